This is an optimization exercise on Yosys and OpenROAD, whose aim is small area, not a production implementation.
At most, simulation tests tie the RTL to the original design; equivalence was not proved.
The runs stand in the order in which they began. Some may have run side by side, so a run need not build on the results above it, and the first need not be the original design.
Not every run is shown, and edits may drop behaviour that the tests do not exercise.
Function not checked in runs 3, 4 and 20 to 23: the RTL went through the layout flow alone.
No activity file was given, so power comes from the tool's default toggle rates.

==> flow/design.v <==
module axi_dma_mc_sched #(
  parameter int NUM_CH     = 4,
  parameter int AXI_ADDR_W = 32,
  parameter int AXI_DATA_W = 128,
  parameter int LEN_W      = 24,
  parameter int MAX_BURST  = 16,
  parameter int MAX_OUT    = 8
) (
  input  logic                   clk,
  input  logic                   rst_n,
  input  logic [NUM_CH-1:0]            ch_req_valid,
  output logic [NUM_CH-1:0]            ch_req_ready,
  input  logic [NUM_CH*AXI_ADDR_W-1:0] ch_req_src,
  input  logic [NUM_CH*AXI_ADDR_W-1:0] ch_req_dst,
  input  logic [NUM_CH*LEN_W-1:0]      ch_req_len,
  output logic                         cmd_valid,
  input  logic                         cmd_ready,
  output logic [((NUM_CH > 1) ? $clog2(NUM_CH) : 1)-1:0] cmd_ch,
  output logic [AXI_ADDR_W-1:0]        cmd_src,
  output logic [AXI_ADDR_W-1:0]        cmd_dst,
  output logic [7:0]                   cmd_len,
  output logic                         cmd_last,
  input  logic                         cpl_valid,
  input  logic [((NUM_CH > 1) ? $clog2(NUM_CH) : 1)-1:0] cpl_ch,
  input  logic                         cpl_err,
  output logic [NUM_CH-1:0]      ch_busy,
  output logic [NUM_CH-1:0]      ch_done,
  output logic [NUM_CH-1:0]      ch_err,
  input  logic [NUM_CH-1:0]      intr_en,
  input  logic [NUM_CH-1:0]      intr_clr,
  output logic                   intr_pend,
  output logic                   proto_err
);
  localparam int CH_W  = (NUM_CH > 1) ? $clog2(NUM_CH) : 1;
  localparam int BB    = AXI_DATA_W / 8;
  localparam int OFS_W = $clog2(BB);
  localparam int OUT_W = $clog2(MAX_OUT + 1);
  localparam int BCAP  = (MAX_BURST > 256) ? 256 : MAX_BURST;
  localparam logic [AXI_ADDR_W-1:0] ADDR_MASK = {AXI_ADDR_W{1'b1}} << OFS_W;
  typedef enum logic [1:0] {ST_IDLE = 2'd0, ST_ISSUE = 2'd1, ST_DRAIN = 2'd2} st_e;
  st_e                   state_q [NUM_CH];
  st_e                   state_d [NUM_CH];
  logic [AXI_ADDR_W-1:0] src_q [NUM_CH];
  logic [AXI_ADDR_W-1:0] src_d [NUM_CH];
  logic [AXI_ADDR_W-1:0] dst_q [NUM_CH];
  logic [AXI_ADDR_W-1:0] dst_d [NUM_CH];
  logic [LEN_W-1:0]      rem_q [NUM_CH];
  logic [LEN_W-1:0]      rem_d [NUM_CH];
  logic [OUT_W-1:0]      out_q [NUM_CH];
  logic [OUT_W-1:0]      out_d [NUM_CH];
  logic [NUM_CH-1:0]     err_q, err_d, done_q, done_d, stat_q, stat_d;
  logic                  intr_pend_q, intr_pend_d, proto_err_q, proto_err_d;
  logic [CH_W-1:0]       ptr_q, ptr_d;
  logic                  cmd_valid_q, cmd_valid_d, cmd_last_q, cmd_last_d;
  logic [CH_W-1:0]       cmd_ch_q, cmd_ch_d;
  logic [AXI_ADDR_W-1:0] cmd_src_q, cmd_src_d, cmd_dst_q, cmd_dst_d;
  logic [7:0]            cmd_len_q, cmd_len_d;
  logic [LEN_W-1:0]      req_beats_s [NUM_CH];
  logic [8:0]            beats_s [NUM_CH];
  logic [NUM_CH-1:0]     elig_s, acc_s, iss_s, cpl_hit_s, dec_s, ready_s;
  logic                  gnt_valid_s, load_s, hit_s;
  logic [CH_W-1:0]       gnt_ch_s, idx_s;
  function automatic logic [8:0] burst_beats(input logic [11:0] s, input logic [11:0] d,
                                             input logic [LEN_W-1:0] r);
    logic [12:0] sb, db, c;
    sb = (13'h1000 - {1'b0, s}) >> OFS_W;
    db = (13'h1000 - {1'b0, d}) >> OFS_W;
    c  = 13'(BCAP);
    c  = (sb < c) ? sb : c;
    c  = (db < c) ? db : c;
    c  = (r < LEN_W'(c)) ? 13'(r) : c;
    burst_beats = c[8:0];
  endfunction
  function automatic logic [CH_W-1:0] rr_idx(input logic [CH_W-1:0] p, input int k);
    int s;
    s = int'(p) + k;
    rr_idx = CH_W'((s >= NUM_CH) ? (s - NUM_CH) : s);
  endfunction
  for (genvar i = 0; i < NUM_CH; i++) begin : g_ch
    assign req_beats_s[i] = ch_req_len[i*LEN_W +: LEN_W] >> OFS_W;
    assign beats_s[i]     = burst_beats(src_q[i][11:0], dst_q[i][11:0], rem_q[i]);
    assign elig_s[i]      = (state_q[i] == ST_ISSUE) && (out_q[i] < OUT_W'(MAX_OUT));
    assign acc_s[i]       = (state_q[i] == ST_IDLE) && ch_req_valid[i];
    assign iss_s[i]       = load_s && (gnt_ch_s == CH_W'(i));
    assign cpl_hit_s[i]   = cpl_valid && (cpl_ch == CH_W'(i));
    assign dec_s[i]       = cpl_hit_s[i] && (out_q[i] != {OUT_W{1'b0}});
    assign ready_s[i]     = (state_q[i] == ST_IDLE);
    assign ch_busy[i]     = (state_q[i] != ST_IDLE);
  end
  always_comb begin
    gnt_valid_s = 1'b0;
    gnt_ch_s    = ptr_q;
    idx_s       = ptr_q;
    hit_s       = 1'b0;
    for (int k = 1; k <= NUM_CH; k++) begin
      idx_s       = rr_idx(ptr_q, k);
      hit_s       = !gnt_valid_s && elig_s[idx_s];
      gnt_ch_s    = hit_s ? idx_s : gnt_ch_s;
      gnt_valid_s = gnt_valid_s | hit_s;
    end
    load_s = gnt_valid_s && (!cmd_valid_q || cmd_ready);
  end
  always_comb begin
    ptr_d       = load_s ? gnt_ch_s : ptr_q;
    proto_err_d = proto_err_q | (cpl_valid && ((cpl_hit_s & ~dec_s) != {NUM_CH{1'b0}}));
    for (int i = 0; i < NUM_CH; i++) begin
      state_d[i] = state_q[i];
      src_d[i]   = src_q[i];
      dst_d[i]   = dst_q[i];
      rem_d[i]   = rem_q[i];
      done_d[i]  = 1'b0;
      out_d[i]   = out_q[i] + OUT_W'(iss_s[i]) - OUT_W'(dec_s[i]);
      err_d[i]   = err_q[i] | (dec_s[i] & cpl_err);
      case (state_q[i])
        ST_IDLE: begin
          if (acc_s[i]) begin
            src_d[i] = ch_req_src[i*AXI_ADDR_W +: AXI_ADDR_W] & ADDR_MASK;
            dst_d[i] = ch_req_dst[i*AXI_ADDR_W +: AXI_ADDR_W] & ADDR_MASK;
            rem_d[i] = req_beats_s[i];
            err_d[i] = 1'b0;
            if (req_beats_s[i] == {LEN_W{1'b0}}) begin
              state_d[i] = ST_DRAIN;
              done_d[i]  = 1'b1;
            end else begin
              state_d[i] = ST_ISSUE;
            end
          end else begin
            state_d[i] = ST_IDLE;
          end
        end
        ST_ISSUE: begin
          if (iss_s[i]) begin
            src_d[i]   = src_q[i] + (AXI_ADDR_W'(beats_s[i]) << OFS_W);
            dst_d[i]   = dst_q[i] + (AXI_ADDR_W'(beats_s[i]) << OFS_W);
            rem_d[i]   = rem_q[i] - LEN_W'(beats_s[i]);
            state_d[i] = (rem_q[i] == LEN_W'(beats_s[i])) ? ST_DRAIN : ST_ISSUE;
          end else begin
            state_d[i] = ST_ISSUE;
          end
        end
        ST_DRAIN: begin
          if (done_q[i]) begin
            state_d[i] = ST_IDLE;
          end else if (out_d[i] == {OUT_W{1'b0}}) begin
            done_d[i]  = 1'b1;
          end else begin
            state_d[i] = ST_DRAIN;
          end
        end
        default: state_d[i] = ST_IDLE;
      endcase
      stat_d[i] = (stat_q[i] & ~intr_clr[i]) | done_q[i];
    end
    intr_pend_d = |(stat_d & intr_en);
  end
  always_comb begin
    cmd_valid_d = cmd_valid_q;
    cmd_ch_d    = cmd_ch_q;
    cmd_src_d   = cmd_src_q;
    cmd_dst_d   = cmd_dst_q;
    cmd_len_d   = cmd_len_q;
    cmd_last_d  = cmd_last_q;
    if (load_s) begin
      cmd_valid_d = 1'b1;
      cmd_ch_d    = gnt_ch_s;
      cmd_src_d   = src_q[gnt_ch_s];
      cmd_dst_d   = dst_q[gnt_ch_s];
      cmd_len_d   = 8'(beats_s[gnt_ch_s] - 9'd1);
      cmd_last_d  = (rem_q[gnt_ch_s] == LEN_W'(beats_s[gnt_ch_s]));
    end else if (cmd_ready) begin
      cmd_valid_d = 1'b0;
    end else begin
      cmd_valid_d = cmd_valid_q;
    end
  end
  always_ff @(posedge clk or negedge rst_n) begin
    if (!rst_n) begin
      for (int i = 0; i < NUM_CH; i++) begin
        state_q[i] <= ST_IDLE;
        src_q[i]   <= {AXI_ADDR_W{1'b0}};
        dst_q[i]   <= {AXI_ADDR_W{1'b0}};
        rem_q[i]   <= {LEN_W{1'b0}};
        out_q[i]   <= {OUT_W{1'b0}};
      end
      err_q       <= {NUM_CH{1'b0}};
      done_q      <= {NUM_CH{1'b0}};
      stat_q      <= {NUM_CH{1'b0}};
      intr_pend_q <= 1'b0;
      proto_err_q <= 1'b0;
      ptr_q       <= {CH_W{1'b0}};
      cmd_valid_q <= 1'b0;
      cmd_ch_q    <= {CH_W{1'b0}};
      cmd_src_q   <= {AXI_ADDR_W{1'b0}};
      cmd_dst_q   <= {AXI_ADDR_W{1'b0}};
      cmd_len_q   <= 8'd0;
      cmd_last_q  <= 1'b0;
    end else begin
      for (int i = 0; i < NUM_CH; i++) begin
        state_q[i] <= state_d[i];
        src_q[i]   <= src_d[i];
        dst_q[i]   <= dst_d[i];
        rem_q[i]   <= rem_d[i];
        out_q[i]   <= out_d[i];
      end
      err_q       <= err_d;
      done_q      <= done_d;
      stat_q      <= stat_d;
      intr_pend_q <= intr_pend_d;
      proto_err_q <= proto_err_d;
      ptr_q       <= ptr_d;
      cmd_valid_q <= cmd_valid_d;
      cmd_ch_q    <= cmd_ch_d;
      cmd_src_q   <= cmd_src_d;
      cmd_dst_q   <= cmd_dst_d;
      cmd_len_q   <= cmd_len_d;
      cmd_last_q  <= cmd_last_d;
    end
  end
  assign ch_req_ready     = ready_s;
  assign cmd_valid        = cmd_valid_q;
  assign cmd_ch           = cmd_ch_q;
  assign cmd_src          = cmd_src_q;
  assign cmd_dst          = cmd_dst_q;
  assign cmd_len          = cmd_len_q;
  assign cmd_last         = cmd_last_q;
  assign ch_done          = done_q;
  assign ch_err           = err_q;
  assign intr_pend        = intr_pend_q;
  assign proto_err        = proto_err_q;
endmodule
==> flow/run.sh <==
#!/bin/bash
# synth_recipe.tcl (not shown) runs the flow's synth.tcl, then flattens the netlist and writes it again
# the make line also repeats each setting of config.mk as NAME=value (left out here)
make -C /OpenROAD-flow-scripts/flow DESIGN_CONFIG=/design/flow/config.mk WORK_HOME=/design/flow/orfs CLKGATE_MAP_FILE= SYNTH_SCRIPT=/design/flow/synth_recipe.tcl finish
==> flow/config.mk <==
export PLATFORM = sky130hd
export DESIGN_NAME = axi_dma_mc_sched
export DESIGN_NICKNAME = axi_dma_mc_sched
export VERILOG_FILES = /design/flow/design.v
export SDC_FILE = /design/flow/constraint.sdc
export NUM_CORES = 4
export LEC_CHECK = 0
export CAP_MARGIN = 20
export CORE_MARGIN = 2
export CORE_UTILIZATION = 40
export SLEW_MARGIN = 20
==> flow/constraint.sdc <==
create_clock -name core_clock -period 9.0 [get_ports {clk}]
set_input_delay 1.8000 -clock core_clock [delete_from_list [all_inputs] [get_ports {clk}]]
set_output_delay 1.8000 -clock core_clock [all_outputs]
set_load 0.01 [all_outputs]
==> results.cfg, run 1 <==
[cells_and_area]
syn_to_final_growth_pct = 22.1
final_util_pct = 49.4
final_cells = 5747
nNetsFinal = 5219
drive_gt1_share_pct = 5.69
fillers = 8027

[synth]
yosysUniqueCellTypes = 98
yosysWarnings = 13
synth.ff_latch_count = 427
ys_async_sr_fraction_pct = 100
synth-edff-count = 0
ys.flop_type = dfrtp_1
synth.avg_cell_area_um2 = 7.71
synthCells = 4305
synth_area_um2 = 33200
ys_seq_area_share_pct = 32.2

[place]
place_congestion = 0.980
hpwl_um = 107000
place_inst = 5642
io_buffers = 416

[timing]
max_slew_margin_pct = 22.6
fin_crit_sh_pct = 92.6
tightest_slew_ns = 1.14
setup-violations-final = 0
finalSetupTns_ns = 0
slew_violations = 0
fin_hold_ws_ns = 0.470
rsz0062_at_grt = false
max_freq_mhz = 120
skew_ns = 0.0675
final_hold_viol_count = 0
finalCriticalPeriod_ns = 8.33

[clock_network]
clkTransAtPathRegs_ns = 0.06
cts_max_level = 2
post_cts_buffers = 0
cts.sinks = 427
cts_root_buf = clkbuf_16
cts_tree = built
cts_max_path_buffers = 3
clock_latency_ns = 0.66
cts_buffers = 55

[worst_setup_path]
critPathRequiredTime_ns = 9.54
setup.worst_path.start_class = flop
slowest_delay_ns = 0.56
critical_path_class = reg -> reg
crit_arrival_ns = 8.88
critPathCaptureType = flop
worstPathMaxFanout = 25
worst-path-buf-inv = 4
slowest_stage = or4_1
critPathTopFamily = simple AND/OR/NAND/NOR gates
crit_top_cell = ha_1

[global_routing]
grt_use_total_pct = 31.5
globalRouteOverflowTotal = 0
grt_max_degree = 144
grt_pass1_vias = 31700
grt_first_pass_wirelength_um = 204000
antenna_found_initial = 2

[detailed_routing]
drt-pass1-iter-count = 7
wl_um = 138000
ant_nets = 0
drtIter0Drc = 3721
viasPerCell = 5.96
detail_route.wl_per_cell_um = 24.0
drcViolationCount = 0
routed-via-count = 34200

[die]
fp.coreArea_um2 = 82100
die_width_um = 292
initial_core_util_pct = 40.4
io_pins = 465
num_rows = 105
dieArea_um2 = 85300
fp.dieH_um = 292

[run]
drv_cap = 0

[hold_path]
holdCritPathClass = reg -> reg

[run_status]
status = complete, no violations
-- worst register-to-register path, delay by kind of cell (launching register included) --
kind	cells	cell delay (ns)
and+or+nand+nor	10	2.95
adders and majority gates	4	1.19
DFF	1	0.43
AOI/OAI and AO/OA	12	2.90
buffers and inverters	4	0.79
-- cell families (layout without fill, tap and decap cells) --
group | after synthesis | after routing | synth area share (%)
and+or+nand+nor | 1667 | 1667 | 23.4
AOI/OAI and AO/OA | 1311 | 1311 | 24.5
buffers and inverters | 478 | 834 | 5.53
DFF | 427 | 427 | 32.2
adders and majority gates | 226 | 226 | 8.83
xor gates and xnor gates | 130 | 130 | 3.43
muxes | 65 | 65 | 2.10
other | 1 | 17 | 0.0113
-- layout by cell type (no fill, tap or decap), drive strengths merged, types with 16 or more instances in the layout --
cell type	count
nor2b	35
o22ai	78
o211ai	30
nor3b	24
mux2i	39
a22oi	18
xor2	44
o31ai	21
inv	230
nor4	45
nand2	637
and3	76
or4	25
o21bai	37
conb	16
buf	86
nor2	365
nand2b	24
clkbuf	83
a21o	53
o22a	24
o21a	28
mux2	25
and2	30
dfrtp	427
nand3	194
nor3	81
fa	16
a31oi	56
a21oi	448
o21ai	304
xnor2	86
or3	38
a211oi	45
clkdlybuf4s50	415
ha	203
nand4	40
o2bb2ai	16
-- what timing repair did --
item	4_1_cts	5_1_grt
endpoints found under the setup margin	0	18
gates resized for setup	0	4
endpoints found under the hold margin	0	0
hold buffers	0	0
-- routing by layer --
layer	up-vias	GRT usage, %	wire length (µm)
met5	-	0	0
met4	0	13.8	6710
met3	222	4.54	10700
met2	1452	47.5	60000
met1	16500	44.7	60800
li1	16100	-	-
-- final cells by class --
cell class                 count  area, µm²  share of cell area, %
antenna                        1       2.50                0.00618
inverter                     229        860                   2.12
clock inverter                21        265                  0.655
sequential                   427      10700                   26.4
tap                         1070       1340                   3.30
timing repair buffer         501       4860                   12.0
multi-input combinational   3415      20900                   51.5
clock buffer                  83       1650                   4.08
-- state kept, by name (all words and copies together) (netlist names), 8 cells and up --
signal	flops
dst_q	112
src_q	112
rem_q	96
cmd_dst_q	29
cmd_src_q	28
out_q	16
cmd_len_q	8
state_q	8
-- final timing paths --
check	startpoint	endpoint	slack, ns	cells past startpoint
max	src_q[0][4]	rem_q[0][14]	0.67	30
min	proto_err_q	proto_err_q	0.47	1
max reg2reg	src_q[0][4]	rem_q[0][14]	0.67	30
min reg2reg	proto_err_q	proto_err_q	0.47	1
max in group asynchronous	rst_n	cmd_src_q[13]	6.60	2
min in group asynchronous	rst_n	stat_q[1]	1.13	1
-- per-stage QoR --
stage	setup WS (ns)	area, µm²
3_5_place_dp	0.546	38600
2_1_floorplan	0.948	33300
5_1_grt	0.0863	40500
4_1_cts	0.530	40500
6_report	0.669	40500
3_3_place_gp	0.579	38600
-- synth_stat cells, types with 40 or more instances --
master      n  share of area [%]
clkbuf_1  204                2.3
a211oi_1   45                1.0
xnor2_1    86                2.3
nor2_1    365                4.1
inv_1     229                2.6
nor3_1     80                1.2
a31oi_1    56                1.1
and3_1     76                1.4
a21oi_1   447                6.7
xor2_1     44                1.2
nand3_1   194                2.9
a21o_1     53                1.2
ha_1      203                7.7
nand4_1    40               0.75
o21ai_0   284                4.3
dfrtp_1   427                 32
nand2_1   637                7.2
nor4_1     45               0.85
o22ai_1    78                1.5
Power of run 1 is not shown: the default activity estimate is doubtful for this run.
==> run 2: changes to the inputs <==
==> flow/design.v (replaced) <==
module axi_dma_mc_sched #(
  parameter int NUM_CH     = 4,
  parameter int AXI_ADDR_W = 32,
  parameter int AXI_DATA_W = 128,
  parameter int LEN_W      = 24,
  parameter int MAX_BURST  = 16,
  parameter int MAX_OUT    = 8
) (
  input  logic                   clk,
  input  logic                   rst_n,
  input  logic [NUM_CH-1:0]            ch_req_valid,
  output logic [NUM_CH-1:0]            ch_req_ready,
  input  logic [NUM_CH*AXI_ADDR_W-1:0] ch_req_src,
  input  logic [NUM_CH*AXI_ADDR_W-1:0] ch_req_dst,
  input  logic [NUM_CH*LEN_W-1:0]      ch_req_len,
  output logic                         cmd_valid,
  input  logic                         cmd_ready,
  output logic [((NUM_CH > 1) ? $clog2(NUM_CH) : 1)-1:0] cmd_ch,
  output logic [AXI_ADDR_W-1:0]        cmd_src,
  output logic [AXI_ADDR_W-1:0]        cmd_dst,
  output logic [7:0]                   cmd_len,
  output logic                         cmd_last,
  input  logic                         cpl_valid,
  input  logic [((NUM_CH > 1) ? $clog2(NUM_CH) : 1)-1:0] cpl_ch,
  input  logic                         cpl_err,
  output logic [NUM_CH-1:0]      ch_busy,
  output logic [NUM_CH-1:0]      ch_done,
  output logic [NUM_CH-1:0]      ch_err,
  input  logic [NUM_CH-1:0]      intr_en,
  input  logic [NUM_CH-1:0]      intr_clr,
  output logic                   intr_pend,
  output logic                   proto_err
);
  localparam int AW = 28;
  localparam int RW = 20;
  logic [3:0]    busy_q, iss_q, done_q, err_q, stat_q;
  logic [3:0]    out_q [4];
  logic          intr_pend_q, proto_err_q, cmd_valid_q;
  logic [1:0]    ptr_q;
  logic [AW-1:0] src_q [4];
  logic [AW-1:0] dst_q [4];
  logic [RW-1:0] rem_q [4];
  logic [AW-1:0] cmd_src_q, cmd_dst_q;
  logic [3:0]    cmd_len_q;
  logic          cmd_last_q;
  logic [3:0] elig, gnt;
  logic [1:0] gnt_idx;
  logic       any_elig, take, load;
  always_comb begin
    for (int i = 0; i < 4; i++) elig[i] = iss_q[i] & ~out_q[i][3];
  end
  always_comb begin
    logic [3:0] rot;
    logic [1:0] k;
    case (ptr_q)
      2'd0: rot = {elig[0], elig[3], elig[2], elig[1]};
      2'd1: rot = {elig[1], elig[0], elig[3], elig[2]};
      2'd2: rot = {elig[2], elig[1], elig[0], elig[3]};
      default: rot = elig;
    endcase
    k = rot[0] ? 2'd0 : rot[1] ? 2'd1 : rot[2] ? 2'd2 : 2'd3;
    gnt_idx = ptr_q + 2'd1 + k;
    any_elig = |elig;
    for (int i = 0; i < 4; i++) gnt[i] = any_elig && (gnt_idx == 2'(i));
  end
  assign take = ~cmd_valid_q | cmd_ready;
  assign load = any_elig & take;
  logic [AW-1:0] s_src, s_dst, n_src, n_dst;
  logic [RW-1:0] s_rem, n_rem;
  logic [3:0]    s_m1, d_m1, r_m1, sd_m1, m1;
  logic          r_small, c_sd, c_r, last;
  always_comb begin
    s_src = '0;
    s_dst = '0;
    s_rem = '0;
    for (int i = 0; i < 4; i++) begin
      s_src = s_src | ({AW{gnt[i]}} & src_q[i]);
      s_dst = s_dst | ({AW{gnt[i]}} & dst_q[i]);
      s_rem = s_rem | ({RW{gnt[i]}} & rem_q[i]);
    end
    s_m1    = (s_src[7:4] == 4'hF) ? ~s_src[3:0] : 4'hF;
    d_m1    = (s_dst[7:4] == 4'hF) ? ~s_dst[3:0] : 4'hF;
    r_m1    = (s_rem[RW-1:4] == '0) ? (s_rem[3:0] - 4'd1) : 4'hF;
    r_small = (s_rem[RW-1:5] == '0) && (!s_rem[4] || (s_rem[3:0] == 4'd0));
    c_sd    = (s_m1 <= d_m1);
    sd_m1   = c_sd ? s_m1 : d_m1;
    c_r     = (r_m1 <= sd_m1);
    m1      = c_r ? r_m1 : sd_m1;
    last    = r_small & c_r;
    n_src   = s_src + {{(AW-4){1'b0}}, m1} + 1'b1;
    n_dst   = s_dst + {{(AW-4){1'b0}}, m1} + 1'b1;
    n_rem   = s_rem - {{(RW-4){1'b0}}, m1} - 1'b1;
  end
  always_ff @(posedge clk) begin
    for (int i = 0; i < 4; i++) begin
      logic ld, up, hd;
      ld = ~busy_q[i];
      up = busy_q[i] & load & gnt[i];
      hd = busy_q[i] & ~(load & gnt[i]);
      src_q[i] <= ({AW{ld}} & ch_req_src[i*32+4 +: AW]) | ({AW{up}} & n_src) | ({AW{hd}} & src_q[i]);
      dst_q[i] <= ({AW{ld}} & ch_req_dst[i*32+4 +: AW]) | ({AW{up}} & n_dst) | ({AW{hd}} & dst_q[i]);
      rem_q[i] <= ({RW{ld}} & ch_req_len[i*24+4 +: RW]) | ({RW{up}} & n_rem) | ({RW{hd}} & rem_q[i]);
    end
  end
  always_ff @(posedge clk) begin
    if (take) begin
      cmd_src_q  <= s_src;
      cmd_dst_q  <= s_dst;
      cmd_len_q  <= m1;
      cmd_last_q <= last;
    end
  end
  logic [3:0] cpl_hit, dec, acc, zlen, issue_now;
  logic [3:0] out_d [4];
  logic [3:0] stat_d;
  always_comb begin
    for (int i = 0; i < 4; i++) begin
      cpl_hit[i]   = cpl_valid && (cpl_ch == 2'(i));
      dec[i]       = cpl_hit[i] && (out_q[i] != 4'd0);
      acc[i]       = ~busy_q[i] & ch_req_valid[i];
      zlen[i]      = (ch_req_len[i*24+4 +: RW] == '0);
      issue_now[i] = load & gnt[i];
      out_d[i]     = out_q[i] + {3'd0, issue_now[i]} - {3'd0, dec[i]};
      stat_d[i]    = (stat_q[i] & ~intr_clr[i]) | done_q[i];
    end
  end
  always_ff @(posedge clk or negedge rst_n) begin
    if (!rst_n) begin
      busy_q      <= '0;
      iss_q       <= '0;
      done_q      <= '0;
      err_q       <= '0;
      stat_q      <= '0;
      for (int i = 0; i < 4; i++) out_q[i] <= '0;
      intr_pend_q <= 1'b0;
      proto_err_q <= 1'b0;
      cmd_valid_q <= 1'b0;
      ptr_q       <= 2'd0;
    end else begin
      for (int i = 0; i < 4; i++) begin
        out_q[i] <= out_d[i];
        err_q[i] <= acc[i] ? 1'b0 : (err_q[i] | (dec[i] & cpl_err));
        if (!busy_q[i]) begin
          busy_q[i] <= ch_req_valid[i];
          iss_q[i]  <= ch_req_valid[i] & ~zlen[i];
          done_q[i] <= ch_req_valid[i] & zlen[i];
        end else if (iss_q[i]) begin
          if (issue_now[i] && last) iss_q[i] <= 1'b0;
          done_q[i] <= 1'b0;
        end else begin
          if (done_q[i]) begin
            busy_q[i] <= 1'b0;
            done_q[i] <= 1'b0;
          end else begin
            done_q[i] <= (out_d[i] == 4'd0);
          end
        end
      end
      stat_q      <= stat_d;
      intr_pend_q <= |(stat_d & intr_en);
      proto_err_q <= proto_err_q | (|(cpl_hit & ~dec));
      if (take) cmd_valid_q <= any_elig;
      if (load) ptr_q <= gnt_idx;
    end
  end
  assign ch_req_ready = ~busy_q;
  assign ch_busy      = busy_q;
  assign ch_done      = done_q;
  assign ch_err       = err_q;
  assign intr_pend    = intr_pend_q;
  assign proto_err    = proto_err_q;
  assign cmd_valid    = cmd_valid_q;
  assign cmd_ch       = ptr_q;
  assign cmd_src      = {cmd_src_q, 4'd0};
  assign cmd_dst      = {cmd_dst_q, 4'd0};
  assign cmd_len      = {4'd0, cmd_len_q};
  assign cmd_last     = cmd_last_q;
endmodule
--- a/flow/config.mk
+++ b/flow/config.mk
@@ -6,4 +6,5 @@
 export NUM_CORES = 4
 export LEC_CHECK = 0
+export ABC_AREA = 1
 export CAP_MARGIN = 20
 export CORE_MARGIN = 2
==> run 2 against run 1 <==
Net effect:
- highest routed layer unchanged
- via count shrank 35%
- die area decreased by 34%
- worst hold slack worse by 0.012 ns
- fmax is 0.46% lower
- sequential share of layout area up 5.8 points
- still clean on timing, DRC and antenna
- global-route usage decreased by 0.97 points
- count of clock-buffer cells in the layout down 32
- routed wire length is 36% lower
==> results.cfg, run 2 <==
[synth]
synth_area_leaders = dfxtp_1 (28%), nand2_1 (18%), edfxtp_1 (8.5%)
yosysMostFrequentCell = nand2_1
synth_top_area_cell = dfxtp_1
synth.avg_cell_area_um2 = 7.22
ys.flop_type = dfxtp_1
synth.ff_latch_count = 406
synthTopCellsByCount = nand2_1 (1,016), inv_1 (365), nand3_1 (338)
synth-edff-count = 61
synth_top_area_share_pct = 28.1
synthCells = 3001
ys_seq_area_share_pct = 41.3
ys_async_sr_fraction_pct = 10.1
synth_area_um2 = 21700
yosysWarnings = 6
yosysUniqueCellTypes = 60

[clock_network]
hold_buffers = 0
cts_root_buf = clkbuf_16
cts_tree = built
clkTransAtPathRegs_ns = 0.06
cts_buffers = 47
cts.sinks = 406
cts_max_level = 2
cts_max_path_buffers = 3
clock_latency_ns = 0.60

[cells_and_area]
top_regs = dst_q: 112 flops, src_q: 112 flops, rem_q: 80 flops
seq_area_um2 = 8940
drive_gt1_share_pct = 7.73
final_cell_mix = nand2_1 (1,015), clkdlybuf4s50_1 (403), inv_1 (360)
multi_input_area_um2 = 10600
fillers = 5129
nNetsFinal = 3783
final_common_cell = nand2_1
syn_to_final_growth_pct = 28.4

[worst_setup_path]
slowest_stage = dfrtp_1
crit_arrival_ns = 8.86
r2r-start = ptr_q[1]
crit_top_cell = nand2_1
setup.worst_path.start_class = flop
slowest_delay_ns = 0.52
worstSetupStartpoint = ptr_q[1]
critPathCaptureType = flop
critPathRequiredTime_ns = 9.49
worstPathMaxFanout = 20
critical_path_class = reg -> reg

[run_status]
status = complete, no violations

[timing]
tightest_slew_ns = 1.14
fin_hold_ws_ns = 0.458
max_freq_mhz = 119
rsz0062_at_grt = false
fin_crit_sh_pct = 93.0
finalCriticalPeriod_ns = 8.37
slew_violations = 0
finalSetupTns_ns = 0
max_slew_margin_pct = 23.8
setup_ws_ns = 0.631
skew_ns = 0.0267
setup-violations-final = 0
final_hold_viol_count = 0

[global_routing]
grt_first_pass_wirelength_um = 131000
antenna_found_initial = 5
grt_use_total_pct = 30.5
globalRouteOverflowTotal = 0
grt_max_degree = 65
grt_pass1_vias = 21800

[die]
die_width_um = 237
num_rows = 85
fp.dieH_um = 237
fp.coreArea_um2 = 53700
io_pins = 465
initial_core_util_pct = 40.3
dieArea_um2 = 56000

[run]
drv_cap = 0

[hold_path]
min_from = rem_q[3][1]
holdCritPathClass = reg -> reg

[place]
pre_cts_slack_ns = 0.682
place_congestion = 0.908
io_buffers = 404
hpwl_um = 60900

[detailed_routing]
drtIter0Drc = 2200
routed-via-count = 22200
drcViolationCount = 0
ant_nets = 0
drt-pass1-iter-count = 5
wl_um = 87900
viasPerCell = 5.42
detail_route.wl_per_cell_um = 21.4
==> run 2: changes by cell type after synthesis, moves of 218 or more <==
cell,delta
a21oi_1,-429
o21ai_0,-231
dfxtp_1,+304
nor2_1,-218
dfrtp_1,-386
nand2_1,+379
==> run 2: what timing repair did <==
item / CTS / global route
setup endpoints to repair: 0 / 42
setup buffers: 0 / 1
resized for setup: 0 / 1
==> run 2: cell families after synthesis <==
kind of cell    share of synthesized area, %
fa+ha+maj                               3.07
other cells                           0.0173
flops                                   41.3
xor+xnor                                2.28
simple gates                            35.3
buf+inv                                 10.2
compound gates                          7.87
==> run 2: worst paths after layout <==
| check | depth (start not counted) | slack, ns | to |
|---|---|---|---|
| min in group asynchronous | 1 | 1.36 | done_q[2] |
| hold reg to reg | 2 | 0.46 | rem_q[3][1] |
| setup / recovery | 49 | 0.63 | dst_q[3][23] |
| setup reg to reg | 49 | 0.63 | dst_q[3][23] |
| hold / removal | 2 | 0.46 | rem_q[3][1] |
| max in group asynchronous | 1 | 7.04 | cmd_valid_q |
==> run 2: worst max-delay path: cells and delay by family, from the launching register on <==
kind	cells	cell delay, ns
xor gates and xnor gates	1	0.28
buffers and inverters	8	0.98
DFF	1	0.52
AOI/OAI and AO/OA	6	0.93
adders and majority gates	4	1.02
and+or+nand+nor	30	4.49
==> run 2: cell type report <==
type / count / area share, %
multi-input combinational: 2075 / 38.2
sequential: 406 / 32.2
timing repair buffer: 440 / 15.5
inverter: 393 / 5.33
clock buffer: 51 / 4.36
tap: 696 / 3.13
clock inverter: 37 / 1.28
antenna: 5 / 0.0450
==> run 2: layer usage <==
metal / vias to the layer above / routed length [µm] / GRT usage, %
met2: 1114 / 41300 / 50.5
met5: - / 0 / 0
met1: 10600 / 36200 / 40.0
met4: 0 / 2890 / 11.9
met3: 169 / 7540 / 4.86
li1: 10400 / - / -
==> run 2: stage by stage <==
step	std cells	util (%)	instance area [µm²]
floorplan	3012	-	21700
global placement	4009	48.8	26200
detailed placement	4009	48.8	26200
CTS	4097	51.7	27800
global route	4103	51.8	27800
finish	4103	51.8	27800
Power of run 2 is left out: the tool's default activity adds up to more than one toggle a clock period on the data nets, which glitch-free logic cannot reach.
==> run 3: changes to the inputs <==
--- a/flow/design.v
+++ b/flow/design.v
@@ -51,16 +51,12 @@
   end
   always_comb begin
-    logic [3:0] rot;
-    logic [1:0] k;
     case (ptr_q)
-      2'd0: rot = {elig[0], elig[3], elig[2], elig[1]};
-      2'd1: rot = {elig[1], elig[0], elig[3], elig[2]};
-      2'd2: rot = {elig[2], elig[1], elig[0], elig[3]};
-      default: rot = elig;
+      2'd0: gnt = elig[1] ? 4'b0010 : elig[2] ? 4'b0100 : elig[3] ? 4'b1000 : {3'b000, elig[0]};
+      2'd1: gnt = elig[2] ? 4'b0100 : elig[3] ? 4'b1000 : elig[0] ? 4'b0001 : {2'b00, elig[1], 1'b0};
+      2'd2: gnt = elig[3] ? 4'b1000 : elig[0] ? 4'b0001 : elig[1] ? 4'b0010 : {1'b0, elig[2], 2'b00};
+      default: gnt = elig[0] ? 4'b0001 : elig[1] ? 4'b0010 : elig[2] ? 4'b0100 : {elig[3], 3'b000};
     endcase
-    k = rot[0] ? 2'd0 : rot[1] ? 2'd1 : rot[2] ? 2'd2 : 2'd3;
-    gnt_idx = ptr_q + 2'd1 + k;
+    gnt_idx  = {gnt[3] | gnt[2], gnt[3] | gnt[1]};
     any_elig = |elig;
-    for (int i = 0; i < 4; i++) gnt[i] = any_elig && (gnt_idx == 2'(i));
   end
   assign take = ~cmd_valid_q | cmd_ready;
@@ -70,4 +66,7 @@
   logic [3:0]    s_m1, d_m1, r_m1, sd_m1, m1;
   logic          r_small, c_sd, c_r, last;
+  logic [4:0]    s_lo, d_lo, r_lo;
+  logic [AW-5:0] s_hi_inc, d_hi_inc;
+  logic [RW-5:0] r_hi_dec;
   always_comb begin
     s_src = '0;
@@ -88,7 +87,13 @@
     m1      = c_r ? r_m1 : sd_m1;
     last    = r_small & c_r;
-    n_src   = s_src + {{(AW-4){1'b0}}, m1} + 1'b1;
-    n_dst   = s_dst + {{(AW-4){1'b0}}, m1} + 1'b1;
-    n_rem   = s_rem - {{(RW-4){1'b0}}, m1} - 1'b1;
+    s_lo     = {1'b0, s_src[3:0]} + {1'b0, m1} + 5'd1;
+    d_lo     = {1'b0, s_dst[3:0]} + {1'b0, m1} + 5'd1;
+    r_lo     = {1'b0, s_rem[3:0]} - {1'b0, m1} - 5'd1;
+    s_hi_inc = s_src[AW-1:4] + 1'b1;
+    d_hi_inc = s_dst[AW-1:4] + 1'b1;
+    r_hi_dec = s_rem[RW-1:4] - 1'b1;
+    n_src    = {s_lo[4] ? s_hi_inc : s_src[AW-1:4], s_lo[3:0]};
+    n_dst    = {d_lo[4] ? d_hi_inc : s_dst[AW-1:4], d_lo[3:0]};
+    n_rem    = {r_lo[4] ? r_hi_dec : s_rem[RW-1:4], r_lo[3:0]};
   end
   always_ff @(posedge clk) begin
==> flow/flow/run.sh (new file) <==
#!/bin/bash
# Own layout flow: the standard ORFS flow (standard.sh), with
#  - synthesis run unchanged except for an area-oriented ABC mapping script
#    (registers are mapped by dfflibmap before ABC, so they are the standard ones);
#  - port buffers of the smallest buffer cell;
#  - a clock tree from small clock buffers, without dummy loads.
# Each tool's output goes to a log file of its own in the work folder.
set -euo pipefail
W=$(pwd)
rm -rf "$W/orfs_scripts"
cp -r "$FLOW_HOME/scripts" "$W/orfs_scripts"
cp "$W/flow/abc_area.script" "$W/orfs_scripts/abc_area.script"
bash standard.sh SCRIPTS_DIR="$W/orfs_scripts" ABC_AREA=1 synth > "$W/flow_synth.log" 2>&1
source "$W/flow/knobs.sh"
bash standard.sh "${KNOBS[@]}" finish > "$W/flow_layout.log" 2>&1
==> flow/flow/abc_area.script (new file) <==
strash; &get -n; &fraig -x; &put; scorr; dc2; dretime; strash; &get -n; &dch -f; &nf -R 1000; &put; topo
==> flow/flow/knobs.sh (new file) <==
KNOBS=(
  "BUFFER_PORTS_ARGS=-buffer_cell sky130_fd_sc_hd__buf_1"
  "CTS_ARGS=-sink_clustering_enable -repair_clock_nets -dont_use_dummy_load -buf_list sky130_fd_sc_hd__clkbuf_4 sky130_fd_sc_hd__clkbuf_8"
)
==> flow/standard.sh (new file) <==
#!/bin/bash
# synth_recipe.tcl (not shown) runs the flow's synth.tcl, then flattens the netlist and writes it again
# the make line also repeats each setting of config.mk as NAME=value (left out here)
make -C /OpenROAD-flow-scripts/flow DESIGN_CONFIG=/design/flow/config.mk WORK_HOME=/design/flow/orfs CLKGATE_MAP_FILE= SYNTH_SCRIPT=/design/flow/synth_recipe.tcl "${@:-finish}"
--- a/flow/config.mk
+++ b/flow/config.mk
@@ -6,5 +6,4 @@
 export NUM_CORES = 4
 export LEC_CHECK = 0
-export ABC_AREA = 1
 export CAP_MARGIN = 20
 export CORE_MARGIN = 2
removed: flow/run.sh
==> run 3 against run 2 <==
Net effect:
- the run now fails in clock tree synthesis
- synthesized cell count fell by 35%
- area after synthesis is 15% lower
==> results.cfg, run 3 <==
[die]
fp.dieH_um = 219
io_pins = 465
num_rows = 78
die_width_um = 219
initial_core_util_pct = 40.6

[place]
place_congestion = 0.906
hpwl_um = 50500
place_inst = 3017
io_buffers = 404

[synth]
ys_seq_area_share_pct = 48.6
yosys.area_share.xor_xnor_pct = 3.04
synth.ff_latch_count = 406
synth-compound-area-share_pct = 28.7
synth_comb_area_leader = compound AO/OA/AOI/OAI gates
ys_async_sr_fraction_pct = 10.1
yosys.area_share.adder_pct = 3.68
synth_top_area_cell = dfxtp_1
synth-edff-count = 61
yosysUniqueCellTypes = 50
synth_mux_area_share_pct = 0.224
yosysWarnings = 6
yosysMostFrequentCell = dfxtp_1
synth.avg_cell_area_um2 = 9.50
synth_area_um2 = 18400
synth_top_area_share_pct = 33.0
synthTopCellsByCount = dfxtp_1 (304), clkinv_1 (278), o21ai_0 (258)
ys.flop_type = dfxtp_1
yosys.area_share.simple_pct = 9.58
synth_area_leaders = dfxtp_1 (33%), a22oi_1 (10%), edfxtp_1 (9.9%)
synthCells = 1939

[run_status]
status = aborted with a tool error
firstError = [ERROR STA-0564] clock_tree_synthesis positional arguments not supported.
stop_stage = clock tree synthesis
run 3: logic make-up after synthesis:
kind of cell / count (synthesis)
AOI/OAI and AO/OA: 758
xor gates and xnor gates: 64
adders and majority gates: 50
buffers and inverters: 290
DFF: 406
muxes: 4
other: 1
and+or+nand+nor: 366
run 3: worst min path at each step:
| stage | endpoint | slack [ns] | cells past startpoint |
|---|---|---|---|
| floorplan | dst_q[1][15] | 0.44 | 2 |
| global placement | rem_q[3][16] | 0.45 | 2 |
| detailed placement | rem_q[1][17] | 0.46 | 2 |
run 3: stage by stage:
stage,hold WS (ns),setup TNS [ns],utilization [%],instance area (µm²),setup WS (ns)
after detailed placement,0.459,-3.24,47.0,21300,-0.244
after global placement,0.455,-0.0482,47.0,21300,-0.0132
after floorplan,0.443,0,-,18500,0.0289
==> run 4: changes to the inputs <==
==> flow/flow/knobs.sh (replaced) <==
KNOBS=(
  "BUFFER_PORTS_ARGS=-buffer_cell sky130_fd_sc_hd__buf_1"
  "CTS_ARGS=-sink_clustering_enable -repair_clock_nets -dont_use_dummy_load -buf_list {sky130_fd_sc_hd__clkbuf_4 sky130_fd_sc_hd__clkbuf_8}"
)
==> run 4 against run 3 <==
Net effect:
- the run now finishes clean
- synthesized cell count is the same
- area after synthesis is the same
==> results.cfg, run 4 <==
[clock_network]
cts_root_buf = clkbuf_8
cts.sinks = 406
hold_buffers = 0
cts_max_path_buffers = 3
cts_buffers = 72
clock_latency_ns = 0.65
clkTransAtPathRegs_ns = 0.06
cts_tree = built
cts_max_level = 3

[run]
drv_cap = 0

[timing]
max_slew_margin_pct = 27.2
tightest_slew_ns = 1.09
setup-violations-final = 0
max_freq_mhz = 117
skew_ns = 0.0396
finalCriticalPeriod_ns = 8.56
fin_hold_ws_ns = 0.473
fin_crit_sh_pct = 95.1
final_hold_viol_count = 0
slew_violations = 0
setup_ws_ns = 0.443

[synth]
yosysWarnings = 6
synthCells = 1939
synth_area_leaders = dfxtp_1 (33%), a22oi_1 (10%), edfxtp_1 (9.9%)
synth_top_area_cell = dfxtp_1
synth.ff_latch_count = 406
synth.avg_cell_area_um2 = 9.50
ys.flop_type = dfxtp_1
ys_seq_area_share_pct = 48.6
ys_async_sr_fraction_pct = 10.1
yosysMostFrequentCell = dfxtp_1
synth_area_um2 = 18400
synth-edff-count = 61
synth_top_area_share_pct = 33.0
yosysUniqueCellTypes = 50
synthTopCellsByCount = dfxtp_1 (304), clkinv_1 (278), o21ai_0 (258)

[worst_setup_path]
worstPathMaxFanout = 6
slowest_delay_ns = 0.42
crit_arrival_ns = 9.05
critical_path_class = reg -> reg
crit_top_cell = o21ai_1
critPathCaptureType = flop
setup.worst_path.start_class = flop
slowest_stage = fa_1
critPathRequiredTime_ns = 9.50

[place]
io_buffers = 404
place_congestion = 0.906
hpwl_um = 50500
pre_cts_slack_ns = -0.244

[power_and_ir_drop]
power.leakage_uw = 0.00845
p_sw_share_pct = 45.7
p_per_area_nw_per_um2 = 413
p_seq_share_pct = 33.7
vdd_drop_max_mv = 0.188
p_int_uw = 5060
p_switching_uw = 4260
clkPwrFrac_pct = 15.2
comb_power_share_pct = 51.0

[detailed_routing]
routed-via-count = 18700
drcViolationCount = 0
wl_um = 76100
drtIter0Drc = 2815
viasPerCell = 6.03
drt-pass1-iter-count = 8
ant_nets = 0
detail_route.wl_per_cell_um = 24.5

[die]
fp.coreArea_um2 = 45400
die_width_um = 219
fp.dieH_um = 219
io_pins = 465
num_rows = 78
dieArea_um2 = 47800
initial_core_util_pct = 40.6

[global_routing]
grt_pass1_vias = 18400
grt_use_total_pct = 30.8
antenna_found_initial = 7
grt_max_degree = 58
grt_first_pass_wirelength_um = 111000
globalRouteOverflowTotal = 0

[cells_and_area]
top_regs = dst_q: 112 flops, src_q: 112 flops, rem_q: 80 flops
nNetsFinal = 2920
final_cell_mix = buf_1 (403), dfxtp_1 (304), clkinv_1 (272)
final_common_cell = buf_1
fillers = 4390
syn_to_final_growth_pct = 22.4
drive_gt1_share_pct = 8.45

[run_status]
status = complete, no violations

[hold_path]
holdCritPathClass = reg -> reg
==> run 4: cell counts after synthesis <==
Identical to the previous run, type by type.
==> run 4: metal layers <==
metal / part of all wire, % / global-route usage (%) / wire length [µm] / up-vias
li1: - / - / - / 8324
met1: 41 / 40.9 / 31000 / 9046
met2: 46 / 49.1 / 34800 / 1153
met3: 9.5 / 5.66 / 7260 / 193
met4: 3.9 / 13.1 / 2980 / 4
met5: 0.030 / 0 / 23 / -
==> run 4: final timing paths <==
kind / startpoint / to / cells past startpoint / slack [ns]
max: iss_q[2] / src_q[0][27] / 45 / 0.44
min: rem_q[1][17] / rem_q[1][17] / 2 / 0.47
max reg2reg: iss_q[2] / src_q[0][27] / 45 / 0.44
min reg2reg: rem_q[1][17] / rem_q[1][17] / 2 / 0.47
max in group asynchronous: rst_n / busy_q[1] / 1 / 7.05
min in group asynchronous: rst_n / intr_pend_q / 1 / 1.30
==> run 4: layout make-up <==
class | count | area, µm² | area share (%)
clock buffers | 72 | 991 | 4.39
multi-input cells | 1254 | 8650 | 38.3
inverters | 278 | 1040 | 4.63
diodes | 6 | 15.0 | 0.0666
flip-flops and latches | 406 | 8950 | 39.7
well taps | 600 | 751 | 3.33
repair buffers | 487 | 2160 | 9.56
==> run 4: logic make-up (layout without fill, tap and decap cells) <==
logic type               after synthesis  after routing  share of synthesized area [%]
buffers and inverters                290            837                           6.15
adder cells (fa/ha/maj)               50             50                           3.68
XOR/XNOR                              64             64                           3.04
AO/OA/AOI/OAI                        758            758                           28.7
flip-flops                           406            406                           48.6
AND/OR/NAND/NOR                      366            366                           9.58
other                                  1             18                         0.0204
multiplexers                           4              4                          0.224
==> run 4: power by group through the flow <==
stage	Sequential (µW)	Combinational, µW	Clock, µW
after detailed placement	3150	4570	0
final	3140	4760	1420
after CTS	3120	4620	1440
after global placement	3120	4490	0
after floorplan	3130	2770	0
after global routing	3210	5130	1520
==> run 4: critical path: cells and delay by family (launching register included) <==
| kind | cells | cell delay [ns] |
|---|---|---|
| and+or+nand+nor | 19 | 3.22 |
| AOI/OAI and AO/OA | 13 | 2.28 |
| adders and majority gates | 5 | 1.42 |
| buffers and inverters | 6 | 0.66 |
| DFF | 1 | 0.37 |
| muxes | 1 | 0.24 |
| xor gates and xnor gates | 1 | 0.23 |
==> run 4: timing repair <==
| item | 4_1_cts | 5_1_grt |
|---|---|---|
| resized for setup | 7 | 39 |
| pin swaps | 3 | 11 |
| endpoints found under the setup margin | 24 | 78 |
| setup buffers | 6 | 2 |
==> run 4: stage by stage <==
step | TNS, ns | instance area, µm² | instances | total power [µW] | util (%)
final | 0 | 22600 | 3103 | 9320 | 49.7
after global placement | -0.0482 | 21300 | 3017 | 7610 | 47.0
after floorplan | 0 | 18500 | 1950 | 5900 | -
after global routing | -0.250 | 22600 | 3102 | 9860 | 49.7
after detailed placement | -3.24 | 21300 | 3017 | 7720 | 47.0
after CTS | 0 | 22400 | 3095 | 9180 | 49.3
==> run 5: changes to the inputs <==
--- a/flow/design.v
+++ b/flow/design.v
@@ -64,6 +64,6 @@
   logic [AW-1:0] s_src, s_dst, n_src, n_dst;
   logic [RW-1:0] s_rem, n_rem;
-  logic [3:0]    s_m1, d_m1, r_m1, sd_m1, m1;
-  logic          r_small, c_sd, c_r, last;
+  logic [3:0]    s_m1, d_m1, r_m1, m1;
+  logic          r_small, c_sd, c_sr, c_dr, pick_s, pick_d, pick_r, last;
   logic [4:0]    s_lo, d_lo, r_lo;
   logic [AW-5:0] s_hi_inc, d_hi_inc;
@@ -74,7 +74,7 @@
     s_rem = '0;
     for (int i = 0; i < 4; i++) begin
-      s_src = s_src | ({AW{gnt[i]}} & src_q[i]);
-      s_dst = s_dst | ({AW{gnt[i]}} & dst_q[i]);
-      s_rem = s_rem | ({RW{gnt[i]}} & rem_q[i]);
+      s_src = s_src | ({AW{gnt[i]}} & ~src_q[i]);
+      s_dst = s_dst | ({AW{gnt[i]}} & ~dst_q[i]);
+      s_rem = s_rem | ({RW{gnt[i]}} & ~rem_q[i]);
     end
     s_m1    = (s_src[7:4] == 4'hF) ? ~s_src[3:0] : 4'hF;
@@ -83,17 +83,14 @@
     r_small = (s_rem[RW-1:5] == '0) && (!s_rem[4] || (s_rem[3:0] == 4'd0));
     c_sd    = (s_m1 <= d_m1);
-    sd_m1   = c_sd ? s_m1 : d_m1;
-    c_r     = (r_m1 <= sd_m1);
-    m1      = c_r ? r_m1 : sd_m1;
-    last    = r_small & c_r;
-    s_lo     = {1'b0, s_src[3:0]} + {1'b0, m1} + 5'd1;
-    d_lo     = {1'b0, s_dst[3:0]} + {1'b0, m1} + 5'd1;
-    r_lo     = {1'b0, s_rem[3:0]} - {1'b0, m1} - 5'd1;
-    s_hi_inc = s_src[AW-1:4] + 1'b1;
-    d_hi_inc = s_dst[AW-1:4] + 1'b1;
-    r_hi_dec = s_rem[RW-1:4] - 1'b1;
-    n_src    = {s_lo[4] ? s_hi_inc : s_src[AW-1:4], s_lo[3:0]};
-    n_dst    = {d_lo[4] ? d_hi_inc : s_dst[AW-1:4], d_lo[3:0]};
-    n_rem    = {r_lo[4] ? r_hi_dec : s_rem[RW-1:4], r_lo[3:0]};
+    c_sr    = (s_m1 < r_m1);
+    c_dr    = (d_m1 < r_m1);
+    pick_s  = c_sd & c_sr;
+    pick_d  = ~c_sd & c_dr;
+    pick_r  = ~(pick_s | pick_d);
+    m1      = ({4{pick_s}} & s_m1) | ({4{pick_d}} & d_m1) | ({4{pick_r}} & r_m1);
+    last    = r_small & pick_r;
+    n_src   = s_src + {{(AW-4){1'b0}}, m1} + 1'b1;
+    n_dst   = s_dst + {{(AW-4){1'b0}}, m1} + 1'b1;
+    n_rem   = s_rem - {{(RW-4){1'b0}}, m1} - 1'b1;
   end
   always_ff @(posedge clk) begin
@@ -103,7 +100,7 @@
       up = busy_q[i] & load & gnt[i];
       hd = busy_q[i] & ~(load & gnt[i]);
-      src_q[i] <= ({AW{ld}} & ch_req_src[i*32+4 +: AW]) | ({AW{up}} & n_src) | ({AW{hd}} & src_q[i]);
-      dst_q[i] <= ({AW{ld}} & ch_req_dst[i*32+4 +: AW]) | ({AW{up}} & n_dst) | ({AW{hd}} & dst_q[i]);
-      rem_q[i] <= ({RW{ld}} & ch_req_len[i*24+4 +: RW]) | ({RW{up}} & n_rem) | ({RW{hd}} & rem_q[i]);
+      src_q[i] <= ~(({AW{ld}} & ch_req_src[i*32+4 +: AW]) | ({AW{up}} & n_src) | ({AW{hd}} & ~src_q[i]));
+      dst_q[i] <= ~(({AW{ld}} & ch_req_dst[i*32+4 +: AW]) | ({AW{up}} & n_dst) | ({AW{hd}} & ~dst_q[i]));
+      rem_q[i] <= ~(({RW{ld}} & ch_req_len[i*24+4 +: RW]) | ({RW{up}} & n_rem) | ({RW{hd}} & ~rem_q[i]));
     end
   end
==> flow/flow/knobs.sh (replaced) <==
KNOBS=(
  "BUFFER_PORTS_ARGS=-buffer_cell sky130_fd_sc_hd__buf_1"
  "CTS_ARGS=-sink_clustering_enable -repair_clock_nets -dont_use_dummy_load -sink_clustering_size 16 -sink_clustering_max_diameter 60 -buf_list {sky130_fd_sc_hd__clkbuf_8}"
)
--- a/flow/config.mk
+++ b/flow/config.mk
@@ -8,4 +8,4 @@
 export CAP_MARGIN = 20
 export CORE_MARGIN = 2
-export CORE_UTILIZATION = 40
+export CORE_UTILIZATION = 60
 export SLEW_MARGIN = 20
==> run 5 against run 4 <==
Net effect:
- clock power is 33% lower
- synthesized cell count is 3.0% lower
- worst hold slack better by 0.010 ns
- sequential share of layout area is 3.6 points higher
- fmax is 0.19% lower
- cell count is 11% lower
- die area is 36% lower
- clock skew is 0.034 ns higher
- register-to-register slack worse by 0.02 ns
- non-clock buffer count is 31 lower
==> results.cfg, run 5 <==
[run_status]
status = complete, no violations

[synth]
ys.flop_type = dfxtp_1
ys_async_sr_fraction_pct = 10.1
synth_area_leaders = dfxtp_1 (35%), edfxtp_1 (10%), nor2_1 (8.5%)
synth.avg_cell_area_um2 = 9.35
yosysMostFrequentCell = nor2_1
synth_top_area_cell = dfxtp_1
yosysUniqueCellTypes = 52
synth_top_area_share_pct = 34.6
synth-edff-count = 61
synth_area_um2 = 17600
synth.ff_latch_count = 406
yosysWarnings = 6
synthTopCellsByCount = nor2_1 (396), dfxtp_1 (304), o22ai_1 (201)
ys_seq_area_share_pct = 50.9
synthCells = 1880

[detailed_routing]
ant_nets = 0
highest_layer = met5
detail_route.wl_per_cell_um = 24.3
drtIter0Drc = 2210
wl_met1_um = 25100
drt-pass1-iter-count = 7
drcViolationCount = 0
wl_um = 67200
viasPerCell = 6.71
wl_met2_um = 29900
routed-wl-met3_um = 8460
routed-via-count = 18600

[cells_and_area]
drive_gt1_share_pct = 5.35
top_regs = dst_q: 112 flops, src_q: 112 flops, rem_q: 80 flops
final_common_cell = buf_1
final_cell_mix = buf_1 (403), nor2_1 (396), dfxtp_1 (304)
nNetsFinal = 2791
syn_to_final_growth_pct = 17.6
fillers = 2364

[place]
hpwl_um = 43100
place_congestion = 0.962
io_buffers = 404

[clock_network]
cts.sinks = 406
clkTransAtPathRegs_ns = 0.10
hold_buffers = 0
cts_root_buf = clkbuf_8
cts_buffers = 35
clock_latency_ns = 0.59
cts_tree = built
cts_max_level = 2
cts_max_path_buffers = 3

[power_and_ir_drop]
comb_power_share_pct = 55.4
power.leakage_uw = 0.00731
vdd_drop_max_mv = 0.319
p_seq_share_pct = 34.1
p_per_area_nw_per_um2 = 439
p_int_uw = 4660
finalPower_uw = 9090
clkPwrFrac_pct = 10.5
p_sw_share_pct = 48.8
p_switching_uw = 4430

[worst_setup_path]
worstPathMaxFanout = 24
slowest_stage = dfrtp_1
worst-path-buf-inv = 4
critPathCaptureType = flop
slowest_delay_ns = 0.49
setup.worst_path.start_class = flop
critical_path_class = reg -> reg
crit_arrival_ns = 9.06
critPathRequiredTime_ns = 9.49
critPathTopFamily = simple AND/OR/NAND/NOR gates

[timing]
final_hold_viol_count = 0
tightest_slew_ns = 1.05
slew_violations = 0
finalCriticalPeriod_ns = 8.57
fin_crit_sh_pct = 95.3
finalSetupTns_ns = 0
setup-violations-final = 0
skew_ns = 0.0737
fin_hold_ws_ns = 0.484
max_slew_margin_pct = 30.2
max_freq_mhz = 117

[die]
dieArea_um2 = 30700
die_width_um = 175
initial_core_util_pct = 61.1
io_pins = 465
fp.coreArea_um2 = 28800
num_rows = 62
fp.dieH_um = 175

[global_routing]
grt_max_degree = 67
grt_use_total_pct = 42.2
globalRouteOverflowTotal = 0
grt_first_pass_wirelength_um = 101000
antenna_found_initial = 14
grt_pass1_vias = 18200

[run]
drv_cap = 0

[hold_path]
holdCritPathClass = reg -> reg
-- run 5: power by group through the flow --
stage          clock, µW  combinational (µW)  sequential, µW
2_1_floorplan          0                3180            3090
3_3_place_gp           0                4630            3080
3_5_place_dp           0                4750            3110
4_1_cts              940                4780            3080
5_1_grt             1010                5410            3170
6_report             951                5040            3100
-- run 5: logic make-up after synthesis --
group	count (synthesis)	synth area share, %
flops	406	50.9
buf+inv	102	2.43
simple gates	615	14.9
xor+xnor	62	3.09
other cells	1	0.0213
compound gates	648	25.1
fa+ha+maj	46	3.57
-- run 5: path summary, 6_finish.rpt --
kind                           start            to  slack [ns]  depth (start not counted)
min reg2reg                stat_q[3]     stat_q[3]        0.48                          1
max in group asynchronous      rst_n   out_q[1][1]        7.03                          1
min in group asynchronous      rst_n   out_q[0][1]        1.38                          1
min                        stat_q[3]     stat_q[3]        0.48                          1
max                         ptr_q[1]  src_q[0][24]        0.43                         36
max reg2reg                 ptr_q[1]  src_q[0][24]        0.43                         36
-- run 5: worst reg2reg max path: cells and delay by family, from the launching register on --
kind	cells	cell delay [ns]
simple gates	18	3.98
flops	1	0.49
fa+ha+maj	2	0.76
buf+inv	4	0.81
xor+xnor	1	0.31
compound gates	11	2.17
-- run 5: repair_timing --
item	4_1_cts	5_1_grt
setup buffers	0	9
resized for setup	0	21
endpoints found under the setup margin	0	50
-- run 5: area by class of cell --
class | instances | area, µm² | area share [%]
antenna | 11 | 27.5 | 0.133
clock buffer | 35 | 482 | 2.33
inverter | 90 | 339 | 1.64
multi-input combinational | 1385 | 8490 | 41.0
sequential | 406 | 8940 | 43.2
tap | 384 | 480 | 2.32
timing repair buffer | 456 | 1920 | 9.30
-- run 5: stage by stage --
step | util (%) | cells | setup slack (ns) | area (µm²)
4_1_cts | 71.1 | 2745 | 0.308 | 20500
3_3_place_gp | 69.4 | 2710 | 0.595 | 20000
6_report | 71.9 | 2767 | 0.426 | 20700
3_5_place_dp | 69.4 | 2710 | 0.358 | 20000
2_1_floorplan | - | 1891 | 0.0932 | 17600
5_1_grt | 71.8 | 2762 | -0.0427 | 20700
-- run 5: metal layers --
metal,global-route usage (%),up-vias
met3,10.6,284
met5,0,-
met2,65.9,1362
li1,-,8109
met4,24.0,14
met1,53.3,8806
==> run 6: changes to the inputs <==
==> flow/flow/knobs.sh (replaced) <==
KNOBS=(
  "BUFFER_PORTS_ARGS=-buffer_cell sky130_fd_sc_hd__buf_1"
  "CTS_ARGS=-sink_clustering_enable -repair_clock_nets -dont_use_dummy_load -sink_clustering_size 24 -sink_clustering_max_diameter 50 -buf_list {sky130_fd_sc_hd__clkbuf_16}"
)
==> run 6 against run 5 <==
Net effect:
- still clean
- via count down 0.12%
- combinational power hardly changed
- worst hold slack lost 0.0047 ns
- setup slack better by 0.030 ns
- non-clock buffer count decreased by 7
- sequential power about the same
- sequential share of layout area is 0.84 points lower
- global-route usage increased by 0.071 points
- synthesized cell count unchanged
- count of clock-buffer cells in the layout up 3
- critical endpoint unchanged
- largest cell class unchanged
==> results.cfg, run 6 <==
[die]
io_pins = 465
fp.coreArea_um2 = 28800
dieArea_um2 = 30700
num_rows = 62
initial_core_util_pct = 61.1
fp.dieH_um = 175
die_width_um = 175

[clock_network]
cts_max_level = 2
hold_buffers = 0
clock_latency_ns = 0.54
cts_max_path_buffers = 3
cts_root_buf = clkbuf_16
cts_buffers = 38
clkTransAtPathRegs_ns = 0.06
cts_tree = built
cts.sinks = 406

[place]
place_congestion = 0.962
place_area_um2 = 20000
place_inst = 2710
hpwl_um = 43100
io_buffers = 404

[detailed_routing]
drcViolationCount = 0
viasPerCell = 6.71
ant_nets = 0
wl_um = 67400
routed-via-count = 18600
detail_route.wl_per_cell_um = 24.4
drtIter0Drc = 2287
drt-pass1-iter-count = 8

[synth]
synth_area_um2 = 17600
synth.ff_latch_count = 406
synth.avg_cell_area_um2 = 9.35
yosysUniqueCellTypes = 52
yosysMostFrequentCell = nor2_1
synth_top_area_share_pct = 34.6
synth_top_area_cell = dfxtp_1
ys_seq_area_share_pct = 50.9
synth-edff-count = 61
synth_area_leaders = dfxtp_1 (35%), edfxtp_1 (10%), nor2_1 (8.5%)
yosysWarnings = 6
ys.flop_type = dfxtp_1
ys_async_sr_fraction_pct = 10.1
synthTopCellsByCount = nor2_1 (396), dfxtp_1 (304), o22ai_1 (201)
synthCells = 1880

[cells_and_area]
fillers = 2293
final_common_cell = buf_1
syn_to_final_growth_pct = 19.9
top_regs = dst_q: 112 flops, src_q: 112 flops, rem_q: 80 flops
final_area_um2 = 21100
drive_gt1_share_pct = 5.24
final_cell_mix = buf_1 (403), nor2_1 (395), dfxtp_1 (304)
nNetsFinal = 2787
final_cells = 2764
final_util_pct = 73.3
seq_area_um2 = 8940
multi_input_area_um2 = 8480

[timing]
fin_crit_sh_pct = 94.9
fin_hold_ws_ns = 0.479
finalCriticalPeriod_ns = 8.54
max_slew_margin_pct = 30.0
finalSetupTns_ns = 0
skew_ns = 0.0364
slew_violations = 0
tightest_slew_ns = 1.05
max_freq_mhz = 117
final_hold_viol_count = 0
setup-violations-final = 0

[hold_path]
holdPathStages = 1
hold-path-endpoint = stat_q[3]
min_from = stat_q[3]
holdCritPathClass = reg -> reg

[power_and_ir_drop]
power.leakage_uw = 0.00748
vdd_drop_max_mv = 0.309
p_per_area_nw_per_um2 = 452

[run_status]
status = complete, no violations

[global_routing]
antenna_found_initial = 16
grt_pass1_vias = 18200
globalRouteOverflowTotal = 0
grt_max_degree = 67
grt_first_pass_wirelength_um = 101000
grt_use_total_pct = 42.2

[run]
drv_cap = 0

[worst_setup_path]
crit_arrival_ns = 8.98
r2r-start = ptr_q[1]
critPathRequiredTime_ns = 9.43
slowest_stage = dfrtp_1
worstPathMaxFanout = 24
setup.worst_path.start_class = flop
critical_path_class = reg -> reg
critPathCaptureType = flop
rr_worst_depth = 36
slowest_delay_ns = 0.48
worst-r2r-setup-slack_ns = 0.46
worstReg2RegEnd = src_q[0][24]
[run 6: cell counts after synthesis]
Identical to the previous run, type by type.
[run 6: metal layers]
| layer | track usage [%] | part of all wire (%) |
|---|---|---|
| met4 | 24.3 | 5.5 |
| met1 | 52.7 | 37 |
| met3 | 10.5 | 13 |
| met5 | 0 | 0.16 |
| met2 | 66.8 | 45 |
[run 6: metrics by stage]
| step | power, µW | setup WS, ns |
|---|---|---|
| 6_report | 9540 | 0.457 |
| 5_1_grt | 10000 | -0.0814 |
| 4_1_cts | 9260 | 0.269 |
| 3_5_place_dp | 7860 | 0.358 |
| 3_3_place_gp | 7710 | 0.595 |
| 2_1_floorplan | 6270 | 0.0932 |
[run 6: worst max path at each step]
stage                         endpoint  startpoint
after floorplan            dst_q[0][0]   cmd_ready
after CTS                 src_q[2][25]    ptr_q[1]
after global placement    dst_q[2][26]    ptr_q[1]
after detailed placement  src_q[2][25]    ptr_q[1]
final                     src_q[0][24]    ptr_q[1]
after global routing      dst_q[3][27]    ptr_q[1]
[run 6: logic make-up (layout without fill, tap and decap cells)]
logic type                 count (synthesis)  count (layout)  synth area share, %
buffers and inverters                    102             577                 2.43
adders and majority gates                 46              46                 3.57
xor gates and xnor gates                  62              62                 3.09
AOI/OAI and AO/OA                        648             650                 25.1
and+or+nand+nor                          615             615                 14.9
other                                      1              24               0.0213
DFF                                      406             406                 50.9
[run 6: area by class of cell]
class	count	area share (%)
Sequential cell	406	42.4
Tap cell	384	2.28
Inverter	90	1.61
Clock buffer	38	4.51
Multi-Input combinational cell	1385	40.2
Antenna cell	12	0.142
Timing Repair Buffer	449	8.86
[run 6: worst max-delay path: cells and delay by family, from the launching register on]
kind / cells / cell delay (ns)
simple gates: 18 / 3.90
flops: 1 / 0.48
compound gates: 11 / 2.11
buf+inv: 4 / 0.83
fa+ha+maj: 2 / 0.76
xor+xnor: 1 / 0.31
[run 6: power by group]
| part | switching (µW) | internal, µW |
|---|---|---|
| registers | 409 | 2700 |
| logic | 3440 | 1600 |
| clock network | 652 | 743 |
[run 6: timing repair]
item                       4_1_cts  5_1_grt
setup endpoints to repair        0       52
setup buffers                    0        2
gates resized for setup          0       21
==> run 7: changes to the inputs <==
==> flow/flow/abc_area.script (replaced) <==
strash; &get -n; &fraig -x; &put; scorr; dc2; dretime; strash; &get -n; &dch -f; &nf -R 1000; &put; strash; dc2; &get -n; &dch -f; &nf -R 1000; &put; topo
==> flow/flow/knobs.sh (replaced) <==
KNOBS=(
  "BUFFER_PORTS_ARGS=-buffer_cell sky130_fd_sc_hd__buf_1"
  "CTS_ARGS=-sink_clustering_enable -repair_clock_nets -dont_use_dummy_load -sink_clustering_size 16 -sink_clustering_max_diameter 60 -buf_list {sky130_fd_sc_hd__clkbuf_8}"
)
--- a/flow/config.mk
+++ b/flow/config.mk
@@ -6,6 +6,7 @@
 export NUM_CORES = 4
 export LEC_CHECK = 0
-export CAP_MARGIN = 20
+export CAP_MARGIN = 5
 export CORE_MARGIN = 2
 export CORE_UTILIZATION = 60
-export SLEW_MARGIN = 20
+export GPL_TIMING_DRIVEN = 0
+export SLEW_MARGIN = 5
==> run 7 against run 6 <==
Net effect:
- routed wire length shrank 2.3%
- setup slack got worse by 0.0042 ns
- total power fell by 4.4%
- largest cell class unchanged
==> results.cfg, run 7 <==
[place]
hpwl_um = 42800
place_inst = 2694
pre_cts_slack_ns = 0.0329
place_area_um2 = 20400
place_congestion = 0.911
io_buffers = 404

[cells_and_area]
final_cell_mix = buf_1 (403), nor2_1 (308), o22ai_1 (306)
drive_gt1_share_pct = 6.60
syn_to_final_growth_pct = 20.8
fillers = 2274
final_area_um2 = 21000
final_cells = 2753
nNetsFinal = 2768
final_common_cell = buf_1
top_regs = dst_q: 112 flops, src_q: 112 flops, rem_q: 80 flops

[hold_path]
holdCritPathClass = reg -> reg

[synth]
synth_top_area_cell = dfxtp_1
ys_seq_area_share_pct = 51.5
ys_async_sr_fraction_pct = 10.1
synth_area_leaders = dfxtp_1 (35%), o22ai_1 (11%), edfxtp_1 (11%)
synth_top_area_share_pct = 35.0
ys.flop_type = dfxtp_1
synth-edff-count = 61
yosysUniqueCellTypes = 48
synth.avg_cell_area_um2 = 9.35
synthTopCellsByCount = nor2_1 (310), o22ai_1 (306), dfxtp_1 (304)
yosysMostFrequentCell = nor2_1
synth.ff_latch_count = 406
synthCells = 1858
synth_area_um2 = 17400
yosysWarnings = 6

[clock_network]
cts_tree = built
cts_root_buf = clkbuf_8
cts_buffers = 31
cts_max_path_buffers = 3
cts_max_level = 1
cts.sinks = 406
clock_latency_ns = 0.64
clkTransAtPathRegs_ns = 0.10

[timing]
finalSetupTns_ns = 0
setup_ws_ns = 0.453
final_hold_viol_count = 0
fin_crit_sh_pct = 95.0
setup-violations-final = 0
tightest_slew_ns = 1.14
fin_hold_ws_ns = 0.495
slew_violations = 0
max_freq_mhz = 117
finalCriticalPeriod_ns = 8.55
skew_ns = 0.0350
max_slew_margin_pct = 23.5

[run_status]
status = complete, no violations

[die]
fp.dieH_um = 174
fp.coreArea_um2 = 28600
die_width_um = 174
num_rows = 62
initial_core_util_pct = 60.7
dieArea_um2 = 30300
io_pins = 465

[worst_setup_path]
crit_arrival_ns = 9.01
critical_path_class = reg -> reg
slowest_delay_ns = 0.45
critPathRequiredTime_ns = 9.47
slowest_stage = or4_4
critPathCaptureType = flop
setup.worst_path.start_class = flop
worstPathMaxFanout = 28

[power_and_ir_drop]
p_per_area_nw_per_um2 = 434
power.leakage_uw = 0.00739
vdd_drop_max_mv = 0.248

[detailed_routing]
drt-pass1-iter-count = 7
ant_nets = 0
drtIter0Drc = 2344
routed-via-count = 18400
drcViolationCount = 0
detail_route.wl_per_cell_um = 23.9
viasPerCell = 6.69
wl_um = 65900

[run]
drv_cap = 0

[global_routing]
grt_pass1_vias = 17700
globalRouteOverflowTotal = 0
grt_use_total_pct = 41.3
antenna_found_initial = 16
grt_max_degree = 83
grt_first_pass_wirelength_um = 98000
[run 7: where the power goes]
| group | switching (µW) | internal [µW] |
|---|---|---|
| clock | 590 | 306 |
| sequential | 409 | 2690 |
| combinational | 3360 | 1760 |
| total | 4360 | 4760 |
[run 7: metal layers]
layer | track usage, % | up-vias | share of wire [%]
met5 | 0 | - | 0.020
met4 | 20.6 | 2 | 5.1
met3 | 9.45 | 255 | 13
met2 | 64.8 | 1456 | 45
met1 | 53.7 | 8634 | 37
li1 | - | 8081 | -
[run 7: final cells by class]
| class | count | area, µm² | share of cell area [%] |
|---|---|---|---|
| sequential | 406 | 8950 | 42.6 |
| multi-input combinational | 1351 | 8430 | 40.2 |
| timing repair buffer | 448 | 2170 | 10.4 |
| tap | 384 | 480 | 2.29 |
| inverter | 101 | 399 | 1.90 |
| clock buffer | 31 | 427 | 2.03 |
| buffer | 12 | 90.1 | 0.429 |
| antenna | 20 | 50.0 | 0.238 |
[run 7: repair_timing]
action | CTS | global route
gates resized for setup | 0 | 10
endpoints found under the setup margin | 0 | 57
setup buffers | 0 | 6
hold buffers | 0 | 0
[run 7: final timing paths]
kind | cells after the start | to | slack (ns) | start
max in group asynchronous | 2 | out_q[0][2] | 7.38 | rst_n
hold / removal | 2 | rem_q[1][13] | 0.50 | rem_q[1][13]
setup reg to reg | 35 | dst_q[0][27] | 0.45 | iss_q[2]
min in group asynchronous | 1 | stat_q[1] | 1.13 | rst_n
setup / recovery | 35 | dst_q[0][27] | 0.45 | iss_q[2]
hold reg to reg | 2 | rem_q[1][13] | 0.50 | rem_q[1][13]
[run 7: per-stage QoR]
stage,power [µW],util [%]
after CTS,8850,72.8
final,9120,73.4
after floorplan,6290,-
after global placement,7690,68.7
after detailed placement,7970,71.3
after global routing,9610,73.3
[run 7: cell families (layout without fill, tap and decap cells)]
logic type	after synthesis	count (layout)	share of synthesized area, %
other	1	32	0.0216
AO/OA/AOI/OAI	720	720	26.2
XOR/XNOR	66	66	3.33
buffers and inverters	113	592	2.70
AND/OR/NAND/NOR	506	507	12.7
adder cells (fa/ha/maj)	46	46	3.61
flip-flops	406	406	51.5
[run 7: worst max-delay path: cells and delay by family, from the launching register on]
| kind | cells | cell delay [ns] |
|---|---|---|
| flops | 1 | 0.39 |
| buf+inv | 1 | 0.25 |
| xor+xnor | 1 | 0.33 |
| compound gates | 10 | 1.66 |
| simple gates | 21 | 5.22 |
| fa+ha+maj | 2 | 0.49 |
==> run 8: changes to the inputs <==
==> flow/flow/abc_area.script (replaced) <==
strash; &get -n; &fraig -x; &put; scorr; dc2; dretime; strash; &get -n; &dch -f; &nf -R 20; &put; strash; dc2; &get -n; &dch -f; &nf -R 20; &put; topo
--- a/flow/config.mk
+++ b/flow/config.mk
@@ -6,7 +6,6 @@
 export NUM_CORES = 4
 export LEC_CHECK = 0
-export CAP_MARGIN = 5
+export CAP_MARGIN = 20
 export CORE_MARGIN = 2
 export CORE_UTILIZATION = 60
-export GPL_TIMING_DRIVEN = 0
-export SLEW_MARGIN = 5
+export SLEW_MARGIN = 20
==> run 8 against run 7 <==
Net effect:
- still clean on timing, DRC and antenna
- fmax grew 1.3%
- utilization shrank 1.4 points
- non-clock buffer count grew 1
- setup slack gained 0.11 ns
- global-route usage grew 0.41 points
- clock skew grew 0.022 ns
- critical path depth shrank 2
- area after synthesis grew 1.8%
- routed wire length grew 0.58%
- via count grew 2.1%
- count of clock-buffer cells in the layout grew 4
- first-iteration DRC count shrank 0.38%
- critical path type unchanged
- largest cell class unchanged
==> results.cfg, run 8 <==
[worst_setup_path]
critical_path_class = reg -> reg
slowest_stage = or4_1
worstPathMaxFanout = 22
critPathCaptureType = flop
slowest_delay_ns = 0.59
critPathRequiredTime_ns = 9.47
crit_arrival_ns = 8.90
setup.worst_path.start_class = flop

[synth]
yosysUniqueCellTypes = 54
synth_area_um2 = 17700
yosysWarnings = 6
yosys.area_share.adder_pct = 3.55
synth_comb_area_leader = compound AO/OA/AOI/OAI gates
synth.avg_cell_area_um2 = 9.36
synth_top_area_cell = dfxtp_1
synth-edff-count = 61
synth_top_area_share_pct = 34.4
synth_mux_area_share_pct = 0
synth_area_leaders = dfxtp_1 (34%), edfxtp_1 (10%), o22ai_1 (10%)
synth.ff_latch_count = 406
synthTopCellsByCount = dfxtp_1 (304), o22ai_1 (284), nor2_1 (257)
ys_async_sr_fraction_pct = 10.1
synthCells = 1891
ys_seq_area_share_pct = 50.5
synth-compound-area-share_pct = 25.6
ys.flop_type = dfxtp_1
yosys.area_share.simple_pct = 14.3
yosysMostFrequentCell = dfxtp_1
yosys.area_share.xor_xnor_pct = 3.46

[global_routing]
globalRouteOverflowTotal = 0
grt_first_pass_wirelength_um = 100000
antenna_found_initial = 10
grt_use_total_pct = 41.7
grt_max_degree = 77
grt_pass1_vias = 18300

[timing]
skew_ns = 0.0574
finalSetupTns_ns = 0
slew_violations = 0
final_hold_viol_count = 0
setup-violations-final = 0
max_freq_mhz = 119
rsz0062_at_grt = false
fin_crit_sh_pct = 93.7
tightest_slew_ns = 1.18
max_slew_margin_pct = 21.2
finalCriticalPeriod_ns = 8.44

[cells_and_area]
final_common_cell = buf_1
multi_input_area_um2 = 8540
fillers = 2413
seq_area_um2 = 8940
drive_gt1_share_pct = 5.41
syn_to_final_growth_pct = 17.4
final_cell_mix = buf_1 (403), dfxtp_1 (304), o22ai_1 (284)
top_regs = dst_q: 112 flops, src_q: 112 flops, rem_q: 80 flops
nNetsFinal = 2805

[die]
fp.coreArea_um2 = 28900
die_width_um = 176
initial_core_util_pct = 61.3
fp.dieH_um = 176
num_rows = 62
io_pins = 465
dieArea_um2 = 30900

[clock_network]
cts_tree = built
cts_root_buf = clkbuf_8
clock_latency_ns = 0.59
cts_max_level = 2
clkTransAtPathRegs_ns = 0.10
cts_max_path_buffers = 3
cts.sinks = 406
cts_buffers = 35
hold_buffers = 0

[detailed_routing]
wl_met1_um = 24700
highest_layer = met4
routed-via-count = 18800
drtIter0Drc = 2335
wl_um = 66200
drcViolationCount = 0
viasPerCell = 6.76
ant_nets = 0
routed-wl-met3_um = 8040
detail_route.wl_per_cell_um = 23.8
drt-pass1-iter-count = 6
wl_met2_um = 29900

[run]
drv_cap = 0

[run_status]
status = complete, no violations

[place]
place_congestion = 0.930
io_buffers = 404
hpwl_um = 43300

[hold_path]
holdCritPathClass = reg -> reg
run 8: layout make-up:
| class | instances | area share [%] |
|---|---|---|
| antenna | 11 | 0.132 |
| tap | 384 | 2.31 |
| sequential | 406 | 43.0 |
| clock buffer | 35 | 2.32 |
| multi-input combinational | 1392 | 41.1 |
| timing repair buffer | 461 | 9.42 |
| inverter | 92 | 1.66 |
run 8: stage by stage:
stage	utilization (%)	setup WS, ns	hold slack [ns]	std cells	instance area [µm²]
detailed placement	69.9	0.0448	0.468	2733	20200
finish	72.0	0.564	0.495	2781	20800
CTS	71.5	0.0118	0.493	2768	20600
global placement	69.9	0.202	0.457	2733	20200
global route	72.0	0.0203	0.510	2779	20800
floorplan	-	0.299	0.445	1902	17800
run 8: path summary, 6_finish.rpt:
check                                from           end  slack, ns  depth (start not counted)
worst min register to register  stat_q[2]     stat_q[2]       0.50                          1
worst min-delay path            stat_q[2]     stat_q[2]       0.50                          1
max in group asynchronous           rst_n   out_q[2][2]       7.06                          1
worst max register to register   ptr_q[1]  dst_q[3][26]       0.56                         33
min in group asynchronous           rst_n      err_q[0]       1.35                          1
worst max-delay path             ptr_q[1]  dst_q[3][26]       0.56                         33
run 8: repair_timing:
action | 4_1_cts | 5_1_grt
gates resized for setup | 0 | 16
setup buffers | 0 | 2
endpoints found under the setup margin | 0 | 40
run 8: cell families after synthesis:
kind of cell | after synthesis
other | 1
AOI/OAI and AO/OA | 729
and+or+nand+nor | 535
DFF | 406
buffers and inverters | 104
adders and majority gates | 46
xor gates and xnor gates | 70
run 8: metal layers:
metal | GRT usage (%) | vias up
met1 | 54.2 | 8767
met3 | 7.32 | 266
met4 | 22.1 | 0
li1 | - | 8283
met5 | 0 | -
met2 | 66.6 | 1492
run 8: worst max-delay path: cells and delay by family, from the launching register on:
family                   cells  cell delay, ns
AND/OR/NAND/NOR             17            4.61
buffers and inverters        4            0.78
AO/OA/AOI/OAI                9            1.49
adder cells (fa/ha/maj)      2            0.72
flip-flops                   1            0.49
XOR/XNOR                     1            0.21
Power of run 8 is not shown: the default activity estimate is doubtful for this run.
==> run 9: changes to the inputs <==
==> flow/flow/abc_area.script (replaced) <==
strash; &get -n; &fraig -x; &put; scorr; dc2; dretime; strash; &get -n; &dch -f; &nf -R 1000; &put; strash; dc2; &get -n; &dch -f; &nf -R 1000; &put; topo
==> run 9 against run 8 <==
Net effect:
- utilization shrank 0.47 points
- highest routed layer is now met5
- critical path type unchanged
- sequential cell count unchanged
- worst hold slack got worse by 0.013 ns
- synthesized cell count decreased by 1.7%
- clock skew down 0.021 ns
==> results.cfg, run 9 <==
[global_routing]
antenna_found_initial = 8
grt_first_pass_wirelength_um = 99000
globalRouteOverflowTotal = 0
grt_use_total_pct = 41.7
grt_pass1_vias = 17900
grt_max_degree = 64

[power_and_ir_drop]
finalPower_uw = 8920
p_switching_uw = 4300
p_sw_share_pct = 48.2
power.leakage_uw = 0.00716
vdd_drop_max_mv = 0.242
p_int_uw = 4620
clkPwrFrac_pct = 10.7
p_seq_share_pct = 34.8
comb_power_share_pct = 54.6
p_per_area_nw_per_um2 = 436

[synth]
synth.ff_latch_count = 406
ys_async_sr_fraction_pct = 10.1
synth_comb_area_leader = compound AO/OA/AOI/OAI gates
synth.avg_cell_area_um2 = 9.35
yosys.area_share.simple_pct = 12.7
ys.flop_type = dfxtp_1
synth_area_um2 = 17400
synth_mux_area_share_pct = 0
synthTopCellsByCount = nor2_1 (310), o22ai_1 (306), dfxtp_1 (304)
yosysMostFrequentCell = nor2_1
synth-edff-count = 61
synth-compound-area-share_pct = 26.2
yosys.area_share.xor_xnor_pct = 3.33
yosys.area_share.adder_pct = 3.61
synth_top_area_share_pct = 35.0
synthCells = 1858
synth_top_area_cell = dfxtp_1
yosysUniqueCellTypes = 48
ys_seq_area_share_pct = 51.5
synth_area_leaders = dfxtp_1 (35%), o22ai_1 (11%), edfxtp_1 (11%)
yosysWarnings = 6

[detailed_routing]
wl_um = 65300
viasPerCell = 6.69
ant_nets = 0
drcViolationCount = 0
drtIter0Drc = 2265
detail_route.wl_per_cell_um = 23.9
routed-via-count = 18300
drt-pass1-iter-count = 8

[clock_network]
cts_buffers = 35
cts_tree = built
cts.sinks = 406
post_cts_buffers = 0
clkTransAtPathRegs_ns = 0.09
cts_root_buf = clkbuf_8
cts_max_path_buffers = 3
cts_max_level = 2
clock_latency_ns = 0.58

[timing]
slew_violations = 0
setup_ws_ns = 0.500
finalSetupTns_ns = 0
fin_crit_sh_pct = 94.4
max_slew_margin_pct = 26.3
final_hold_viol_count = 0
max_freq_mhz = 118
setup-violations-final = 0
tightest_slew_ns = 1.10
rsz0062_at_grt = false
skew_ns = 0.0364
finalCriticalPeriod_ns = 8.50
fin_hold_ws_ns = 0.482

[hold_path]
holdCritPathClass = reg -> reg
min_from = stat_q[3]

[die]
fp.dieH_um = 174
io_pins = 465
num_rows = 62
dieArea_um2 = 30300
initial_core_util_pct = 60.7
die_width_um = 174
fp.coreArea_um2 = 28600

[cells_and_area]
multi_input_area_um2 = 8370
seq_area_um2 = 8950
top_regs = dst_q: 112 flops, src_q: 112 flops, rem_q: 80 flops
syn_to_final_growth_pct = 17.8
nNetsFinal = 2748
final_common_cell = buf_1
fillers = 2334
final_util_pct = 71.5
drive_gt1_share_pct = 5.58
final_cell_mix = buf_1 (403), nor2_1 (309), o22ai_1 (306)

[place]
hpwl_um = 41800
place_congestion = 0.897
pre_cts_slack_ns = 0.601
io_buffers = 404

[worst_setup_path]
crit_arrival_ns = 8.90
r2r-start = iss_q[1]
critical_path_class = reg -> reg
worstSetupStartpoint = iss_q[1]
setup.worst_path.start_class = flop
critPathRequiredTime_ns = 9.40
slowest_delay_ns = 0.63
critPathCaptureType = flop
worstPathMaxFanout = 38
slowest_stage = o21ai_0

[run]
drv_cap = 0

[run_status]
status = complete, no violations
[run 9: final cells by class]
cell class | instances | share of cell area, %
multi-input combinational | 1350 | 40.9
sequential | 406 | 43.7
inverter | 101 | 1.88
tap | 384 | 2.35
clock buffer | 35 | 2.35
timing repair buffer | 437 | 8.68
antenna | 15 | 0.183
[run 9: logic make-up after synthesis]
kind of cell | after synthesis
compound gates | 720
fa+ha+maj | 46
simple gates | 506
xor+xnor | 66
buf+inv | 113
flops | 406
other cells | 1
[run 9: path summary, 6_finish.rpt]
| check | end | slack [ns] | depth (start not counted) |
|---|---|---|---|
| max | dst_q[3][27] | 0.50 | 32 |
| min reg2reg | stat_q[3] | 0.48 | 1 |
| max in group asynchronous | ptr_q[1] | 7.01 | 1 |
| min | stat_q[3] | 0.48 | 1 |
| min in group asynchronous | out_q[1][1] | 1.36 | 1 |
| max reg2reg | dst_q[3][27] | 0.50 | 32 |
[run 9: power by group through the flow]
stage	Sequential [µW]	Clock [µW]	Combinational (µW)
2_1_floorplan	3100	0	3190
3_3_place_gp	3090	0	4590
3_5_place_dp	3110	0	4700
4_1_cts	3080	945	4730
5_1_grt	3160	1010	5240
6_report	3100	950	4870
[run 9: what timing repair did]
item / 4_1_cts / 5_1_grt
hold buffers: 0 / 0
endpoints found under the setup margin: 0 / 3
gates resized for setup: 0 / 1
[run 9: metal layers]
metal / GRT usage [%] / share of wire (%) / vias up
li1: - / - / 8010
met2: 65.8 / 45 / 1404
met1: 53.4 / 37 / 8572
met4: 22.7 / 5.2 / 4
met3: 9.41 / 13 / 264
met5: 0 / 0.041 / -
[run 9: metrics by stage]
stage                     std cells  area (µm²)
after floorplan                1869       17700
after global placement         2678       20000
after detailed placement       2678       20000
after CTS                      2713       20400
after global routing           2719       20500
final                          2728       20500
[run 9: worst max-delay path: cells and delay by family, from the launching register on]
kind,cells,cell delay (ns)
DFF,1,0.40
xor gates and xnor gates,1,0.33
and+or+nand+nor,19,4.91
buffers and inverters,2,0.15
AOI/OAI and AO/OA,8,2.04
adders and majority gates,2,0.48
==> run 10: changes to the inputs <==
==> flow/flow/knobs.sh (replaced) <==
KNOBS=(
  "BUFFER_PORTS_ARGS=-buffer_cell sky130_fd_sc_hd__buf_1"
  "CTS_ARGS=-sink_clustering_enable -repair_clock_nets -dont_use_dummy_load -sink_clustering_size 16 -sink_clustering_max_diameter 60 -buf_list {sky130_fd_sc_hd__clkbuf_8}"
  "REMOVE_ABC_BUFFERS=1"
)
==> run 10 against run 9 <==
Net effect:
- routed wire length up 0.51%
- total power increased by 0.95%
- via count increased by 1.3%
- largest power group unchanged
- sequential share of layout area fell by 0.085 points
- die area unchanged
- critical endpoint is now src_q[0][27]
- highest routed layer unchanged
- final area increased by 0.20%
- utilization grew 0.14 points
- global-route usage shrank 0.29 points
- area after synthesis unchanged
- clock power decreased by 2.2%
==> results.cfg, run 10 <==
[worst_setup_path]
slowest_stage = or3_1
r2r-start = iss_q[2]
slowest_delay_ns = 0.50
crit_arrival_ns = 8.95
worstSetupStartpoint = iss_q[2]
worst-r2r-setup-slack_ns = 0.45
worstPathMaxFanout = 17
worstReg2RegEnd = src_q[0][27]
critPathTopFamily = simple AND/OR/NAND/NOR gates
setup.worst_path.start_class = flop
worst-path-buf-inv = 3
critPathCaptureType = flop
rr_worst_depth = 36
critical_path_class = reg -> reg
critPathRequiredTime_ns = 9.40

[timing]
tightest_slew_ns = 1.20
skew_ns = 0.0424
finalCriticalPeriod_ns = 8.55
final_hold_viol_count = 0
max_slew_margin_pct = 20.2
setup-violations-final = 0
fin_crit_sh_pct = 95.0
slew_violations = 0
setup_ws_ns = 0.448
max_freq_mhz = 117

[die]
io_pins = 465
die_width_um = 174
initial_core_util_pct = 60.7
fp.coreArea_um2 = 28600
num_rows = 62
fp.dieH_um = 174
dieArea_um2 = 30300

[synth]
ys_seq_area_share_pct = 51.5
synthTopCellsByCount = nor2_1 (310), o22ai_1 (306), dfxtp_1 (304)
ys.flop_type = dfxtp_1
yosysWarnings = 6
yosysUniqueCellTypes = 48
yosysMostFrequentCell = nor2_1
synth_area_um2 = 17400
synth-edff-count = 61
synth_area_leaders = dfxtp_1 (35%), o22ai_1 (11%), edfxtp_1 (11%)
synthCells = 1858
synth_top_area_cell = dfxtp_1
synth.ff_latch_count = 406
synth.avg_cell_area_um2 = 9.35
ys_async_sr_fraction_pct = 10.1
synth_top_area_share_pct = 35.0

[detailed_routing]
detail_route.wl_per_cell_um = 23.8
viasPerCell = 6.72
routed-via-count = 18500
drcViolationCount = 0
ant_nets = 0
wl_um = 65600
drtIter0Drc = 2458
drt-pass1-iter-count = 6

[clock_network]
cts_tree = built
clkTransAtPathRegs_ns = 0.10
cts_buffers = 34
cts_max_path_buffers = 3
clock_latency_ns = 0.58
cts.sinks = 406
cts_max_level = 2
cts_root_buf = clkbuf_8

[global_routing]
globalRouteOverflowTotal = 0
grt.busiest_layer = met2
grt_first_pass_wirelength_um = 98200
gr-usage-met2_pct = 65.6
grt_use_total_pct = 41.4
grtUsageMet3_pct = 9.23
grt_max_degree = 81
grt_use_met1_pct = 53.3
antenna_found_initial = 16
grt_pass1_vias = 17800

[power_and_ir_drop]
power.leakage_uw = 0.00720
p_per_area_nw_per_um2 = 439
vdd_drop_max_mv = 0.244

[place]
place_area_um2 = 19800
place_congestion = 0.915
pre_cts_slack_ns = 0.0801
io_buffers = 404
hpwl_um = 41800

[cells_and_area]
top_regs = dst_q: 112 flops, src_q: 112 flops, rem_q: 80 flops
final_common_cell = buf_1
syn_to_final_growth_pct = 18.0
final_cell_mix = buf_1 (403), nor2_1 (309), o22ai_1 (306)
drive_gt1_share_pct = 5.66
final_area_um2 = 20500
nNetsFinal = 2770

[hold_path]
holdPathStages = 1
hold-path-endpoint = stat_q[2]
holdCritPathClass = reg -> reg
min_from = stat_q[2]

[run_status]
status = complete, no violations

[run]
drv_cap = 0
## run 10: area by class of cell
cell class | instances | area, µm²
Antenna cell | 17 | 42.5
Fill cell | 2392 | 8110
Tap cell | 384 | 480
Multi-Input combinational cell | 1352 | 8250
Timing Repair Buffer | 458 | 1950
Sequential cell | 406 | 8950
Inverter | 101 | 384
Clock buffer | 34 | 468
## run 10: metal layers
metal  share of wire [%]  vias up  routed length (µm)
met5               0.041        -                  27
met4                 5.3        4                3470
met3                  12      237                8000
met2                  45     1401               29300
met1                  38     8763               24800
li1                    -     8086                   -
## run 10: cells by family (layout without fill, tap and decap cells)
kind of cell | Yosys count | in the layout | share of synthesized area [%]
AO/OA/AOI/OAI | 720 | 720 | 26.2
AND/OR/NAND/NOR | 506 | 508 | 12.7
flip-flops | 406 | 406 | 51.5
buffers and inverters | 113 | 593 | 2.70
XOR/XNOR | 66 | 66 | 3.33
adder cells (fa/ha/maj) | 46 | 46 | 3.61
other | 1 | 29 | 0.0216
## run 10: report_power, final
part / total, µW / internal, µW / switching [µW]
clock: 929 / 341 / 588
sequential: 3100 / 2690 / 407
combinational: 4980 / 1670 / 3300
total: 9010 / 4710 / 4300
## run 10: worst max path at each step
stage / slack (ns) / cells after the start / to
after floorplan: -1.15 / 32 / dst_q[0][27]
after global placement: 0.30 / 34 / src_q[2][26]
after detailed placement: 0.08 / 34 / src_q[2][26]
after CTS: 0.06 / 34 / src_q[2][26]
after global routing: -0.12 / 35 / src_q[3][26]
final: 0.45 / 36 / src_q[0][27]
## run 10: metrics by stage
| stage | util [%] | total power (µW) | hold WS (ns) | std cells | setup TNS [ns] |
|---|---|---|---|---|---|
| floorplan | - | 6190 | 0.445 | 1857 | -100.96 |
| global placement | 69.3 | 7660 | 0.456 | 2693 | 0 |
| detailed placement | 69.3 | 7800 | 0.466 | 2693 | 0 |
| CTS | 70.9 | 8720 | 0.489 | 2727 | 0 |
| global route | 71.6 | 9520 | 0.512 | 2747 | -1.16 |
| finish | 71.7 | 9010 | 0.485 | 2752 | 0 |
## run 10: timing repair
| item | 4_1_cts | 5_1_grt |
|---|---|---|
| endpoints found under the setup margin | 0 | 53 |
| hold endpoints to repair | 0 | 0 |
| hold buffers | 0 | 0 |
| gates resized for setup | 0 | 24 |
| setup buffers | 0 | 6 |
==> run 11: changes to the inputs <==
==> flow/flow/knobs.sh (replaced) <==
KNOBS=(
  "BUFFER_PORTS_ARGS=-buffer_cell sky130_fd_sc_hd__buf_1"
  "CTS_ARGS=-sink_clustering_enable -repair_clock_nets -dont_use_dummy_load -sink_clustering_size 19 -sink_clustering_max_diameter 60 -buf_list {sky130_fd_sc_hd__clkbuf_8}"
)
==> run 11 against run 10 <==
Net effect:
- worst hold slack lost 0.00087 ns
- first-iteration DRC count shrank 5.1%
- sequential share of layout area grew 0.096 points
- via count shrank 1.1%
- utilization shrank 0.16 points
- clock skew grew 0.036 ns
- synthesized cell count is the same
- total power shrank 0.99%
- combinational power shrank 2%
- fmax shrank 0.19%
- routed wire length shrank 0.80%
- sequential cell count is the same
- largest power group unchanged
==> results.cfg, run 11 <==
[run_status]
status = complete, no violations

[synth]
synth_comb_area_leader = compound AO/OA/AOI/OAI gates
yosysUniqueCellTypes = 48
synth_area_leaders = dfxtp_1 (35%), o22ai_1 (11%), edfxtp_1 (11%)
synth.avg_cell_area_um2 = 9.35
synthTopCellsByCount = nor2_1 (310), o22ai_1 (306), dfxtp_1 (304)
yosysMostFrequentCell = nor2_1
ys.flop_type = dfxtp_1
yosys.area_share.simple_pct = 12.7
synth_top_area_cell = dfxtp_1
yosys.area_share.adder_pct = 3.61
synth-edff-count = 61
synth_top_area_share_pct = 35.0
ys_async_sr_fraction_pct = 10.1
synth.ff_latch_count = 406
ys_seq_area_share_pct = 51.5
synth-compound-area-share_pct = 26.2
synth_mux_area_share_pct = 0
yosysWarnings = 6
yosys.area_share.xor_xnor_pct = 3.33
synth_area_um2 = 17400
synthCells = 1858

[cells_and_area]
final_cell_mix = buf_1 (403), nor2_1 (309), o22ai_1 (306)
drive_gt1_share_pct = 5.58
final_cells = 2726
final_common_cell = buf_1
nNetsFinal = 2748
top_regs = dst_q: 112 flops, src_q: 112 flops, rem_q: 80 flops
final_util_pct = 71.5
syn_to_final_growth_pct = 17.8
final_area_um2 = 20500

[detailed_routing]
wl_met2_um = 29000
detail_route.wl_per_cell_um = 23.9
highest_layer = met5
ant_nets = 0
wl_um = 65100
wl_met1_um = 24000
routed-wl-met3_um = 8520
viasPerCell = 6.71
drcViolationCount = 0
drtIter0Drc = 2332
drt-pass1-iter-count = 5
routed-via-count = 18300

[clock_network]
hold_buffers = 0
cts.sinks = 406
clkTransAtPathRegs_ns = 0.09
post_cts_buffers = 0
cts_buffers = 35
cts_root_buf = clkbuf_8
ctsResizeCount = 0
cts_max_level = 2
cts_tree = built
cts_max_path_buffers = 3
clock_latency_ns = 0.59

[worst_setup_path]
cp.depth = 32
critPathRequiredTime_ns = 9.40
r2r-start = iss_q[1]
worst-r2r-setup-slack_ns = 0.43
critPathTopFamily = simple AND/OR/NAND/NOR gates
critical_path_class = reg -> reg
rr_worst_depth = 32
worstPathMaxFanout = 38
setup.worst_path.start_class = flop
worstReg2RegEnd = dst_q[3][27]
worst-path-buf-inv = 2
critPathCaptureType = flop
crit_arrival_ns = 8.97
slowest_delay_ns = 0.63
slowest_stage = o21ai_0

[timing]
max_freq_mhz = 117
slew_violations = 0
setup-violations-final = 0
finalCriticalPeriod_ns = 8.57
final_hold_viol_count = 0
skew_ns = 0.0780
tightest_slew_ns = 1.14
rsz0062_at_grt = false
max_slew_margin_pct = 23.4
fin_crit_sh_pct = 95.2

[global_routing]
grt_pass1_vias = 17900
grt_max_degree = 64
grt_first_pass_wirelength_um = 98900
antenna_found_initial = 7
grt_use_total_pct = 41.7
globalRouteOverflowTotal = 0

[hold_path]
hold-path-endpoint = stat_q[3]
min_from = stat_q[3]
holdCritPathClass = reg -> reg
holdPathStages = 1

[die]
fp.dieH_um = 174
dieArea_um2 = 30300
die_width_um = 174
io_pins = 465
num_rows = 62
fp.coreArea_um2 = 28600
initial_core_util_pct = 60.7

[run]
drv_cap = 0

[place]
io_buffers = 404
place_area_um2 = 20000
hpwl_um = 41800
place_inst = 2678
place_congestion = 0.897

[power_and_ir_drop]
vdd_drop_max_mv = 0.253
p_per_area_nw_per_um2 = 436
power.leakage_uw = 0.00716
-- run 11: through the flow --
step | power (µW) | worst slack [ns] | TNS (ns) | hold WS (ns)
6_report | 8920 | 0.431 | 0 | 0.484
3_5_place_dp | 7810 | 0.601 | 0 | 0.467
4_1_cts | 8740 | 0.603 | 0 | 0.486
3_3_place_gp | 7680 | 0.824 | 0 | 0.455
2_1_floorplan | 6290 | -0.507 | -9.04 | 0.445
5_1_grt | 9410 | 0.0187 | 0 | 0.505
-- run 11: worst reg2reg max path: cells and delay by family (launching register included) --
| family | cells | cell delay (ns) |
|---|---|---|
| XOR/XNOR | 1 | 0.33 |
| AO/OA/AOI/OAI | 8 | 2.05 |
| AND/OR/NAND/NOR | 19 | 4.95 |
| buffers and inverters | 2 | 0.15 |
| flip-flops | 1 | 0.40 |
| adder cells (fa/ha/maj) | 2 | 0.48 |
-- run 11: worst max-delay path by stage --
stage                     startpoint      endpoint  slack, ns
after global placement      iss_q[2]  dst_q[3][27]       0.82
after detailed placement    iss_q[2]  dst_q[1][27]       0.60
after global routing        iss_q[1]  dst_q[1][27]       0.02
final                       iss_q[1]  dst_q[3][27]       0.43
after floorplan             ptr_q[0]  dst_q[0][25]      -0.51
after CTS                   iss_q[1]  dst_q[1][27]       0.60
-- run 11: power breakdown --
group / internal [µW] / switching [µW] / leakage [µW]
sequential: 2690 / 405 / 0.00365
clock: 350 / 598 / 0.000252
combinational: 1580 / 3290 / 0.00326
-- run 11: metal layers --
metal | GRT usage, % | vias up
li1 | - | 8009
met1 | 53.0 | 8651
met2 | 65.7 | 1379
met3 | 9.86 | 253
met4 | 23.0 | 2
met5 | 0 | -
-- run 11: cell families after synthesis --
logic type / count (synthesis)
flops: 406
other cells: 1
compound gates: 720
fa+ha+maj: 46
xor+xnor: 66
buf+inv: 113
simple gates: 506
-- run 11: final cells by class --
| type | instances | area (µm²) |
|---|---|---|
| Clock buffer | 35 | 482 |
| Inverter | 101 | 384 |
| Antenna cell | 13 | 32.5 |
| Tap cell | 384 | 480 |
| Timing Repair Buffer | 437 | 1780 |
| Sequential cell | 406 | 8950 |
| Multi-Input combinational cell | 1350 | 8370 |
| Fill cell | 2335 | 8160 |
==> run 12: changes to the inputs <==
--- a/flow/design.v
+++ b/flow/design.v
@@ -65,5 +65,5 @@
   logic [RW-1:0] s_rem, n_rem;
   logic [3:0]    s_m1, d_m1, r_m1, m1;
-  logic          r_small, c_sd, c_sr, c_dr, pick_s, pick_d, pick_r, last;
+  logic          r_small, c_sd, c_sr, c_dr, pick_s, pick_d, pick_r, last, pg_s, pg_d;
   logic [4:0]    s_lo, d_lo, r_lo;
   logic [AW-5:0] s_hi_inc, d_hi_inc;
@@ -90,6 +90,8 @@
     m1      = ({4{pick_s}} & s_m1) | ({4{pick_d}} & d_m1) | ({4{pick_r}} & r_m1);
     last    = r_small & pick_r;
-    n_src   = s_src + {{(AW-4){1'b0}}, m1} + 1'b1;
-    n_dst   = s_dst + {{(AW-4){1'b0}}, m1} + 1'b1;
+    pg_s    = (s_src[7:4] == 4'hF) & c_sd & ~(r_m1 < s_m1);
+    pg_d    = (s_dst[7:4] == 4'hF) & ~c_sd & c_dr | (s_dst[7:4] == 4'hF) & (d_m1 == s_m1) & ~(r_m1 < d_m1);
+    n_src   = {s_src[AW-1:8] + {{(AW-9){1'b0}}, pg_s}, s_src[7:0] + {4'd0, m1} + 8'd1};
+    n_dst   = {s_dst[AW-1:8] + {{(AW-9){1'b0}}, pg_d}, s_dst[7:0] + {4'd0, m1} + 8'd1};
     n_rem   = s_rem - {{(RW-4){1'b0}}, m1} - 1'b1;
   end
==> flow/flow/knobs.sh (replaced) <==
KNOBS=(
  "BUFFER_PORTS_ARGS=-buffer_cell sky130_fd_sc_hd__buf_1"
  "CTS_ARGS=-sink_clustering_enable -repair_clock_nets -dont_use_dummy_load -sink_clustering_size 16 -sink_clustering_max_diameter 60 -buf_list {sky130_fd_sc_hd__clkbuf_8}"
)
--- a/flow/config.mk
+++ b/flow/config.mk
@@ -6,6 +6,6 @@
 export NUM_CORES = 4
 export LEC_CHECK = 0
-export CAP_MARGIN = 20
+export CAP_MARGIN = 10
 export CORE_MARGIN = 2
 export CORE_UTILIZATION = 60
-export SLEW_MARGIN = 20
+export SLEW_MARGIN = 10
==> run 12 against run 11 <==
Net effect:
- still clean on timing, DRC and antenna
- first-iteration DRC count increased by 3.0%
- final area decreased by 0.94%
- sequential power increased by 3%
- fmax grew 3.1%
- non-clock buffer count grew 7
- global-route usage fell by 0.91 points
- total power is 6.1% higher
- area after synthesis about the same
- register-to-register slack gained 0.25 ns
- clock skew down 0.019 ns
- setup slack improved by 0.25 ns
- sequential cell count did not move
- critical path type unchanged
- largest power group unchanged
- highest routed layer unchanged
==> results.cfg, run 12 <==
[clock_network]
cts_root_buf = clkbuf_8
clock_latency_ns = 0.57
ctsResizeCount = 0
cts_tree = built
clkTransAtPathRegs_ns = 0.10
cts_buffers = 34
post_cts_buffers = 0
cts_max_level = 2
hold_buffers = 0
cts_max_path_buffers = 3
cts.sinks = 406

[cells_and_area]
final_area_um2 = 20300
drive_gt1_share_pct = 4.43
top_regs = dst_q: 112 flops, src_q: 112 flops, rem_q: 80 flops
final_common_cell = buf_1
final_cell_mix = buf_1 (403), dfxtp_1 (304), nor2_1 (222)
nNetsFinal = 2639
syn_to_final_growth_pct = 16.6

[synth]
synth.avg_cell_area_um2 = 10.0
synth_top_area_cell = dfxtp_1
yosysMostFrequentCell = dfxtp_1
synthTopCellsByCount = dfxtp_1 (304), nor2_1 (222), a21oi_1 (192)
synth_area_um2 = 17400
synth-edff-count = 61
ys_async_sr_fraction_pct = 10.1
synth_top_area_share_pct = 35.0
yosysUniqueCellTypes = 48
yosysWarnings = 6
synthCells = 1733
synth_area_leaders = dfxtp_1 (35%), edfxtp_1 (11%), o22ai_1 (6.2%)
ys.flop_type = dfxtp_1
ys_seq_area_share_pct = 51.4
synth.ff_latch_count = 406

[worst_setup_path]
critPathRequiredTime_ns = 9.50
worstPathMaxFanout = 21
setup.worst_path.start_class = flop
worst-r2r-setup-slack_ns = 0.69
slowest_stage = a2111o_2
critical_path_class = reg -> reg
crit_top_cell = nand2_1
slowest_delay_ns = 0.68
crit_arrival_ns = 8.81
critPathCaptureType = flop
rr_worst_depth = 37

[detailed_routing]
wl_um = 64000
detail_route.wl_per_cell_um = 24.6
drt-pass1-iter-count = 9
viasPerCell = 6.83
ant_nets = 0
drcViolationCount = 0
routed-via-count = 17800
drtIter0Drc = 2401

[die]
fp.dieH_um = 174
dieArea_um2 = 30400
fp.coreArea_um2 = 28600
die_width_um = 174
io_pins = 465
num_rows = 62
initial_core_util_pct = 60.8

[place]
place_congestion = 0.928
hpwl_um = 41200
place_area_um2 = 19800
io_buffers = 404
pre_cts_slack_ns = 0.581

[global_routing]
grt_use_total_pct = 40.8
grt_max_degree = 63
globalRouteOverflowTotal = 0
grt_pass1_vias = 17400
antenna_found_initial = 19
grt_first_pass_wirelength_um = 96900

[timing]
max_freq_mhz = 120
final_hold_viol_count = 0
finalCriticalPeriod_ns = 8.31
tightest_slew_ns = 1.05
max_slew_margin_pct = 30.2
finalSetupTns_ns = 0
fin_hold_ws_ns = 0.500
skew_ns = 0.0586
slew_violations = 0
fin_crit_sh_pct = 92.4
setup-violations-final = 0
rsz0062_at_grt = false
setup_ws_ns = 0.686

[power_and_ir_drop]
power.leakage_uw = 0.00722
vdd_drop_max_mv = 0.378
p_per_area_nw_per_um2 = 466

[run]
drv_cap = 0

[run_status]
status = complete, no violations

[hold_path]
holdPathStages = 2
holdCritPathClass = reg -> reg
run 12: worst paths after layout:
path	from	end
min in group asynchronous	rst_n	err_q[0]
max in group asynchronous	rst_n	done_q[3]
min reg2reg	rem_q[3][9]	rem_q[3][9]
max	ptr_q[1]	rem_q[0][19]
max reg2reg	ptr_q[1]	rem_q[0][19]
min	rem_q[3][9]	rem_q[3][9]
run 12: final cells by class:
| class | count | area [µm²] |
|---|---|---|
| Fill cell | 2340 | 8350 |
| Inverter | 66 | 248 |
| Multi-Input combinational cell | 1260 | 8290 |
| Clock buffer | 34 | 468 |
| Timing Repair Buffer | 444 | 1820 |
| Tap cell | 384 | 480 |
| Antenna cell | 12 | 30.0 |
| Sequential cell | 406 | 8940 |
run 12: kinds of logic (layout without fill, tap and decap cells):
| kind of cell | Yosys count | after routing | share of synthesized area (%) |
|---|---|---|---|
| buffers and inverters | 78 | 544 | 1.94 |
| flip-flops | 406 | 406 | 51.4 |
| other | 1 | 24 | 0.0216 |
| XOR/XNOR | 61 | 61 | 3.07 |
| adder cells (fa/ha/maj) | 56 | 56 | 4.33 |
| AO/OA/AOI/OAI | 708 | 708 | 28.2 |
| AND/OR/NAND/NOR | 423 | 423 | 11.0 |
run 12: metal layers:
| metal | global-route usage (%) | vias to the layer above | wire length, µm |
|---|---|---|---|
| met2 | 64.7 | 1291 | 29100 |
| met3 | 10.5 | 220 | 7920 |
| met5 | 0 | - | 88 |
| met4 | 20.0 | 14 | 2980 |
| li1 | - | 7784 | - |
| met1 | 51.9 | 8489 | 23900 |
run 12: worst max-delay path, delay by kind of cell, from the launching register on:
kind                     cells  cell delay (ns)
AO/OA/AOI/OAI               12             2.59
XOR/XNOR                     1             0.30
adder cells (fa/ha/maj)      2             0.59
buffers and inverters        4             0.68
flip-flops                   1             0.47
AND/OR/NAND/NOR             18             3.61
run 12: stage by stage:
| step | cells | utilization (%) | total power [µW] |
|---|---|---|---|
| after floorplan | 1744 | - | 6710 |
| after global placement | 2560 | 69.0 | 8200 |
| after detailed placement | 2560 | 69.0 | 8350 |
| after CTS | 2594 | 70.7 | 9280 |
| after global routing | 2601 | 70.8 | 10000 |
| final | 2606 | 70.8 | 9460 |
run 12: power breakdown:
| part | switching, µW | internal [µW] | total, µW | leakage, µW |
|---|---|---|---|---|
| sequential | 433 | 2760 | 3190 | 0.00365 |
| combinational | 3510 | 1830 | 5350 | 0.00333 |
| clock | 583 | 341 | 925 | 0.000245 |
==> run 13: changes to the inputs <==
--- a/flow/config.mk
+++ b/flow/config.mk
@@ -6,6 +6,7 @@
 export NUM_CORES = 4
 export LEC_CHECK = 0
-export CAP_MARGIN = 10
+export CAP_MARGIN = 20
 export CORE_MARGIN = 2
 export CORE_UTILIZATION = 60
-export SLEW_MARGIN = 10
+export GPL_TIMING_DRIVEN = 0
+export SLEW_MARGIN = 20
==> run 13 against run 12 <==
Net effect:
- setup slack worse by 0.28 ns
- via count rose by 0.44%
- clock power rose by 0.5%
==> results.cfg, run 13 <==
[die]
io_pins = 465
fp.coreArea_um2 = 28600
fp.dieH_um = 174
num_rows = 62
initial_core_util_pct = 60.8
dieArea_um2 = 30400
die_width_um = 174

[detailed_routing]
drt-pass1-iter-count = 7
drcViolationCount = 0
routed-via-count = 17900
drtIter0Drc = 2381
wl_um = 65900
ant_nets = 0
detail_route.wl_per_cell_um = 25.1
viasPerCell = 6.80

[cells_and_area]
top_regs = dst_q: 112 flops, src_q: 112 flops, rem_q: 80 flops
final_cells = 2627
syn_to_final_growth_pct = 21.0
fillers = 2199
final_common_cell = buf_1
multi_input_area_um2 = 8360
seq_area_um2 = 8940
nNetsFinal = 2662
drive_gt1_share_pct = 5.60
final_util_pct = 73.5
final_cell_mix = buf_1 (403), dfxtp_1 (304), nor2_1 (222)

[clock_network]
hold_buffers = 0
cts.sinks = 406
cts_max_path_buffers = 3
clock_latency_ns = 0.57
cts_tree = built
cts_root_buf = clkbuf_8
cts_buffers = 34
cts_max_level = 2
clkTransAtPathRegs_ns = 0.10

[synth]
synthTopCellsByCount = dfxtp_1 (304), nor2_1 (222), a21oi_1 (192)
synth_top_area_share_pct = 35.0
synth.avg_cell_area_um2 = 10.0
synth.ff_latch_count = 406
ys.flop_type = dfxtp_1
synth_top_area_cell = dfxtp_1
synth-edff-count = 61
yosysWarnings = 6
synthCells = 1733
synth_area_um2 = 17400
ys_seq_area_share_pct = 51.4
yosysUniqueCellTypes = 48
ys_async_sr_fraction_pct = 10.1
yosysMostFrequentCell = dfxtp_1
synth_area_leaders = dfxtp_1 (35%), edfxtp_1 (11%), o22ai_1 (6.2%)

[worst_setup_path]
critical_path_class = reg -> reg
slowest_stage = a2111o_2
crit_arrival_ns = 9.07
worstPathMaxFanout = 29
slowest_delay_ns = 0.58
setup.worst_path.start_class = flop
critPathCaptureType = flop
worst-r2r-setup-slack_ns = 0.41
critPathRequiredTime_ns = 9.47

[timing]
final_hold_viol_count = 0
skew_ns = 0.0576
setup-violations-final = 0
max_freq_mhz = 116
fin_crit_sh_pct = 95.5
max_slew_margin_pct = 28.0
finalCriticalPeriod_ns = 8.59
rsz0062_at_grt = false
finalSetupTns_ns = 0
slew_violations = 0
tightest_slew_ns = 1.08

[global_routing]
grt_pass1_vias = 17500
grt_first_pass_wirelength_um = 98000
globalRouteOverflowTotal = 0
antenna_found_initial = 17
grt_max_degree = 81
grt_use_total_pct = 41.6

[power_and_ir_drop]
power.leakage_uw = 0.00754
p_per_area_nw_per_um2 = 469
vdd_drop_max_mv = 0.404

[place]
io_buffers = 404
hpwl_um = 43800
place_congestion = 0.931
place_inst = 2577

[run]
drv_cap = 0

[hold_path]
holdCritPathClass = reg -> reg

[run_status]
status = complete, no violations
==> run 13: cell count changes in the layout (fill, tap and decap cells not counted), moves of 4 or more <==
cell      previous run  this run
buf_6                0         7
inv_2                4         0
nand2_4              0         4
buf_16               0        20
buf_8                0         4
buf_4               40        24
buf_12               0         6
clkinv_4             0         4
==> run 13: report_power, final <==
part	switching (µW)	total [µW]	leakage (µW)	internal (µW)
Combinational	3640	5750	0.00365	2100
Sequential	439	3190	0.00365	2750
Clock	588	930	0.000245	341
==> run 13: cell families (layout without fill, tap and decap cells) <==
| group | Yosys count | in the layout | share of synthesized area, % |
|---|---|---|---|
| XOR/XNOR | 61 | 61 | 3.07 |
| AND/OR/NAND/NOR | 423 | 423 | 11.0 |
| AO/OA/AOI/OAI | 708 | 710 | 28.2 |
| buffers and inverters | 78 | 565 | 1.94 |
| other | 1 | 22 | 0.0216 |
| adder cells (fa/ha/maj) | 56 | 56 | 4.33 |
| flip-flops | 406 | 406 | 51.4 |
==> run 13: path summary, 6_finish.rpt <==
check                                  start            to  depth (start not counted)
worst max-delay path                ptr_q[1]  rem_q[3][19]                         36
worst min-delay path            dst_q[2][27]  dst_q[2][27]                          2
worst max register to register      ptr_q[1]  rem_q[3][19]                         36
worst min register to register  dst_q[2][27]  dst_q[2][27]                          2
max in group asynchronous              rst_n      iss_q[3]                          2
min in group asynchronous              rst_n     busy_q[1]                          1
==> run 13: cell type report <==
| type | instances | area share, % |
|---|---|---|
| clock buffer | 34 | 2.22 |
| sequential | 406 | 42.5 |
| inverter | 66 | 1.27 |
| tap | 384 | 2.28 |
| antenna | 10 | 0.119 |
| buffer | 12 | 0.428 |
| timing repair buffer | 453 | 11.5 |
| multi-input combinational | 1262 | 39.7 |
==> run 13: worst max-delay path: cells and delay by family (launching register included) <==
family	cells	cell delay [ns]
simple gates	18	4.08
compound gates	12	2.63
fa+ha+maj	2	0.60
flops	1	0.48
buf+inv	3	0.43
xor+xnor	1	0.25
==> run 13: timing repair <==
action,4_1_cts,5_1_grt
setup buffers,2,2
endpoints found under the setup margin,4,16
hold endpoints to repair,0,0
pin swaps,3,1
resized for setup,2,6
cloned,2,0
==> run 13: metrics by stage <==
| stage | hold slack, ns | total power (µW) | setup WS [ns] | instance area (µm²) |
|---|---|---|---|---|
| floorplan | 0.445 | 6710 | 0.0925 | 17500 |
| global placement | 0.476 | 8200 | -6.80 | 19400 |
| detailed placement | 0.484 | 8660 | -0.0828 | 20500 |
| CTS | 0.496 | 9650 | 0.0443 | 21000 |
| global route | 0.517 | 10400 | 0.0186 | 21000 |
| finish | 0.500 | 9870 | 0.406 | 21000 |
==> run 13: metal layers <==
layer  vias to the layer above  share of wire [%]  global-route usage (%)
li1                       7850                  -                       -
met1                      8396                 37                    52.5
met2                      1335                 45                    66.3
met3                       281                 12                    10.1
met4                        14                5.5                    22.1
met5                         -               0.14                       0
==> run 14: changes to the inputs <==
--- a/flow/config.mk
+++ b/flow/config.mk
@@ -9,4 +9,3 @@
 export CORE_MARGIN = 2
 export CORE_UTILIZATION = 60
-export GPL_TIMING_DRIVEN = 0
 export SLEW_MARGIN = 20
==> run 14 against run 13 <==
Net effect:
- sequential power is essentially flat
- sequential cell count unchanged
- via count fell by 0.37%
- register-to-register slack better by 0.28 ns
- die area stayed put
- worst hold slack worse by 0.00057 ns
- utilization down 2.7 points
- global-route usage down 0.79 points
- non-clock buffer count fell by 21
- fmax up 3.3%
- still clean
==> results.cfg, run 14 <==
[run_status]
status = complete, no violations

[synth]
synth.avg_cell_area_um2 = 10.0
synth_top_area_share_pct = 35.0
yosysWarnings = 6
ys_seq_area_share_pct = 51.4
synth-edff-count = 61
yosysMostFrequentCell = dfxtp_1
synth_top_area_cell = dfxtp_1
synth_area_leaders = dfxtp_1 (35%), edfxtp_1 (11%), o22ai_1 (6.2%)
synthTopCellsByCount = dfxtp_1 (304), nor2_1 (222), a21oi_1 (192)
synth.ff_latch_count = 406
synth_area_um2 = 17400
ys_async_sr_fraction_pct = 10.1
yosysUniqueCellTypes = 48
synthCells = 1733
ys.flop_type = dfxtp_1

[hold_path]
min_from = rem_q[3][9]
holdCritPathClass = reg -> reg
hold-path-endpoint = rem_q[3][9]
holdPathStages = 2

[worst_setup_path]
worst-r2r-setup-slack_ns = 0.68
critPathRequiredTime_ns = 9.50
critPathCaptureType = flop
setup.worst_path.start_class = flop
slowest_stage = a2111o_2
worstReg2RegEnd = rem_q[0][19]
crit_top_cell = nand2_1
rr_worst_depth = 37
critical_path_class = reg -> reg
r2r-start = ptr_q[1]
worstPathMaxFanout = 21
slowest_delay_ns = 0.68
crit_arrival_ns = 8.81

[die]
initial_core_util_pct = 60.8
fp.coreArea_um2 = 28600
dieArea_um2 = 30400
die_width_um = 174
io_pins = 465
fp.dieH_um = 174
num_rows = 62

[cells_and_area]
nNetsFinal = 2639
fillers = 2340
final_common_cell = buf_1
drive_gt1_share_pct = 4.43
syn_to_final_growth_pct = 16.6
final_cell_mix = buf_1 (403), dfxtp_1 (304), nor2_1 (222)
final_util_pct = 70.8
top_regs = dst_q: 112 flops, src_q: 112 flops, rem_q: 80 flops

[global_routing]
grt_pass1_vias = 17400
grt_use_met1_pct = 51.9
grt_max_degree = 63
globalRouteOverflowTotal = 0
grtUsageMet3_pct = 10.5
antenna_found_initial = 19
gr-usage-met2_pct = 64.7
grt.busiest_layer = met2
grt_first_pass_wirelength_um = 96900
grt_use_total_pct = 40.8

[timing]
fin_crit_sh_pct = 92.4
setup_ws_ns = 0.682
finalCriticalPeriod_ns = 8.32
setup-violations-final = 0
slew_violations = 0
max_slew_margin_pct = 29.9
final_hold_viol_count = 0
max_freq_mhz = 120
skew_ns = 0.0581
tightest_slew_ns = 1.05
finalSetupTns_ns = 0
rsz0062_at_grt = false

[detailed_routing]
drcViolationCount = 0
ant_nets = 0
routed-via-count = 17800
wl_um = 64000
detail_route.wl_per_cell_um = 24.5
drt-pass1-iter-count = 9
drtIter0Drc = 2401
viasPerCell = 6.83

[clock_network]
cts_buffers = 34
clock_latency_ns = 0.57
clkTransAtPathRegs_ns = 0.10
cts_max_path_buffers = 3
cts_max_level = 2
cts_tree = built
cts.sinks = 406
cts_root_buf = clkbuf_8

[power_and_ir_drop]
vdd_drop_max_mv = 0.378
p_per_area_nw_per_um2 = 467
power.leakage_uw = 0.00722
finalPower_uw = 9460

[place]
place_congestion = 0.928
io_buffers = 404
hpwl_um = 41200
pre_cts_slack_ns = 0.581

[run]
drv_cap = 0
==> run 14: how the worst max path moves through the flow <==
stage,from,endpoint,slack (ns),cells past startpoint
finish,ptr_q[1],rem_q[0][19],0.68,37
global route,ptr_q[1],rem_q[3][19],0.04,37
CTS,ptr_q[1],rem_q[0][19],0.54,34
detailed placement,ptr_q[1],rem_q[0][19],0.58,35
global placement,ptr_q[1],rem_q[2][19],0.73,34
floorplan,cmd_ready,dst_q[2][0],0.09,5
==> run 14: cell type report <==
type | count | area, µm² | area share [%]
sequential | 406 | 8940 | 44.1
multi-input combinational | 1260 | 8290 | 40.9
antenna | 12 | 30.0 | 0.148
timing repair buffer | 444 | 1820 | 8.97
tap | 384 | 480 | 2.37
clock buffer | 34 | 468 | 2.31
inverter | 66 | 248 | 1.22
==> run 14: repair_timing <==
item / 4_1_cts / 5_1_grt
setup buffers: 0 / 0
endpoints found under the setup margin: 0 / 12
gates resized for setup: 0 / 3
hold buffers: 0 / 0
==> run 14: routing by layer <==
metal  up-vias  share of wire, %
met5         -              0.14
met4        14               4.6
met3       219                12
met2      1273                46
met1      8517                38
li1       7787                 -
==> run 14: cell families after synthesis <==
kind of cell               share of synthesized area (%)
xor gates and xnor gates                            3.07
and+or+nand+nor                                     11.0
DFF                                                 51.4
adders and majority gates                           4.33
AOI/OAI and AO/OA                                   28.2
buffers and inverters                               1.94
other                                             0.0216
==> run 14: per-stage QoR <==
stage,hold slack (ns),cell area (µm²),std cells
finish,0.500,20300,2606
floorplan,0.445,17500,1744
global placement,0.473,19800,2560
global route,0.514,20300,2601
CTS,0.497,20200,2594
detailed placement,0.485,19800,2560
==> run 14: power by group <==
part           internal (µW)  switching, µW
clock network            341            585
logic                   1830           3520
registers               2760            433
total                   4930           4530
==> run 14: worst max-delay path, delay by kind of cell (launching register included) <==
kind | cells | cell delay (ns)
and+or+nand+nor | 18 | 3.60
AOI/OAI and AO/OA | 12 | 2.59
buffers and inverters | 4 | 0.69
adders and majority gates | 2 | 0.59
DFF | 1 | 0.47
xor gates and xnor gates | 1 | 0.30
==> run 15: changes to the inputs <==
==> flow/flow/abc_area.script (replaced) <==
strash; &get -n; &fraig -x; &put; scorr; dc2; dretime; strash; &get -n; &dch -f; &nf -R 1000; &put; strash; dc2; &get -n; &dch -f; &nf -R 1000; &put; strash; &get -n; &dch -f; &nf -R 1000 -p; &put; topo
==> run 15 against run 14 <==
Net effect:
- setup slack improved by 0.34 ns
- register-to-register slack improved by 0.34 ns
- die area decreased by 0.21%
- sequential cell count unchanged
- synthesized cell count increased by 2.6%
- utilization decreased by 0.096 points
==> results.cfg, run 15 <==
[detailed_routing]
detail_route.wl_per_cell_um = 24.3
drcViolationCount = 0
wl_um = 64400
drt-pass1-iter-count = 8
viasPerCell = 6.78
drtIter0Drc = 2384
routed-via-count = 18000
ant_nets = 0

[cells_and_area]
final_common_cell = buf_1
final_cell_mix = buf_1 (403), dfxtp_1 (304), o22ai_1 (268)
syn_to_final_growth_pct = 16.7
drive_gt1_share_pct = 4.26
top_regs = dst_q: 112 flops, src_q: 112 flops, rem_q: 80 flops
final_area_um2 = 20300
fillers = 2392
nNetsFinal = 2683

[timing]
setup-violations-final = 0
fin_crit_sh_pct = 88.6
tightest_slew_ns = 1.18
final_hold_viol_count = 0
slew_violations = 0
max_slew_margin_pct = 21.2
skew_ns = 0.0394
setup_ws_ns = 1.02
finalCriticalPeriod_ns = 7.98
finalSetupTns_ns = 0
rsz0062_at_grt = false
max_freq_mhz = 125

[clock_network]
cts_buffers = 35
cts_max_level = 2
hold_buffers = 0
cts_tree = built
clock_latency_ns = 0.56
clkTransAtPathRegs_ns = 0.09
cts_max_path_buffers = 3
cts.sinks = 406
post_cts_buffers = 0
ctsResizeCount = 0
cts_root_buf = clkbuf_8

[synth]
synth_top_area_share_pct = 35.1
yosysWarnings = 6
ys.flop_type = dfxtp_1
ys_seq_area_share_pct = 51.5
synth.ff_latch_count = 406
synth-edff-count = 61
synth_area_um2 = 17400
yosysUniqueCellTypes = 43
synth_area_leaders = dfxtp_1 (35%), edfxtp_1 (11%), o22ai_1 (9.7%)
synthCells = 1778
synthTopCellsByCount = dfxtp_1 (304), o22ai_1 (268), nor2_1 (225)
ys_async_sr_fraction_pct = 10.1
synth_top_area_cell = dfxtp_1
yosysMostFrequentCell = dfxtp_1
synth.avg_cell_area_um2 = 9.76

[global_routing]
grt_pass1_vias = 17700
grt.busiest_layer = met2
antenna_found_initial = 14
grt_max_degree = 80
grtUsageMet3_pct = 8.81
globalRouteOverflowTotal = 0
grt_first_pass_wirelength_um = 98100
gr-usage-met2_pct = 66.2
grt_use_total_pct = 41.3
grt_use_met1_pct = 52.4

[die]
io_pins = 465
initial_core_util_pct = 60.6
fp.dieH_um = 174
num_rows = 62
fp.coreArea_um2 = 28600
die_width_um = 174
dieArea_um2 = 30300

[worst_setup_path]
critPathRequiredTime_ns = 9.48
setup.worst_path.start_class = flop
slowest_stage = nand2_4
crit_arrival_ns = 8.46
worstPathMaxFanout = 48
slowest_delay_ns = 0.56
critical_path_class = reg -> reg
critPathCaptureType = flop

[place]
hpwl_um = 41300
place_area_um2 = 19700
io_buffers = 404
place_congestion = 0.922
pre_cts_slack_ns = 0.800

[run_status]
status = complete, no violations

[run]
drv_cap = 0

[hold_path]
holdCritPathClass = reg -> reg
## run 15: routing by layer
layer / routed length, µm / up-vias
met5: 44 / -
met4: 3260 / 6
met3: 8110 / 241
met2: 29400 / 1347
met1: 23600 / 8511
li1: - / 7867
## run 15: path summary, 6_finish.rpt
kind                       startpoint           end  slack (ns)  cells past startpoint
setup / recovery             iss_q[0]  rem_q[1][15]        1.02                     30
hold / removal              stat_q[3]     stat_q[3]        0.48                      1
setup reg to reg             iss_q[0]  rem_q[1][15]        1.02                     30
hold reg to reg             stat_q[3]     stat_q[3]        0.48                      1
max in group asynchronous       rst_n     done_q[3]        7.04                      1
min in group asynchronous       rst_n     stat_q[2]        1.37                      1
## run 15: logic make-up (layout without fill, tap and decap cells)
kind of cell             count (synthesis)  after routing  synth area share, %
buffers and inverters                  104            569                 2.51
other                                    1             24               0.0216
XOR/XNOR                                65             65                 3.28
flip-flops                             406            406                 51.5
AO/OA/AOI/OAI                          721            721                 27.4
adder cells (fa/ha/maj)                 56             56                 4.34
AND/OR/NAND/NOR                        425            425                 10.9
## run 15: layout make-up
class	count	area (µm²)	share of cell area [%]
antenna	12	30.0	0.148
timing repair buffer	442	1820	8.98
tap	384	480	2.37
sequential	406	8940	44.2
inverter	92	350	1.73
clock buffer	35	482	2.38
multi-input combinational	1279	8150	40.2
## run 15: critical path, delay by kind of cell (launching register included)
| family | cells | cell delay, ns |
|---|---|---|
| and+or+nand+nor | 17 | 4.56 |
| AOI/OAI and AO/OA | 9 | 1.86 |
| adders and majority gates | 2 | 0.65 |
| DFF | 1 | 0.38 |
| xor gates and xnor gates | 1 | 0.33 |
| buffers and inverters | 1 | 0.13 |
## run 15: per-stage QoR
stage,instances,utilization [%],hold slack [ns]
after floorplan,1789,-,0.445
after global placement,2602,68.9,0.460
after detailed placement,2602,68.9,0.468
after CTS,2637,70.6,0.483
after global routing,2648,70.7,0.512
final,2650,70.7,0.480
Power of run 15 is not shown: the default activity estimate is doubtful for this run.
==> run 16: changes to the inputs <==
==> flow/flow/run.sh (replaced) <==
#!/bin/bash
# Own layout flow: the standard ORFS flow (standard.sh), with
#  - synthesis run unchanged except that ABC uses an area-oriented mapping script
#    (flow/abc_area.script) and Yosys does not pre-extract half/full adder cells, so
#    ABC maps that logic too. Registers are mapped by dfflibmap before ABC, so they
#    are the standard synthesis's registers, with the same names and cells;
#  - port buffers of the smallest buffer cell;
#  - a clock tree of clkbuf_8 cells, without dummy loads.
# Each tool's output goes to a log file of its own in the work folder.
set -euo pipefail
W=$(pwd)
rm -rf "$W/orfs_scripts"
cp -r "$FLOW_HOME/scripts" "$W/orfs_scripts"
cp "$W/flow/abc_area.script" "$W/orfs_scripts/abc_area.script"
bash standard.sh SCRIPTS_DIR="$W/orfs_scripts" ABC_AREA=1 ADDER_MAP_FILE= synth > "$W/flow_synth.log" 2>&1
source "$W/flow/knobs.sh"
bash standard.sh "${KNOBS[@]}" finish > "$W/flow_layout.log" 2>&1
==> run 16 against run 15 <==
Net effect:
- register-to-register slack got worse by 0.50 ns
- sequential cell count unchanged
- count of clock-buffer cells in the layout unchanged
- final area decreased by 1.3%
- sequential share of layout area increased by 0.60 points
- via count increased by 0.37%
- routed wire length decreased by 1.8%
- setup slack got worse by 0.50 ns
- critical endpoint is now src_q[2][25]
- largest cell class unchanged
==> results.cfg, run 16 <==
[place]
hpwl_um = 38800
io_buffers = 404
place_area_um2 = 19200
place_congestion = 0.917

[cells_and_area]
multi_input_area_um2 = 7940
fillers = 2302
syn_to_final_growth_pct = 19.2
final_cell_mix = buf_1 (403), o22ai_1 (349), dfxtp_1 (304)
final_common_cell = buf_1
top_regs = dst_q: 112 flops, src_q: 112 flops, rem_q: 80 flops
nNetsFinal = 2689
seq_area_um2 = 8950
final_area_um2 = 20000
drive_gt1_share_pct = 6.43

[detailed_routing]
drcViolationCount = 0
viasPerCell = 6.67
ant_nets = 0
routed-via-count = 18000
drt-pass1-iter-count = 9
drtIter0Drc = 2296
detail_route.wl_per_cell_um = 23.4
wl_um = 63200

[global_routing]
grt_pass1_vias = 17200
antenna_found_initial = 13
grt_max_degree = 79
globalRouteOverflowTotal = 0
grtUsageMet3_pct = 10.8
grt_first_pass_wirelength_um = 92300
gr-usage-met2_pct = 64.2
grt_use_total_pct = 40.8
grt.busiest_layer = met2
grt_use_met1_pct = 50.7

[worst_setup_path]
worstReg2RegEnd = src_q[2][25]
r2r-start = ptr_q[1]
crit_arrival_ns = 8.98
setup.worst_path.start_class = flop
rr_worst_depth = 41
slowest_stage = dfrtp_2
worst-r2r-setup-slack_ns = 0.53
critPathCaptureType = flop
worstPathMaxFanout = 12
critPathRequiredTime_ns = 9.50
critical_path_class = reg -> reg
cp.depth = 41
worst-path-buf-inv = 3
critPathTopFamily = simple AND/OR/NAND/NOR gates
worstSetupStartpoint = ptr_q[1]
slowest_delay_ns = 0.54
crit_path_end = src_q[2][25]

[power_and_ir_drop]
vdd_drop_max_mv = 0.254
p_sw_share_pct = 48.7
comb_power_share_pct = 55.8
p_per_area_nw_per_um2 = 462
p_switching_uw = 4500
clkPwrFrac_pct = 10.2
p_seq_share_pct = 33.9
power.leakage_uw = 0.00689
p_int_uw = 4740

[die]
die_width_um = 171
fp.dieH_um = 171
num_rows = 61
initial_core_util_pct = 60.7
dieArea_um2 = 29300
io_pins = 465
fp.coreArea_um2 = 27600

[synth]
synth_area_um2 = 16800
synth_top_area_share_pct = 36.3
synthTopCellsByCount = o22ai_1 (349), dfxtp_1 (304), a21oi_1 (276)
synth-compound-area-share_pct = 27.5
synth.avg_cell_area_um2 = 9.23
yosys.area_share.simple_pct = 13.3
ys_async_sr_fraction_pct = 10.1
synth_area_leaders = dfxtp_1 (36%), o22ai_1 (13%), edfxtp_1 (11%)
yosys.area_share.xor_xnor_pct = 4.34
yosysUniqueCellTypes = 45
ys.flop_type = dfxtp_1
yosysWarnings = 6
synth_top_area_cell = dfxtp_1
synthCells = 1817
synth_mux_area_share_pct = 0
synth_comb_area_leader = compound AO/OA/AOI/OAI gates
yosysMostFrequentCell = o22ai_1
synth-edff-count = 61
synth.ff_latch_count = 406
yosys.area_share.adder_pct = 0.0597
ys_seq_area_share_pct = 53.3

[clock_network]
cts.sinks = 406
clock_latency_ns = 0.58
cts_root_buf = clkbuf_8
cts_tree = built
cts_buffers = 35
cts_max_path_buffers = 3
cts_max_level = 2
clkTransAtPathRegs_ns = 0.10

[timing]
skew_ns = 0.0433
final_hold_viol_count = 0
max_freq_mhz = 118
setup-violations-final = 0
finalCriticalPeriod_ns = 8.47
fin_hold_ws_ns = 0.481
finalSetupTns_ns = 0
slew_violations = 0
max_slew_margin_pct = 16.4
tightest_slew_ns = 1.25
fin_crit_sh_pct = 94.2

[run_status]
status = complete, no violations

[run]
drv_cap = 0

[hold_path]
holdCritPathClass = reg -> reg
## run 16: worst reg2reg max path, delay by kind of cell (launching register included)
family                 cells  cell delay, ns
AND/OR/NAND/NOR           20            3.87
buffers and inverters      3            0.64
XOR/XNOR                   3            0.69
flip-flops                 1            0.54
AO/OA/AOI/OAI             15            2.66
## run 16: repair_timing
action,4_1_cts,5_1_grt
resized for setup,3,45
pin swaps,0,3
endpoints found under the setup margin,4,44
setup buffers,0,11
hold buffers,0,0
gates cloned,1,4
## run 16: kinds of logic after synthesis
logic type,after synthesis
compound gates,772
buf+inv,53
simple gates,501
other cells,1
fa+ha+maj,1
flops,406
xor+xnor,83
## run 16: how the worst min path moves through the flow
stage	from	cells after the start	endpoint	slack, ns
final	stat_q[2]	1	stat_q[2]	0.48
after CTS	stat_q[2]	1	stat_q[2]	0.48
after detailed placement	stat_q[2]	1	stat_q[2]	0.46
after floorplan	stat_q[1]	1	stat_q[1]	0.45
after global routing	src_q[3][27]	2	src_q[3][27]	0.52
after global placement	proto_err_q	1	proto_err_q	0.46
## run 16: metrics by stage
stage               std cells  power (µW)  utilization [%]  worst slack (ns)
global placement         2642        7740             69.4             0.211
finish                   2706        9240             72.3             0.525
global route             2702        9730             72.3           -0.0715
detailed placement       2642        7890             69.4           -0.0888
CTS                      2678        8830             71.1            0.0857
floorplan                1828        6270                -             0.347
## run 16: power by group through the flow
stage          Combinational, µW  Clock [µW]  Sequential, µW
3_5_place_dp                4750           0            3140
2_1_floorplan               3140           0            3130
5_1_grt                     5510        1010            3210
6_report                    5160         944            3140
3_3_place_gp                4640           0            3110
4_1_cts                     4790         935            3110
## run 16: area by class of cell
| class | instances | area share (%) |
|---|---|---|
| diodes | 12 | 0.150 |
| clock buffers | 35 | 2.41 |
| repair buffers | 460 | 9.77 |
| multi-input cells | 1374 | 39.7 |
| flip-flops and latches | 406 | 44.8 |
| well taps | 378 | 2.37 |
| inverters | 41 | 0.795 |
## run 16: routing by layer
metal / share of wire [%] / wire, µm
met5: 0.081 / 51
met2: 45 / 28500
met1: 36 / 23000
met3: 13 / 8330
met4: 5.3 / 3350
==> run 17: changes to the inputs <==
--- a/flow/design.v
+++ b/flow/design.v
@@ -115,5 +115,5 @@
     end
   end
-  logic [3:0] cpl_hit, dec, acc, zlen, issue_now;
+  logic [3:0] cpl_hit, dec, acc, zlen, issue_now, cnt_up, cnt_dn;
   logic [3:0] out_d [4];
   logic [3:0] stat_d;
@@ -125,5 +125,10 @@
       zlen[i]      = (ch_req_len[i*24+4 +: RW] == '0);
       issue_now[i] = load & gnt[i];
-      out_d[i]     = out_q[i] + {3'd0, issue_now[i]} - {3'd0, dec[i]};
+      cnt_up[i]    = issue_now[i] & ~dec[i];
+      cnt_dn[i]    = dec[i] & ~issue_now[i];
+      out_d[i][0]  = out_q[i][0] ^ (cnt_up[i] | cnt_dn[i]);
+      out_d[i][1]  = out_q[i][1] ^ (cnt_up[i] & out_q[i][0] | cnt_dn[i] & ~out_q[i][0]);
+      out_d[i][2]  = out_q[i][2] ^ (cnt_up[i] & (&out_q[i][1:0]) | cnt_dn[i] & ~(|out_q[i][1:0]));
+      out_d[i][3]  = out_q[i][3] ^ (cnt_up[i] & (&out_q[i][2:0]) | cnt_dn[i] & ~(|out_q[i][2:0]));
       stat_d[i]    = (stat_q[i] & ~intr_clr[i]) | done_q[i];
     end
@@ -157,5 +162,5 @@
             done_q[i] <= 1'b0;
           end else begin
-            done_q[i] <= (out_d[i] == 4'd0);
+            done_q[i] <= (out_q[i] == 4'd0) | ((out_q[i] == 4'd1) & cpl_hit[i]);
           end
         end
==> run 17 against run 16 <==
Net effect:
- still clean
- register-to-register slack lost 0.07 ns
- die area down 0.14%
- area after synthesis is 0.14% lower
- critical path depth is 3 lower
- total power down 17%
- clock power is 6.7% lower
- synthesized cell count fell by 0.72%
- routed wire length fell by 2.0%
- count of clock-buffer cells in the layout shrank 4
- fmax is 0.83% lower
- sequential cell count did not move
- first-iteration DRC count grew 8.4%
- critical path type unchanged
- highest routed layer unchanged
==> results.cfg, run 17 <==
[global_routing]
grtUsageMet3_pct = 9.37
grt.busiest_layer = met2
antenna_found_initial = 16
grt_first_pass_wirelength_um = 91500
globalRouteOverflowTotal = 0
grt_use_met1_pct = 52.8
grt_max_degree = 78
grt_use_total_pct = 40.3
grt_pass1_vias = 16700
gr-usage-met2_pct = 62.1

[clock_network]
cts_root_buf = clkbuf_8
cts.sinks = 406
clkTransAtPathRegs_ns = 0.11
cts_max_path_buffers = 3
clock_latency_ns = 0.63
hold_buffers = 0
cts_buffers = 31
cts_tree = built
cts_max_level = 1

[power_and_ir_drop]
p_per_area_nw_per_um2 = 389
finalPower_uw = 7680
power.leakage_uw = 0.00685
vdd_drop_max_mv = 0.206

[timing]
setup_ws_ns = 0.455
slew_violations = 0
setup-violations-final = 0
max_slew_margin_pct = 19.6
max_freq_mhz = 117
skew_ns = 0.0401
finalCriticalPeriod_ns = 8.55
final_hold_viol_count = 0
fin_crit_sh_pct = 94.9
tightest_slew_ns = 1.21
fin_hold_ws_ns = 0.492

[synth]
synthCells = 1804
synth_top_area_cell = dfxtp_1
yosysUniqueCellTypes = 47
synth.avg_cell_area_um2 = 9.28
yosysMostFrequentCell = o22ai_1
ys.flop_type = dfxtp_1
synth.ff_latch_count = 406
synth_top_area_share_pct = 36.3
ys_seq_area_share_pct = 53.4
synthTopCellsByCount = o22ai_1 (343), dfxtp_1 (304), a21oi_1 (282)
yosysWarnings = 6
synth_area_um2 = 16700
ys_async_sr_fraction_pct = 10.1
synth-edff-count = 61
synth_area_leaders = dfxtp_1 (36%), o22ai_1 (13%), edfxtp_1 (11%)

[die]
fp.dieH_um = 171
num_rows = 61
die_width_um = 171
dieArea_um2 = 29300
io_pins = 465
fp.coreArea_um2 = 27600
initial_core_util_pct = 60.6

[place]
place_inst = 2628
place_congestion = 0.954
place_area_um2 = 19100
io_buffers = 404
pre_cts_slack_ns = -0.0656
hpwl_um = 38800

[worst_setup_path]
critical_path_class = reg -> reg
crit_arrival_ns = 9.01
worst-r2r-setup-slack_ns = 0.45
r2r-start = out_q[2][3]
critPathCaptureType = flop
slowest_stage = or4_4
critPathRequiredTime_ns = 9.46
worstReg2RegEnd = src_q[0][27]
rr_worst_depth = 38
setup.worst_path.start_class = flop
slowest_delay_ns = 0.47
crit_top_cell = o21ai_0
worstPathMaxFanout = 14

[cells_and_area]
final_area_um2 = 19700
final_cells = 2683
syn_to_final_growth_pct = 17.9
top_regs = dst_q: 112 flops, src_q: 112 flops, rem_q: 80 flops
final_common_cell = buf_1
final_cell_mix = buf_1 (403), o22ai_1 (343), dfxtp_1 (304)
drive_gt1_share_pct = 5.33
nNetsFinal = 2660

[detailed_routing]
ant_nets = 0
wl_um = 62000
drt-pass1-iter-count = 6
viasPerCell = 6.61
drcViolationCount = 0
detail_route.wl_per_cell_um = 23.1
routed-via-count = 17700
drtIter0Drc = 2488

[hold_path]
hold-path-endpoint = out_q[3][2]
min_from = out_q[3][2]
holdCritPathClass = reg -> reg
holdPathStages = 1

[run]
drv_cap = 0

[run_status]
status = complete, no violations
[run 17: cell types whose count changed in the layout (fill, tap and decap cells not counted), sizes merged, moves of 7 or more]
| cell | previous run | this run |
|---|---|---|
| a221oi | 48 | 37 |
| and3 | 8 | 15 |
| clkinv | 41 | 18 |
| nand2 | 88 | 72 |
| nor2 | 250 | 266 |
| nor3 | 42 | 18 |
| o21ai | 55 | 76 |
| xor2 | 25 | 39 |
[run 17: what timing repair did]
item	in CTS	in global routing
setup endpoints to repair	8	47
setup buffers	3	3
pin swaps	1	5
resized for setup	3	25
[run 17: per-layer routing]
layer  routed length, µm  vias to the layer above
met2               27900                     1343
met1               23100                     8288
met5                   6                        -
li1                    -                     7875
met4                3130                        2
met3                7820                      233
[run 17: cells by family after synthesis]
group           Yosys count  synth area share, %
flops                   406                 53.4
simple gates            490                 13.1
xor+xnor                 92                 4.81
compound gates          779                 27.5
other cells               1               0.0224
buf+inv                  34                 1.03
fa+ha+maj                 2                0.120
[run 17: worst max-delay path: cells and delay by family (launching register included)]
kind	cells	cell delay, ns
and+or+nand+nor	23	5.10
AOI/OAI and AO/OA	11	1.69
xor gates and xnor gates	2	0.52
DFF	1	0.42
adders and majority gates	1	0.39
buffers and inverters	1	0.26
[run 17: stage by stage]
stage	TNS (ns)	utilization, %
6_report	0	71.5
5_1_grt	-0.0526	71.4
4_1_cts	0	70.9
3_5_place_dp	-0.415	69.2
3_3_place_gp	0	69.2
2_1_floorplan	0	-
[run 17: where the power goes]
part	internal (µW)	leakage [µW]	switching, µW
Clock	307	0.000223	575
Sequential	2710	0.00365	423
Combinational	1250	0.00298	2410
[run 17: cell type report]
class,count,area (µm²)
sequential,406,8940
fill,2339,7880
multi-input combinational,1375,7880
timing repair buffer,453,1900
tap,378,473
clock buffer,31,427
inverter,22,82.6
antenna,18,45.0
[run 17: worst max path at each step]
stage / startpoint / endpoint / slack (ns) / cells past startpoint
finish: out_q[2][3] / src_q[0][27] / 0.45 / 38
detailed placement: out_q[2][3] / rem_q[2][19] / -0.07 / 39
floorplan: out_q[0][3] / rem_q[3][19] / 0.05 / 38
global placement: out_q[2][3] / src_q[0][27] / 0.13 / 37
CTS: out_q[2][3] / rem_q[0][19] / 0.02 / 41
global route: out_q[0][3] / src_q[3][27] / -0.05 / 38
==> run 18: changes to the inputs <==
==> flow/flow/abc_area.script (replaced) <==
strash; &get -n; &fraig -x; &put; scorr; dc2; dretime; strash; &get -n; &dch -f; &nf -R 1000 -C 32 -p; &put; strash; dc2; &get -n; &dch -f; &nf -R 1000 -C 32 -p; &put; strash; &get -n; &dch -f; &nf -R 1000 -C 32 -p; &put; topo
==> run 18 against run 17 <==
Net effect:
- still clean
- first-iteration DRC count decreased by 9.0%
- count of clock-buffer cells in the layout rose by 4
- final area increased by 1.5%
- largest cell class unchanged
==> results.cfg, run 18 <==
[run_status]
status = complete, no violations

[synth]
synth-edff-count = 61
synth.avg_cell_area_um2 = 9.99
synth_area_leaders = dfxtp_1 (36%), edfxtp_1 (11%), o22ai_1 (10%)
ys_seq_area_share_pct = 53.6
synthTopCellsByCount = dfxtp_1 (304), a21oi_1 (271), o22ai_1 (269)
yosysUniqueCellTypes = 47
synth.ff_latch_count = 406
ys_async_sr_fraction_pct = 10.1
synthCells = 1669
ys.flop_type = dfxtp_1
yosysWarnings = 6
synth_top_area_cell = dfxtp_1
synth_top_area_share_pct = 36.5
synth_area_um2 = 16700
yosysMostFrequentCell = dfxtp_1

[worst_setup_path]
critPathRequiredTime_ns = 9.48
critPathCaptureType = flop
slowest_stage = or3_1
slowest_delay_ns = 0.44
setup.worst_path.start_class = flop
worstPathMaxFanout = 12
critPathTopFamily = simple AND/OR/NAND/NOR gates
crit_arrival_ns = 8.93
critical_path_class = reg -> reg
worst-path-buf-inv = 3
crit_top_cell = nor2_1

[global_routing]
grt_use_total_pct = 41.7
grt_pass1_vias = 17200
antenna_found_initial = 19
grt_first_pass_wirelength_um = 93700
grt_max_degree = 77
globalRouteOverflowTotal = 0

[clock_network]
cts_tree = built
cts_max_path_buffers = 3
clkTransAtPathRegs_ns = 0.10
clock_latency_ns = 0.57
cts.sinks = 406
hold_buffers = 0
cts_root_buf = clkbuf_8
cts_buffers = 35
cts_max_level = 2

[die]
fp.dieH_um = 171
fp.coreArea_um2 = 27600
initial_core_util_pct = 60.5
io_pins = 465
dieArea_um2 = 29100
die_width_um = 171
num_rows = 61

[timing]
fin_hold_ws_ns = 0.478
max_freq_mhz = 118
max_slew_margin_pct = 22.8
setup-violations-final = 0
slew_violations = 0
final_hold_viol_count = 0
skew_ns = 0.0456
finalCriticalPeriod_ns = 8.45
fin_crit_sh_pct = 93.9
tightest_slew_ns = 1.16

[detailed_routing]
highest_layer = met5
drcViolationCount = 0
viasPerCell = 6.85
drtIter0Drc = 2263
drt-pass1-iter-count = 6
detail_route.wl_per_cell_um = 24.5
routed-via-count = 17700
wl_met2_um = 28500
ant_nets = 0
wl_um = 63200
routed-wl-met3_um = 7800
wl_met1_um = 23400

[cells_and_area]
final_cell_mix = buf_1 (403), dfxtp_1 (304), a21oi_1 (269), o22ai_1 (269), nor2_1 (128)
nNetsFinal = 2553
top_regs = dst_q: 112 flops, src_q: 112 flops, rem_q: 80 flops
drive_gt1_share_pct = 6.88
final_common_cell = buf_1
final_util_pct = 72.7
syn_to_final_growth_pct = 20.2
fillers = 2194

[place]
io_buffers = 404
hpwl_um = 38800
place_congestion = 0.884

[run]
drv_cap = 0

[power_and_ir_drop]
power.leakage_uw = 0.00694
vdd_drop_max_mv = 0.183
p_per_area_nw_per_um2 = 355

[hold_path]
holdCritPathClass = reg -> reg
==> run 18: final cells by class <==
type	instances	area (µm²)	area share [%]
well taps	378	473	2.36
flip-flops and latches	406	8940	44.6
repair buffers	476	2160	10.8
diodes	23	57.6	0.287
multi-input cells	1239	7830	39.1
clock buffers	35	482	2.40
inverters	24	92.6	0.462
==> run 18: kinds of logic after synthesis <==
logic type,after synthesis,share of synthesized area (%)
AO/OA/AOI/OAI,781,30.4
flip-flops,406,53.6
AND/OR/NAND/NOR,347,9.64
XOR/XNOR,93,4.88
buffers and inverters,36,1.08
adder cells (fa/ha/maj),5,0.300
other,1,0.0225
==> run 18: per-stage QoR <==
stage | total power (µW) | setup TNS (ns) | area (µm²) | cells | setup WS [ns]
after floorplan | 5000 | 0 | 16800 | 1680 | 0.0276
after global placement | 5860 | 0 | 19200 | 2512 | 0.0387
after detailed placement | 5970 | -1.26 | 19200 | 2512 | -0.259
after CTS | 6910 | 0 | 19800 | 2551 | 0.0438
after global routing | 7460 | -0.0680 | 20000 | 2570 | -0.0384
final | 7110 | 0 | 20000 | 2581 | 0.548
==> run 18: worst paths after layout <==
check	cells after the start	from	slack [ns]	to
worst min register to register	1	stat_q[2]	0.48	stat_q[2]
worst max-delay path	41	out_q[3][3]	0.55	src_q[1][27]
min in group asynchronous	1	rst_n	1.37	ptr_q[1]
worst max register to register	41	out_q[3][3]	0.55	src_q[1][27]
worst min-delay path	1	stat_q[2]	0.48	stat_q[2]
max in group asynchronous	1	rst_n	7.04	done_q[2]
==> run 18: what timing repair did <==
action | 4_1_cts | 5_1_grt
cloned | 1 | 0
endpoints found under the setup margin | 8 | 25
setup buffers | 3 | 5
pin swaps | 1 | 3
resized for setup | 6 | 28
==> run 18: metal layers <==
metal,GRT usage [%],vias up
li1,-,7675
met1,52.0,8332
met2,66.1,1431
met3,9.02,246
met4,25.8,4
met5,0,-
==> run 18: report_power, final <==
part           internal [µW]  switching (µW)
Combinational           1130            1910
Sequential              2700             431
Clock                    351             596
==> run 19: changes to the inputs <==
==> flow/flow/abc_area.script (replaced) <==
strash; &get -n; &fraig -x; &put; scorr; dc2; dretime; strash; &get -n; &dch -f; &nf -R 1000; &put; strash; dc2; &get -n; &dch -f; &nf -R 1000; &put; strash; &get -n; &dch -f; &nf -R 1000 -p; &put; topo
--- a/flow/config.mk
+++ b/flow/config.mk
@@ -8,4 +8,4 @@
 export CAP_MARGIN = 20
 export CORE_MARGIN = 2
-export CORE_UTILIZATION = 60
+export CORE_UTILIZATION = 70
 export SLEW_MARGIN = 20
==> run 19 against run 18 <==
Net effect:
- sequential share of layout area is 0.96 points higher
- synthesized cell count rose by 8.1%
- sequential power about the same
- worst hold slack better by 0.0046 ns
- global-route usage increased by 4.9 points
- critical endpoint is now src_q[0][27]
- area after synthesis up 0.41%
- non-clock buffer count fell by 25
- critical path type unchanged
- critical path depth is 2 lower
- final area down 2.1%
- total power up 8.3%
- fmax shrank 2.1%
- register-to-register slack got worse by 0.18 ns
==> results.cfg, run 19 <==
[run_status]
status = complete, no violations

[die]
io_pins = 465
fp.dieH_um = 159
fp.coreArea_um2 = 23500
dieArea_um2 = 25200
die_width_um = 159
initial_core_util_pct = 71.3
num_rows = 56

[worst_setup_path]
crit_path_end = src_q[0][27]
worstReg2RegEnd = src_q[0][27]
critical_path_class = reg -> reg
cp.depth = 39
worst-r2r-setup-slack_ns = 0.37
crit_arrival_ns = 9.15
slowest_stage = or4_1
slowest_delay_ns = 0.48
critPathTopFamily = simple AND/OR/NAND/NOR gates
setup.worst_path.start_class = flop
critPathCaptureType = flop
worstSetupStartpoint = out_q[3][3]
rr_worst_depth = 39
crit_top_cell = o21ai_0
r2r-start = out_q[3][3]
worst-path-buf-inv = 2
critPathRequiredTime_ns = 9.52
worstPathMaxFanout = 11

[synth]
ys_async_sr_fraction_pct = 10.1
yosysMostFrequentCell = o22ai_1
synth.ff_latch_count = 406
synth_area_um2 = 16700
synth_top_area_share_pct = 36.3
synth_mux_area_share_pct = 0
synth_area_leaders = dfxtp_1 (36%), o22ai_1 (13%), edfxtp_1 (11%)
yosysWarnings = 6
synthTopCellsByCount = o22ai_1 (343), dfxtp_1 (304), a21oi_1 (282)
synth_comb_area_leader = compound AO/OA/AOI/OAI gates
ys.flop_type = dfxtp_1
yosysUniqueCellTypes = 47
yosys.area_share.simple_pct = 13.1
ys_seq_area_share_pct = 53.4
synth-edff-count = 61
synth_top_area_cell = dfxtp_1
yosys.area_share.xor_xnor_pct = 4.81
synth-compound-area-share_pct = 27.5
synthCells = 1804
synth.avg_cell_area_um2 = 9.28
yosys.area_share.adder_pct = 0.120

[global_routing]
grt_pass1_vias = 17400
grt_use_total_pct = 46.6
grt_max_degree = 80
antenna_found_initial = 16
globalRouteOverflowTotal = 0
grt_first_pass_wirelength_um = 90900

[place]
hpwl_um = 38700
place_area_um2 = 19000
place_congestion = 0.969
io_buffers = 404

[timing]
skew_ns = 0.0419
fin_crit_sh_pct = 95.9
finalCriticalPeriod_ns = 8.63
max_freq_mhz = 116
final_hold_viol_count = 0
tightest_slew_ns = 1.17
finalSetupTns_ns = 0
setup-violations-final = 0
max_slew_margin_pct = 21.8
slew_violations = 0

[detailed_routing]
viasPerCell = 7.01
drcViolationCount = 0
detail_route.wl_per_cell_um = 23.4
wl_um = 61400
ant_nets = 0
drtIter0Drc = 3041
drt-pass1-iter-count = 7
routed-via-count = 18400

[hold_path]
holdCritPathClass = reg -> reg

[cells_and_area]
nNetsFinal = 2658
final_common_cell = buf_1
top_regs = dst_q: 112 flops, src_q: 112 flops, rem_q: 80 flops
final_cell_mix = buf_1 (403), o22ai_1 (343), dfxtp_1 (304)
drive_gt1_share_pct = 4.90
final_area_um2 = 19600
syn_to_final_growth_pct = 17.2

[power_and_ir_drop]
finalPower_uw = 7700
power.leakage_uw = 0.00684
p_per_area_nw_per_um2 = 392
vdd_drop_max_mv = 0.234

[run]
drv_cap = 0

[clock_network]
cts_root_buf = clkbuf_8
hold_buffers = 0
cts_tree = built
clkTransAtPathRegs_ns = 0.10
cts_max_level = 1
cts_buffers = 31
clock_latency_ns = 0.63
cts_max_path_buffers = 3
cts.sinks = 406
[run 19: area by class of cell]
cell class | count | area, µm²
Inverter | 22 | 82.6
Timing Repair Buffer | 451 | 1890
Antenna cell | 15 | 37.5
Sequential cell | 406 | 8940
Fill cell | 1520 | 3850
Clock buffer | 31 | 427
Tap cell | 319 | 399
Multi-Input combinational cell | 1375 | 7840
[run 19: worst min path at each step]
| stage | end | slack [ns] | cells past startpoint | from |
|---|---|---|---|---|
| 2_1_floorplan | stat_q[3] | 0.45 | 1 | stat_q[3] |
| 3_3_place_gp | stat_q[1] | 0.46 | 1 | stat_q[1] |
| 3_5_place_dp | proto_err_q | 0.46 | 1 | proto_err_q |
| 4_1_cts | proto_err_q | 0.48 | 1 | proto_err_q |
| 5_1_grt | stat_q[1] | 0.51 | 1 | stat_q[1] |
| 6_report | proto_err_q | 0.48 | 1 | proto_err_q |
[run 19: worst register-to-register path, delay by kind of cell, from the launching register on]
kind / cells / cell delay [ns]
AND/OR/NAND/NOR: 21 / 4.89
AO/OA/AOI/OAI: 13 / 2.14
flip-flops: 1 / 0.45
XOR/XNOR: 2 / 0.38
adder cells (fa/ha/maj): 1 / 0.36
buffers and inverters: 2 / 0.31
[run 19: cell families (layout without fill, tap and decap cells)]
kind of cell,Yosys count,after routing
adder cells (fa/ha/maj),2,2
AO/OA/AOI/OAI,779,779
XOR/XNOR,92,92
other,1,27
flip-flops,406,406
AND/OR/NAND/NOR,490,490
buffers and inverters,34,504
[run 19: where the power goes]
group	switching, µW	leakage, µW	total [µW]	internal (µW)
registers	439	0.00365	3150	2710
clock network	571	0.000223	878	307
logic	2440	0.00296	3670	1230
total	3450	0.00684	7700	4250
[run 19: through the flow]
| step | hold slack (ns) | utilization (%) | worst slack (ns) | std cells |
|---|---|---|---|---|
| 3_5_place_dp | 0.460 | 81.0 | -0.0307 | 2566 |
| 2_1_floorplan | 0.445 | - | 0.0539 | 1815 |
| 5_1_grt | 0.512 | 83.6 | -0.129 | 2618 |
| 3_3_place_gp | 0.456 | 81.0 | 0.263 | 2566 |
| 4_1_cts | 0.483 | 82.8 | 0.0681 | 2597 |
| 6_report | 0.482 | 83.6 | 0.366 | 2619 |
[run 19: what timing repair did]
action	CTS	global route
pin swaps	0	4
setup buffers	0	6
gates resized for setup	2	23
endpoints found under the setup margin	8	64
[run 19: routing by layer]
metal	share of wire (%)	GRT usage (%)	routed length, µm
met5	0.021	0	13
met4	7.1	32.7	4350
met3	15	13.6	9420
met2	44	70.3	26800
met1	34	57.5	20800
==> run 20: changes to the inputs <==
--- a/flow/design.v
+++ b/flow/design.v
@@ -62,4 +62,6 @@
   assign take = ~cmd_valid_q | cmd_ready;
   assign load = any_elig & take;
+  logic [3:0] sel;
+  assign sel = gnt & {4{take}};
   logic [AW-1:0] s_src, s_dst, n_src, n_dst;
   logic [RW-1:0] s_rem, n_rem;
@@ -74,7 +76,7 @@
     s_rem = '0;
     for (int i = 0; i < 4; i++) begin
-      s_src = s_src | ({AW{gnt[i]}} & ~src_q[i]);
-      s_dst = s_dst | ({AW{gnt[i]}} & ~dst_q[i]);
-      s_rem = s_rem | ({RW{gnt[i]}} & ~rem_q[i]);
+      s_src = s_src | ({AW{sel[i]}} & ~src_q[i]);
+      s_dst = s_dst | ({AW{sel[i]}} & ~dst_q[i]);
+      s_rem = s_rem | ({RW{sel[i]}} & ~rem_q[i]);
     end
     s_m1    = (s_src[7:4] == 4'hF) ? ~s_src[3:0] : 4'hF;
@@ -100,6 +102,6 @@
       logic ld, up, hd;
       ld = ~busy_q[i];
-      up = busy_q[i] & load & gnt[i];
-      hd = busy_q[i] & ~(load & gnt[i]);
+      up = sel[i];
+      hd = busy_q[i] & ~sel[i];
       src_q[i] <= ~(({AW{ld}} & ch_req_src[i*32+4 +: AW]) | ({AW{up}} & n_src) | ({AW{hd}} & ~src_q[i]));
       dst_q[i] <= ~(({AW{ld}} & ch_req_dst[i*32+4 +: AW]) | ({AW{up}} & n_dst) | ({AW{hd}} & ~dst_q[i]));
@@ -108,10 +110,8 @@
   end
   always_ff @(posedge clk) begin
-    if (take) begin
-      cmd_src_q  <= s_src;
-      cmd_dst_q  <= s_dst;
-      cmd_len_q  <= m1;
-      cmd_last_q <= last;
-    end
+    cmd_src_q  <= s_src | ({AW{~take}} & cmd_src_q);
+    cmd_dst_q  <= s_dst | ({AW{~take}} & cmd_dst_q);
+    cmd_len_q  <= ({4{take}} & m1) | ({4{~take}} & cmd_len_q);
+    cmd_last_q <= (take & last) | (~take & cmd_last_q);
   end
   logic [3:0] cpl_hit, dec, acc, zlen, issue_now, cnt_up, cnt_dn;
@@ -124,5 +124,5 @@
       acc[i]       = ~busy_q[i] & ch_req_valid[i];
       zlen[i]      = (ch_req_len[i*24+4 +: RW] == '0);
-      issue_now[i] = load & gnt[i];
+      issue_now[i] = sel[i];
       cnt_up[i]    = issue_now[i] & ~dec[i];
       cnt_dn[i]    = dec[i] & ~issue_now[i];
--- a/flow/config.mk
+++ b/flow/config.mk
@@ -8,4 +8,4 @@
 export CAP_MARGIN = 20
 export CORE_MARGIN = 2
-export CORE_UTILIZATION = 70
+export CORE_UTILIZATION = 60
 export SLEW_MARGIN = 20
==> run 20 against run 19 <==
Net effect:
- still clean on timing, DRC and antenna
- die area up 13%
- final area about the same
- non-clock buffer count grew 23
- combinational power grew 23%
- clock skew up 0.0012 ns
- area after synthesis is 2.8% lower
- global-route usage is 8.3 points lower
- sequential power is 3% lower
- via count fell by 3.2%
- sequential share of layout area down 2.8 points
- setup slack better by 0.10 ns
- total power rose by 11%
- critical path type is now in -> reg
- largest power group unchanged
==> results.cfg, run 20 <==
[timing]
finalCriticalPeriod_ns = 8.53
rsz0062_at_grt = false
slew_violations = 0
tightest_slew_ns = 1.19
finalSetupTns_ns = 0
fin_crit_sh_pct = 94.8
setup_ws_ns = 0.470
skew_ns = 0.0431
final_hold_viol_count = 0
max_slew_margin_pct = 20.5
setup-violations-final = 0
max_freq_mhz = 117

[detailed_routing]
drcViolationCount = 0
detail_route.wl_per_cell_um = 21.2
drtIter0Drc = 1928
wl_um = 57500
ant_nets = 0
viasPerCell = 6.56
routed-via-count = 17800
drt-pass1-iter-count = 5

[place]
io_buffers = 404
place_congestion = 0.908
hpwl_um = 38000
pre_cts_slack_ns = -0.0718

[cells_and_area]
top_regs = dst_q: 112 flops, src_q: 112 flops, rem_q: 80 flops
nNetsFinal = 2718
syn_to_final_growth_pct = 20.5
final_common_cell = o22ai_1
final_cell_mix = o22ai_1 (451), buf_1 (403), dfxtp_1 (360)
drive_gt1_share_pct = 6.74

[synth]
yosysWarnings = 6
synthCells = 1836
ys_async_sr_fraction_pct = 10.1
synth.ff_latch_count = 406
synth_top_area_share_pct = 44.3
synth.avg_cell_area_um2 = 8.87
synthTopCellsByCount = o22ai_1 (451), dfxtp_1 (360), a21oi_1 (326)
synth_top_area_cell = dfxtp_1
yosysUniqueCellTypes = 42
ys_seq_area_share_pct = 51.5
synth_area_leaders = dfxtp_1 (44%), o22ai_1 (17%), a21oi_1 (10%)
synth-edff-count = 5
synth_area_um2 = 16300
ys.flop_type = dfxtp_1
yosysMostFrequentCell = o22ai_1

[global_routing]
gr-usage-met2_pct = 62.1
grt_max_degree = 78
grt_use_total_pct = 38.3
globalRouteOverflowTotal = 0
grt_pass1_vias = 16800
grtUsageMet3_pct = 7.88
grt.busiest_layer = met2
grt_use_met1_pct = 49.1
antenna_found_initial = 23
grt_first_pass_wirelength_um = 87000

[die]
die_width_um = 169
fp.coreArea_um2 = 26800
initial_core_util_pct = 60.7
io_pins = 465
fp.dieH_um = 169
dieArea_um2 = 28500
num_rows = 60

[worst_setup_path]
worst-path-buf-inv = 3
worstSetupStartpoint = cmd_ready
critPathTopFamily = simple AND/OR/NAND/NOR gates
crit_arrival_ns = 9.00
slowest_stage = or4_1
critical_path_class = in -> reg
critPathCaptureType = flop
worstPathMaxFanout = 12
slowest_delay_ns = 0.58
setup.worst_path.start_class = primary input
r2r-start = ptr_q[1]
critPathRequiredTime_ns = 9.47

[power_and_ir_drop]
vdd_drop_max_mv = 0.433
power.leakage_uw = 0.00714
comb_power_share_pct = 53.0
p_per_area_nw_per_um2 = 434
clkPwrFrac_pct = 10.9
p_switching_uw = 3910
p_seq_share_pct = 36.1
p_sw_share_pct = 45.9
p_int_uw = 4600

[clock_network]
cts.sinks = 406
clock_latency_ns = 0.57
cts_max_path_buffers = 3
cts_buffers = 35
cts_root_buf = clkbuf_8
cts_max_level = 2
hold_buffers = 0
clkTransAtPathRegs_ns = 0.09
cts_tree = built

[hold_path]
holdCritPathClass = reg -> reg
min_from = cmd_dst_q[23]

[run]
drv_cap = 0

[run_status]
status = complete, no violations
run 20: cell types whose count changed in the layout (fill, tap and decap cells not counted), moves of 12 or more:
cell,change
nor2_1,-115
a221oi_1,-37
nand2_1,+98
dfxtp_1,+56
and3_1,-12
o21ai_0,-43
a21oi_1,+43
a21o_1,+14
edfxtp_1,-56
o22ai_1,+108
buf_4,+21
xor2_1,-12
run 20: worst reg2reg max path: cells and delay by family, from the launching register on:
family	cells	cell delay, ns
compound gates	8	1.41
xor+xnor	1	0.25
buf+inv	1	0.30
flops	1	0.46
simple gates	23	5.54
run 20: per-stage QoR:
stage	instances	power (µW)	area, µm²	utilization [%]	hold WS (ns)
final	2708	8510	19600	73.2	0.444
after global placement	2647	7290	19000	71.0	0.430
after detailed placement	2647	7470	19000	71.0	0.433
after CTS	2682	8370	19500	72.8	0.445
after floorplan	1847	6080	16600	-	0.445
after global routing	2702	9040	19600	73.1	0.460
run 20: worst paths after layout:
kind / end / slack, ns / cells past startpoint
hold reg to reg: cmd_dst_q[23] / 0.44 / 2
min in group asynchronous: err_q[1] / 1.36 / 1
max in group asynchronous: out_q[3][2] / 7.08 / 1
setup / recovery: src_q[2][27] / 0.47 / 37
hold / removal: cmd_dst_q[23] / 0.44 / 2
setup reg to reg: src_q[2][27] / 0.96 / 33
run 20: cells by family (layout without fill, tap and decap cells):
group                      count (synthesis)  in the layout  share of synthesized area (%)
xor gates and xnor gates                  81             81                           4.36
adders and majority gates                  3              3                          0.184
buffers and inverters                     30            527                          0.968
AOI/OAI and AO/OA                        849            850                           30.3
and+or+nand+nor                          466            466                           12.6
other                                      1             34                         0.0230
DFF                                      406            406                           51.5
run 20: cell type report:
cell class              count  area [µm²]
repair buffers            474        2090
clock buffers              35         482
diodes                     22        55.1
multi-input cells        1412        8110
inverters                  18        67.6
well taps                 341         427
fillers                  2247        7190
flip-flops and latches    406        8380
run 20: what timing repair did:
item,CTS,global route
endpoints found under the setup margin,0,18
resized for setup,0,1
endpoints found under the hold margin,0,0
setup buffers,0,3
run 20: power groups by stage:
stage                     Sequential [µW]  Combinational (µW)  Clock, µW
after floorplan                      3060                3020          0
after global placement               3050                4240          0
after detailed placement             3080                4390          0
after CTS                            3050                4400        922
after global routing                 3150                4910        988
final                                3070                4510        923
run 20: layer usage:
| metal | wire [µm] | share of wire, % | vias up |
|---|---|---|---|
| met5 | 55 | 0.096 | - |
| met4 | 2500 | 4.3 | 8 |
| met3 | 6230 | 11 | 172 |
| met2 | 26400 | 46 | 1131 |
| met1 | 22300 | 39 | 8388 |
| li1 | - | - | 8078 |
==> run 21: changes to the inputs <==
==> flow/flow/knobs.sh (replaced) <==
KNOBS=(
  "BUFFER_PORTS_ARGS=-buffer_cell sky130_fd_sc_hd__buf_1"
  "CTS_ARGS=-sink_clustering_enable -repair_clock_nets -dont_use_dummy_load -sink_clustering_size 16 -sink_clustering_max_diameter 60 -buf_list {sky130_fd_sc_hd__clkbuf_8}"
  "REMOVE_ABC_BUFFERS=1"
)
==> run 21 against run 20 <==
Net effect:
- still clean
- die area did not move
- synthesized cell count unchanged
- utilization is 0.19 points lower
- cell count grew 0.66%
- routed wire length shrank 0.80%
- via count down 1.3%
- critical path type unchanged
- critical endpoint is now dst_q[3][27]
==> results.cfg, run 21 <==
[synth]
ys_async_sr_fraction_pct = 10.1
synth_top_area_cell = dfxtp_1
synth.ff_latch_count = 406
synthTopCellsByCount = o22ai_1 (451), dfxtp_1 (360), a21oi_1 (326)
synthCells = 1836
yosysUniqueCellTypes = 42
synth_top_area_share_pct = 44.3
yosysMostFrequentCell = o22ai_1
synth.avg_cell_area_um2 = 8.87
ys_seq_area_share_pct = 51.5
synth_area_um2 = 16300
synth-edff-count = 5
yosysWarnings = 6
ys.flop_type = dfxtp_1
synth_area_leaders = dfxtp_1 (44%), o22ai_1 (17%), a21oi_1 (10%)

[global_routing]
globalRouteOverflowTotal = 0
grt_pass1_vias = 16600
grt_max_degree = 78
antenna_found_initial = 14
grt_first_pass_wirelength_um = 86300
grt_use_total_pct = 38.1

[worst_setup_path]
critPathRequiredTime_ns = 9.41
r2r-start = ptr_q[1]
setup.worst_path.start_class = primary input
worst-r2r-setup-slack_ns = 0.87
critPathTopFamily = simple AND/OR/NAND/NOR gates
worstReg2RegEnd = dst_q[3][27]
crit_arrival_ns = 8.96
slowest_delay_ns = 0.50
worstSetupStartpoint = cmd_ready
critical_path_class = in -> reg
slowest_stage = or4_1
worst-path-buf-inv = 3
crit_top_cell = nand2_1
cp.depth = 34
rr_worst_depth = 31
critPathCaptureType = flop
worstPathMaxFanout = 12
crit_path_end = dst_q[3][27]

[die]
io_pins = 465
num_rows = 60
dieArea_um2 = 28500
initial_core_util_pct = 60.7
fp.dieH_um = 169
die_width_um = 169
fp.coreArea_um2 = 26800

[clock_network]
hold_buffers = 0
cts_max_level = 2
clock_latency_ns = 0.57
cts_root_buf = clkbuf_8
cts_tree = built
clkTransAtPathRegs_ns = 0.09
cts.sinks = 406
cts_buffers = 35
cts_max_path_buffers = 3

[cells_and_area]
final_cells = 2726
final_cell_mix = o22ai_1 (451), buf_1 (403), dfxtp_1 (360)
final_common_cell = o22ai_1
multi_input_area_um2 = 7890
final_util_pct = 73.0
drive_gt1_share_pct = 6.29
top_regs = dst_q: 112 flops, src_q: 112 flops, rem_q: 80 flops
nNetsFinal = 2742
final_area_um2 = 19600
fillers = 2240
seq_area_um2 = 8380
syn_to_final_growth_pct = 20.2

[timing]
setup-violations-final = 0
skew_ns = 0.0605
max_freq_mhz = 117
finalSetupTns_ns = 0
final_hold_viol_count = 0
fin_crit_sh_pct = 94.9
finalCriticalPeriod_ns = 8.55
slew_violations = 0
rsz0062_at_grt = false
max_slew_margin_pct = 19.6
tightest_slew_ns = 1.21

[power_and_ir_drop]
p_per_area_nw_per_um2 = 431
power.leakage_uw = 0.00716
vdd_drop_max_mv = 0.516

[hold_path]
min_from = cmd_src_q[20]
holdCritPathClass = reg -> reg

[detailed_routing]
routed-via-count = 17500
drtIter0Drc = 1731
ant_nets = 0
viasPerCell = 6.44
detail_route.wl_per_cell_um = 20.9
drcViolationCount = 0
drt-pass1-iter-count = 6
wl_um = 57000

[run_status]
status = complete, no violations

[place]
place_inst = 2674
io_buffers = 404
hpwl_um = 37400
place_congestion = 0.928
place_area_um2 = 19000

[run]
drv_cap = 0
[run 21: cell types whose count changed in the layout (fill, tap and decap cells not counted), sizes merged]
cell / before / now
buf: 474 / 498
diode: 22 / 16
[run 21: tightest hold or removal path: stages (launching register included)]
cell	delay, ns
dfxtp_1	0.32
nand2_1	0.05
nand2_1	0.04
[run 21: area by class of cell]
cell class                      count  area share, %
Antenna cell                       16          0.205
Clock buffer                       35           2.46
Inverter                           18          0.345
Multi-Input combinational cell   1412           40.3
Sequential cell                   406           42.8
Tap cell                          341           2.18
Timing Repair Buffer              498           11.6
[run 21: cells by family (layout without fill, tap and decap cells)]
logic type / after synthesis / in the layout / share of synthesized area, %
and+or+nand+nor: 466 / 466 / 12.6
other: 1 / 28 / 0.0230
DFF: 406 / 406 / 51.5
adders and majority gates: 3 / 3 / 0.184
xor gates and xnor gates: 81 / 81 / 4.36
AOI/OAI and AO/OA: 849 / 850 / 30.3
buffers and inverters: 30 / 551 / 0.968
[run 21: power by group]
group | switching [µW] | total [µW] | internal, µW
combinational | 2830 | 4440 | 1620
sequential | 438 | 3060 | 2620
clock | 585 | 935 | 350
total | 3850 | 8440 | 4590
[run 21: metal layers]
metal | wire length [µm] | track usage [%]
met2 | 26500 | 61.5
met4 | 2230 | 18.5
met1 | 22400 | 49.5
met5 | 39 | 0
met3 | 5860 | 7.06
[run 21: worst min path at each step]
stage | to | slack, ns | cells after the start
2_1_floorplan | stat_q[3] | 0.45 | 1
3_3_place_gp | cmd_src_q[24] | 0.43 | 2
3_5_place_dp | cmd_dst_q[12] | 0.43 | 2
4_1_cts | cmd_src_q[20] | 0.45 | 2
5_1_grt | cmd_dst_q[7] | 0.46 | 2
6_report | cmd_src_q[20] | 0.44 | 2
[run 21: timing repair]
| action | CTS | global route |
|---|---|---|
| setup buffers | 0 | 0 |
| setup endpoints to repair | 0 | 31 |
| gates resized for setup | 0 | 7 |
[run 21: through the flow]
step	setup WS, ns	hold WS [ns]	power [µW]
3_3_place_gp	-0.0754	0.425	7240
3_5_place_dp	-0.167	0.431	7400
6_report	0.455	0.443	8440
5_1_grt	0.00835	0.460	8980
4_1_cts	0.374	0.447	8320
2_1_floorplan	-6.82	0.445	6030
==> run 22: changes to the inputs <==
--- a/flow/design.v
+++ b/flow/design.v
@@ -67,5 +67,5 @@
   logic [RW-1:0] s_rem, n_rem;
   logic [3:0]    s_m1, d_m1, r_m1, m1;
-  logic          r_small, c_sd, c_sr, c_dr, pick_s, pick_d, pick_r, last, pg_s, pg_d;
+  logic          r_small, al_s, al_d, al_r, last, pg_s, pg_d, rb;
   logic [4:0]    s_lo, d_lo, r_lo;
   logic [AW-5:0] s_hi_inc, d_hi_inc;
@@ -84,17 +84,20 @@
     r_m1    = (s_rem[RW-1:4] == '0) ? (s_rem[3:0] - 4'd1) : 4'hF;
     r_small = (s_rem[RW-1:5] == '0) && (!s_rem[4] || (s_rem[3:0] == 4'd0));
-    c_sd    = (s_m1 <= d_m1);
-    c_sr    = (s_m1 < r_m1);
-    c_dr    = (d_m1 < r_m1);
-    pick_s  = c_sd & c_sr;
-    pick_d  = ~c_sd & c_dr;
-    pick_r  = ~(pick_s | pick_d);
-    m1      = ({4{pick_s}} & s_m1) | ({4{pick_d}} & d_m1) | ({4{pick_r}} & r_m1);
-    last    = r_small & pick_r;
-    pg_s    = (s_src[7:4] == 4'hF) & c_sd & ~(r_m1 < s_m1);
-    pg_d    = (s_dst[7:4] == 4'hF) & ~c_sd & c_dr | (s_dst[7:4] == 4'hF) & (d_m1 == s_m1) & ~(r_m1 < d_m1);
+    al_s = 1'b1;
+    al_d = 1'b1;
+    al_r = 1'b1;
+    for (int k = 3; k >= 0; k--) begin
+      m1[k] = ~((al_s & ~s_m1[k]) | (al_d & ~d_m1[k]) | (al_r & ~r_m1[k]));
+      al_s  = al_s & (~s_m1[k] | m1[k]);
+      al_d  = al_d & (~d_m1[k] | m1[k]);
+      al_r  = al_r & (~r_m1[k] | m1[k]);
+    end
+    last    = r_small & al_r;
+    pg_s    = (s_src[7:4] == 4'hF) & al_s;
+    pg_d    = (s_dst[7:4] == 4'hF) & al_d;
     n_src   = {s_src[AW-1:8] + {{(AW-9){1'b0}}, pg_s}, s_src[7:0] + {4'd0, m1} + 8'd1};
     n_dst   = {s_dst[AW-1:8] + {{(AW-9){1'b0}}, pg_d}, s_dst[7:0] + {4'd0, m1} + 8'd1};
-    n_rem   = s_rem - {{(RW-4){1'b0}}, m1} - 1'b1;
+    rb      = (s_rem[3:0] <= s_m1) & (s_rem[3:0] <= d_m1) & (s_rem[3:0] <= r_m1);
+    n_rem   = {s_rem[RW-1:4] - {{(RW-5){1'b0}}, rb}, s_rem[3:0] - m1 - 4'd1};
   end
   always_ff @(posedge clk) begin
==> flow/flow/knobs.sh (replaced) <==
KNOBS=(
  "BUFFER_PORTS_ARGS=-buffer_cell sky130_fd_sc_hd__buf_1"
  "CTS_ARGS=-sink_clustering_enable -repair_clock_nets -dont_use_dummy_load -sink_clustering_size 16 -sink_clustering_max_diameter 60 -buf_list {sky130_fd_sc_hd__clkbuf_8}"
)
==> run 22 against run 21 <==
Net effect:
- still clean on timing, DRC and antenna
- worst hold slack lost 0.0020 ns
- routed wire length increased by 3.1%
- via count increased by 1.3%
- count of clock-buffer cells in the layout shrank 1
- non-clock buffer count rose by 30
- first-iteration DRC count up 9.7%
- register-to-register slack got worse by 0.16 ns
- critical path depth up 8
- sequential cell count unchanged
- critical path type unchanged
==> results.cfg, run 22 <==
[global_routing]
grt_use_total_pct = 39.3
grt_use_met1_pct = 49.3
grtUsageMet3_pct = 8.91
globalRouteOverflowTotal = 0
grt_first_pass_wirelength_um = 88800
grt_pass1_vias = 17000
grt_max_degree = 77
grt.busiest_layer = met2
antenna_found_initial = 12
gr-usage-met2_pct = 63.2

[die]
num_rows = 60
dieArea_um2 = 28400
io_pins = 465
initial_core_util_pct = 60.7
fp.dieH_um = 168
die_width_um = 168
fp.coreArea_um2 = 26700

[worst_setup_path]
slowest_stage = or3_4
worstPathMaxFanout = 35
rr_worst_depth = 44
crit_arrival_ns = 8.93
critical_path_class = in -> reg
crit_top_cell = nor2_2
critPathRequiredTime_ns = 9.40
setup.worst_path.start_class = primary input
r2r-start = ptr_q[1]
critPathCaptureType = flop
worst-r2r-setup-slack_ns = 0.71
worstReg2RegEnd = src_q[0][26]
worstSetupStartpoint = cmd_ready
slowest_delay_ns = 0.44

[place]
hpwl_um = 38800
place_congestion = 0.964
place_inst = 2688
io_buffers = 404

[hold_path]
holdCritPathClass = reg -> reg
min_from = cmd_dst_q[23]
hold-path-endpoint = cmd_dst_q[23]
holdPathStages = 2

[power_and_ir_drop]
p_switching_uw = 3820
finalPower_uw = 8420
p_seq_share_pct = 36.2
vdd_drop_max_mv = 0.280
clkPwrFrac_pct = 10.9
p_int_uw = 4600
power.leakage_uw = 0.00735
p_per_area_nw_per_um2 = 421
comb_power_share_pct = 52.9
p_sw_share_pct = 45.4

[timing]
finalCriticalPeriod_ns = 8.53
fin_crit_sh_pct = 94.7
skew_ns = 0.0576
tightest_slew_ns = 1.19
setup-violations-final = 0
slew_violations = 0
max_slew_margin_pct = 21.0
final_hold_viol_count = 0
max_freq_mhz = 117

[synth]
yosysUniqueCellTypes = 44
ys_async_sr_fraction_pct = 10.1
yosysMostFrequentCell = o22ai_1
synth_comb_area_leader = compound AO/OA/AOI/OAI gates
synth.avg_cell_area_um2 = 8.91
synth-edff-count = 5
synthTopCellsByCount = o22ai_1 (433), dfxtp_1 (360), a21oi_1 (315)
synth_mux_area_share_pct = 0
yosys.area_share.xor_xnor_pct = 4.26
ys.flop_type = dfxtp_1
yosysWarnings = 6
synth-compound-area-share_pct = 30.4
synth_area_um2 = 16200
synth_top_area_share_pct = 44.4
synth.ff_latch_count = 406
yosys.area_share.simple_pct = 12.6
synthCells = 1823
synth_area_leaders = dfxtp_1 (44%), o22ai_1 (17%), a21oi_1 (9.7%)
ys_seq_area_share_pct = 51.6
synth_top_area_cell = dfxtp_1
yosys.area_share.adder_pct = 0.123

[cells_and_area]
drive_gt1_share_pct = 9.26
final_common_cell = o22ai_1
fillers = 2155
syn_to_final_growth_pct = 23.2
final_cells = 2739
final_util_pct = 74.8
top_regs = dst_q: 112 flops, src_q: 112 flops, rem_q: 80 flops
nNetsFinal = 2759
final_cell_mix = o22ai_1 (433), buf_1 (403), dfxtp_1 (360)

[run_status]
status = complete, no violations

[clock_network]
cts_buffers = 34
clkTransAtPathRegs_ns = 0.10
cts_tree = built
hold_buffers = 0
cts_max_level = 2
cts_max_path_buffers = 3
clock_latency_ns = 0.57
cts.sinks = 406
cts_root_buf = clkbuf_8

[detailed_routing]
detail_route.wl_per_cell_um = 21.5
wl_um = 58800
routed-via-count = 17800
drtIter0Drc = 1899
drt-pass1-iter-count = 14
ant_nets = 0
drcViolationCount = 0
viasPerCell = 6.49

[run]
drv_cap = 0
run 22: through the flow:
stage               instance area [µm²]  hold slack, ns  setup slack [ns]  TNS (ns)
floorplan                         16500           0.445             -1.35    -60.93
global placement                  19400           0.424           -0.0884    -0.343
detailed placement                19400           0.431            -0.232     -2.44
CTS                               19900           0.445             0.303         0
global route                      20000           0.463          -0.00309  -0.00571
finish                            20000           0.441             0.474         0
run 22: layout make-up:
type | instances | area (µm²) | area share [%]
flip-flops and latches | 406 | 8380 | 41.9
multi-input cells | 1399 | 8050 | 40.2
repair buffers | 528 | 2570 | 12.9
clock buffers | 34 | 468 | 2.34
well taps | 341 | 427 | 2.13
inverters | 19 | 73.8 | 0.369
diodes | 12 | 30.0 | 0.150
run 22: layer usage:
layer,vias to the layer above,part of all wire (%)
met4,6,5.1
met1,8339,38
met2,1095,46
met5,-,0.070
li1,8121,-
met3,217,11
run 22: what timing repair did:
action,in CTS,in global routing
setup endpoints to repair,0,44
setup buffers,0,3
endpoints found under the hold margin,0,0
gates resized for setup,0,11
run 22: worst max-delay path by stage:
stage	to	slack (ns)
6_report	src_q[0][26]	0.47
5_1_grt	dst_q[0][26]	-0.003
4_1_cts	src_q[0][26]	0.30
3_5_place_dp	src_q[0][26]	-0.23
3_3_place_gp	src_q[0][26]	-0.09
2_1_floorplan	src_q[0][27]	-1.35
run 22: power groups by stage:
stage	clock [µW]	combinational (µW)	sequential, µW
2_1_floorplan	0	2820	3010
3_3_place_gp	0	4160	3030
3_5_place_dp	0	4270	3060
4_1_cts	915	4300	3030
5_1_grt	976	4820	3120
6_report	920	4450	3050
run 22: cells by family after synthesis:
group / Yosys count
buffers and inverters: 31
AO/OA/AOI/OAI: 842
AND/OR/NAND/NOR: 462
flip-flops: 406
other: 1
XOR/XNOR: 79
adder cells (fa/ha/maj): 2
run 22: critical path, delay by kind of cell:
family          cells  cell delay (ns)
compound gates      9             1.11
buf+inv             8             1.16
xor+xnor            1             0.17
simple gates       24             4.66
==> run 23: changes to the inputs <==
--- a/flow/design.v
+++ b/flow/design.v
@@ -115,6 +115,8 @@
     cmd_src_q  <= s_src | ({AW{~take}} & cmd_src_q);
     cmd_dst_q  <= s_dst | ({AW{~take}} & cmd_dst_q);
-    cmd_len_q  <= ({4{take}} & m1) | ({4{~take}} & cmd_len_q);
-    cmd_last_q <= (take & last) | (~take & cmd_last_q);
+    if (take) begin
+      cmd_len_q  <= m1;
+      cmd_last_q <= last;
+    end
   end
   logic [3:0] cpl_hit, dec, acc, zlen, issue_now, cnt_up, cnt_dn;
==> run 23 against run 22 <==
Net effect:
- the layout now fails its checks (setup timing)
- first-iteration DRC count increased by 7.3%
- worst hold slack improved by 0.0028 ns
- clock power decreased by 0.4%
- critical path depth decreased by 2
- count of clock-buffer cells in the layout unchanged
- via count increased by 3.0%
- sequential cell count unchanged
- final area increased by 3.7%
- global-route usage increased by 0.51 points
- sequential power increased by 1%
- sequential share of layout area decreased by 1.5 points
- cell count increased by 1.0%
==> results.cfg, run 23 <==
[worst_setup_path]
worst-path-buf-inv = 6
slowest_stage = or4_4
critPathCaptureType = flop
setup.worst_path.start_class = primary input
worst-r2r-setup-slack_ns = 0.27
r2r-start = out_q[2][3]
worstSetupStartpoint = cmd_ready
worstPathMaxFanout = 7
crit_arrival_ns = 9.62
slowest_delay_ns = 0.54
critical_path_class = in -> reg
critPathRequiredTime_ns = 9.47
cp.depth = 40
rr_worst_depth = 40
crit_top_cell = or4_4
critPathTopFamily = simple AND/OR/NAND/NOR gates

[cells_and_area]
multi_input_area_um2 = 8490
syn_to_final_growth_pct = 28.4
final_cell_mix = o22ai_1 (433), buf_1 (402), dfxtp_1 (360)
top_regs = dst_q: 112 flops, src_q: 112 flops, rem_q: 80 flops
nNetsFinal = 2791
final_common_cell = o22ai_1
drive_gt1_share_pct = 13.8
seq_area_um2 = 8380
final_area_um2 = 20700
fillers = 1985

[global_routing]
grt_pass1_vias = 17300
antenna_found_initial = 7
grt_use_total_pct = 39.8
grt_max_degree = 78
grt_first_pass_wirelength_um = 90100
globalRouteOverflowTotal = 0

[clock_network]
hold_buffers = 0
cts_tree = built
clock_latency_ns = 0.56
cts.sinks = 406
cts_root_buf = clkbuf_8
clkTransAtPathRegs_ns = 0.10
cts_buffers = 34
cts_max_path_buffers = 3
cts_max_level = 2

[synth]
synth_area_um2 = 16200
yosysMostFrequentCell = o22ai_1
ys_seq_area_share_pct = 51.9
synth.ff_latch_count = 406
synth_area_leaders = dfxtp_1 (45%), o22ai_1 (17%), a21oi_1 (10%)
yosysUniqueCellTypes = 42
synth_top_area_share_pct = 44.6
ys.flop_type = dfxtp_1
synth.avg_cell_area_um2 = 8.93
synth_top_area_cell = dfxtp_1
synthTopCellsByCount = o22ai_1 (440), dfxtp_1 (360), a21oi_1 (324)
ys_async_sr_fraction_pct = 10.1
synth-edff-count = 5
synthCells = 1809
yosysWarnings = 6

[die]
die_width_um = 168
fp.coreArea_um2 = 26700
fp.dieH_um = 168
num_rows = 60
io_pins = 465
initial_core_util_pct = 60.5
dieArea_um2 = 28300

[detailed_routing]
drt-pass1-iter-count = 6
wl_um = 60600
ant_nets = 0
routed-via-count = 18300
drcViolationCount = 0
detail_route.wl_per_cell_um = 21.9
drtIter0Drc = 2037
viasPerCell = 6.62

[timing]
slew_violations = 0
finalCriticalPeriod_ns = 9.16
final_hold_viol_count = 0
max_freq_mhz = 109
rsz0062_at_grt = true
setup-violations-final = 8
tightest_slew_ns = 1.19
fin_crit_sh_pct = 102
setup_ws_ns = -0.157
skew_ns = 0.0312
max_slew_margin_pct = 20.8

[place]
io_buffers = 404
hpwl_um = 39100
place_congestion = 0.918
place_area_um2 = 19700

[hold_path]
holdPathStages = 2
holdCritPathClass = reg -> reg
min_from = cmd_src_q[12]

[power_and_ir_drop]
vdd_drop_max_mv = 0.229
p_per_area_nw_per_um2 = 399
power.leakage_uw = 0.00772
finalPower_uw = 8280

[run]
drv_cap = 0

[run_status]
check.faults = setup timing
status = complete, but fails checks
==> run 23: cell type report <==
class / instances / share of cell area [%]
inverter: 20 / 0.392
multi-input combinational: 1384 / 40.9
sequential: 406 / 40.4
tap: 341 / 2.06
timing repair buffer: 574 / 13.9
antenna: 8 / 0.0965
clock buffer: 34 / 2.26
==> run 23: path summary, 6_finish.rpt <==
check / to
setup / recovery: dst_q[2][27]
setup reg to reg: dst_q[2][27]
min in group asynchronous: ptr_q[0]
hold reg to reg: cmd_src_q[12]
max in group asynchronous: out_q[0][3]
hold / removal: cmd_src_q[12]
==> run 23: worst min-delay path: cells and delay by family, from the launching register on <==
kind             cells  cell delay [ns]
flip-flops           1             0.32
AND/OR/NAND/NOR      2             0.09
==> run 23: timing repair <==
item,CTS,global route
endpoints found under the hold margin,0,0
pin swaps,6,37
gates cloned,0,3
endpoints found under the setup margin,32,44
gates resized for setup,6,64
setup buffers,3,28
==> run 23: kinds of logic (layout without fill, tap and decap cells) <==
logic type | count (synthesis) | count (layout) | synth area share, %
AO/OA/AOI/OAI | 851 | 851 | 30.9
XOR/XNOR | 70 | 70 | 3.79
adder cells (fa/ha/maj) | 2 | 2 | 0.124
buffers and inverters | 32 | 628 | 1.02
flip-flops | 406 | 406 | 51.9
other | 1 | 20 | 0.0232
AND/OR/NAND/NOR | 447 | 449 | 12.2
==> run 23: layer usage <==
| metal | wire, µm | global-route usage [%] |
|---|---|---|
| met1 | 22700 | 50.2 |
| met4 | 2580 | 18.5 |
| met5 | 16 | 0 |
| met3 | 6820 | 8.91 |
| met2 | 28500 | 65.6 |
==> run 23: through the flow <==
step / hold WS, ns / setup slack (ns) / util, % / setup TNS [ns] / std cells
2_1_floorplan: 0.445 / -4.16 / - / -597.93 / 1820
3_3_place_gp: 0.422 / -0.610 / 73.5 / -20.78 / 2691
3_5_place_dp: 0.432 / -0.751 / 73.5 / -26.92 / 2691
4_1_cts: 0.447 / -0.0175 / 75.5 / -0.0175 / 2728
5_1_grt: 0.457 / -0.399 / 77.6 / -4.61 / 2766
6_report: 0.444 / -0.157 / 77.6 / -1.09 / 2767
==> run 23: power by group <==
| part | switching, µW | internal [µW] | leakage, µW | total (µW) |
|---|---|---|---|---|
| clock | 575 | 341 | 0.000245 | 916 |
| combinational | 2620 | 1650 | 0.00396 | 4270 |
| sequential | 471 | 2620 | 0.00352 | 3090 |
==> run 24: changes to the inputs <==
--- a/flow/design.v
+++ b/flow/design.v
@@ -67,5 +67,5 @@
   logic [RW-1:0] s_rem, n_rem;
   logic [3:0]    s_m1, d_m1, r_m1, m1;
-  logic          r_small, al_s, al_d, al_r, last, pg_s, pg_d, rb;
+  logic          r_small, c_sd, c_sr, c_dr, pick_s, pick_d, pick_r, last, pg_s, pg_d, rb;
   logic [4:0]    s_lo, d_lo, r_lo;
   logic [AW-5:0] s_hi_inc, d_hi_inc;
@@ -84,16 +84,14 @@
     r_m1    = (s_rem[RW-1:4] == '0) ? (s_rem[3:0] - 4'd1) : 4'hF;
     r_small = (s_rem[RW-1:5] == '0) && (!s_rem[4] || (s_rem[3:0] == 4'd0));
-    al_s = 1'b1;
-    al_d = 1'b1;
-    al_r = 1'b1;
-    for (int k = 3; k >= 0; k--) begin
-      m1[k] = ~((al_s & ~s_m1[k]) | (al_d & ~d_m1[k]) | (al_r & ~r_m1[k]));
-      al_s  = al_s & (~s_m1[k] | m1[k]);
-      al_d  = al_d & (~d_m1[k] | m1[k]);
-      al_r  = al_r & (~r_m1[k] | m1[k]);
-    end
-    last    = r_small & al_r;
-    pg_s    = (s_src[7:4] == 4'hF) & al_s;
-    pg_d    = (s_dst[7:4] == 4'hF) & al_d;
+    c_sd    = (s_m1 <= d_m1);
+    c_sr    = (s_m1 < r_m1);
+    c_dr    = (d_m1 < r_m1);
+    pick_s  = c_sd & c_sr;
+    pick_d  = ~c_sd & c_dr;
+    pick_r  = ~(pick_s | pick_d);
+    m1      = ({4{pick_s}} & s_m1) | ({4{pick_d}} & d_m1) | ({4{pick_r}} & r_m1);
+    last    = r_small & pick_r;
+    pg_s    = (s_src[7:4] == 4'hF) & c_sd & ~(r_m1 < s_m1);
+    pg_d    = (s_dst[7:4] == 4'hF) & ~c_sd & c_dr | (s_dst[7:4] == 4'hF) & (d_m1 == s_m1) & ~(r_m1 < d_m1);
     n_src   = {s_src[AW-1:8] + {{(AW-9){1'b0}}, pg_s}, s_src[7:0] + {4'd0, m1} + 8'd1};
     n_dst   = {s_dst[AW-1:8] + {{(AW-9){1'b0}}, pg_d}, s_dst[7:0] + {4'd0, m1} + 8'd1};
==> run 24 against run 23 <==
Net effect:
- the run now finishes clean
- clock skew is 0.0086 ns higher
- die area rose by 1.5%
- clock power increased by 0.4%
- utilization decreased by 4.9 points
- setup slack better by 0.85 ns
- critical path type unchanged
- highest routed layer unchanged
==> results.cfg, run 24 <==
[run_status]
status = complete, no violations

[global_routing]
antenna_found_initial = 19
grtUsageMet3_pct = 9.05
grt.busiest_layer = met2
grt_pass1_vias = 16700
grt_first_pass_wirelength_um = 87500
grt_use_total_pct = 38.5
globalRouteOverflowTotal = 0
gr-usage-met2_pct = 62.2
grt_use_met1_pct = 49.1
grt_max_degree = 77

[timing]
final_hold_viol_count = 0
max_slew_margin_pct = 20.9
setup-violations-final = 0
finalCriticalPeriod_ns = 8.31
tightest_slew_ns = 1.19
max_freq_mhz = 120
fin_crit_sh_pct = 92.3
slew_violations = 0
skew_ns = 0.0398
rsz0062_at_grt = false

[die]
io_pins = 465
initial_core_util_pct = 61.1
die_width_um = 169
dieArea_um2 = 28700
fp.coreArea_um2 = 26900
num_rows = 60
fp.dieH_um = 169

[worst_setup_path]
crit_arrival_ns = 8.79
worst-path-buf-inv = 1
worstPathMaxFanout = 53
critPathTopFamily = simple AND/OR/NAND/NOR gates
worstSetupStartpoint = cmd_ready
r2r-start = iss_q[2]
critPathCaptureType = flop
critical_path_class = in -> reg
slowest_stage = or3_4
slowest_delay_ns = 0.71
setup.worst_path.start_class = primary input
critPathRequiredTime_ns = 9.48

[detailed_routing]
drtIter0Drc = 1753
ant_nets = 0
drcViolationCount = 0
routed-via-count = 17500
wl_um = 57700
viasPerCell = 6.55
drt-pass1-iter-count = 8
detail_route.wl_per_cell_um = 21.6

[power_and_ir_drop]
p_int_uw = 4700
p_per_area_nw_per_um2 = 450
comb_power_share_pct = 53.6
clkPwrFrac_pct = 10.5
vdd_drop_max_mv = 0.257
power.leakage_uw = 0.00696
p_sw_share_pct = 46.6
p_switching_uw = 4100
p_seq_share_pct = 35.9

[clock_network]
cts_max_level = 2
post_cts_buffers = 0
clock_latency_ns = 0.57
hold_buffers = 0
clkTransAtPathRegs_ns = 0.10
cts_tree = built
cts_root_buf = clkbuf_8
cts_buffers = 34
cts.sinks = 406
cts_max_path_buffers = 3
ctsResizeCount = 0

[cells_and_area]
top_regs = dst_q: 112 flops, src_q: 112 flops, rem_q: 80 flops
nNetsFinal = 2692
final_common_cell = o22ai_1
final_cell_mix = o22ai_1 (448), buf_1 (403), dfxtp_1 (360)
drive_gt1_share_pct = 6.12
final_util_pct = 72.7
syn_to_final_growth_pct = 19.1
final_area_um2 = 19500
fillers = 2176

[synth]
yosysWarnings = 6
synthCells = 1849
yosys.area_share.simple_pct = 13.0
yosysUniqueCellTypes = 50
synth-compound-area-share_pct = 30.2
yosysMostFrequentCell = o22ai_1
synth_top_area_cell = dfxtp_1
synth-edff-count = 5
ys_async_sr_fraction_pct = 10.1
synthTopCellsByCount = o22ai_1 (448), dfxtp_1 (360), a21oi_1 (313)
yosys.area_share.adder_pct = 0.305
synth_mux_area_share_pct = 0.0610
synth_area_leaders = dfxtp_1 (44%), o22ai_1 (17%), a21oi_1 (9.5%)
synth.ff_latch_count = 406
ys_seq_area_share_pct = 51.1
synth.avg_cell_area_um2 = 8.88
synth_top_area_share_pct = 43.9
yosys.area_share.xor_xnor_pct = 4.32
synth_comb_area_leader = compound AO/OA/AOI/OAI gates
synth_area_um2 = 16400
ys.flop_type = dfxtp_1

[place]
place_area_um2 = 19000
hpwl_um = 37700
place_congestion = 0.901
io_buffers = 404

[hold_path]
holdCritPathClass = reg -> reg
min_from = cmd_dst_q[21]

[run]
drv_cap = 0
-- run 24: cell count changes after synthesis, sizes merged, moves of 5 or more --
cell and delta:
a21o -5, xnor2 +5, a21oi -11, nor4 +5, o22ai +8, xor2 +6
o22a -6, nor2 +20, nor3 +8, o221ai -6
-- run 24: stage by stage --
step / hold slack (ns) / TNS, ns / setup slack (ns) / power, µW / std cells
finish: 0.440 / 0 / 0.692 / 8790 / 2675
global route: 0.460 / 0 / 0.217 / 9370 / 2672
CTS: 0.444 / 0 / 0.792 / 8690 / 2660
detailed placement: 0.429 / 0 / 0.231 / 7770 / 2626
global placement: 0.422 / 0 / 0.353 / 7600 / 2626
floorplan: 0.445 / -325.10 / -2.44 / 6430 / 1860
-- run 24: metal layers --
metal,vias up,wire length [µm]
li1,8058,-
met1,8191,22500
met2,1093,26300
met3,177,6420
met4,10,2390
met5,-,69
-- run 24: worst paths after layout --
kind | to | slack [ns] | cells after the start
setup / recovery | dst_q[0][26] | 0.69 | 31
hold reg to reg | cmd_dst_q[21] | 0.44 | 2
min in group asynchronous | out_q[2][1] | 1.37 | 1
setup reg to reg | dst_q[0][26] | 1.23 | 30
max in group asynchronous | ptr_q[1] | 7.01 | 1
hold / removal | cmd_dst_q[21] | 0.44 | 2
-- run 24: worst reg2reg max path: cells and delay by family, from the launching register on --
family / cells / cell delay (ns)
AO/OA/AOI/OAI: 8 / 1.39
flip-flops: 1 / 0.40
XOR/XNOR: 1 / 0.23
buffers and inverters: 1 / 0.26
AND/OR/NAND/NOR: 20 / 5.42
-- run 24: layout make-up --
cell class / count / area (µm²) / share of cell area [%]
repair buffers: 437 / 1820 / 9.29
clock buffers: 34 / 468 / 2.39
inverters: 18 / 67.6 / 0.346
well taps: 341 / 427 / 2.18
flip-flops and latches: 406 / 8380 / 42.9
diodes: 15 / 37.5 / 0.192
multi-input cells: 1424 / 8350 / 42.7
-- run 24: kinds of logic (layout without fill, tap and decap cells) --
family | Yosys count | after routing
flip-flops | 406 | 406
other | 1 | 27
AO/OA/AOI/OAI | 844 | 844
adder cells (fa/ha/maj) | 5 | 5
AND/OR/NAND/NOR | 481 | 481
multiplexers | 1 | 1
buffers and inverters | 30 | 489
XOR/XNOR | 81 | 81
-- run 24: power by group through the flow --
stage	sequential, µW	combinational [µW]	clock (µW)
after floorplan	3140	3290	0
after global placement	3130	4470	0
after detailed placement	3170	4610	0
after CTS	3140	4630	920
after global routing	3240	5150	983
final	3160	4720	920
==> run 25: changes to the inputs <==
==> flow/flow/abc_area.script (replaced) <==
strash; &get -n; &fraig -x; &put; scorr; dc2; dretime; strash; &get -n; &dch -f; &nf -R 1000; &put; strash; dc2; &get -n; &dch -f; &nf -R 1000; &put; strash; &get -n; &dch -f; &nf -R 100 -p; &put; topo
==> run 25 against run 24 <==
Net effect:
- still clean on timing, DRC and antenna
- total power did not move
- global-route usage did not move
- sequential share of layout area did not move
- first-iteration DRC count did not move
- area after synthesis did not move
- via count did not move
==> results.cfg, run 25 <==
[run_status]
status = complete, no violations

[synth]
ys_seq_area_share_pct = 51.1
synth-edff-count = 5
synth.avg_cell_area_um2 = 8.88
ys.flop_type = dfxtp_1
yosysUniqueCellTypes = 50
synthCells = 1849
yosysWarnings = 6
ys_async_sr_fraction_pct = 10.1
yosysMostFrequentCell = o22ai_1
synth_area_um2 = 16400
synth_top_area_cell = dfxtp_1
synth_top_area_share_pct = 43.9
synthTopCellsByCount = o22ai_1 (448), dfxtp_1 (360), a21oi_1 (313)
synth.ff_latch_count = 406
synth_area_leaders = dfxtp_1 (44%), o22ai_1 (17%), a21oi_1 (9.5%)

[worst_setup_path]
slowest_stage = or3_4
worst-path-buf-inv = 1
crit_arrival_ns = 8.79
r2r-start = iss_q[2]
worst-r2r-setup-slack_ns = 1.23
worstSetupStartpoint = cmd_ready
setup.worst_path.start_class = primary input
worstPathMaxFanout = 53
slowest_delay_ns = 0.71
critPathRequiredTime_ns = 9.48
critPathTopFamily = simple AND/OR/NAND/NOR gates
critical_path_class = in -> reg
critPathCaptureType = flop

[die]
fp.dieH_um = 169
io_pins = 465
initial_core_util_pct = 61.1
fp.coreArea_um2 = 26900
num_rows = 60
die_width_um = 169
dieArea_um2 = 28700

[cells_and_area]
final_cells = 2675
nNetsFinal = 2692
final_util_pct = 72.7
final_common_cell = o22ai_1
drive_gt1_share_pct = 6.12
syn_to_final_growth_pct = 19.1
final_cell_mix = o22ai_1 (448), buf_1 (403), dfxtp_1 (360)
top_regs = dst_q: 112 flops, src_q: 112 flops, rem_q: 80 flops

[global_routing]
grt_use_total_pct = 38.5
antenna_found_initial = 19
globalRouteOverflowTotal = 0
grt_first_pass_wirelength_um = 87500
grt_max_degree = 77
grt_pass1_vias = 16700

[clock_network]
hold_buffers = 0
cts_tree = built
cts_max_level = 2
ctsResizeCount = 0
cts_max_path_buffers = 3
clkTransAtPathRegs_ns = 0.10
cts.sinks = 406
cts_buffers = 34
clock_latency_ns = 0.57
post_cts_buffers = 0
cts_root_buf = clkbuf_8

[detailed_routing]
highest_layer = met5
drcViolationCount = 0
detail_route.wl_per_cell_um = 21.6
routed-wl-met3_um = 6420
wl_met1_um = 22500
routed-via-count = 17500
drtIter0Drc = 1753
viasPerCell = 6.55
drt-pass1-iter-count = 8
wl_met2_um = 26300
wl_um = 57700
ant_nets = 0

[power_and_ir_drop]
power.leakage_uw = 0.00696
p_per_area_nw_per_um2 = 450
finalPower_uw = 8790
vdd_drop_max_mv = 0.257

[place]
pre_cts_slack_ns = 0.231
place_inst = 2626
io_buffers = 404
hpwl_um = 37700
place_congestion = 0.901

[timing]
setup-violations-final = 0
tightest_slew_ns = 1.19
max_freq_mhz = 120
skew_ns = 0.0398
finalCriticalPeriod_ns = 8.31
slew_violations = 0
rsz0062_at_grt = false
final_hold_viol_count = 0
max_slew_margin_pct = 20.9
setup_ws_ns = 0.692
fin_hold_ws_ns = 0.440
fin_crit_sh_pct = 92.3

[hold_path]
min_from = cmd_dst_q[21]
holdCritPathClass = reg -> reg

[run]
drv_cap = 0
[run 25: cell counts in the layout (fill, tap and decap cells not counted)]
Identical to the previous run, type by type.
[run 25: tightest hold or removal path, cell delays in order, from the launching register on]
cell and delay, ns:
dfxtp_1 0.32, nand2_1 0.05, nand2_1 0.04
[run 25: stage by stage]
stage | setup TNS [ns] | cell area, µm²
global route | 0 | 19500
global placement | 0 | 19000
detailed placement | 0 | 19000
CTS | 0 | 19500
finish | 0 | 19500
floorplan | -325.10 | 16800
[run 25: final timing paths]
path / endpoint / depth (start not counted)
worst max-delay path: dst_q[0][26] / 31
worst min-delay path: cmd_dst_q[21] / 2
worst max register to register: dst_q[0][26] / 30
worst min register to register: cmd_dst_q[21] / 2
max in group asynchronous: ptr_q[1] / 1
min in group asynchronous: out_q[2][1] / 1
[run 25: cells by family (layout without fill, tap and decap cells)]
| kind of cell | after synthesis | in the layout | synth area share [%] |
|---|---|---|---|
| compound gates | 844 | 844 | 30.2 |
| simple gates | 481 | 481 | 13.0 |
| flops | 406 | 406 | 51.1 |
| xor+xnor | 81 | 81 | 4.32 |
| buf+inv | 30 | 489 | 0.960 |
| fa+ha+maj | 5 | 5 | 0.305 |
| other cells | 1 | 27 | 0.0228 |
| mux | 1 | 1 | 0.0610 |
[run 25: power by group]
group	leakage (µW)	total (µW)	switching, µW	internal (µW)
Sequential	0.00352	3160	472	2680
Clock	0.000245	920	579	341
Combinational	0.00319	4720	3050	1670
Total	0.00696	8790	4100	4700
[run 25: cell type report]
cell class / instances / area, µm²
Multi-Input combinational cell: 1424 / 8350
Sequential cell: 406 / 8380
Tap cell: 341 / 427
Fill cell: 2176 / 7330
Antenna cell: 15 / 37.5
Clock buffer: 34 / 468
Inverter: 18 / 67.6
Timing Repair Buffer: 437 / 1820
[run 25: metal layers]
layer / vias up / global-route usage (%)
met5: - / 0
met4: 10 / 18.2
met3: 177 / 9.05
met2: 1093 / 62.2
met1: 8191 / 49.1
li1: 8058 / -
==> run 26: changes to the inputs <==
==> flow/flow/abc_area.script (replaced) <==
strash; &get -n; &fraig -x; &put; scorr; dc2; dretime; strash; &get -n; &dch -f; &nf -R 1000; &put; strash; dc2; &get -n; &dch -f; &nf -R 1000; &put; strash; &get -n; &dch -f; &nf -R 1000 -p; &put; topo
==> flow/flow/knobs.sh (replaced) <==
KNOBS=(
  "BUFFER_PORTS_ARGS=-buffer_cell sky130_fd_sc_hd__buf_1"
  "CTS_ARGS=-sink_clustering_enable -repair_clock_nets -dont_use_dummy_load -sink_clustering_size 26 -sink_clustering_max_diameter 100 -buf_list {sky130_fd_sc_hd__clkbuf_16}"
)
==> run 26 against run 25 <==
Net effect:
- count of clock-buffer cells in the layout decreased by 15
- clock power is 2.6% higher
- final area is essentially flat
- first-iteration DRC count down 13%
- synthesized cell count unchanged
- sequential power about the same
- cell count decreased by 0.67%
- fmax is 0.43% lower
- non-clock buffer count is 1 higher
- total power increased by 0.52%
- clock skew is 0.0089 ns lower
- critical path type unchanged
- largest cell class unchanged
==> results.cfg, run 26 <==
[run_status]
status = complete, no violations

[timing]
finalSetupTns_ns = 0
max_slew_margin_pct = 22.6
slew_violations = 0
fin_hold_ws_ns = 0.446
rsz0062_at_grt = false
setup-violations-final = 0
final_hold_viol_count = 0
skew_ns = 0.0310
tightest_slew_ns = 1.16
max_freq_mhz = 120
finalCriticalPeriod_ns = 8.34
fin_crit_sh_pct = 92.7

[synth]
yosys.area_share.xor_xnor_pct = 4.32
synth.ff_latch_count = 406
ys.flop_type = dfxtp_1
yosysMostFrequentCell = o22ai_1
synth_area_um2 = 16400
synth-compound-area-share_pct = 30.2
synth_top_area_share_pct = 43.9
ys_seq_area_share_pct = 51.1
synth_comb_area_leader = compound AO/OA/AOI/OAI gates
synthTopCellsByCount = o22ai_1 (448), dfxtp_1 (360), a21oi_1 (313)
yosysUniqueCellTypes = 50
yosys.area_share.simple_pct = 13.0
synthCells = 1849
synth-edff-count = 5
synth_area_leaders = dfxtp_1 (44%), o22ai_1 (17%), a21oi_1 (9.5%)
synth.avg_cell_area_um2 = 8.88
yosysWarnings = 6
synth_top_area_cell = dfxtp_1
yosys.area_share.adder_pct = 0.305
ys_async_sr_fraction_pct = 10.1
synth_mux_area_share_pct = 0.0610

[global_routing]
grt_use_total_pct = 38.2
grt_max_degree = 77
grt_pass1_vias = 16500
grt_first_pass_wirelength_um = 87100
antenna_found_initial = 16
globalRouteOverflowTotal = 0

[detailed_routing]
ant_nets = 0
wl_um = 57500
detail_route.wl_per_cell_um = 21.7
routed-via-count = 17500
viasPerCell = 6.58
drcViolationCount = 0
drtIter0Drc = 1533
drt-pass1-iter-count = 8

[worst_setup_path]
worst-path-buf-inv = 1
critical_path_class = in -> reg
r2r-start = iss_q[2]
worst-r2r-setup-slack_ns = 1.20
worstReg2RegEnd = dst_q[2][27]
worstPathMaxFanout = 53
slowest_delay_ns = 0.72
critPathRequiredTime_ns = 9.45
critPathTopFamily = simple AND/OR/NAND/NOR gates
critPathCaptureType = flop
slowest_stage = or3_4
rr_worst_depth = 30
setup.worst_path.start_class = primary input
crit_arrival_ns = 8.79

[power_and_ir_drop]
p_per_area_nw_per_um2 = 452
power.leakage_uw = 0.00695
finalPower_uw = 8840
vdd_drop_max_mv = 0.236

[clock_network]
ctsResizeCount = 0
cts_root_buf = clkbuf_16
hold_buffers = 0
cts.sinks = 406
post_cts_buffers = 0
cts_buffers = 19
clkTransAtPathRegs_ns = 0.10
cts_max_path_buffers = 3
clock_latency_ns = 0.54
cts_tree = built
cts_max_level = 1

[hold_path]
hold-path-endpoint = cmd_dst_q[24]
holdPathStages = 2
holdCritPathClass = reg -> reg
min_from = cmd_dst_q[24]

[cells_and_area]
final_area_um2 = 19600
final_cell_mix = o22ai_1 (448), buf_1 (403), dfxtp_1 (360)
drive_gt1_share_pct = 5.55
final_common_cell = o22ai_1
top_regs = dst_q: 112 flops, src_q: 112 flops, rem_q: 80 flops
nNetsFinal = 2678
final_cells = 2657
syn_to_final_growth_pct = 19.2

[die]
dieArea_um2 = 28700
initial_core_util_pct = 61.1
fp.coreArea_um2 = 26900
fp.dieH_um = 169
die_width_um = 169
io_pins = 465
num_rows = 60

[place]
place_inst = 2626
io_buffers = 404
hpwl_um = 37700
place_congestion = 0.901
place_area_um2 = 19000

[run]
drv_cap = 0
-- run 26: cell count changes in the layout (fill, tap and decap cells not counted) --
cell       previous run  this run
diode_2              15        11
clkbuf_16             0        19
clkbuf_8             34         0
buf_12                4         5
-- run 26: worst max path at each step --
stage / from / end / slack, ns / cells past startpoint
3_3_place_gp: cmd_ready / dst_q[0][27] / 0.35 / 30
4_1_cts: cmd_ready / dst_q[0][26] / 0.71 / 27
5_1_grt: cmd_ready / dst_q[3][27] / 0.20 / 31
3_5_place_dp: cmd_ready / dst_q[3][26] / 0.23 / 30
6_report: cmd_ready / dst_q[2][27] / 0.66 / 31
2_1_floorplan: ptr_q[1] / dst_q[0][27] / -2.44 / 30
-- run 26: power breakdown --
part	internal [µW]	leakage [µW]	switching, µW
logic	1680	0.00320	3060
clock network	381	0.000234	563
registers	2680	0.00352	474
total	4750	0.00695	4090
-- run 26: final cells by class --
cell class	count	area (µm²)
Antenna cell	11	27.5
Clock buffer	19	475
Fill cell	2180	7310
Inverter	18	67.6
Multi-Input combinational cell	1424	8350
Sequential cell	406	8380
Tap cell	341	427
Timing Repair Buffer	438	1840
-- run 26: metal layers --
| metal | share of wire (%) | wire length [µm] | GRT usage [%] | up-vias |
|---|---|---|---|---|
| met5 | 0.12 | 69 | 0 | - |
| met1 | 39 | 22300 | 49.2 | 8203 |
| met4 | 4.1 | 2350 | 16.1 | 10 |
| met3 | 11 | 6420 | 8.79 | 165 |
| li1 | - | - | - | 8069 |
| met2 | 46 | 26400 | 62.2 | 1048 |
-- run 26: cells by family (layout without fill, tap and decap cells) --
kind of cell    after synthesis  in the layout
buf+inv                      30            475
fa+ha+maj                     5              5
xor+xnor                     81             81
compound gates              844            844
mux                           1              1
simple gates                481            481
flops                       406            406
other cells                   1             23
-- run 26: worst reg2reg max path, delay by kind of cell (launching register included) --
kind,cells,cell delay (ns)
xor+xnor,2,0.46
buf+inv,1,0.26
flops,1,0.41
simple gates,20,5.24
compound gates,7,1.33
-- run 26: stage by stage --
stage | worst slack [ns] | utilization, %
6_report | 0.656 | 72.8
5_1_grt | 0.200 | 72.8
4_1_cts | 0.713 | 72.6
3_5_place_dp | 0.231 | 70.8
3_3_place_gp | 0.353 | 70.8
2_1_floorplan | -2.44 | -
==> run 27: changes to the inputs <==
==> flow/flow/knobs.sh (replaced) <==
KNOBS=(
  "BUFFER_PORTS_ARGS=-buffer_cell sky130_fd_sc_hd__buf_1"
  "CTS_ARGS=-sink_clustering_enable -repair_clock_nets -dont_use_dummy_load -sink_clustering_size 16 -sink_clustering_max_diameter 60 -buf_list {sky130_fd_sc_hd__clkbuf_8}"
)
--- a/flow/config.mk
+++ b/flow/config.mk
@@ -8,4 +8,4 @@
 export CAP_MARGIN = 20
 export CORE_MARGIN = 2
-export CORE_UTILIZATION = 60
+export CORE_UTILIZATION = 50
 export SLEW_MARGIN = 20
==> run 27 against run 26 <==
Net effect:
- still clean on timing, DRC and antenna
- sequential share of layout area down 0.49 points
- global-route usage is 4.3 points lower
- clock power increased by 2.9%
- synthesized cell count unchanged
- non-clock buffer count grew 6
- critical endpoint is now dst_q[0][26]
- utilization decreased by 12 points
- area after synthesis is the same
==> results.cfg, run 27 <==
[die]
io_pins = 465
fp.dieH_um = 185
initial_core_util_pct = 50.6
fp.coreArea_um2 = 32500
num_rows = 66
die_width_um = 185
dieArea_um2 = 34300

[global_routing]
grt_first_pass_wirelength_um = 90000
globalRouteOverflowTotal = 0
grt_pass1_vias = 16300
grt_max_degree = 77
antenna_found_initial = 20
grt_use_total_pct = 33.9

[worst_setup_path]
critPathRequiredTime_ns = 9.48
crit_arrival_ns = 8.64
critPathCaptureType = flop
worst-r2r-setup-slack_ns = 1.29
rr_worst_depth = 29
setup.worst_path.start_class = primary input
r2r-start = iss_q[2]
worstPathMaxFanout = 21
worstReg2RegEnd = dst_q[0][26]
critical_path_class = in -> reg

[detailed_routing]
viasPerCell = 6.18
drtIter0Drc = 1439
drt-pass1-iter-count = 7
wl_um = 60100
drcViolationCount = 0
ant_nets = 0
detail_route.wl_per_cell_um = 21.6
routed-via-count = 17200

[synth]
synth_comb_area_leader = compound AO/OA/AOI/OAI gates
synth_top_area_share_pct = 43.9
synth_mux_area_share_pct = 0.0610
synth.ff_latch_count = 406
synthCells = 1849
yosys.area_share.simple_pct = 13.0
yosysUniqueCellTypes = 50
yosysWarnings = 6
yosys.area_share.xor_xnor_pct = 4.32
synthTopCellsByCount = o22ai_1 (448), dfxtp_1 (360), a21oi_1 (313)
synth-edff-count = 5
ys_seq_area_share_pct = 51.1
yosys.area_share.adder_pct = 0.305
yosysMostFrequentCell = o22ai_1
synth_area_um2 = 16400
synth-compound-area-share_pct = 30.2
synth.avg_cell_area_um2 = 8.88
synth_area_leaders = dfxtp_1 (44%), o22ai_1 (17%), a21oi_1 (9.5%)
synth_top_area_cell = dfxtp_1
ys_async_sr_fraction_pct = 10.1
ys.flop_type = dfxtp_1

[power_and_ir_drop]
finalPower_uw = 8890
clkPwrFrac_pct = 10.9
comb_power_share_pct = 53.6
p_switching_uw = 4130
p_sw_share_pct = 46.5
p_seq_share_pct = 35.5
power.leakage_uw = 0.00702
p_int_uw = 4760
vdd_drop_max_mv = 0.328
p_per_area_nw_per_um2 = 449

[clock_network]
ctsResizeCount = 0
clkTransAtPathRegs_ns = 0.08
clock_latency_ns = 0.58
post_cts_buffers = 0
hold_buffers = 0
cts_root_buf = clkbuf_8
cts_tree = built
cts_max_level = 2
cts_max_path_buffers = 3
cts_buffers = 37
cts.sinks = 406

[timing]
setup-violations-final = 0
setup_ws_ns = 0.840
rsz0062_at_grt = false
finalCriticalPeriod_ns = 8.16
final_hold_viol_count = 0
fin_crit_sh_pct = 90.7
skew_ns = 0.0540
tightest_slew_ns = 1.13
max_freq_mhz = 123
slew_violations = 0
max_slew_margin_pct = 24.5

[cells_and_area]
top_regs = dst_q: 112 flops, src_q: 112 flops, rem_q: 80 flops
final_cell_mix = o22ai_1 (448), buf_1 (403), dfxtp_1 (360)
syn_to_final_growth_pct = 20.5
final_util_pct = 61.0
final_common_cell = o22ai_1
drive_gt1_share_pct = 6.53
nNetsFinal = 2702
final_cells = 2785
final_area_um2 = 19800

[hold_path]
min_from = cmd_src_q[14]
holdCritPathClass = reg -> reg
holdPathStages = 2
hold-path-endpoint = cmd_src_q[14]

[place]
place_area_um2 = 19200
hpwl_um = 39400
place_congestion = 0.914
io_buffers = 404
place_inst = 2733
pre_cts_slack_ns = 0.287

[run]
drv_cap = 0

[run_status]
status = complete, no violations
run 27: power by group through the flow:
stage	sequential, µW	clock (µW)	combinational, µW
2_1_floorplan	3140	0	3290
3_3_place_gp	3140	0	4580
3_5_place_dp	3170	0	4670
4_1_cts	3140	983	4680
5_1_grt	3240	1050	5230
6_report	3160	971	4760
run 27: how the worst max path moves through the flow:
stage | to | startpoint | slack [ns]
after floorplan | dst_q[0][27] | ptr_q[1] | -2.44
after global routing | dst_q[0][26] | cmd_ready | 0.42
after detailed placement | dst_q[3][27] | cmd_ready | 0.29
after global placement | dst_q[0][27] | cmd_ready | 0.37
after CTS | dst_q[0][26] | cmd_ready | 0.85
final | dst_q[0][26] | cmd_ready | 0.84
run 27: metrics by stage:
step | hold WS, ns | setup TNS, ns
2_1_floorplan | 0.445 | -325.10
3_3_place_gp | 0.424 | 0
3_5_place_dp | 0.429 | 0
4_1_cts | 0.441 | 0
5_1_grt | 0.460 | 0
6_report | 0.438 | 0
run 27: layer usage:
layer / share of wire (%) / track usage [%] / up-vias
li1: - / - / 8094
met1: 41 / 43.3 / 8173
met2: 46 / 54.6 / 786
met3: 10 / 9.02 / 139
met4: 3.2 / 13.8 / 14
met5: 0.14 / 0 / -
run 27: kinds of logic after synthesis:
| family | count (synthesis) |
|---|---|
| AOI/OAI and AO/OA | 844 |
| and+or+nand+nor | 481 |
| DFF | 406 |
| xor gates and xnor gates | 81 |
| buffers and inverters | 30 |
| adders and majority gates | 5 |
| other | 1 |
| muxes | 1 |
run 27: critical path: stages:
cell,delay [ns]
buf_1,0.13
nor2b_4,0.07
or4_4,0.70
o22ai_1,0.24
nor2_1,0.12
or4_4,0.61
or2_4,0.33
xnor2_2,0.23
o21a_1,0.18
a221oi_2,0.04
a311oi_2,0.31
nand2_1,0.19
a21oi_2,0.27
nor2b_4,0.21
nor2b_4,0.16
nand3b_1,0.21
nor4_2,0.45
nand2_1,0.15
or2_1,0.31
or3_4,0.36
or2_4,0.29
or3_4,0.35
or2_4,0.27
nor3_4,0.15
nand2b_1,0.21
o22ai_1,0.10
a21oi_1,0.18
run 27: layout make-up:
class | count | area, µm²
Fill cell | 3066 | 12700
Multi-Input combinational cell | 1424 | 8350
Tap cell | 442 | 553
Timing Repair Buffer | 444 | 1890
Antenna cell | 14 | 35.0
Inverter | 18 | 72.6
Clock buffer | 37 | 509
Sequential cell | 406 | 8380
==> run 28: changes to the inputs <==
--- a/flow/config.mk
+++ b/flow/config.mk
@@ -8,4 +8,4 @@
 export CAP_MARGIN = 20
 export CORE_MARGIN = 2
-export CORE_UTILIZATION = 50
+export CORE_UTILIZATION = 66
 export SLEW_MARGIN = 20
==> run 28 against run 27 <==
Net effect:
- critical path depth up 1
- clock power down about 10%
- sequential power about the same
- critical endpoint is now dst_q[1][26]
- sequential cell count unchanged
- still clean
- total power down 0.61%
==> results.cfg, run 28 <==
[die]
initial_core_util_pct = 67.3
die_width_um = 162
io_pins = 465
fp.coreArea_um2 = 24400
num_rows = 57
dieArea_um2 = 26200
fp.dieH_um = 162

[detailed_routing]
drcViolationCount = 0
wl_um = 57900
viasPerCell = 6.74
detail_route.wl_per_cell_um = 21.9
ant_nets = 0
routed-via-count = 17800
drt-pass1-iter-count = 6
drtIter0Drc = 2263

[synth]
ys.flop_type = dfxtp_1
ys_async_sr_fraction_pct = 10.1
synth_top_area_share_pct = 43.9
yosysMostFrequentCell = o22ai_1
synth_area_leaders = dfxtp_1 (44%), o22ai_1 (17%), a21oi_1 (9.5%)
synth.ff_latch_count = 406
ys_seq_area_share_pct = 51.1
synth-edff-count = 5
yosysWarnings = 6
yosysUniqueCellTypes = 50
synthTopCellsByCount = o22ai_1 (448), dfxtp_1 (360), a21oi_1 (313)
synthCells = 1849
synth_area_um2 = 16400
synth.avg_cell_area_um2 = 8.88
synth_top_area_cell = dfxtp_1

[place]
hpwl_um = 37600
io_buffers = 404
place_inst = 2608
place_congestion = 0.918
pre_cts_slack_ns = 0.244

[clock_network]
cts.sinks = 406
cts_max_level = 1
clkTransAtPathRegs_ns = 0.10
hold_buffers = 0
cts_tree = built
cts_root_buf = clkbuf_8
cts_buffers = 31
clock_latency_ns = 0.62
cts_max_path_buffers = 3
ctsResizeCount = 0
post_cts_buffers = 0

[cells_and_area]
final_cells = 2649
top_regs = dst_q: 112 flops, src_q: 112 flops, rem_q: 80 flops
nNetsFinal = 2689
final_cell_mix = o22ai_1 (448), buf_1 (403), dfxtp_1 (360)
fillers = 1770
final_common_cell = o22ai_1
syn_to_final_growth_pct = 18.6
drive_gt1_share_pct = 6.00

[timing]
skew_ns = 0.0375
fin_crit_sh_pct = 92.0
setup-violations-final = 0
max_slew_margin_pct = 20.8
final_hold_viol_count = 0
max_freq_mhz = 121
setup_ws_ns = 0.720
fin_hold_ws_ns = 0.440
slew_violations = 0
rsz0062_at_grt = false
tightest_slew_ns = 1.19
finalCriticalPeriod_ns = 8.28

[worst_setup_path]
setup.worst_path.start_class = primary input
critPathRequiredTime_ns = 9.53
worstPathMaxFanout = 54
critPathCaptureType = flop
crit_arrival_ns = 8.82
critical_path_class = in -> reg

[power_and_ir_drop]
p_per_area_nw_per_um2 = 454
vdd_drop_max_mv = 0.478
power.leakage_uw = 0.00694

[run]
drv_cap = 0

[global_routing]
globalRouteOverflowTotal = 0
grt_first_pass_wirelength_um = 88300
grt_use_met1_pct = 52.6
grt.busiest_layer = met2
grt_use_total_pct = 42.1
antenna_found_initial = 9
gr-usage-met2_pct = 69.2
grtUsageMet3_pct = 9.12
grt_max_degree = 85
grt_pass1_vias = 17000

[hold_path]
holdCritPathClass = reg -> reg

[run_status]
status = complete, no violations
==> run 28: worst max-delay path, cell delays in order <==
cell	delay, ns
buf_1	0.15
nor2b_4	0.08
or3_4	0.67
o22ai_1	0.32
nor2_1	0.13
or4_4	0.62
or2_1	0.28
xnor2_1	0.16
nor2_1	0.12
o21a_1	0.14
a221oi_2	0.04
a311oi_2	0.34
nand2_1	0.19
a21oi_2	0.26
nor2b_4	0.20
nor2b_4	0.16
nand3b_1	0.21
nor4_2	0.42
nand2_1	0.20
or2_1	0.33
or3_4	0.36
or2_4	0.29
or3_4	0.35
or2_4	0.27
nor3_4	0.18
nand2b_1	0.22
o22ai_1	0.11
a21oi_1	0.19
==> run 28: where the power goes <==
group	switching (µW)	internal, µW	total [µW]
logic	3110	1680	4790
clock network	567	307	874
registers	484	2680	3170
total	4160	4670	8830
==> run 28: layer usage <==
metal,wire [µm],part of all wire [%],vias up
li1,-,-,8046
met1,21200,37,8307
met2,26700,46,1267
met3,6850,12,219
met4,3010,5.2,6
met5,41,0.071,-
==> run 28: final cells by class <==
| type | count | area [µm²] | share of cell area [%] |
|---|---|---|---|
| Multi-Input combinational cell | 1424 | 8350 | 42.9 |
| Inverter | 18 | 67.6 | 0.347 |
| Timing Repair Buffer | 437 | 1820 | 9.33 |
| Clock buffer | 31 | 427 | 2.19 |
| Tap cell | 324 | 405 | 2.08 |
| Antenna cell | 9 | 22.5 | 0.116 |
| Sequential cell | 406 | 8380 | 43.1 |
==> run 28: worst paths after layout <==
check | to | startpoint | slack, ns | depth (start not counted)
max reg2reg | dst_q[1][26] | iss_q[2] | 1.12 | 30
min in group asynchronous | out_q[3][0] | rst_n | 1.06 | 1
min | cmd_dst_q[21] | cmd_dst_q[21] | 0.44 | 2
max | dst_q[1][26] | cmd_ready | 0.72 | 28
max in group asynchronous | iss_q[3] | rst_n | 7.45 | 2
min reg2reg | cmd_dst_q[21] | cmd_dst_q[21] | 0.44 | 2
==> run 28: kinds of logic (layout without fill, tap and decap cells) <==
kind of cell             after synthesis  count (layout)  synth area share (%)
AO/OA/AOI/OAI                        844             844                  30.2
adder cells (fa/ha/maj)                5               5                 0.305
XOR/XNOR                              81              81                  4.32
multiplexers                           1               1                0.0610
buffers and inverters                 30             486                 0.960
other                                  1              21                0.0228
flip-flops                           406             406                  51.1
AND/OR/NAND/NOR                      481             481                  13.0
==> run 28: stage by stage <==
| step | setup TNS, ns | instance area [µm²] | power [µW] | util (%) |
|---|---|---|---|---|
| 6_report | 0 | 19500 | 8830 | 79.8 |
| 5_1_grt | 0 | 19500 | 9360 | 79.8 |
| 4_1_cts | 0 | 19400 | 8660 | 79.6 |
| 3_5_place_dp | 0 | 19000 | 7790 | 77.9 |
| 3_3_place_gp | 0 | 19000 | 7570 | 77.9 |
| 2_1_floorplan | -325.10 | 16800 | 6430 | - |
==> run 29: changes to the inputs <==
==> flow/flow/knobs.sh (replaced) <==
KNOBS=(
  "BUFFER_PORTS_ARGS=-buffer_cell sky130_fd_sc_hd__buf_1"
  "CTS_ARGS=-sink_clustering_enable -repair_clock_nets -dont_use_dummy_load -sink_clustering_size 16 -sink_clustering_max_diameter 60 -buf_list {sky130_fd_sc_hd__clkbuf_8}"
  "REMOVE_ABC_BUFFERS=1"
)
--- a/flow/config.mk
+++ b/flow/config.mk
@@ -8,4 +8,4 @@
 export CAP_MARGIN = 20
 export CORE_MARGIN = 2
-export CORE_UTILIZATION = 66
+export CORE_UTILIZATION = 60
 export SLEW_MARGIN = 20
==> run 29 against run 28 <==
Net effect:
- global-route usage down 3.7 points
- first-iteration DRC count down 9.6%
- critical endpoint is now dst_q[1][27]
- critical path type unchanged
- fmax down 1.9%
- sequential power about the same
- largest cell class unchanged
- setup slack worse by 0.16 ns
- via count down 0.54%
- sequential cell count unchanged
==> results.cfg, run 29 <==
[global_routing]
grt_pass1_vias = 16800
globalRouteOverflowTotal = 0
antenna_found_initial = 14
grt_max_degree = 77
grt_use_total_pct = 38.4
grt_first_pass_wirelength_um = 87400

[worst_setup_path]
critPathCaptureType = flop
slowest_delay_ns = 0.68
critPathRequiredTime_ns = 9.45
worstPathMaxFanout = 10
critPathTopFamily = simple AND/OR/NAND/NOR gates
slowest_stage = or4_1
critical_path_class = in -> reg
worstSetupStartpoint = cmd_ready
crit_arrival_ns = 8.90
worst-path-buf-inv = 3
r2r-start = out_q[3][3]
setup.worst_path.start_class = primary input
crit_top_cell = or2_0

[clock_network]
clock_latency_ns = 0.58
cts_tree = built
cts_max_level = 2
cts_max_path_buffers = 3
hold_buffers = 0
cts_root_buf = clkbuf_8
cts_buffers = 35
cts.sinks = 406
clkTransAtPathRegs_ns = 0.10

[synth]
ys_async_sr_fraction_pct = 10.1
synthCells = 1849
ys.flop_type = dfxtp_1
ys_seq_area_share_pct = 51.1
yosysWarnings = 6
synth_top_area_share_pct = 43.9
synthTopCellsByCount = o22ai_1 (448), dfxtp_1 (360), a21oi_1 (313)
yosysMostFrequentCell = o22ai_1
synth_top_area_cell = dfxtp_1
synth.ff_latch_count = 406
yosysUniqueCellTypes = 50
synth_area_um2 = 16400
synth-edff-count = 5
synth_area_leaders = dfxtp_1 (44%), o22ai_1 (17%), a21oi_1 (9.5%)
synth.avg_cell_area_um2 = 8.88

[timing]
slew_violations = 0
skew_ns = 0.0699
finalSetupTns_ns = 0
fin_crit_sh_pct = 93.8
final_hold_viol_count = 0
rsz0062_at_grt = false
max_freq_mhz = 118
finalCriticalPeriod_ns = 8.44
tightest_slew_ns = 1.15
setup-violations-final = 0
max_slew_margin_pct = 23.1

[die]
io_pins = 465
fp.dieH_um = 169
fp.coreArea_um2 = 26900
die_width_um = 169
num_rows = 60
initial_core_util_pct = 61.1
dieArea_um2 = 28700

[detailed_routing]
drcViolationCount = 0
wl_um = 58100
ant_nets = 0
viasPerCell = 6.56
drt-pass1-iter-count = 6
detail_route.wl_per_cell_um = 21.5
routed-via-count = 17700
drtIter0Drc = 2046

[place]
io_buffers = 404
hpwl_um = 38500
place_congestion = 0.960
place_area_um2 = 18900

[cells_and_area]
top_regs = dst_q: 112 flops, src_q: 112 flops, rem_q: 80 flops
nNetsFinal = 2723
syn_to_final_growth_pct = 18.4
final_area_um2 = 19400
drive_gt1_share_pct = 4.81
final_common_cell = o22ai_1
final_cell_mix = o22ai_1 (448), buf_1 (403), dfxtp_1 (360)
fillers = 2255

[power_and_ir_drop]
finalPower_uw = 8810
power.leakage_uw = 0.00694
vdd_drop_max_mv = 0.310
p_per_area_nw_per_um2 = 453
p_switching_uw = 4100
comb_power_share_pct = 53.5
p_seq_share_pct = 36.0
p_int_uw = 4710
clkPwrFrac_pct = 10.5
p_sw_share_pct = 46.6

[hold_path]
holdCritPathClass = reg -> reg
min_from = cmd_dst_q[13]

[run_status]
status = complete, no violations

[run]
drv_cap = 0
==> run 29: layout make-up <==
type,count,area (µm²),area share (%)
Sequential cell,406,8380,43.1
Multi-Input combinational cell,1426,7990,41.1
Timing Repair Buffer,465,2040,10.5
Clock buffer,35,482,2.48
Tap cell,341,427,2.20
Inverter,18,72.6,0.373
Antenna cell,15,37.5,0.193
==> run 29: worst paths after layout <==
check	end	slack, ns	depth (start not counted)
min in group asynchronous	out_q[0][2]	1.37	1
max in group asynchronous	done_q[0]	7.06	1
max reg2reg	dst_q[1][27]	0.82	34
max	dst_q[1][27]	0.56	29
min	cmd_dst_q[13]	0.44	2
min reg2reg	cmd_dst_q[13]	0.44	2
==> run 29: metal layers <==
layer	vias to the layer above	GRT usage [%]	routed length [µm]
li1	8142	-	-
met1	8319	48.6	22900
met2	1104	62.2	26400
met3	180	7.79	5950
met4	4	20.4	2830
met5	-	0	25
==> run 29: repair_timing <==
item / CTS / global route
setup buffers: 0 / 2
hold endpoints to repair: 0 / 0
endpoints found under the setup margin: 0 / 5
resized for setup: 0 / 3
==> run 29: power by group through the flow <==
stage                     registers [µW]  clock network, µW  logic (µW)
after CTS                           3140                927        4580
after global placement              3140                  0        4410
after detailed placement            3180                  0        4560
after global routing                3250                995        5140
final                               3170                927        4720
after floorplan                     3140                  0        3160
==> run 29: cells by family after synthesis <==
kind of cell | share of synthesized area (%)
AO/OA/AOI/OAI | 30.2
flip-flops | 51.1
other | 0.0228
adder cells (fa/ha/maj) | 0.305
XOR/XNOR | 4.32
buffers and inverters | 0.960
multiplexers | 0.0610
AND/OR/NAND/NOR | 13.0
==> run 29: per-stage QoR <==
step	hold WS [ns]	util, %	setup slack [ns]	instances
finish	0.439	72.3	0.557	2706
global route	0.457	72.3	0.0217	2700
CTS	0.443	72.0	0.554	2687
detailed placement	0.428	70.2	0.0286	2652
global placement	0.423	70.2	0.118	2652
floorplan	0.445	-	-4.22	1848
==> run 29: worst register-to-register path, delay by kind of cell (launching register included) <==
family                 cells  cell delay, ns
AND/OR/NAND/NOR           22            5.13
AO/OA/AOI/OAI              9            1.69
buffers and inverters      2            0.51
flip-flops                 1            0.42
XOR/XNOR                   1            0.33

## afterwards: timing with drivers on the ports
How much do the figures lean on ideal ports? The routed layouts below were timed once more, with nothing changed but the port constraints. Step 1 (the two cells are an assumption about what drives the block):
set clk [get_ports {clk}]
set_driving_cell -lib_cell sky130_fd_sc_hd__clkbuf_16 $clk
set_driving_cell -lib_cell sky130_fd_sc_hd__buf_2 [delete_from_list [all_inputs] $clk]
Step 2 times the ports against the registers' clock, not the clock port: input delays grow and output delays shrink by t, the midpoint of the rising clock arrivals with the driver on. Three values: no drivers, after step 1, after step 2; two values: the first two.
| run | t (ns) | setup WS [ns] | hold slack, ns | worst setup path at the end | pins driven straight from the clock port |
|---|---|---|---|---|---|
| run 1 | 0.704 | 0.669 / 0.669 / 0.669 | 0.470 / 0.470 / 0.470 | register to register | 1 |
| run 2 | 0.639 | 0.631 / 0.631 / 0.631 | 0.458 / 0.458 / 0.458 | register to register | 1 |
| run 4 | 0.676 | 0.443 / 0.443 / 0.443 | 0.473 / 0.473 / 0.473 | register to register | 1 |
| run 5 | 0.602 | 0.426 / 0.426 / 0.426 | 0.484 / 0.484 / 0.484 | register to register | 1 |
| run 6 | 0.571 | 0.457 / 0.457 / 0.457 | 0.479 / 0.479 / 0.479 | register to register | 1 |
| run 7 | 0.675 | 0.453 / 0.453 / 0.453 | 0.495 / 0.495 / 0.495 | register to register | 1 |
| run 8 | 0.607 | 0.564 / 0.564 / 0.564 | 0.495 / 0.495 / 0.495 | register to register | 1 |
| run 9 | 0.607 | 0.500 / 0.500 / 0.500 | 0.482 / 0.482 / 0.482 | register to register | 1 |
| run 10 | 0.607 | 0.448 / 0.448 / 0.448 | 0.485 / 0.485 / 0.485 | register to register | 1 |
| run 11 | 0.601 | 0.431 / 0.431 / 0.431 | 0.484 / 0.484 / 0.484 | register to register | 1 |
| run 12 | 0.595 | 0.686 / 0.686 / 0.686 | 0.500 / 0.500 / 0.500 | register to register | 1 |
| run 13 | 0.588 | 0.406 / 0.406 / 0.406 | 0.500 / 0.500 / 0.500 | register to register | 1 |
| run 14 | 0.595 | 0.682 / 0.682 / 0.682 | 0.500 / 0.500 / 0.500 | register to register | 1 |
| run 15 | 0.595 | 1.023 / 1.023 / 1.023 | 0.480 / 0.480 / 0.480 | register to register | 1 |
| run 16 | 0.607 | 0.525 / 0.525 / 0.525 | 0.481 / 0.481 / 0.481 | register to register | 1 |
| run 17 | 0.657 | 0.455 / 0.455 / 0.455 | 0.492 / 0.492 / 0.492 | register to register | 1 |
| run 18 | 0.599 | 0.548 / 0.548 / 0.548 | 0.478 / 0.478 / 0.478 | register to register | 1 |
| run 19 | 0.658 | 0.366 / 0.366 / 0.366 | 0.482 / 0.482 / 0.482 | register to register | 1 |
| run 20 | 0.597 | 0.470 / 0.491 / -0.105 | 0.444 / 0.444 / 0.444 | input to register | 1 |
| run 21 | 0.587 | 0.455 / 0.477 / -0.110 | 0.443 / 0.443 / 0.443 | input to register | 1 |
| run 22 | 0.588 | 0.474 / 0.502 / -0.086 | 0.441 / 0.441 / 0.441 | input to register | 1 |
| run 23 | 0.589 | -0.157 / -0.138 / -0.727 | 0.444 / 0.444 / 0.444 | input to register | 1 |
| run 24 | 0.599 | 0.692 / 0.719 / 0.120 | 0.440 / 0.440 / 0.440 | input to register | 1 |
| run 25 | 0.599 | 0.692 / 0.719 / 0.120 | 0.440 / 0.440 / 0.440 | input to register | 1 |
| run 26 | 0.576 | 0.656 / 0.687 / 0.111 | 0.446 / 0.446 / 0.446 | input to register | 1 |
| run 27 | 0.602 | 0.840 / 0.862 / 0.260 | 0.438 / 0.438 / 0.438 | input to register | 1 |
| run 28 | 0.646 | 0.720 / 0.744 / 0.098 | 0.440 / 0.440 / 0.440 | input to register | 1 |
| run 29 | 0.589 | 0.557 / 0.577 / -0.012 | 0.439 / 0.439 / 0.439 | input to register | 1 |
With both steps, setup timing fails in run 20, run 21, run 22 and run 29, where it was met with ideal ports. For run 28, which loses most, drivers alone change the setup slack by +0.024 ns; drivers and shift together by -0.622 ns.
